Source: an optimization exercise on an open RTL-to-GDS flow (aim: small area and a short achievable clock period). Production flows keep margins and buffers that such runs may drop. RTL that was checked went through simulation tests only; none was proved equivalent to the original. Runs are listed by start time; runs that overlapped did not see each other's results, and the first one shown may already differ from the original design. Not every run is shown, and edits may drop behaviour that the tests do not exercise. For run 4, only the layout was checked, not whether the RTL still works.

`flow/config.mk`:
```
export PLATFORM = sky130hd
export DESIGN_NAME = thumb_core
export DESIGN_NICKNAME = thumb_core
export VERILOG_FILES = /design/flow/design.v
export SDC_FILE = /design/flow/constraint.sdc
export NUM_CORES = 4
export LEC_CHECK = 0
export CAP_MARGIN = 20
export CORE_MARGIN = 2
export CORE_UTILIZATION = 40
export SLEW_MARGIN = 20
```
`flow/constraint.sdc`:
```
create_clock -name core_clock -period 13.5 [get_ports {rst}]
set_input_delay 2.7000 -clock core_clock [delete_from_list [all_inputs] [get_ports {rst}]]
set_output_delay 2.7000 -clock core_clock [all_outputs]
set_load 0.01 [all_outputs]
```
`flow/design.v`:
```
`timescale 1ns/1ps
package thumb_isa_pkg;
    typedef logic [15:0] cmd_t;
    typedef enum logic [3:0] {
        op_lsl,
        op_lsr,
        op_asr,
        op_ror,
        op_add,
        op_and,
        op_orr,
        op_eor,
        op_mul,
        op_none
    } op_e;
    typedef enum logic [3:0] {
        dp_and = 4'h0,
        dp_eor = 4'h1,
        dp_lsl = 4'h2,
        dp_lsr = 4'h3,
        dp_asr = 4'h4,
        dp_adc = 4'h5,
        dp_sbc = 4'h6,
        dp_ror = 4'h7,
        dp_tst = 4'h8,
        dp_rsb = 4'h9,
        dp_cmp = 4'ha,
        dp_cmn = 4'hb,
        dp_orr = 4'hc,
        dp_mul = 4'hd,
        dp_bic = 4'he,
        dp_mvn = 4'hf
    } dp_opcode_e;
    typedef enum logic [1:0] {
        sh_lsl = 2'b00,
        sh_lsr = 2'b01,
        sh_asr = 2'b10
    } shift_imm_e;
    typedef enum logic [1:0] {
        imm8_mov = 2'b00,
        imm8_cmp = 2'b01,
        imm8_add = 2'b10,
        imm8_sub = 2'b11
    } imm8_mode_e;
    localparam logic [2:0] grp_shift_imm = 3'b000;
    localparam logic [4:0] grp_add_sub   = 5'b00011;
    localparam logic [2:0] grp_imm8      = 3'b001;
    localparam logic [5:0] grp_data_proc = 6'b010000;
    localparam logic [5:0] shift_sat = 6'd33;
endpackage
`timescale 1ns/1ps
package core_types_pkg;
    localparam int sys_bits  = 32;
    localparam int reg_count = 16;
    typedef logic [sys_bits-1:0]          word_t;
    typedef logic [$clog2(reg_count)-1:0] reg_idx_t;
    typedef struct packed {
        logic n;
        logic z;
        logic c;
        logic v;
    } flags_t;
    typedef struct packed {
        logic [3:0] op;   
        word_t    operand_n;
        word_t    operand_m;
        logic     carry_in;
        reg_idx_t dest;
        logic     write_en;
        logic     set_flags;
        logic     valid;
    } exec_req_t;
    typedef struct packed {
        word_t value;
        logic  carry;
        logic  overflow;
    } exec_res_t;
    typedef struct packed {
        logic     valid;
        logic     write_en;
        reg_idx_t dest;
        word_t    value;
    } wb_t;
endpackage
`timescale 1ns/1ps
module thumb_decoder (
    input  thumb_isa_pkg::cmd_t      cmd_i,
    input  logic      cmd_valid_i,
    input  core_types_pkg::flags_t    flags_i,
    input  core_types_pkg::word_t     rd_data_n_i,
    input  core_types_pkg::word_t     rd_data_m_i,
    output core_types_pkg::reg_idx_t  rd_idx_n_o,
    output core_types_pkg::reg_idx_t  rd_idx_m_o,
    output core_types_pkg::exec_req_t req_o
);
    thumb_isa_pkg::dp_opcode_e dp_op;
    thumb_isa_pkg::imm8_mode_e imm_mode;
    assign dp_op    = thumb_isa_pkg::dp_opcode_e'(cmd_i[9:6]);
    assign imm_mode = thumb_isa_pkg::imm8_mode_e'(cmd_i[12:11]);
    always_comb begin
        rd_idx_n_o = core_types_pkg::reg_idx_t'(cmd_i[5:3]);
        rd_idx_m_o = core_types_pkg::reg_idx_t'(cmd_i[8:6]);
        if (cmd_i[15:13] == thumb_isa_pkg::grp_imm8) begin
            rd_idx_n_o = core_types_pkg::reg_idx_t'(cmd_i[10:8]);
        end else if (cmd_i[15:10] == thumb_isa_pkg::grp_data_proc) begin
            rd_idx_n_o = core_types_pkg::reg_idx_t'(cmd_i[2:0]);
            rd_idx_m_o = core_types_pkg::reg_idx_t'(cmd_i[5:3]);
        end
    end
    always_comb begin
        req_o           = '0;
        req_o.op        = thumb_isa_pkg::op_none;
        req_o.dest      = core_types_pkg::reg_idx_t'(cmd_i[2:0]);
        req_o.write_en  = 1'b1;
        req_o.set_flags = 1'b1;
        if (cmd_i[15:11] == thumb_isa_pkg::grp_add_sub) begin
            req_o.valid     = cmd_valid_i;
            req_o.op        = thumb_isa_pkg::op_add;
            req_o.operand_n = rd_data_n_i;
            req_o.operand_m = (cmd_i[10] ? core_types_pkg::word_t'(cmd_i[8:6]) : rd_data_m_i)
                              ^ {core_types_pkg::sys_bits{cmd_i[9]}};
            req_o.carry_in  = cmd_i[9];
        end else if (cmd_i[15:13] == thumb_isa_pkg::grp_shift_imm) begin
            req_o.valid     = cmd_valid_i;
            req_o.operand_n = rd_data_n_i;
            req_o.operand_m = core_types_pkg::word_t'(cmd_i[10:6]);
            case (cmd_i[12:11])
                thumb_isa_pkg::sh_lsl:  req_o.op = thumb_isa_pkg::op_lsl;
                thumb_isa_pkg::sh_lsr:  req_o.op = thumb_isa_pkg::op_lsr;
                thumb_isa_pkg::sh_asr:  req_o.op = thumb_isa_pkg::op_asr;
                default: req_o.op = thumb_isa_pkg::op_none;
            endcase
        end else if (cmd_i[15:13] == thumb_isa_pkg::grp_imm8) begin
            req_o.dest      = core_types_pkg::reg_idx_t'(cmd_i[10:8]);
            req_o.valid     = cmd_valid_i;
            req_o.op        = thumb_isa_pkg::op_add;
            req_o.operand_n = (imm_mode == thumb_isa_pkg::imm8_mov) ? '0 : rd_data_n_i;
            req_o.operand_m = core_types_pkg::word_t'(cmd_i[7:0]) ^ {core_types_pkg::sys_bits{cmd_i[11]}};
            req_o.carry_in  = cmd_i[11];
            req_o.write_en  = (imm_mode != thumb_isa_pkg::imm8_cmp);
        end else if (cmd_i[15:10] == thumb_isa_pkg::grp_data_proc) begin
            req_o.valid     = cmd_valid_i;
            req_o.operand_n = rd_data_n_i;
            req_o.operand_m = rd_data_m_i;
            case (dp_op)
                thumb_isa_pkg::dp_and, thumb_isa_pkg::dp_tst: req_o.op = thumb_isa_pkg::op_and;
                thumb_isa_pkg::dp_eor:         req_o.op = thumb_isa_pkg::op_eor;
                thumb_isa_pkg::dp_orr:         req_o.op = thumb_isa_pkg::op_orr;
                thumb_isa_pkg::dp_mul:         req_o.op = thumb_isa_pkg::op_mul;
                thumb_isa_pkg::dp_lsl:         req_o.op = thumb_isa_pkg::op_lsl;
                thumb_isa_pkg::dp_lsr:         req_o.op = thumb_isa_pkg::op_lsr;
                thumb_isa_pkg::dp_asr:         req_o.op = thumb_isa_pkg::op_asr;
                thumb_isa_pkg::dp_ror:         req_o.op = thumb_isa_pkg::op_ror;
                thumb_isa_pkg::dp_cmn:         req_o.op = thumb_isa_pkg::op_add;
                thumb_isa_pkg::dp_adc: begin
                    req_o.op       = thumb_isa_pkg::op_add;
                    req_o.carry_in = flags_i.c;
                end
                thumb_isa_pkg::dp_sbc: begin
                    req_o.op        = thumb_isa_pkg::op_add;
                    req_o.operand_m = ~rd_data_m_i;
                    req_o.carry_in  = flags_i.c;
                end
                thumb_isa_pkg::dp_cmp: begin
                    req_o.op        = thumb_isa_pkg::op_add;
                    req_o.operand_m = ~rd_data_m_i;
                    req_o.carry_in  = 1'b1;
                end
                thumb_isa_pkg::dp_rsb: begin
                    req_o.op        = thumb_isa_pkg::op_add;
                    req_o.operand_n = '0;
                    req_o.operand_m = ~rd_data_m_i;
                    req_o.carry_in  = 1'b1;
                end
                thumb_isa_pkg::dp_bic: begin
                    req_o.op        = thumb_isa_pkg::op_and;
                    req_o.operand_m = ~rd_data_m_i;
                end
                thumb_isa_pkg::dp_mvn: begin
                    req_o.op        = thumb_isa_pkg::op_eor;
                    req_o.operand_n = rd_data_m_i;
                    req_o.operand_m = '1;
                end
                default: req_o.op = thumb_isa_pkg::op_none;
            endcase
            req_o.write_en = !((dp_op == thumb_isa_pkg::dp_tst) || (dp_op == thumb_isa_pkg::dp_cmp) ||
                                (dp_op == thumb_isa_pkg::dp_cmn));
        end
    end
endmodule
`timescale 1ns/1ps
module barrel_shifter (
    input  core_types_pkg::exec_req_t req_i,
    input  core_types_pkg::flags_t    flags_i,
    output core_types_pkg::exec_res_t res_o
);
    logic [5:0]                   amount;
    logic [4:0]                   rot;
    logic [core_types_pkg::sys_bits:0]            lsl_full;
    logic [2*core_types_pkg::sys_bits-1:0]        lsr_full;
    logic signed [2*core_types_pkg::sys_bits-1:0] asr_full;
    logic [2*core_types_pkg::sys_bits-1:0]        ror_full;
    assign amount = (req_i.operand_m[7:0] > 8'(core_types_pkg::sys_bits)) ? thumb_isa_pkg::shift_sat
                                                          : req_i.operand_m[5:0];
    assign rot    = req_i.operand_m[4:0];
    assign lsl_full = {flags_i.c, req_i.operand_n} << amount;
    assign lsr_full = {req_i.operand_n, {core_types_pkg::sys_bits{1'b0}}} >> amount;
    assign asr_full = $signed({req_i.operand_n, {core_types_pkg::sys_bits{1'b0}}}) >>> amount;
    assign ror_full = {req_i.operand_n, req_i.operand_n} >> rot;
    always_comb begin
        res_o.value    = req_i.operand_n;
        res_o.carry    = flags_i.c;
        res_o.overflow = flags_i.v;
        case (req_i.op)
            thumb_isa_pkg::op_lsl: begin
                res_o.value = lsl_full[core_types_pkg::sys_bits-1:0];
                res_o.carry = lsl_full[core_types_pkg::sys_bits];
            end
            thumb_isa_pkg::op_lsr: begin
                res_o.value = lsr_full[2*core_types_pkg::sys_bits-1:core_types_pkg::sys_bits];
                res_o.carry = (amount == '0) ? flags_i.c : lsr_full[core_types_pkg::sys_bits-1];
            end
            thumb_isa_pkg::op_asr: begin
                res_o.value = asr_full[2*core_types_pkg::sys_bits-1:core_types_pkg::sys_bits];
                res_o.carry = (amount == '0) ? flags_i.c : asr_full[core_types_pkg::sys_bits-1];
            end
            thumb_isa_pkg::op_ror: begin
                res_o.value = ror_full[core_types_pkg::sys_bits-1:0];
                res_o.carry = (amount == '0) ? flags_i.c : ror_full[core_types_pkg::sys_bits-1];
            end
            default: res_o.value = req_i.operand_n;
        endcase
    end
endmodule
`timescale 1ns/1ps
module arith_logic_unit (
    input  core_types_pkg::exec_req_t req_i,
    input  core_types_pkg::flags_t    flags_i,
    output core_types_pkg::exec_res_t res_o
);
    logic [core_types_pkg::sys_bits:0] sum;
    core_types_pkg::word_t             bitwise;
    core_types_pkg::word_t             product;
    logic              sel_inv;
    logic              sel_or;
    assign sum = {1'b0, req_i.operand_n} + {1'b0, req_i.operand_m}
                 + {{core_types_pkg::sys_bits{1'b0}}, req_i.carry_in};
    assign product = req_i.operand_n * req_i.operand_m;
    assign sel_inv = (req_i.op == thumb_isa_pkg::op_eor);
    assign sel_or  = (req_i.op == thumb_isa_pkg::op_orr);
    assign bitwise =
        ((sel_inv ? ~req_i.operand_n : req_i.operand_n)
            & (sel_or ? {core_types_pkg::sys_bits{1'b1}} : req_i.operand_m)) |
        ((sel_or ? {core_types_pkg::sys_bits{1'b1}} : req_i.operand_n)
            & (sel_inv ? ~req_i.operand_m : req_i.operand_m));
    always_comb begin
        res_o.value    = bitwise;
        res_o.carry    = flags_i.c;
        res_o.overflow = flags_i.v;
        case (req_i.op)
            thumb_isa_pkg::op_add: begin
                res_o.value    = sum[core_types_pkg::sys_bits-1:0];
                res_o.carry    = sum[core_types_pkg::sys_bits];
                res_o.overflow = (req_i.operand_n[core_types_pkg::sys_bits-1] == req_i.operand_m[core_types_pkg::sys_bits-1])
                                 && (sum[core_types_pkg::sys_bits-1] != req_i.operand_n[core_types_pkg::sys_bits-1]);
            end
            thumb_isa_pkg::op_mul:  res_o.value = product;
            default: res_o.value = bitwise;
        endcase
    end
endmodule
`timescale 1ns/1ps
module reg_file (
    input  logic      rst,
    input  logic      reset,
    input  core_types_pkg::reg_idx_t  rd_idx_n_i,
    input  core_types_pkg::reg_idx_t  rd_idx_m_i,
    output core_types_pkg::word_t     rd_data_n_o,
    output core_types_pkg::word_t     rd_data_m_o,
    input  core_types_pkg::exec_req_t req_i,
    input  core_types_pkg::exec_res_t res_i,
    output core_types_pkg::wb_t       wb_o,
    output core_types_pkg::flags_t    flags_o
);
    core_types_pkg::word_t    regs [core_types_pkg::reg_count];
    core_types_pkg::flags_t   flags_q;
    logic     wb_valid_q;
    logic     wb_we_q;
    core_types_pkg::reg_idx_t wb_dest_q;
    core_types_pkg::word_t    wb_value_q;
    assign rd_data_n_o = regs[rd_idx_n_i];
    assign rd_data_m_o = regs[rd_idx_m_i];
    assign flags_o     = flags_q;
    assign wb_o        = {wb_valid_q, wb_we_q, wb_dest_q, wb_value_q};
    always_ff @(posedge rst) begin
        if (reset) begin
            for (int i = 0; i < core_types_pkg::reg_count; i++) begin
                regs[i] <= '0;
            end
            flags_q    <= '0;
            wb_valid_q <= 1'b0;
        end else begin
            wb_valid_q <= req_i.valid;
            if (req_i.valid && req_i.write_en) begin
                regs[req_i.dest] <= res_i.value;
            end
            if (req_i.valid && req_i.set_flags) begin
                flags_q.n <= res_i.value[core_types_pkg::sys_bits-1];
                flags_q.z <= (res_i.value == '0);
                flags_q.c <= res_i.carry;
                flags_q.v <= res_i.overflow;
            end
        end
    end
    always_ff @(posedge rst) begin
        if (req_i.valid) begin
            wb_we_q    <= req_i.write_en;
            wb_dest_q  <= req_i.dest;
            wb_value_q <= res_i.value;
        end
    end
endmodule
`timescale 1ns/1ps
module thumb_core (
    input  logic   rst,
    input  logic   reset,
    input  thumb_isa_pkg::cmd_t   cmd_i,
    input  logic   cmd_valid_i,
    output core_types_pkg::wb_t    wb_o,
    output core_types_pkg::flags_t flags_o
);
    core_types_pkg::reg_idx_t  rd_idx_n;
    core_types_pkg::reg_idx_t  rd_idx_m;
    core_types_pkg::word_t     rd_data_n;
    core_types_pkg::word_t     rd_data_m;
    core_types_pkg::exec_req_t req;
    core_types_pkg::exec_res_t shift_res;
    core_types_pkg::exec_res_t alu_res;
    core_types_pkg::exec_res_t res;
    thumb_decoder u_decoder (
        .cmd_i       (cmd_i),
        .cmd_valid_i (cmd_valid_i),
        .flags_i     (flags_o),
        .rd_data_n_i (rd_data_n),
        .rd_data_m_i (rd_data_m),
        .rd_idx_n_o  (rd_idx_n),
        .rd_idx_m_o  (rd_idx_m),
        .req_o       (req)
    );
    barrel_shifter u_shifter (
        .req_i   (req),
        .flags_i (flags_o),
        .res_o   (shift_res)
    );
    arith_logic_unit u_alu (
        .req_i   (req),
        .flags_i (flags_o),
        .res_o   (alu_res)
    );
    assign res = ((req.op == thumb_isa_pkg::op_lsl) || (req.op == thumb_isa_pkg::op_lsr) ||
                  (req.op == thumb_isa_pkg::op_asr) || (req.op == thumb_isa_pkg::op_ror)) ? shift_res : alu_res;
    reg_file u_regs (
        .rst         (rst),
        .reset       (reset),
        .rd_idx_n_i  (rd_idx_n),
        .rd_idx_m_i  (rd_idx_m),
        .rd_data_n_o (rd_data_n),
        .rd_data_m_o (rd_data_m),
        .req_i       (req),
        .res_i       (res),
        .wb_o        (wb_o),
        .flags_o     (flags_o)
    );
endmodule
```
`flow/run.sh`:
```
#!/bin/bash
# synth_recipe.tcl (not shown) runs the flow's synth.tcl, then flattens the netlist and writes it again
# the make line also repeats each setting of config.mk as NAME=value (left out here)
make -C /OpenROAD-flow-scripts/flow DESIGN_CONFIG=/design/flow/config.mk WORK_HOME=/design/flow/orfs CLKGATE_MAP_FILE= SYNTH_SCRIPT=/design/flow/synth_recipe.tcl finish
```
==> results of run 1 <==
-- timing repair --
| item | in CTS | in global routing |
|---|---|---|
| gates cloned | 0 | 2 |
| gates resized for setup | 5 | 84 |
| pin swaps | 0 | 39 |
| endpoints found under the hold margin | 0 | 0 |
| setup buffers | 0 | 26 |
| setup endpoints to repair | 19 | 46 |
-- worst max-delay path: cells and delay by family --
| kind | cells | cell delay [ps] |
|---|---|---|
| muxes | 1 | 340 |
| AOI/OAI and AO/OA | 10 | 2700 |
| buffers and inverters | 11 | 2000 |
| adders and majority gates | 9 | 4110 |
| xor gates and xnor gates | 1 | 190 |
| and+or+nand+nor | 8 | 1490 |
-- worst max path at each step --
| stage | start | endpoint | slack (ps) | cells past startpoint |
|---|---|---|---|---|
| final | cmd_i[10] | u_regs.regs[1][31]$_SDFFCE_PN0P_ | 270 | 40 |
| after global routing | cmd_i[10] | u_regs.flags_q[2]$_SDFFE_PP0P_ | -30 | 46 |
| after CTS | cmd_i[13] | u_regs.flags_q[2]$_SDFFE_PP0P_ | 30 | 47 |
| after detailed placement | cmd_i[10] | u_regs.flags_q[2]$_SDFFE_PP0P_ | -1140 | 42 |
| after global placement | cmd_i[10] | u_regs.flags_q[2]$_SDFFE_PP0P_ | -1010 | 42 |
| after floorplan | cmd_i[10] | u_regs.flags_q[2]$_SDFFE_PP0P_ | 4 | 43 |
-- cell usage in the layout (no fill, tap or decap), types with 109 or more instances in the layout --
cell,n
a21oi_1,293
nand2_1,566
fa_1,409
buf_4,730
xnor2_1,109
nor2_1,717
o21ai_0,220
mux2i_1,246
nand3_1,109
ha_1,151
edfxtp_1,292
inv_1,503
-- stage by stage --
| step | hold slack, ps | setup TNS (ps) | utilization, % |
|---|---|---|---|
| 2_1_floorplan | 494 | 0 | - |
| 3_3_place_gp | 512 | -24390 | 46.9 |
| 3_5_place_dp | 516 | -36110 | 46.9 |
| 4_1_cts | 531 | 0 | 47.9 |
| 5_1_grt | 541 | -25.2 | 48.6 |
| 6_report | 526 | 0 | 48.6 |
-- logic make-up (layout without fill, tap and decap cells) --
family / Yosys count / in the layout / share of synthesized area (%)
AO/OA/AOI/OAI: 1224 / 1224 / 19.3
XOR/XNOR: 141 / 141 / 2.86
adder cells (fa/ha/maj): 566 / 566 / 23.3
AND/OR/NAND/NOR: 1783 / 1783 / 17.9
other: 1 / 3 / 0.00859
multiplexers: 311 / 311 / 7.71
buffers and inverters: 961 / 1445 / 8.63
flip-flops: 297 / 297 / 20.3
-- layout make-up --
type                            instances  area [sq um]  area share (%)
Sequential cell                       297          8870            16.8
Timing Repair Buffer                  861          7400            14.0
Inverter                              529          1990            3.78
Tap cell                             1414          1770            3.35
Multi-Input combinational cell       4026         31600            60.0
Clock buffer                           32           779            1.48
Clock inverter                         23           290           0.550
Antenna cell                            2          5.00         0.00949
-- flip-flops by register name, summed over array words and instances, names as in the netlist --
name,flops
u_regs.wb_valid_q,1
u_regs.wb_we_q,1
u_regs.regs,256
u_regs.flags_q,4
u_regs.wb_value_q,32
u_regs.wb_dest_q,3
-- layer usage --
layer	wire [microns]	track usage [%]	up-vias
li1	-	-	19252
met1	87900	50.4	22564
met2	105000	65.6	2735
met3	21200	7.05	747
met4	19300	27.3	10
met5	63	0	-
==> results.json, run 1 <==
{
  "syn_area_sq_mm": 0.0436,
  "tritoncts": "built",
  "ys.flop_type": "edfxtp_1",
  "setup_violations": 0,
  "clk_pin_slew_ps": 70,
  "ys_ff_latch": 297,
  "hold_viol_final": 0,
  "via_count": 45308,
  "h-tree-depth": 1,
  "cts_buffer_depth": 3,
  "io_buffers": 59,
  "numClockSinks": 297,
  "die_height_microns": 334,
  "place_hpwl_mm": 183,
  "status": "timing/DRC/antenna clean",
  "num_io_pins": 61,
  "worst-setup-path-type": "in -> reg",
  "slowest_stage": "fa_1",
  "ys_types": 107,
  "die_area_sq_mm": 0.112,
  "min_from": "u_regs.flags_q[2]$_SDFFE_PP0P_",
  "worstPathArrival_ps": 13560,
  "reg2reg_slack_ps": 3260,
  "insertion_delay_ps": 630,
  "via_per_inst": 6.31,
  "min_to": "u_regs.flags_q[2]$_SDFFE_PP0P_",
  "numCtsBuffers": 30,
  "wl_mm": 233,
  "avgSynthCellArea_sq_um": 8.26,
  "rsz0062_at_grt": "true",
  "synth_cells": 5284,
  "hp-class": "reg -> reg",
  "post-route-period-util_pct": 98.0,
  "placed_area_sq_mm": 0.0509,
  "r2r_start": "u_regs.regs[5][7]$_SDFFCE_PN0P_",
  "start_util_pct": 40.2,
  "dp_cells": 7099,
  "clock-root-buffer": "clkbuf_16",
  "slew_violations": 0,
  "cap_violations": 0,
  "postCtsHoldBufs": 0,
  "grt_max_degree": 57,
  "crit_top_cell": "fa_1",
  "skew_ps": 36.7,
  "yosys-top-cells-area": "edfxtp_1, fa_1, nor2_1",
  "first_pass_iters": 6,
  "ant_nets": 0,
  "async_reset_ff_share_pct": 0,
  "wl_per_cell_microns": 32.5,
  "yosysSeqAreaShare_pct": 20.3,
  "critPathMaxFanout": 9,
  "end_kind": "register",
  "worst_slack_ps": 268,
  "drc": 0,
  "r2r_cells": 39,
  "min_path_cells": 2,
  "gr-total-overflow": 0,
  "grt_pass1_vias": 44435,
  "synth_top_area_cell": "edfxtp_1",
  "max_clock_freq_ghz": 0.0756,
  "first_iter_violations": 5732,
  "dp_slack_ps": -1140,
  "fillers": 10606,
  "grt_pass1_wl_mm": 328,
  "track_usage_pct": 40.9,
  "synth_edf_count": 292,
  "synth_nets": 5868,
  "tightestPinTransition_ps": 1210,
  "r2r-end": "u_regs.flags_q[2]$_SDFFE_PP0P_",
  "synthDominantCellAreaShare_pct": 20.1,
  "yosysWarningCount": 4,
  "fin_cells": 7184,
  "design_area_sq_mm": 0.0528,
  "drive_above_1_share_pct": 18.9,
  "cp_slowest_stage_delay_ps": 570,
  "die_w_microns": 334,
  "area_growth_pct": 20.9,
  "min_period_ps": 13230,
  "core_area_sq_mm": 0.109,
  "critPathLaunchType": "input pin",
  "yosys-top-cells-count": "nor2_1, nand2_1, inv_1",
  "yosysMostFrequentCell": "nor2_1",
  "core.rowCount": 121,
  "critPathRequiredTime_ps": 13820,
  "fin_nets": 6329,
  "globalplace.congestion": 1.07,
  "antenna_found_initial": 10,
  "relSlewSlack_pct": 18.2
}
Power of run 1 is not shown: the default activity estimate is doubtful for this run.
==> inputs of run 2 (changes only) <==
==> flow/design.v (replaced) <==
`timescale 1ns/1ps
package thumb_isa_pkg;
    typedef logic [15:0] cmd_t;
    localparam logic [3:0] dp_and = 4'h0;
    localparam logic [3:0] dp_eor = 4'h1;
    localparam logic [3:0] dp_lsl = 4'h2;
    localparam logic [3:0] dp_lsr = 4'h3;
    localparam logic [3:0] dp_asr = 4'h4;
    localparam logic [3:0] dp_adc = 4'h5;
    localparam logic [3:0] dp_sbc = 4'h6;
    localparam logic [3:0] dp_ror = 4'h7;
    localparam logic [3:0] dp_tst = 4'h8;
    localparam logic [3:0] dp_rsb = 4'h9;
    localparam logic [3:0] dp_cmp = 4'ha;
    localparam logic [3:0] dp_cmn = 4'hb;
    localparam logic [3:0] dp_orr = 4'hc;
    localparam logic [3:0] dp_mul = 4'hd;
    localparam logic [3:0] dp_bic = 4'he;
    localparam logic [3:0] dp_mvn = 4'hf;
endpackage
`timescale 1ns/1ps
package core_types_pkg;
    typedef logic [31:0] word_t;
    typedef struct packed {
        logic n;
        logic z;
        logic c;
        logic v;
    } flags_t;
    typedef struct packed {
        logic       valid;
        logic       write_en;
        logic [3:0] dest;
        word_t      value;
    } wb_t;
endpackage
`timescale 1ns/1ps
module thumb_decoder (
    input  logic [15:0] cmd_i,
    output logic        exec_o,       
    output logic [7:0]  sel_a_o,      
    output logic [7:0]  sel_b_o,      
    output logic [2:0]  dest_o,
    output logic        wen_o,
    output logic        is_mul_o,
    output logic        is_add_o,
    output logic        is_shift_o,
    output logic        x_zero_o,     
    output logic        y_reg_o,      
    output logic        y_inv_o,      
    output logic        cin_one_o,    
    output logic        cin_c_o,      
    output logic [7:0]  imm_o,        
    output logic        sh_imm_o,     
    output logic        sh_lsl_o,
    output logic        sh_asr_o,
    output logic        sh_ror_o,     
    output logic        lg_and_o,
    output logic        lg_eor_o,
    output logic        lg_orr_o,
    output logic        lg_bic_o      
);
    logic       f_lo;    
    logic       f_as;    
    logic       f_i8;    
    logic       f_dp;    
    logic [3:0] op;
    logic [2:0] ia;
    logic [2:0] ib;
    assign f_lo = (cmd_i[15:13] == 3'b000);
    assign f_as = f_lo && (cmd_i[12:11] == 2'b11);
    assign f_i8 = (cmd_i[15:13] == 3'b001);
    assign f_dp = (cmd_i[15:10] == 6'b010000);
    assign op   = cmd_i[9:6];
    assign exec_o = f_lo || f_i8 || f_dp;
    assign ia = cmd_i[14] ? cmd_i[2:0] : (cmd_i[13] ? cmd_i[10:8] : cmd_i[5:3]);
    assign ib = cmd_i[14] ? cmd_i[5:3] : cmd_i[8:6];
    always_comb begin
        for (int i = 0; i < 8; i++) begin
            sel_a_o[i] = (ia == 3'(i));
            sel_b_o[i] = (ib == 3'(i));
        end
    end
    assign dest_o = f_i8 ? cmd_i[10:8] : cmd_i[2:0];
    assign wen_o  = f_i8 ? (cmd_i[12:11] != 2'b01)
                         : !(f_dp && ((op == thumb_isa_pkg::dp_tst) || (op == thumb_isa_pkg::dp_cmp) ||
                                      (op == thumb_isa_pkg::dp_cmn)));
    assign is_mul_o   = f_dp && (op == thumb_isa_pkg::dp_mul);
    assign is_shift_o = (f_lo && !f_as) ||
                        (f_dp && ((op == thumb_isa_pkg::dp_lsl) || (op == thumb_isa_pkg::dp_lsr) ||
                                  (op == thumb_isa_pkg::dp_asr) || (op == thumb_isa_pkg::dp_ror)));
    assign is_add_o   = f_as || f_i8 ||
                        (f_dp && ((op == thumb_isa_pkg::dp_adc) || (op == thumb_isa_pkg::dp_sbc) ||
                                  (op == thumb_isa_pkg::dp_rsb) || (op == thumb_isa_pkg::dp_cmp) ||
                                  (op == thumb_isa_pkg::dp_cmn)));
    assign x_zero_o  = (f_i8 && (cmd_i[12:11] == 2'b00)) || (f_dp && (op == thumb_isa_pkg::dp_rsb));
    assign y_reg_o   = f_dp || (f_as && !cmd_i[10]);
    assign y_inv_o   = f_as ? cmd_i[9] :
                       f_i8 ? cmd_i[11] :
                       ((op == thumb_isa_pkg::dp_sbc) || (op == thumb_isa_pkg::dp_rsb) ||
                        (op == thumb_isa_pkg::dp_cmp));
    assign cin_one_o = f_as ? cmd_i[9] :
                       f_i8 ? cmd_i[11] :
                       ((op == thumb_isa_pkg::dp_rsb) || (op == thumb_isa_pkg::dp_cmp));
    assign cin_c_o   = f_dp && ((op == thumb_isa_pkg::dp_adc) || (op == thumb_isa_pkg::dp_sbc));
    assign imm_o     = f_i8 ? cmd_i[7:0] : {5'b0, cmd_i[8:6]};
    assign sh_imm_o = !f_dp;
    assign sh_lsl_o = f_dp ? (op == thumb_isa_pkg::dp_lsl) : (cmd_i[12:11] == 2'b00);
    assign sh_asr_o = f_dp ? (op == thumb_isa_pkg::dp_asr) : (cmd_i[12:11] == 2'b10);
    assign sh_ror_o = f_dp && (op == thumb_isa_pkg::dp_ror);
    assign lg_and_o = (op == thumb_isa_pkg::dp_and) || (op == thumb_isa_pkg::dp_tst);
    assign lg_eor_o = (op == thumb_isa_pkg::dp_eor);
    assign lg_orr_o = (op == thumb_isa_pkg::dp_orr);
    assign lg_bic_o = (op == thumb_isa_pkg::dp_bic);
endmodule
`timescale 1ns/1ps
module barrel_shifter (
    input  logic [31:0] value_i,
    input  logic [7:0]  amount_i,
    input  logic        lsl_i,
    input  logic        asr_i,
    input  logic        ror_i,
    output logic [31:0] value_o,
    output logic        carry_o,    
    output logic        zero_o      
);
    logic [31:0] rot_in;
    logic [4:0]  rot_amt;
    logic [31:0] rot;
    logic [31:0] therm;
    logic [31:0] mask;
    logic        ge32;
    logic        gt32;
    logic        fill;
    assign rot_in  = lsl_i ? {value_i[0], value_i[31:1]} : value_i;
    assign rot_amt = lsl_i ? ~amount_i[4:0] : amount_i[4:0];
    assign rot     = 32'({rot_in, rot_in} >> rot_amt);
    assign ge32   = |amount_i[7:5];
    assign gt32   = (|amount_i[7:6]) || (amount_i[5] && (|amount_i[4:0]));
    assign zero_o = (amount_i == 8'd0);
    assign fill   = asr_i && value_i[31];
    always_comb begin
        for (int j = 0; j < 32; j++) begin
            therm[j] = (5'(j) >= amount_i[4:0]);
        end
        for (int i = 0; i < 32; i++) begin
            mask[i] = ror_i || (!ge32 && (lsl_i ? therm[i] : therm[31-i]));
        end
    end
    assign value_o = (rot & mask) | ({32{fill}} & ~mask);
    always_comb begin
        if (ror_i) begin
            carry_o = rot[31];
        end else if (gt32) begin
            carry_o = fill;
        end else begin
            carry_o = lsl_i ? rot[0] : rot[31];
        end
    end
endmodule
`timescale 1ns/1ps
module mul_rows (
    input  logic [31:0] n,
    input  logic [31:0] m,
    output logic [31:0] r0,
    output logic [31:0] r1,
    output logic [31:0] r2
);
    logic [15:0] b_one, b_two, b_neg;
    logic pp1;
    logic pp2;
    logic pp3;
    logic pp4;
    logic pp5;
    logic pp6;
    logic pp7;
    logic pp8;
    logic pp9;
    logic pp10;
    logic pp11;
    logic pp12;
    logic pp13;
    logic pp14;
    logic pp15;
    logic pp16;
    logic pp17;
    logic pp18;
    logic pp19;
    logic pp20;
    logic pp21;
    logic pp22;
    logic pp23;
    logic pp24;
    logic pp25;
    logic pp26;
    logic pp27;
    logic pp28;
    logic pp29;
    logic pp30;
    logic pp31;
    logic pp32;
    logic pp33;
    logic pp34;
    logic pp35;
    logic pp36;
    logic pp37;
    logic pp38;
    logic pp39;
    logic pp40;
    logic pp41;
    logic pp42;
    logic pp43;
    logic pp44;
    logic pp45;
    logic pp46;
    logic pp47;
    logic pp48;
    logic pp49;
    logic pp50;
    logic pp51;
    logic pp52;
    logic pp53;
    logic pp54;
    logic pp55;
    logic pp56;
    logic pp57;
    logic pp58;
    logic pp59;
    logic pp60;
    logic pp61;
    logic pp62;
    logic pp63;
    logic pp64;
    logic pp65;
    logic pp66;
    logic pp67;
    logic pp68;
    logic pp69;
    logic pp70;
    logic pp71;
    logic pp72;
    logic pp73;
    logic pp74;
    logic pp75;
    logic pp76;
    logic pp77;
    logic pp78;
    logic pp79;
    logic pp80;
    logic pp81;
    logic pp82;
    logic pp83;
    logic pp84;
    logic pp85;
    logic pp86;
    logic pp87;
    logic pp88;
    logic pp89;
    logic pp90;
    logic pp91;
    logic pp92;
    logic pp93;
    logic pp94;
    logic pp95;
    logic pp96;
    logic pp97;
    logic pp98;
    logic pp99;
    logic pp100;
    logic pp101;
    logic pp102;
    logic pp103;
    logic pp104;
    logic pp105;
    logic pp106;
    logic pp107;
    logic pp108;
    logic pp109;
    logic pp110;
    logic pp111;
    logic pp112;
    logic pp113;
    logic pp114;
    logic pp115;
    logic pp116;
    logic pp117;
    logic pp118;
    logic pp119;
    logic pp120;
    logic pp121;
    logic pp122;
    logic pp123;
    logic pp124;
    logic pp125;
    logic pp126;
    logic pp127;
    logic pp128;
    logic pp129;
    logic pp130;
    logic pp131;
    logic pp132;
    logic pp133;
    logic pp134;
    logic pp135;
    logic pp136;
    logic pp137;
    logic pp138;
    logic pp139;
    logic pp140;
    logic pp141;
    logic pp142;
    logic pp143;
    logic pp144;
    logic pp145;
    logic pp146;
    logic pp147;
    logic pp148;
    logic pp149;
    logic pp150;
    logic pp151;
    logic pp152;
    logic pp153;
    logic pp154;
    logic pp155;
    logic pp156;
    logic pp157;
    logic pp158;
    logic pp159;
    logic pp160;
    logic pp161;
    logic pp162;
    logic pp163;
    logic pp164;
    logic pp165;
    logic pp166;
    logic pp167;
    logic pp168;
    logic pp169;
    logic pp170;
    logic pp171;
    logic pp172;
    logic pp173;
    logic pp174;
    logic pp175;
    logic pp176;
    logic pp177;
    logic pp178;
    logic pp179;
    logic pp180;
    logic pp181;
    logic pp182;
    logic pp183;
    logic pp184;
    logic pp185;
    logic pp186;
    logic pp187;
    logic pp188;
    logic pp189;
    logic pp190;
    logic pp191;
    logic pp192;
    logic pp193;
    logic pp194;
    logic pp195;
    logic pp196;
    logic pp197;
    logic pp198;
    logic pp199;
    logic pp200;
    logic pp201;
    logic pp202;
    logic pp203;
    logic pp204;
    logic pp205;
    logic pp206;
    logic pp207;
    logic pp208;
    logic pp209;
    logic pp210;
    logic pp211;
    logic pp212;
    logic pp213;
    logic pp214;
    logic pp215;
    logic pp216;
    logic pp217;
    logic pp218;
    logic pp219;
    logic pp220;
    logic pp221;
    logic pp222;
    logic pp223;
    logic pp224;
    logic pp225;
    logic pp226;
    logic pp227;
    logic pp228;
    logic pp229;
    logic pp230;
    logic pp231;
    logic pp232;
    logic pp233;
    logic pp234;
    logic pp235;
    logic pp236;
    logic pp237;
    logic pp238;
    logic pp239;
    logic pp240;
    logic pp241;
    logic pp242;
    logic pp243;
    logic pp244;
    logic pp245;
    logic pp246;
    logic pp247;
    logic pp248;
    logic pp249;
    logic pp250;
    logic pp251;
    logic pp252;
    logic pp253;
    logic pp254;
    logic pp255;
    logic pp256;
    logic pp257;
    logic pp258;
    logic pp259;
    logic pp260;
    logic pp261;
    logic pp262;
    logic pp263;
    logic pp264;
    logic pp265;
    logic pp266;
    logic pp267;
    logic pp268;
    logic pp269;
    logic pp270;
    logic pp271;
    logic pp272;
    logic s273;
    logic c274;
    logic s275;
    logic c276;
    logic s277;
    logic c278;
    logic s279;
    logic c280;
    logic s281;
    logic c282;
    logic s283;
    logic c284;
    logic s285;
    logic c286;
    logic s287;
    logic c288;
    logic s289;
    logic c290;
    logic s291;
    logic c292;
    logic s293;
    logic c294;
    logic s295;
    logic c296;
    logic s297;
    logic c298;
    logic s299;
    logic c300;
    logic s301;
    logic c302;
    logic s303;
    logic c304;
    logic s305;
    logic c306;
    logic s307;
    logic c308;
    logic s309;
    logic c310;
    logic s311;
    logic c312;
    logic s313;
    logic c314;
    logic s315;
    logic c316;
    logic s317;
    logic c318;
    logic s319;
    logic c320;
    logic s321;
    logic c322;
    logic s323;
    logic c324;
    logic s325;
    logic c326;
    logic s327;
    logic c328;
    logic s329;
    logic c330;
    logic s331;
    logic c332;
    logic s333;
    logic c334;
    logic s335;
    logic c336;
    logic s337;
    logic c338;
    logic s339;
    logic c340;
    logic s341;
    logic c342;
    logic s343;
    logic c344;
    logic s345;
    logic c346;
    logic s347;
    logic c348;
    logic s349;
    logic c350;
    logic s351;
    logic c352;
    logic s353;
    logic c354;
    logic s355;
    logic c356;
    logic s357;
    logic c358;
    logic s359;
    logic c360;
    logic s361;
    logic c362;
    logic s363;
    logic c364;
    logic s365;
    logic c366;
    logic s367;
    logic c368;
    logic s369;
    logic c370;
    logic s371;
    logic c372;
    logic s373;
    logic c374;
    logic s375;
    logic c376;
    logic s377;
    logic c378;
    logic s379;
    logic c380;
    logic s381;
    logic c382;
    logic s383;
    logic c384;
    logic s385;
    logic c386;
    logic s387;
    logic c388;
    logic s389;
    logic c390;
    logic s391;
    logic c392;
    logic s393;
    logic c394;
    logic s395;
    logic c396;
    logic s397;
    logic c398;
    logic s399;
    logic c400;
    logic s401;
    logic c402;
    logic s403;
    logic c404;
    logic s405;
    logic c406;
    logic s407;
    logic c408;
    logic s409;
    logic c410;
    logic s411;
    logic c412;
    logic s413;
    logic c414;
    logic s415;
    logic c416;
    logic s417;
    logic c418;
    logic s419;
    logic c420;
    logic s421;
    logic c422;
    logic s423;
    logic c424;
    logic s425;
    logic c426;
    logic s427;
    logic c428;
    logic s429;
    logic c430;
    logic s431;
    logic c432;
    logic s433;
    logic c434;
    logic s435;
    logic c436;
    logic s437;
    logic c438;
    logic s439;
    logic c440;
    logic s441;
    logic c442;
    logic s443;
    logic c444;
    logic s445;
    logic c446;
    logic s447;
    logic c448;
    logic s449;
    logic c450;
    logic s451;
    logic c452;
    logic s453;
    logic c454;
    logic s455;
    logic c456;
    logic s457;
    logic c458;
    logic s459;
    logic c460;
    logic s461;
    logic c462;
    logic s463;
    logic c464;
    logic s465;
    logic c466;
    logic s467;
    logic c468;
    logic s469;
    logic c470;
    logic s471;
    logic c472;
    logic s473;
    logic c474;
    logic s475;
    logic c476;
    logic s477;
    logic c478;
    logic s479;
    logic c480;
    logic s481;
    logic c482;
    logic s483;
    logic c484;
    logic s485;
    logic c486;
    logic s487;
    logic c488;
    logic s489;
    logic c490;
    logic s491;
    logic c492;
    logic s493;
    logic c494;
    logic s495;
    logic c496;
    logic s497;
    logic c498;
    logic s499;
    logic c500;
    logic s501;
    logic c502;
    logic s503;
    logic c504;
    logic s505;
    logic c506;
    logic s507;
    logic c508;
    logic s509;
    logic c510;
    logic s511;
    logic c512;
    logic s513;
    logic c514;
    logic s515;
    logic c516;
    logic s517;
    logic c518;
    logic s519;
    logic c520;
    logic s521;
    logic c522;
    logic s523;
    logic c524;
    logic s525;
    logic c526;
    logic s527;
    logic c528;
    logic s529;
    logic c530;
    logic s531;
    logic c532;
    logic s533;
    logic c534;
    logic s535;
    logic c536;
    logic s537;
    logic c538;
    logic s539;
    logic c540;
    logic s541;
    logic c542;
    logic s543;
    logic c544;
    logic s545;
    logic c546;
    logic s547;
    logic c548;
    logic s549;
    logic c550;
    logic s551;
    logic c552;
    logic s553;
    logic c554;
    logic s555;
    logic c556;
    logic s557;
    logic c558;
    logic s559;
    logic c560;
    logic s561;
    logic c562;
    logic s563;
    logic c564;
    logic s565;
    logic c566;
    logic s567;
    logic c568;
    logic s569;
    logic c570;
    logic s571;
    logic c572;
    logic s573;
    logic c574;
    logic s575;
    logic c576;
    logic s577;
    logic c578;
    logic s579;
    logic c580;
    logic s581;
    logic c582;
    logic s583;
    logic c584;
    logic s585;
    logic c586;
    logic s587;
    logic c588;
    logic s589;
    logic c590;
    logic s591;
    logic c592;
    logic s593;
    logic c594;
    logic s595;
    logic c596;
    logic s597;
    logic c598;
    logic s599;
    logic c600;
    logic s601;
    logic c602;
    logic s603;
    logic c604;
    logic s605;
    logic c606;
    logic s607;
    logic c608;
    logic s609;
    logic c610;
    logic s611;
    logic c612;
    logic s613;
    logic c614;
    logic s615;
    logic c616;
    logic s617;
    logic c618;
    logic s619;
    logic c620;
    logic s621;
    logic c622;
    logic s623;
    logic c624;
    logic s625;
    logic c626;
    logic s627;
    logic c628;
    logic s629;
    logic c630;
    logic s631;
    logic c632;
    logic s633;
    logic c634;
    logic s635;
    logic c636;
    logic s637;
    logic c638;
    logic s639;
    logic c640;
    logic s641;
    logic c642;
    logic s643;
    logic c644;
    logic s645;
    logic c646;
    logic s647;
    logic c648;
    logic s649;
    logic c650;
    logic s651;
    logic c652;
    logic s653;
    logic c654;
    logic s655;
    logic c656;
    logic s657;
    logic c658;
    logic s659;
    logic c660;
    logic s661;
    logic c662;
    logic s663;
    logic c664;
    logic s665;
    logic s666;
    logic s667;
    logic s668;
    logic s669;
    logic s670;
    logic s671;
    logic s672;
    logic s673;
    logic s674;
    logic s675;
    logic s676;
    logic s677;
    logic s678;
    assign b_one[0] = m[0] ^ 1'b0;
    assign b_two[0] = (m[1] & ~m[0] & ~1'b0) | (~m[1] & m[0] & 1'b0);
    assign b_neg[0] = m[1];
    assign pp1 = (b_one[0] & n[0]) ^ b_neg[0];
    assign pp2 = ((b_one[0] & n[1]) | (b_two[0] & n[0])) ^ b_neg[0];
    assign pp3 = ((b_one[0] & n[2]) | (b_two[0] & n[1])) ^ b_neg[0];
    assign pp4 = ((b_one[0] & n[3]) | (b_two[0] & n[2])) ^ b_neg[0];
    assign pp5 = ((b_one[0] & n[4]) | (b_two[0] & n[3])) ^ b_neg[0];
    assign pp6 = ((b_one[0] & n[5]) | (b_two[0] & n[4])) ^ b_neg[0];
    assign pp7 = ((b_one[0] & n[6]) | (b_two[0] & n[5])) ^ b_neg[0];
    assign pp8 = ((b_one[0] & n[7]) | (b_two[0] & n[6])) ^ b_neg[0];
    assign pp9 = ((b_one[0] & n[8]) | (b_two[0] & n[7])) ^ b_neg[0];
    assign pp10 = ((b_one[0] & n[9]) | (b_two[0] & n[8])) ^ b_neg[0];
    assign pp11 = ((b_one[0] & n[10]) | (b_two[0] & n[9])) ^ b_neg[0];
    assign pp12 = ((b_one[0] & n[11]) | (b_two[0] & n[10])) ^ b_neg[0];
    assign pp13 = ((b_one[0] & n[12]) | (b_two[0] & n[11])) ^ b_neg[0];
    assign pp14 = ((b_one[0] & n[13]) | (b_two[0] & n[12])) ^ b_neg[0];
    assign pp15 = ((b_one[0] & n[14]) | (b_two[0] & n[13])) ^ b_neg[0];
    assign pp16 = ((b_one[0] & n[15]) | (b_two[0] & n[14])) ^ b_neg[0];
    assign pp17 = ((b_one[0] & n[16]) | (b_two[0] & n[15])) ^ b_neg[0];
    assign pp18 = ((b_one[0] & n[17]) | (b_two[0] & n[16])) ^ b_neg[0];
    assign pp19 = ((b_one[0] & n[18]) | (b_two[0] & n[17])) ^ b_neg[0];
    assign pp20 = ((b_one[0] & n[19]) | (b_two[0] & n[18])) ^ b_neg[0];
    assign pp21 = ((b_one[0] & n[20]) | (b_two[0] & n[19])) ^ b_neg[0];
    assign pp22 = ((b_one[0] & n[21]) | (b_two[0] & n[20])) ^ b_neg[0];
    assign pp23 = ((b_one[0] & n[22]) | (b_two[0] & n[21])) ^ b_neg[0];
    assign pp24 = ((b_one[0] & n[23]) | (b_two[0] & n[22])) ^ b_neg[0];
    assign pp25 = ((b_one[0] & n[24]) | (b_two[0] & n[23])) ^ b_neg[0];
    assign pp26 = ((b_one[0] & n[25]) | (b_two[0] & n[24])) ^ b_neg[0];
    assign pp27 = ((b_one[0] & n[26]) | (b_two[0] & n[25])) ^ b_neg[0];
    assign pp28 = ((b_one[0] & n[27]) | (b_two[0] & n[26])) ^ b_neg[0];
    assign pp29 = ((b_one[0] & n[28]) | (b_two[0] & n[27])) ^ b_neg[0];
    assign pp30 = ((b_one[0] & n[29]) | (b_two[0] & n[28])) ^ b_neg[0];
    assign pp31 = ((b_one[0] & n[30]) | (b_two[0] & n[29])) ^ b_neg[0];
    assign pp32 = ((b_one[0] & n[31]) | (b_two[0] & n[30])) ^ b_neg[0];
    assign b_one[1] = m[2] ^ m[1];
    assign b_two[1] = (m[3] & ~m[2] & ~m[1]) | (~m[3] & m[2] & m[1]);
    assign b_neg[1] = m[3];
    assign pp33 = (b_one[1] & n[0]) ^ b_neg[1];
    assign pp34 = ((b_one[1] & n[1]) | (b_two[1] & n[0])) ^ b_neg[1];
    assign pp35 = ((b_one[1] & n[2]) | (b_two[1] & n[1])) ^ b_neg[1];
    assign pp36 = ((b_one[1] & n[3]) | (b_two[1] & n[2])) ^ b_neg[1];
    assign pp37 = ((b_one[1] & n[4]) | (b_two[1] & n[3])) ^ b_neg[1];
    assign pp38 = ((b_one[1] & n[5]) | (b_two[1] & n[4])) ^ b_neg[1];
    assign pp39 = ((b_one[1] & n[6]) | (b_two[1] & n[5])) ^ b_neg[1];
    assign pp40 = ((b_one[1] & n[7]) | (b_two[1] & n[6])) ^ b_neg[1];
    assign pp41 = ((b_one[1] & n[8]) | (b_two[1] & n[7])) ^ b_neg[1];
    assign pp42 = ((b_one[1] & n[9]) | (b_two[1] & n[8])) ^ b_neg[1];
    assign pp43 = ((b_one[1] & n[10]) | (b_two[1] & n[9])) ^ b_neg[1];
    assign pp44 = ((b_one[1] & n[11]) | (b_two[1] & n[10])) ^ b_neg[1];
    assign pp45 = ((b_one[1] & n[12]) | (b_two[1] & n[11])) ^ b_neg[1];
    assign pp46 = ((b_one[1] & n[13]) | (b_two[1] & n[12])) ^ b_neg[1];
    assign pp47 = ((b_one[1] & n[14]) | (b_two[1] & n[13])) ^ b_neg[1];
    assign pp48 = ((b_one[1] & n[15]) | (b_two[1] & n[14])) ^ b_neg[1];
    assign pp49 = ((b_one[1] & n[16]) | (b_two[1] & n[15])) ^ b_neg[1];
    assign pp50 = ((b_one[1] & n[17]) | (b_two[1] & n[16])) ^ b_neg[1];
    assign pp51 = ((b_one[1] & n[18]) | (b_two[1] & n[17])) ^ b_neg[1];
    assign pp52 = ((b_one[1] & n[19]) | (b_two[1] & n[18])) ^ b_neg[1];
    assign pp53 = ((b_one[1] & n[20]) | (b_two[1] & n[19])) ^ b_neg[1];
    assign pp54 = ((b_one[1] & n[21]) | (b_two[1] & n[20])) ^ b_neg[1];
    assign pp55 = ((b_one[1] & n[22]) | (b_two[1] & n[21])) ^ b_neg[1];
    assign pp56 = ((b_one[1] & n[23]) | (b_two[1] & n[22])) ^ b_neg[1];
    assign pp57 = ((b_one[1] & n[24]) | (b_two[1] & n[23])) ^ b_neg[1];
    assign pp58 = ((b_one[1] & n[25]) | (b_two[1] & n[24])) ^ b_neg[1];
    assign pp59 = ((b_one[1] & n[26]) | (b_two[1] & n[25])) ^ b_neg[1];
    assign pp60 = ((b_one[1] & n[27]) | (b_two[1] & n[26])) ^ b_neg[1];
    assign pp61 = ((b_one[1] & n[28]) | (b_two[1] & n[27])) ^ b_neg[1];
    assign pp62 = ((b_one[1] & n[29]) | (b_two[1] & n[28])) ^ b_neg[1];
    assign b_one[2] = m[4] ^ m[3];
    assign b_two[2] = (m[5] & ~m[4] & ~m[3]) | (~m[5] & m[4] & m[3]);
    assign b_neg[2] = m[5];
    assign pp63 = (b_one[2] & n[0]) ^ b_neg[2];
    assign pp64 = ((b_one[2] & n[1]) | (b_two[2] & n[0])) ^ b_neg[2];
    assign pp65 = ((b_one[2] & n[2]) | (b_two[2] & n[1])) ^ b_neg[2];
    assign pp66 = ((b_one[2] & n[3]) | (b_two[2] & n[2])) ^ b_neg[2];
    assign pp67 = ((b_one[2] & n[4]) | (b_two[2] & n[3])) ^ b_neg[2];
    assign pp68 = ((b_one[2] & n[5]) | (b_two[2] & n[4])) ^ b_neg[2];
    assign pp69 = ((b_one[2] & n[6]) | (b_two[2] & n[5])) ^ b_neg[2];
    assign pp70 = ((b_one[2] & n[7]) | (b_two[2] & n[6])) ^ b_neg[2];
    assign pp71 = ((b_one[2] & n[8]) | (b_two[2] & n[7])) ^ b_neg[2];
    assign pp72 = ((b_one[2] & n[9]) | (b_two[2] & n[8])) ^ b_neg[2];
    assign pp73 = ((b_one[2] & n[10]) | (b_two[2] & n[9])) ^ b_neg[2];
    assign pp74 = ((b_one[2] & n[11]) | (b_two[2] & n[10])) ^ b_neg[2];
    assign pp75 = ((b_one[2] & n[12]) | (b_two[2] & n[11])) ^ b_neg[2];
    assign pp76 = ((b_one[2] & n[13]) | (b_two[2] & n[12])) ^ b_neg[2];
    assign pp77 = ((b_one[2] & n[14]) | (b_two[2] & n[13])) ^ b_neg[2];
    assign pp78 = ((b_one[2] & n[15]) | (b_two[2] & n[14])) ^ b_neg[2];
    assign pp79 = ((b_one[2] & n[16]) | (b_two[2] & n[15])) ^ b_neg[2];
    assign pp80 = ((b_one[2] & n[17]) | (b_two[2] & n[16])) ^ b_neg[2];
    assign pp81 = ((b_one[2] & n[18]) | (b_two[2] & n[17])) ^ b_neg[2];
    assign pp82 = ((b_one[2] & n[19]) | (b_two[2] & n[18])) ^ b_neg[2];
    assign pp83 = ((b_one[2] & n[20]) | (b_two[2] & n[19])) ^ b_neg[2];
    assign pp84 = ((b_one[2] & n[21]) | (b_two[2] & n[20])) ^ b_neg[2];
    assign pp85 = ((b_one[2] & n[22]) | (b_two[2] & n[21])) ^ b_neg[2];
    assign pp86 = ((b_one[2] & n[23]) | (b_two[2] & n[22])) ^ b_neg[2];
    assign pp87 = ((b_one[2] & n[24]) | (b_two[2] & n[23])) ^ b_neg[2];
    assign pp88 = ((b_one[2] & n[25]) | (b_two[2] & n[24])) ^ b_neg[2];
    assign pp89 = ((b_one[2] & n[26]) | (b_two[2] & n[25])) ^ b_neg[2];
    assign pp90 = ((b_one[2] & n[27]) | (b_two[2] & n[26])) ^ b_neg[2];
    assign b_one[3] = m[6] ^ m[5];
    assign b_two[3] = (m[7] & ~m[6] & ~m[5]) | (~m[7] & m[6] & m[5]);
    assign b_neg[3] = m[7];
    assign pp91 = (b_one[3] & n[0]) ^ b_neg[3];
    assign pp92 = ((b_one[3] & n[1]) | (b_two[3] & n[0])) ^ b_neg[3];
    assign pp93 = ((b_one[3] & n[2]) | (b_two[3] & n[1])) ^ b_neg[3];
    assign pp94 = ((b_one[3] & n[3]) | (b_two[3] & n[2])) ^ b_neg[3];
    assign pp95 = ((b_one[3] & n[4]) | (b_two[3] & n[3])) ^ b_neg[3];
    assign pp96 = ((b_one[3] & n[5]) | (b_two[3] & n[4])) ^ b_neg[3];
    assign pp97 = ((b_one[3] & n[6]) | (b_two[3] & n[5])) ^ b_neg[3];
    assign pp98 = ((b_one[3] & n[7]) | (b_two[3] & n[6])) ^ b_neg[3];
    assign pp99 = ((b_one[3] & n[8]) | (b_two[3] & n[7])) ^ b_neg[3];
    assign pp100 = ((b_one[3] & n[9]) | (b_two[3] & n[8])) ^ b_neg[3];
    assign pp101 = ((b_one[3] & n[10]) | (b_two[3] & n[9])) ^ b_neg[3];
    assign pp102 = ((b_one[3] & n[11]) | (b_two[3] & n[10])) ^ b_neg[3];
    assign pp103 = ((b_one[3] & n[12]) | (b_two[3] & n[11])) ^ b_neg[3];
    assign pp104 = ((b_one[3] & n[13]) | (b_two[3] & n[12])) ^ b_neg[3];
    assign pp105 = ((b_one[3] & n[14]) | (b_two[3] & n[13])) ^ b_neg[3];
    assign pp106 = ((b_one[3] & n[15]) | (b_two[3] & n[14])) ^ b_neg[3];
    assign pp107 = ((b_one[3] & n[16]) | (b_two[3] & n[15])) ^ b_neg[3];
    assign pp108 = ((b_one[3] & n[17]) | (b_two[3] & n[16])) ^ b_neg[3];
    assign pp109 = ((b_one[3] & n[18]) | (b_two[3] & n[17])) ^ b_neg[3];
    assign pp110 = ((b_one[3] & n[19]) | (b_two[3] & n[18])) ^ b_neg[3];
    assign pp111 = ((b_one[3] & n[20]) | (b_two[3] & n[19])) ^ b_neg[3];
    assign pp112 = ((b_one[3] & n[21]) | (b_two[3] & n[20])) ^ b_neg[3];
    assign pp113 = ((b_one[3] & n[22]) | (b_two[3] & n[21])) ^ b_neg[3];
    assign pp114 = ((b_one[3] & n[23]) | (b_two[3] & n[22])) ^ b_neg[3];
    assign pp115 = ((b_one[3] & n[24]) | (b_two[3] & n[23])) ^ b_neg[3];
    assign pp116 = ((b_one[3] & n[25]) | (b_two[3] & n[24])) ^ b_neg[3];
    assign b_one[4] = m[8] ^ m[7];
    assign b_two[4] = (m[9] & ~m[8] & ~m[7]) | (~m[9] & m[8] & m[7]);
    assign b_neg[4] = m[9];
    assign pp117 = (b_one[4] & n[0]) ^ b_neg[4];
    assign pp118 = ((b_one[4] & n[1]) | (b_two[4] & n[0])) ^ b_neg[4];
    assign pp119 = ((b_one[4] & n[2]) | (b_two[4] & n[1])) ^ b_neg[4];
    assign pp120 = ((b_one[4] & n[3]) | (b_two[4] & n[2])) ^ b_neg[4];
    assign pp121 = ((b_one[4] & n[4]) | (b_two[4] & n[3])) ^ b_neg[4];
    assign pp122 = ((b_one[4] & n[5]) | (b_two[4] & n[4])) ^ b_neg[4];
    assign pp123 = ((b_one[4] & n[6]) | (b_two[4] & n[5])) ^ b_neg[4];
    assign pp124 = ((b_one[4] & n[7]) | (b_two[4] & n[6])) ^ b_neg[4];
    assign pp125 = ((b_one[4] & n[8]) | (b_two[4] & n[7])) ^ b_neg[4];
    assign pp126 = ((b_one[4] & n[9]) | (b_two[4] & n[8])) ^ b_neg[4];
    assign pp127 = ((b_one[4] & n[10]) | (b_two[4] & n[9])) ^ b_neg[4];
    assign pp128 = ((b_one[4] & n[11]) | (b_two[4] & n[10])) ^ b_neg[4];
    assign pp129 = ((b_one[4] & n[12]) | (b_two[4] & n[11])) ^ b_neg[4];
    assign pp130 = ((b_one[4] & n[13]) | (b_two[4] & n[12])) ^ b_neg[4];
    assign pp131 = ((b_one[4] & n[14]) | (b_two[4] & n[13])) ^ b_neg[4];
    assign pp132 = ((b_one[4] & n[15]) | (b_two[4] & n[14])) ^ b_neg[4];
    assign pp133 = ((b_one[4] & n[16]) | (b_two[4] & n[15])) ^ b_neg[4];
    assign pp134 = ((b_one[4] & n[17]) | (b_two[4] & n[16])) ^ b_neg[4];
    assign pp135 = ((b_one[4] & n[18]) | (b_two[4] & n[17])) ^ b_neg[4];
    assign pp136 = ((b_one[4] & n[19]) | (b_two[4] & n[18])) ^ b_neg[4];
    assign pp137 = ((b_one[4] & n[20]) | (b_two[4] & n[19])) ^ b_neg[4];
    assign pp138 = ((b_one[4] & n[21]) | (b_two[4] & n[20])) ^ b_neg[4];
    assign pp139 = ((b_one[4] & n[22]) | (b_two[4] & n[21])) ^ b_neg[4];
    assign pp140 = ((b_one[4] & n[23]) | (b_two[4] & n[22])) ^ b_neg[4];
    assign b_one[5] = m[10] ^ m[9];
    assign b_two[5] = (m[11] & ~m[10] & ~m[9]) | (~m[11] & m[10] & m[9]);
    assign b_neg[5] = m[11];
    assign pp141 = (b_one[5] & n[0]) ^ b_neg[5];
    assign pp142 = ((b_one[5] & n[1]) | (b_two[5] & n[0])) ^ b_neg[5];
    assign pp143 = ((b_one[5] & n[2]) | (b_two[5] & n[1])) ^ b_neg[5];
    assign pp144 = ((b_one[5] & n[3]) | (b_two[5] & n[2])) ^ b_neg[5];
    assign pp145 = ((b_one[5] & n[4]) | (b_two[5] & n[3])) ^ b_neg[5];
    assign pp146 = ((b_one[5] & n[5]) | (b_two[5] & n[4])) ^ b_neg[5];
    assign pp147 = ((b_one[5] & n[6]) | (b_two[5] & n[5])) ^ b_neg[5];
    assign pp148 = ((b_one[5] & n[7]) | (b_two[5] & n[6])) ^ b_neg[5];
    assign pp149 = ((b_one[5] & n[8]) | (b_two[5] & n[7])) ^ b_neg[5];
    assign pp150 = ((b_one[5] & n[9]) | (b_two[5] & n[8])) ^ b_neg[5];
    assign pp151 = ((b_one[5] & n[10]) | (b_two[5] & n[9])) ^ b_neg[5];
    assign pp152 = ((b_one[5] & n[11]) | (b_two[5] & n[10])) ^ b_neg[5];
    assign pp153 = ((b_one[5] & n[12]) | (b_two[5] & n[11])) ^ b_neg[5];
    assign pp154 = ((b_one[5] & n[13]) | (b_two[5] & n[12])) ^ b_neg[5];
    assign pp155 = ((b_one[5] & n[14]) | (b_two[5] & n[13])) ^ b_neg[5];
    assign pp156 = ((b_one[5] & n[15]) | (b_two[5] & n[14])) ^ b_neg[5];
    assign pp157 = ((b_one[5] & n[16]) | (b_two[5] & n[15])) ^ b_neg[5];
    assign pp158 = ((b_one[5] & n[17]) | (b_two[5] & n[16])) ^ b_neg[5];
    assign pp159 = ((b_one[5] & n[18]) | (b_two[5] & n[17])) ^ b_neg[5];
    assign pp160 = ((b_one[5] & n[19]) | (b_two[5] & n[18])) ^ b_neg[5];
    assign pp161 = ((b_one[5] & n[20]) | (b_two[5] & n[19])) ^ b_neg[5];
    assign pp162 = ((b_one[5] & n[21]) | (b_two[5] & n[20])) ^ b_neg[5];
    assign b_one[6] = m[12] ^ m[11];
    assign b_two[6] = (m[13] & ~m[12] & ~m[11]) | (~m[13] & m[12] & m[11]);
    assign b_neg[6] = m[13];
    assign pp163 = (b_one[6] & n[0]) ^ b_neg[6];
    assign pp164 = ((b_one[6] & n[1]) | (b_two[6] & n[0])) ^ b_neg[6];
    assign pp165 = ((b_one[6] & n[2]) | (b_two[6] & n[1])) ^ b_neg[6];
    assign pp166 = ((b_one[6] & n[3]) | (b_two[6] & n[2])) ^ b_neg[6];
    assign pp167 = ((b_one[6] & n[4]) | (b_two[6] & n[3])) ^ b_neg[6];
    assign pp168 = ((b_one[6] & n[5]) | (b_two[6] & n[4])) ^ b_neg[6];
    assign pp169 = ((b_one[6] & n[6]) | (b_two[6] & n[5])) ^ b_neg[6];
    assign pp170 = ((b_one[6] & n[7]) | (b_two[6] & n[6])) ^ b_neg[6];
    assign pp171 = ((b_one[6] & n[8]) | (b_two[6] & n[7])) ^ b_neg[6];
    assign pp172 = ((b_one[6] & n[9]) | (b_two[6] & n[8])) ^ b_neg[6];
    assign pp173 = ((b_one[6] & n[10]) | (b_two[6] & n[9])) ^ b_neg[6];
    assign pp174 = ((b_one[6] & n[11]) | (b_two[6] & n[10])) ^ b_neg[6];
    assign pp175 = ((b_one[6] & n[12]) | (b_two[6] & n[11])) ^ b_neg[6];
    assign pp176 = ((b_one[6] & n[13]) | (b_two[6] & n[12])) ^ b_neg[6];
    assign pp177 = ((b_one[6] & n[14]) | (b_two[6] & n[13])) ^ b_neg[6];
    assign pp178 = ((b_one[6] & n[15]) | (b_two[6] & n[14])) ^ b_neg[6];
    assign pp179 = ((b_one[6] & n[16]) | (b_two[6] & n[15])) ^ b_neg[6];
    assign pp180 = ((b_one[6] & n[17]) | (b_two[6] & n[16])) ^ b_neg[6];
    assign pp181 = ((b_one[6] & n[18]) | (b_two[6] & n[17])) ^ b_neg[6];
    assign pp182 = ((b_one[6] & n[19]) | (b_two[6] & n[18])) ^ b_neg[6];
    assign b_one[7] = m[14] ^ m[13];
    assign b_two[7] = (m[15] & ~m[14] & ~m[13]) | (~m[15] & m[14] & m[13]);
    assign b_neg[7] = m[15];
    assign pp183 = (b_one[7] & n[0]) ^ b_neg[7];
    assign pp184 = ((b_one[7] & n[1]) | (b_two[7] & n[0])) ^ b_neg[7];
    assign pp185 = ((b_one[7] & n[2]) | (b_two[7] & n[1])) ^ b_neg[7];
    assign pp186 = ((b_one[7] & n[3]) | (b_two[7] & n[2])) ^ b_neg[7];
    assign pp187 = ((b_one[7] & n[4]) | (b_two[7] & n[3])) ^ b_neg[7];
    assign pp188 = ((b_one[7] & n[5]) | (b_two[7] & n[4])) ^ b_neg[7];
    assign pp189 = ((b_one[7] & n[6]) | (b_two[7] & n[5])) ^ b_neg[7];
    assign pp190 = ((b_one[7] & n[7]) | (b_two[7] & n[6])) ^ b_neg[7];
    assign pp191 = ((b_one[7] & n[8]) | (b_two[7] & n[7])) ^ b_neg[7];
    assign pp192 = ((b_one[7] & n[9]) | (b_two[7] & n[8])) ^ b_neg[7];
    assign pp193 = ((b_one[7] & n[10]) | (b_two[7] & n[9])) ^ b_neg[7];
    assign pp194 = ((b_one[7] & n[11]) | (b_two[7] & n[10])) ^ b_neg[7];
    assign pp195 = ((b_one[7] & n[12]) | (b_two[7] & n[11])) ^ b_neg[7];
    assign pp196 = ((b_one[7] & n[13]) | (b_two[7] & n[12])) ^ b_neg[7];
    assign pp197 = ((b_one[7] & n[14]) | (b_two[7] & n[13])) ^ b_neg[7];
    assign pp198 = ((b_one[7] & n[15]) | (b_two[7] & n[14])) ^ b_neg[7];
    assign pp199 = ((b_one[7] & n[16]) | (b_two[7] & n[15])) ^ b_neg[7];
    assign pp200 = ((b_one[7] & n[17]) | (b_two[7] & n[16])) ^ b_neg[7];
    assign b_one[8] = m[16] ^ m[15];
    assign b_two[8] = (m[17] & ~m[16] & ~m[15]) | (~m[17] & m[16] & m[15]);
    assign b_neg[8] = m[17];
    assign pp201 = (b_one[8] & n[0]) ^ b_neg[8];
    assign pp202 = ((b_one[8] & n[1]) | (b_two[8] & n[0])) ^ b_neg[8];
    assign pp203 = ((b_one[8] & n[2]) | (b_two[8] & n[1])) ^ b_neg[8];
    assign pp204 = ((b_one[8] & n[3]) | (b_two[8] & n[2])) ^ b_neg[8];
    assign pp205 = ((b_one[8] & n[4]) | (b_two[8] & n[3])) ^ b_neg[8];
    assign pp206 = ((b_one[8] & n[5]) | (b_two[8] & n[4])) ^ b_neg[8];
    assign pp207 = ((b_one[8] & n[6]) | (b_two[8] & n[5])) ^ b_neg[8];
    assign pp208 = ((b_one[8] & n[7]) | (b_two[8] & n[6])) ^ b_neg[8];
    assign pp209 = ((b_one[8] & n[8]) | (b_two[8] & n[7])) ^ b_neg[8];
    assign pp210 = ((b_one[8] & n[9]) | (b_two[8] & n[8])) ^ b_neg[8];
    assign pp211 = ((b_one[8] & n[10]) | (b_two[8] & n[9])) ^ b_neg[8];
    assign pp212 = ((b_one[8] & n[11]) | (b_two[8] & n[10])) ^ b_neg[8];
    assign pp213 = ((b_one[8] & n[12]) | (b_two[8] & n[11])) ^ b_neg[8];
    assign pp214 = ((b_one[8] & n[13]) | (b_two[8] & n[12])) ^ b_neg[8];
    assign pp215 = ((b_one[8] & n[14]) | (b_two[8] & n[13])) ^ b_neg[8];
    assign pp216 = ((b_one[8] & n[15]) | (b_two[8] & n[14])) ^ b_neg[8];
    assign b_one[9] = m[18] ^ m[17];
    assign b_two[9] = (m[19] & ~m[18] & ~m[17]) | (~m[19] & m[18] & m[17]);
    assign b_neg[9] = m[19];
    assign pp217 = (b_one[9] & n[0]) ^ b_neg[9];
    assign pp218 = ((b_one[9] & n[1]) | (b_two[9] & n[0])) ^ b_neg[9];
    assign pp219 = ((b_one[9] & n[2]) | (b_two[9] & n[1])) ^ b_neg[9];
    assign pp220 = ((b_one[9] & n[3]) | (b_two[9] & n[2])) ^ b_neg[9];
    assign pp221 = ((b_one[9] & n[4]) | (b_two[9] & n[3])) ^ b_neg[9];
    assign pp222 = ((b_one[9] & n[5]) | (b_two[9] & n[4])) ^ b_neg[9];
    assign pp223 = ((b_one[9] & n[6]) | (b_two[9] & n[5])) ^ b_neg[9];
    assign pp224 = ((b_one[9] & n[7]) | (b_two[9] & n[6])) ^ b_neg[9];
    assign pp225 = ((b_one[9] & n[8]) | (b_two[9] & n[7])) ^ b_neg[9];
    assign pp226 = ((b_one[9] & n[9]) | (b_two[9] & n[8])) ^ b_neg[9];
    assign pp227 = ((b_one[9] & n[10]) | (b_two[9] & n[9])) ^ b_neg[9];
    assign pp228 = ((b_one[9] & n[11]) | (b_two[9] & n[10])) ^ b_neg[9];
    assign pp229 = ((b_one[9] & n[12]) | (b_two[9] & n[11])) ^ b_neg[9];
    assign pp230 = ((b_one[9] & n[13]) | (b_two[9] & n[12])) ^ b_neg[9];
    assign b_one[10] = m[20] ^ m[19];
    assign b_two[10] = (m[21] & ~m[20] & ~m[19]) | (~m[21] & m[20] & m[19]);
    assign b_neg[10] = m[21];
    assign pp231 = (b_one[10] & n[0]) ^ b_neg[10];
    assign pp232 = ((b_one[10] & n[1]) | (b_two[10] & n[0])) ^ b_neg[10];
    assign pp233 = ((b_one[10] & n[2]) | (b_two[10] & n[1])) ^ b_neg[10];
    assign pp234 = ((b_one[10] & n[3]) | (b_two[10] & n[2])) ^ b_neg[10];
    assign pp235 = ((b_one[10] & n[4]) | (b_two[10] & n[3])) ^ b_neg[10];
    assign pp236 = ((b_one[10] & n[5]) | (b_two[10] & n[4])) ^ b_neg[10];
    assign pp237 = ((b_one[10] & n[6]) | (b_two[10] & n[5])) ^ b_neg[10];
    assign pp238 = ((b_one[10] & n[7]) | (b_two[10] & n[6])) ^ b_neg[10];
    assign pp239 = ((b_one[10] & n[8]) | (b_two[10] & n[7])) ^ b_neg[10];
    assign pp240 = ((b_one[10] & n[9]) | (b_two[10] & n[8])) ^ b_neg[10];
    assign pp241 = ((b_one[10] & n[10]) | (b_two[10] & n[9])) ^ b_neg[10];
    assign pp242 = ((b_one[10] & n[11]) | (b_two[10] & n[10])) ^ b_neg[10];
    assign b_one[11] = m[22] ^ m[21];
    assign b_two[11] = (m[23] & ~m[22] & ~m[21]) | (~m[23] & m[22] & m[21]);
    assign b_neg[11] = m[23];
    assign pp243 = (b_one[11] & n[0]) ^ b_neg[11];
    assign pp244 = ((b_one[11] & n[1]) | (b_two[11] & n[0])) ^ b_neg[11];
    assign pp245 = ((b_one[11] & n[2]) | (b_two[11] & n[1])) ^ b_neg[11];
    assign pp246 = ((b_one[11] & n[3]) | (b_two[11] & n[2])) ^ b_neg[11];
    assign pp247 = ((b_one[11] & n[4]) | (b_two[11] & n[3])) ^ b_neg[11];
    assign pp248 = ((b_one[11] & n[5]) | (b_two[11] & n[4])) ^ b_neg[11];
    assign pp249 = ((b_one[11] & n[6]) | (b_two[11] & n[5])) ^ b_neg[11];
    assign pp250 = ((b_one[11] & n[7]) | (b_two[11] & n[6])) ^ b_neg[11];
    assign pp251 = ((b_one[11] & n[8]) | (b_two[11] & n[7])) ^ b_neg[11];
    assign pp252 = ((b_one[11] & n[9]) | (b_two[11] & n[8])) ^ b_neg[11];
    assign b_one[12] = m[24] ^ m[23];
    assign b_two[12] = (m[25] & ~m[24] & ~m[23]) | (~m[25] & m[24] & m[23]);
    assign b_neg[12] = m[25];
    assign pp253 = (b_one[12] & n[0]) ^ b_neg[12];
    assign pp254 = ((b_one[12] & n[1]) | (b_two[12] & n[0])) ^ b_neg[12];
    assign pp255 = ((b_one[12] & n[2]) | (b_two[12] & n[1])) ^ b_neg[12];
    assign pp256 = ((b_one[12] & n[3]) | (b_two[12] & n[2])) ^ b_neg[12];
    assign pp257 = ((b_one[12] & n[4]) | (b_two[12] & n[3])) ^ b_neg[12];
    assign pp258 = ((b_one[12] & n[5]) | (b_two[12] & n[4])) ^ b_neg[12];
    assign pp259 = ((b_one[12] & n[6]) | (b_two[12] & n[5])) ^ b_neg[12];
    assign pp260 = ((b_one[12] & n[7]) | (b_two[12] & n[6])) ^ b_neg[12];
    assign b_one[13] = m[26] ^ m[25];
    assign b_two[13] = (m[27] & ~m[26] & ~m[25]) | (~m[27] & m[26] & m[25]);
    assign b_neg[13] = m[27];
    assign pp261 = (b_one[13] & n[0]) ^ b_neg[13];
    assign pp262 = ((b_one[13] & n[1]) | (b_two[13] & n[0])) ^ b_neg[13];
    assign pp263 = ((b_one[13] & n[2]) | (b_two[13] & n[1])) ^ b_neg[13];
    assign pp264 = ((b_one[13] & n[3]) | (b_two[13] & n[2])) ^ b_neg[13];
    assign pp265 = ((b_one[13] & n[4]) | (b_two[13] & n[3])) ^ b_neg[13];
    assign pp266 = ((b_one[13] & n[5]) | (b_two[13] & n[4])) ^ b_neg[13];
    assign b_one[14] = m[28] ^ m[27];
    assign b_two[14] = (m[29] & ~m[28] & ~m[27]) | (~m[29] & m[28] & m[27]);
    assign b_neg[14] = m[29];
    assign pp267 = (b_one[14] & n[0]) ^ b_neg[14];
    assign pp268 = ((b_one[14] & n[1]) | (b_two[14] & n[0])) ^ b_neg[14];
    assign pp269 = ((b_one[14] & n[2]) | (b_two[14] & n[1])) ^ b_neg[14];
    assign pp270 = ((b_one[14] & n[3]) | (b_two[14] & n[2])) ^ b_neg[14];
    assign b_one[15] = m[30] ^ m[29];
    assign b_two[15] = (m[31] & ~m[30] & ~m[29]) | (~m[31] & m[30] & m[29]);
    assign b_neg[15] = m[31];
    assign pp271 = (b_one[15] & n[0]) ^ b_neg[15];
    assign pp272 = ((b_one[15] & n[1]) | (b_two[15] & n[0])) ^ b_neg[15];
    assign s273 = b_neg[2] ^ pp35;
    assign c274 = b_neg[2] & pp35;
    assign s275 = pp36 ^ pp6;
    assign c276 = pp36 & pp6;
    assign s277 = b_neg[3] ^ pp37 ^ pp65;
    assign c278 = (b_neg[3] & pp37) | (b_neg[3] & pp65) | (pp37 & pp65);
    assign s279 = pp7 ^ pp91;
    assign c280 = pp7 & pp91;
    assign s281 = pp38 ^ pp66 ^ pp8;
    assign c282 = (pp38 & pp66) | (pp38 & pp8) | (pp66 & pp8);
    assign s283 = pp92 ^ c280;
    assign c284 = pp92 & c280;
    assign s285 = b_neg[4] ^ pp117 ^ pp39;
    assign c286 = (b_neg[4] & pp117) | (b_neg[4] & pp39) | (pp117 & pp39);
    assign s287 = pp67 ^ pp9 ^ pp93;
    assign c288 = (pp67 & pp9) | (pp67 & pp93) | (pp9 & pp93);
    assign s289 = c284 ^ c282;
    assign c290 = c284 & c282;
    assign s291 = pp10 ^ pp118 ^ pp40;
    assign c292 = (pp10 & pp118) | (pp10 & pp40) | (pp118 & pp40);
    assign s293 = pp68 ^ pp94 ^ c286;
    assign c294 = (pp68 & pp94) | (pp68 & c286) | (pp94 & c286);
    assign s295 = c288 ^ s291;
    assign c296 = c288 & s291;
    assign s297 = b_neg[5] ^ pp11 ^ pp119;
    assign c298 = (b_neg[5] & pp11) | (b_neg[5] & pp119) | (pp11 & pp119);
    assign s299 = pp141 ^ pp41 ^ pp69;
    assign c300 = (pp141 & pp41) | (pp141 & pp69) | (pp41 & pp69);
    assign s301 = pp95 ^ c292 ^ s297;
    assign c302 = (pp95 & c292) | (pp95 & s297) | (c292 & s297);
    assign s303 = s299 ^ c296;
    assign c304 = s299 & c296;
    assign s305 = pp12 ^ pp120 ^ pp142;
    assign c306 = (pp12 & pp120) | (pp12 & pp142) | (pp120 & pp142);
    assign s307 = pp42 ^ pp70 ^ pp96;
    assign c308 = (pp42 & pp70) | (pp42 & pp96) | (pp70 & pp96);
    assign s309 = c298 ^ c300 ^ s305;
    assign c310 = (c298 & c300) | (c298 & s305) | (c300 & s305);
    assign s311 = s307 ^ c304;
    assign c312 = s307 & c304;
    assign s313 = b_neg[6] ^ pp121 ^ pp13;
    assign c314 = (b_neg[6] & pp121) | (b_neg[6] & pp13) | (pp121 & pp13);
    assign s315 = pp143 ^ pp163 ^ pp43;
    assign c316 = (pp143 & pp163) | (pp143 & pp43) | (pp163 & pp43);
    assign s317 = pp71 ^ pp97 ^ c306;
    assign c318 = (pp71 & pp97) | (pp71 & c306) | (pp97 & c306);
    assign s319 = c308 ^ s313 ^ s315;
    assign c320 = (c308 & s313) | (c308 & s315) | (s313 & s315);
    assign s321 = c310 ^ s317;
    assign c322 = c310 & s317;
    assign s323 = pp122 ^ pp14 ^ pp144;
    assign c324 = (pp122 & pp14) | (pp122 & pp144) | (pp14 & pp144);
    assign s325 = pp164 ^ pp44 ^ pp72;
    assign c326 = (pp164 & pp44) | (pp164 & pp72) | (pp44 & pp72);
    assign s327 = pp98 ^ c314 ^ c316;
    assign c328 = (pp98 & c314) | (pp98 & c316) | (c314 & c316);
    assign s329 = s323 ^ s325 ^ c318;
    assign c330 = (s323 & s325) | (s323 & c318) | (s325 & c318);
    assign s331 = c320 ^ s327;
    assign c332 = c320 & s327;
    assign s333 = b_neg[7] ^ pp123 ^ pp145;
    assign c334 = (b_neg[7] & pp123) | (b_neg[7] & pp145) | (pp123 & pp145);
    assign s335 = pp15 ^ pp165 ^ pp183;
    assign c336 = (pp15 & pp165) | (pp15 & pp183) | (pp165 & pp183);
    assign s337 = pp45 ^ pp73 ^ pp99;
    assign c338 = (pp45 & pp73) | (pp45 & pp99) | (pp73 & pp99);
    assign s339 = c324 ^ c326 ^ s333;
    assign c340 = (c324 & c326) | (c324 & s333) | (c326 & s333);
    assign s341 = s335 ^ s337 ^ c328;
    assign c342 = (s335 & s337) | (s335 & c328) | (s337 & c328);
    assign s343 = s339 ^ c332;
    assign c344 = s339 & c332;
    assign s345 = pp100 ^ pp124 ^ pp146;
    assign c346 = (pp100 & pp124) | (pp100 & pp146) | (pp124 & pp146);
    assign s347 = pp16 ^ pp166 ^ pp184;
    assign c348 = (pp16 & pp166) | (pp16 & pp184) | (pp166 & pp184);
    assign s349 = pp46 ^ pp74 ^ c334;
    assign c350 = (pp46 & pp74) | (pp46 & c334) | (pp74 & c334);
    assign s351 = c336 ^ c338 ^ s345;
    assign c352 = (c336 & c338) | (c336 & s345) | (c338 & s345);
    assign s353 = s347 ^ c340 ^ s349;
    assign c354 = (s347 & c340) | (s347 & s349) | (c340 & s349);
    assign s355 = s351 ^ c342;
    assign c356 = s351 & c342;
    assign s357 = b_neg[8] ^ pp101 ^ pp125;
    assign c358 = (b_neg[8] & pp101) | (b_neg[8] & pp125) | (pp101 & pp125);
    assign s359 = pp147 ^ pp167 ^ pp17;
    assign c360 = (pp147 & pp167) | (pp147 & pp17) | (pp167 & pp17);
    assign s361 = pp185 ^ pp201 ^ pp47;
    assign c362 = (pp185 & pp201) | (pp185 & pp47) | (pp201 & pp47);
    assign s363 = pp75 ^ c346 ^ c348;
    assign c364 = (pp75 & c346) | (pp75 & c348) | (c346 & c348);
    assign s365 = s357 ^ s359 ^ s361;
    assign c366 = (s357 & s359) | (s357 & s361) | (s359 & s361);
    assign s367 = c350 ^ c352 ^ s363;
    assign c368 = (c350 & c352) | (c350 & s363) | (c352 & s363);
    assign s369 = s365 ^ c354;
    assign c370 = s365 & c354;
    assign s371 = pp102 ^ pp126 ^ pp148;
    assign c372 = (pp102 & pp126) | (pp102 & pp148) | (pp126 & pp148);
    assign s373 = pp168 ^ pp18 ^ pp186;
    assign c374 = (pp168 & pp18) | (pp168 & pp186) | (pp18 & pp186);
    assign s375 = pp202 ^ pp48 ^ pp76;
    assign c376 = (pp202 & pp48) | (pp202 & pp76) | (pp48 & pp76);
    assign s377 = c358 ^ c360 ^ c362;
    assign c378 = (c358 & c360) | (c358 & c362) | (c360 & c362);
    assign s379 = s371 ^ s373 ^ s375;
    assign c380 = (s371 & s373) | (s371 & s375) | (s373 & s375);
    assign s381 = c364 ^ c366 ^ s377;
    assign c382 = (c364 & c366) | (c364 & s377) | (c366 & s377);
    assign s383 = s379 ^ c368;
    assign c384 = s379 & c368;
    assign s385 = b_neg[9] ^ pp103 ^ pp127;
    assign c386 = (b_neg[9] & pp103) | (b_neg[9] & pp127) | (pp103 & pp127);
    assign s387 = pp149 ^ pp169 ^ pp187;
    assign c388 = (pp149 & pp169) | (pp149 & pp187) | (pp169 & pp187);
    assign s389 = pp19 ^ pp203 ^ pp217;
    assign c390 = (pp19 & pp203) | (pp19 & pp217) | (pp203 & pp217);
    assign s391 = pp49 ^ pp77 ^ c372;
    assign c392 = (pp49 & pp77) | (pp49 & c372) | (pp77 & c372);
    assign s393 = c374 ^ c376 ^ s385;
    assign c394 = (c374 & c376) | (c374 & s385) | (c376 & s385);
    assign s395 = s387 ^ s389 ^ c378;
    assign c396 = (s387 & s389) | (s387 & c378) | (s389 & c378);
    assign s397 = c380 ^ s391 ^ s393;
    assign c398 = (c380 & s391) | (c380 & s393) | (s391 & s393);
    assign s399 = c382 ^ s395;
    assign c400 = c382 & s395;
    assign s401 = pp104 ^ pp128 ^ pp150;
    assign c402 = (pp104 & pp128) | (pp104 & pp150) | (pp128 & pp150);
    assign s403 = pp170 ^ pp188 ^ pp20;
    assign c404 = (pp170 & pp188) | (pp170 & pp20) | (pp188 & pp20);
    assign s405 = pp204 ^ pp218 ^ pp50;
    assign c406 = (pp204 & pp218) | (pp204 & pp50) | (pp218 & pp50);
    assign s407 = pp78 ^ c386 ^ c388;
    assign c408 = (pp78 & c386) | (pp78 & c388) | (c386 & c388);
    assign s409 = c390 ^ s401 ^ s403;
    assign c410 = (c390 & s401) | (c390 & s403) | (s401 & s403);
    assign s411 = s405 ^ c392 ^ c394;
    assign c412 = (s405 & c392) | (s405 & c394) | (c392 & c394);
    assign s413 = s407 ^ s409 ^ c396;
    assign c414 = (s407 & s409) | (s407 & c396) | (s409 & c396);
    assign s415 = c398 ^ s411;
    assign c416 = c398 & s411;
    assign s417 = b_neg[10] ^ pp105 ^ pp129;
    assign c418 = (b_neg[10] & pp105) | (b_neg[10] & pp129) | (pp105 & pp129);
    assign s419 = pp151 ^ pp171 ^ pp189;
    assign c420 = (pp151 & pp171) | (pp151 & pp189) | (pp171 & pp189);
    assign s421 = pp205 ^ pp21 ^ pp219;
    assign c422 = (pp205 & pp21) | (pp205 & pp219) | (pp21 & pp219);
    assign s423 = pp231 ^ pp51 ^ pp79;
    assign c424 = (pp231 & pp51) | (pp231 & pp79) | (pp51 & pp79);
    assign s425 = c402 ^ c404 ^ c406;
    assign c426 = (c402 & c404) | (c402 & c406) | (c404 & c406);
    assign s427 = s417 ^ s419 ^ s421;
    assign c428 = (s417 & s419) | (s417 & s421) | (s419 & s421);
    assign s429 = s423 ^ c408 ^ c410;
    assign c430 = (s423 & c408) | (s423 & c410) | (c408 & c410);
    assign s431 = s425 ^ s427 ^ c412;
    assign c432 = (s425 & s427) | (s425 & c412) | (s427 & c412);
    assign s433 = s429 ^ c416;
    assign c434 = s429 & c416;
    assign s435 = pp106 ^ pp130 ^ pp152;
    assign c436 = (pp106 & pp130) | (pp106 & pp152) | (pp130 & pp152);
    assign s437 = pp172 ^ pp190 ^ pp206;
    assign c438 = (pp172 & pp190) | (pp172 & pp206) | (pp190 & pp206);
    assign s439 = pp22 ^ pp220 ^ pp232;
    assign c440 = (pp22 & pp220) | (pp22 & pp232) | (pp220 & pp232);
    assign s441 = pp52 ^ pp80 ^ c418;
    assign c442 = (pp52 & pp80) | (pp52 & c418) | (pp80 & c418);
    assign s443 = c420 ^ c422 ^ c424;
    assign c444 = (c420 & c422) | (c420 & c424) | (c422 & c424);
    assign s445 = s435 ^ s437 ^ s439;
    assign c446 = (s435 & s437) | (s435 & s439) | (s437 & s439);
    assign s447 = c426 ^ c428 ^ s441;
    assign c448 = (c426 & c428) | (c426 & s441) | (c428 & s441);
    assign s449 = s443 ^ s445 ^ c430;
    assign c450 = (s443 & s445) | (s443 & c430) | (s445 & c430);
    assign s451 = s447 ^ c432;
    assign c452 = s447 & c432;
    assign s453 = b_neg[11] ^ pp107 ^ pp131;
    assign c454 = (b_neg[11] & pp107) | (b_neg[11] & pp131) | (pp107 & pp131);
    assign s455 = pp153 ^ pp173 ^ pp191;
    assign c456 = (pp153 & pp173) | (pp153 & pp191) | (pp173 & pp191);
    assign s457 = pp207 ^ pp221 ^ pp23;
    assign c458 = (pp207 & pp221) | (pp207 & pp23) | (pp221 & pp23);
    assign s459 = pp233 ^ pp243 ^ pp53;
    assign c460 = (pp233 & pp243) | (pp233 & pp53) | (pp243 & pp53);
    assign s461 = pp81 ^ c436 ^ c438;
    assign c462 = (pp81 & c436) | (pp81 & c438) | (c436 & c438);
    assign s463 = c440 ^ s453 ^ s455;
    assign c464 = (c440 & s453) | (c440 & s455) | (s453 & s455);
    assign s465 = s457 ^ s459 ^ c442;
    assign c466 = (s457 & s459) | (s457 & c442) | (s459 & c442);
    assign s467 = c444 ^ c446 ^ s461;
    assign c468 = (c444 & c446) | (c444 & s461) | (c446 & s461);
    assign s469 = s463 ^ c448 ^ s465;
    assign c470 = (s463 & c448) | (s463 & s465) | (c448 & s465);
    assign s471 = s467 ^ c450;
    assign c472 = s467 & c450;
    assign s473 = pp108 ^ pp132 ^ pp154;
    assign c474 = (pp108 & pp132) | (pp108 & pp154) | (pp132 & pp154);
    assign s475 = pp174 ^ pp192 ^ pp208;
    assign c476 = (pp174 & pp192) | (pp174 & pp208) | (pp192 & pp208);
    assign s477 = pp222 ^ pp234 ^ pp24;
    assign c478 = (pp222 & pp234) | (pp222 & pp24) | (pp234 & pp24);
    assign s479 = pp244 ^ pp54 ^ pp82;
    assign c480 = (pp244 & pp54) | (pp244 & pp82) | (pp54 & pp82);
    assign s481 = c454 ^ c456 ^ c458;
    assign c482 = (c454 & c456) | (c454 & c458) | (c456 & c458);
    assign s483 = c460 ^ s473 ^ s475;
    assign c484 = (c460 & s473) | (c460 & s475) | (s473 & s475);
    assign s485 = s477 ^ s479 ^ c462;
    assign c486 = (s477 & s479) | (s477 & c462) | (s479 & c462);
    assign s487 = c464 ^ s481 ^ s483;
    assign c488 = (c464 & s481) | (c464 & s483) | (s481 & s483);
    assign s489 = c466 ^ c468 ^ s485;
    assign c490 = (c466 & c468) | (c466 & s485) | (c468 & s485);
    assign s491 = s487 ^ c470;
    assign c492 = s487 & c470;
    assign s493 = b_neg[12] ^ pp109 ^ pp133;
    assign c494 = (b_neg[12] & pp109) | (b_neg[12] & pp133) | (pp109 & pp133);
    assign s495 = pp155 ^ pp175 ^ pp193;
    assign c496 = (pp155 & pp175) | (pp155 & pp193) | (pp175 & pp193);
    assign s497 = pp209 ^ pp223 ^ pp235;
    assign c498 = (pp209 & pp223) | (pp209 & pp235) | (pp223 & pp235);
    assign s499 = pp245 ^ pp25 ^ pp253;
    assign c500 = (pp245 & pp25) | (pp245 & pp253) | (pp25 & pp253);
    assign s501 = pp55 ^ pp83 ^ c474;
    assign c502 = (pp55 & pp83) | (pp55 & c474) | (pp83 & c474);
    assign s503 = c476 ^ c478 ^ c480;
    assign c504 = (c476 & c478) | (c476 & c480) | (c478 & c480);
    assign s505 = s493 ^ s495 ^ s497;
    assign c506 = (s493 & s495) | (s493 & s497) | (s495 & s497);
    assign s507 = s499 ^ c482 ^ c484;
    assign c508 = (s499 & c482) | (s499 & c484) | (c482 & c484);
    assign s509 = s501 ^ s503 ^ s505;
    assign c510 = (s501 & s503) | (s501 & s505) | (s503 & s505);
    assign s511 = c486 ^ c488 ^ s507;
    assign c512 = (c486 & c488) | (c486 & s507) | (c488 & s507);
    assign s513 = s509 ^ c490;
    assign c514 = s509 & c490;
    assign s515 = pp110 ^ pp134 ^ pp156;
    assign c516 = (pp110 & pp134) | (pp110 & pp156) | (pp134 & pp156);
    assign s517 = pp176 ^ pp194 ^ pp210;
    assign c518 = (pp176 & pp194) | (pp176 & pp210) | (pp194 & pp210);
    assign s519 = pp224 ^ pp236 ^ pp246;
    assign c520 = (pp224 & pp236) | (pp224 & pp246) | (pp236 & pp246);
    assign s521 = pp254 ^ pp26 ^ pp56;
    assign c522 = (pp254 & pp26) | (pp254 & pp56) | (pp26 & pp56);
    assign s523 = pp84 ^ c494 ^ c496;
    assign c524 = (pp84 & c494) | (pp84 & c496) | (c494 & c496);
    assign s525 = c498 ^ c500 ^ s515;
    assign c526 = (c498 & c500) | (c498 & s515) | (c500 & s515);
    assign s527 = s517 ^ s519 ^ s521;
    assign c528 = (s517 & s519) | (s517 & s521) | (s519 & s521);
    assign s529 = c502 ^ c504 ^ c506;
    assign c530 = (c502 & c504) | (c502 & c506) | (c504 & c506);
    assign s531 = s523 ^ s525 ^ s527;
    assign c532 = (s523 & s525) | (s523 & s527) | (s525 & s527);
    assign s533 = c508 ^ c510 ^ s529;
    assign c534 = (c508 & c510) | (c508 & s529) | (c510 & s529);
    assign s535 = s531 ^ c512;
    assign c536 = s531 & c512;
    assign s537 = b_neg[13] ^ pp111 ^ pp135;
    assign c538 = (b_neg[13] & pp111) | (b_neg[13] & pp135) | (pp111 & pp135);
    assign s539 = pp157 ^ pp177 ^ pp195;
    assign c540 = (pp157 & pp177) | (pp157 & pp195) | (pp177 & pp195);
    assign s541 = pp211 ^ pp225 ^ pp237;
    assign c542 = (pp211 & pp225) | (pp211 & pp237) | (pp225 & pp237);
    assign s543 = pp247 ^ pp255 ^ pp261;
    assign c544 = (pp247 & pp255) | (pp247 & pp261) | (pp255 & pp261);
    assign s545 = pp27 ^ pp57 ^ pp85;
    assign c546 = (pp27 & pp57) | (pp27 & pp85) | (pp57 & pp85);
    assign s547 = c516 ^ c518 ^ c520;
    assign c548 = (c516 & c518) | (c516 & c520) | (c518 & c520);
    assign s549 = c522 ^ s537 ^ s539;
    assign c550 = (c522 & s537) | (c522 & s539) | (s537 & s539);
    assign s551 = s541 ^ s543 ^ s545;
    assign c552 = (s541 & s543) | (s541 & s545) | (s543 & s545);
    assign s553 = c524 ^ c526 ^ c528;
    assign c554 = (c524 & c526) | (c524 & c528) | (c526 & c528);
    assign s555 = s547 ^ s549 ^ s551;
    assign c556 = (s547 & s549) | (s547 & s551) | (s549 & s551);
    assign s557 = c530 ^ c532 ^ s553;
    assign c558 = (c530 & c532) | (c530 & s553) | (c532 & s553);
    assign s559 = s555 ^ c534;
    assign c560 = s555 & c534;
    assign s561 = pp112 ^ pp136 ^ pp158;
    assign c562 = (pp112 & pp136) | (pp112 & pp158) | (pp136 & pp158);
    assign s563 = pp178 ^ pp196 ^ pp212;
    assign c564 = (pp178 & pp196) | (pp178 & pp212) | (pp196 & pp212);
    assign s565 = pp226 ^ pp238 ^ pp248;
    assign c566 = (pp226 & pp238) | (pp226 & pp248) | (pp238 & pp248);
    assign s567 = pp256 ^ pp262 ^ pp28;
    assign c568 = (pp256 & pp262) | (pp256 & pp28) | (pp262 & pp28);
    assign s569 = pp58 ^ pp86 ^ c538;
    assign c570 = (pp58 & pp86) | (pp58 & c538) | (pp86 & c538);
    assign s571 = c540 ^ c542 ^ c544;
    assign c572 = (c540 & c542) | (c540 & c544) | (c542 & c544);
    assign s573 = c546 ^ s561 ^ s563;
    assign c574 = (c546 & s561) | (c546 & s563) | (s561 & s563);
    assign s575 = s565 ^ s567 ^ c548;
    assign c576 = (s565 & s567) | (s565 & c548) | (s567 & c548);
    assign s577 = c550 ^ c552 ^ s569;
    assign c578 = (c550 & c552) | (c550 & s569) | (c552 & s569);
    assign s579 = s571 ^ s573 ^ c554;
    assign c580 = (s571 & s573) | (s571 & c554) | (s573 & c554);
    assign s581 = s575 ^ c556 ^ s577;
    assign c582 = (s575 & c556) | (s575 & s577) | (c556 & s577);
    assign s583 = s579 ^ c558;
    assign c584 = s579 & c558;
    assign s585 = b_neg[14] ^ pp113 ^ pp137;
    assign c586 = (b_neg[14] & pp113) | (b_neg[14] & pp137) | (pp113 & pp137);
    assign s587 = pp159 ^ pp179 ^ pp197;
    assign c588 = (pp159 & pp179) | (pp159 & pp197) | (pp179 & pp197);
    assign s589 = pp213 ^ pp227 ^ pp239;
    assign c590 = (pp213 & pp227) | (pp213 & pp239) | (pp227 & pp239);
    assign s591 = pp249 ^ pp257 ^ pp263;
    assign c592 = (pp249 & pp257) | (pp249 & pp263) | (pp257 & pp263);
    assign s593 = pp267 ^ pp29 ^ pp59;
    assign c594 = (pp267 & pp29) | (pp267 & pp59) | (pp29 & pp59);
    assign s595 = pp87 ^ c562 ^ c564;
    assign c596 = (pp87 & c562) | (pp87 & c564) | (c562 & c564);
    assign s597 = c566 ^ c568 ^ s585;
    assign c598 = (c566 & c568) | (c566 & s585) | (c568 & s585);
    assign s599 = s587 ^ s589 ^ s591;
    assign c600 = (s587 & s589) | (s587 & s591) | (s589 & s591);
    assign s601 = s593 ^ c570 ^ c572;
    assign c602 = (s593 & c570) | (s593 & c572) | (c570 & c572);
    assign s603 = c574 ^ s595 ^ s597;
    assign c604 = (c574 & s595) | (c574 & s597) | (s595 & s597);
    assign s605 = s599 ^ c576 ^ c578;
    assign c606 = (s599 & c576) | (s599 & c578) | (c576 & c578);
    assign s607 = s601 ^ s603 ^ c580;
    assign c608 = (s601 & s603) | (s601 & c580) | (s603 & c580);
    assign s609 = s605 ^ c582;
    assign c610 = s605 & c582;
    assign s611 = pp114 ^ pp138 ^ pp160;
    assign c612 = (pp114 & pp138) | (pp114 & pp160) | (pp138 & pp160);
    assign s613 = pp180 ^ pp198 ^ pp214;
    assign c614 = (pp180 & pp198) | (pp180 & pp214) | (pp198 & pp214);
    assign s615 = pp228 ^ pp240 ^ pp250;
    assign c616 = (pp228 & pp240) | (pp228 & pp250) | (pp240 & pp250);
    assign s617 = pp258 ^ pp264 ^ pp268;
    assign c618 = (pp258 & pp264) | (pp258 & pp268) | (pp264 & pp268);
    assign s619 = pp30 ^ pp60 ^ pp88;
    assign c620 = (pp30 & pp60) | (pp30 & pp88) | (pp60 & pp88);
    assign s621 = c586 ^ c588 ^ c590;
    assign c622 = (c586 & c588) | (c586 & c590) | (c588 & c590);
    assign s623 = c592 ^ c594 ^ s611;
    assign c624 = (c592 & c594) | (c592 & s611) | (c594 & s611);
    assign s625 = s613 ^ s615 ^ s617;
    assign c626 = (s613 & s615) | (s613 & s617) | (s615 & s617);
    assign s627 = s619 ^ c596 ^ c598;
    assign c628 = (s619 & c596) | (s619 & c598) | (c596 & c598);
    assign s629 = c600 ^ s621 ^ s623;
    assign c630 = (c600 & s621) | (c600 & s623) | (s621 & s623);
    assign s631 = s625 ^ c602 ^ c604;
    assign c632 = (s625 & c602) | (s625 & c604) | (c602 & c604);
    assign s633 = s627 ^ s629 ^ c606;
    assign c634 = (s627 & s629) | (s627 & c606) | (s629 & c606);
    assign s635 = s631 ^ c610;
    assign c636 = s631 & c610;
    assign s637 = b_neg[15] ^ pp115 ^ pp139;
    assign c638 = (b_neg[15] & pp115) | (b_neg[15] & pp139) | (pp115 & pp139);
    assign s639 = pp161 ^ pp181 ^ pp199;
    assign c640 = (pp161 & pp181) | (pp161 & pp199) | (pp181 & pp199);
    assign s641 = pp215 ^ pp229 ^ pp241;
    assign c642 = (pp215 & pp229) | (pp215 & pp241) | (pp229 & pp241);
    assign s643 = pp251 ^ pp259 ^ pp265;
    assign c644 = (pp251 & pp259) | (pp251 & pp265) | (pp259 & pp265);
    assign s645 = pp269 ^ pp271 ^ pp31;
    assign c646 = (pp269 & pp271) | (pp269 & pp31) | (pp271 & pp31);
    assign s647 = pp61 ^ pp89 ^ c612;
    assign c648 = (pp61 & pp89) | (pp61 & c612) | (pp89 & c612);
    assign s649 = c614 ^ c616 ^ c618;
    assign c650 = (c614 & c616) | (c614 & c618) | (c616 & c618);
    assign s651 = c620 ^ s637 ^ s639;
    assign c652 = (c620 & s637) | (c620 & s639) | (s637 & s639);
    assign s653 = s641 ^ s643 ^ s645;
    assign c654 = (s641 & s643) | (s641 & s645) | (s643 & s645);
    assign s655 = c622 ^ c624 ^ c626;
    assign c656 = (c622 & c624) | (c622 & c626) | (c624 & c626);
    assign s657 = s647 ^ s649 ^ s651;
    assign c658 = (s647 & s649) | (s647 & s651) | (s649 & s651);
    assign s659 = s653 ^ c628 ^ c630;
    assign c660 = (s653 & c628) | (s653 & c630) | (c628 & c630);
    assign s661 = s655 ^ s657 ^ c632;
    assign c662 = (s655 & s657) | (s655 & c632) | (s657 & c632);
    assign s663 = s659 ^ c634;
    assign c664 = s659 & c634;
    assign s665 = pp116 ^ pp140 ^ pp162;
    assign s666 = pp182 ^ pp200 ^ pp216;
    assign s667 = pp230 ^ pp242 ^ pp252;
    assign s668 = pp260 ^ pp266 ^ pp270;
    assign s669 = pp272 ^ pp32 ^ pp62;
    assign s670 = pp90 ^ c638 ^ c640;
    assign s671 = c642 ^ c644 ^ c646;
    assign s672 = s665 ^ s666 ^ s667;
    assign s673 = s668 ^ s669 ^ c648;
    assign s674 = c650 ^ c652 ^ c654;
    assign s675 = s670 ^ s671 ^ s672;
    assign s676 = c656 ^ s673 ^ c658;
    assign s677 = s674 ^ s675 ^ c660;
    assign s678 = s676 ^ c662;
    assign r0[0] = pp1;
    assign r1[0] = b_neg[0];
    assign r2[0] = 1'b0;
    assign r0[1] = pp2;
    assign r1[1] = 1'b0;
    assign r2[1] = 1'b0;
    assign r0[2] = pp3;
    assign r1[2] = pp33;
    assign r2[2] = b_neg[1];
    assign r0[3] = pp4;
    assign r1[3] = pp34;
    assign r2[3] = 1'b0;
    assign r0[4] = pp5;
    assign r1[4] = pp63;
    assign r2[4] = s273;
    assign r0[5] = pp64;
    assign r1[5] = c274;
    assign r2[5] = s275;
    assign r0[6] = c276;
    assign r1[6] = s279;
    assign r2[6] = s277;
    assign r0[7] = c278;
    assign r1[7] = s281;
    assign r2[7] = s283;
    assign r0[8] = s285;
    assign r1[8] = s287;
    assign r2[8] = s289;
    assign r0[9] = c290;
    assign r1[9] = s295;
    assign r2[9] = s293;
    assign r0[10] = c294;
    assign r1[10] = s301;
    assign r2[10] = s303;
    assign r0[11] = c302;
    assign r1[11] = s309;
    assign r2[11] = s311;
    assign r0[12] = s319;
    assign r1[12] = c312;
    assign r2[12] = s321;
    assign r0[13] = c322;
    assign r1[13] = s331;
    assign r2[13] = s329;
    assign r0[14] = c330;
    assign r1[14] = s341;
    assign r2[14] = s343;
    assign r0[15] = c344;
    assign r1[15] = s353;
    assign r2[15] = s355;
    assign r0[16] = s367;
    assign r1[16] = c356;
    assign r2[16] = s369;
    assign r0[17] = s381;
    assign r1[17] = c370;
    assign r2[17] = s383;
    assign r0[18] = s397;
    assign r1[18] = c384;
    assign r2[18] = s399;
    assign r0[19] = c400;
    assign r1[19] = s415;
    assign r2[19] = s413;
    assign r0[20] = c414;
    assign r1[20] = s431;
    assign r2[20] = s433;
    assign r0[21] = c434;
    assign r1[21] = s449;
    assign r2[21] = s451;
    assign r0[22] = s469;
    assign r1[22] = c452;
    assign r2[22] = s471;
    assign r0[23] = s489;
    assign r1[23] = c472;
    assign r2[23] = s491;
    assign r0[24] = s511;
    assign r1[24] = c492;
    assign r2[24] = s513;
    assign r0[25] = s533;
    assign r1[25] = c514;
    assign r2[25] = s535;
    assign r0[26] = s557;
    assign r1[26] = c536;
    assign r2[26] = s559;
    assign r0[27] = s581;
    assign r1[27] = c560;
    assign r2[27] = s583;
    assign r0[28] = c584;
    assign r1[28] = s609;
    assign r2[28] = s607;
    assign r0[29] = c608;
    assign r1[29] = s633;
    assign r2[29] = s635;
    assign r0[30] = c636;
    assign r1[30] = s661;
    assign r2[30] = s663;
    assign r0[31] = s677;
    assign r1[31] = c664;
    assign r2[31] = s678;
endmodule
`timescale 1ns/1ps
module reg_file (
    input  logic        rst,
    input  logic        reset,
    input  logic        we_i,
    input  logic [2:0]  wr_idx_i,
    input  logic [31:0] wr_data_i,
    output logic [7:0][31:0] regs_o
);
    logic [31:0] regs [8];
    always_comb begin
        for (int i = 0; i < 8; i++) begin
            regs_o[i] = regs[i];
        end
    end
    logic [31:0] wd;
    logic [7:0]  wen;
    assign wd = reset ? 32'd0 : wr_data_i;
    always_comb begin
        for (int i = 0; i < 8; i++) begin
            wen[i] = reset || (we_i && (wr_idx_i == 3'(i)));
        end
    end
    always_ff @(posedge rst) begin
        for (int i = 0; i < 8; i++) begin
            if (wen[i]) begin
                regs[i] <= wd;
            end
        end
    end
endmodule
`timescale 1ns/1ps
module thumb_core (
    input  logic   rst,
    input  logic   reset,
    input  thumb_isa_pkg::cmd_t   cmd_i,
    input  logic   cmd_valid_i,
    output core_types_pkg::wb_t    wb_o,
    output core_types_pkg::flags_t flags_o
);
    logic        exec;
    logic [7:0]  sel_a, sel_b;
    logic [2:0]  dest;
    logic        wen, is_mul, is_add, is_shift;
    logic        x_zero, y_reg, y_inv, cin_one, cin_c;
    logic [7:0]  imm;
    logic        sh_imm, sh_lsl, sh_asr, sh_ror;
    logic        lg_and, lg_eor, lg_orr, lg_bic;
    thumb_decoder u_decoder (
        .cmd_i      (cmd_i),
        .exec_o     (exec),
        .sel_a_o    (sel_a),
        .sel_b_o    (sel_b),
        .dest_o     (dest),
        .wen_o      (wen),
        .is_mul_o   (is_mul),
        .is_add_o   (is_add),
        .is_shift_o (is_shift),
        .x_zero_o   (x_zero),
        .y_reg_o    (y_reg),
        .y_inv_o    (y_inv),
        .cin_one_o  (cin_one),
        .cin_c_o    (cin_c),
        .imm_o      (imm),
        .sh_imm_o   (sh_imm),
        .sh_lsl_o   (sh_lsl),
        .sh_asr_o   (sh_asr),
        .sh_ror_o   (sh_ror),
        .lg_and_o   (lg_and),
        .lg_eor_o   (lg_eor),
        .lg_orr_o   (lg_orr),
        .lg_bic_o   (lg_bic)
    );
    logic [31:0] row0_q, row1_q, row2_q;
    logic        wb_valid_q;
    logic        wb_we_q;
    logic [2:0]  wb_dest_q;
    logic        nz_upd_q, c_add_q, c_sh_q, shc_q, v_add_q;
    logic        n_hold_q, z_hold_q, c_hold_q, v_hold_q;
    logic [31:0] csa_s, csa_c;
    logic [32:0] sum;
    logic [31:0] res;
    logic        c_flag, v_flag, n_flag, z_flag;
    assign csa_s = row0_q ^ row1_q ^ row2_q;
    assign csa_c = (row0_q & row1_q) | (row0_q & row2_q) | (row1_q & row2_q);
    assign sum   = {1'b0, csa_s} + {1'b0, csa_c[30:0], 1'b0};
    assign res   = sum[31:0];
    assign n_flag = nz_upd_q ? res[31] : n_hold_q;
    assign z_flag = nz_upd_q ? (res == 32'd0) : z_hold_q;
    assign c_flag = c_add_q ? (sum[32] | csa_c[31]) : (c_sh_q ? shc_q : c_hold_q);
    assign v_flag = v_add_q ? ((row0_q[31] == row1_q[31]) && (res[31] != row0_q[31])) : v_hold_q;
    assign flags_o = {n_flag, z_flag, c_flag, v_flag};
    assign wb_o    = {wb_valid_q, wb_we_q, 1'b0, wb_dest_q, res};
    logic [7:0][31:0] regs;
    logic [7:0]  fwd_hit;
    logic [31:0] opa, opb;
    reg_file u_regs (
        .rst       (rst),
        .reset     (reset),
        .we_i      (wb_we_q),
        .wr_idx_i  (wb_dest_q),
        .wr_data_i (res),
        .regs_o    (regs)
    );
    always_comb begin
        for (int i = 0; i < 8; i++) begin
            fwd_hit[i] = wb_we_q && (wb_dest_q == 3'(i));
        end
        opa = {32{|(sel_a & fwd_hit)}} & res;
        opb = {32{|(sel_b & fwd_hit)}} & res;
        for (int i = 0; i < 8; i++) begin
            opa = opa | ({32{sel_a[i] & ~fwd_hit[i]}} & regs[i]);
            opb = opb | ({32{sel_b[i] & ~fwd_hit[i]}} & regs[i]);
        end
    end
    logic [31:0] mr0, mr1, mr2;
    logic [31:0] sh_val;
    logic        sh_carry, sh_zero;
    logic [31:0] lg_val;
    logic [31:0] add_x, add_y;
    logic        add_cin;
    logic [31:0] other;
    mul_rows u_mul (
        .n  (opa),
        .m  (opb),
        .r0 (mr0),
        .r1 (mr1),
        .r2 (mr2)
    );
    barrel_shifter u_shifter (
        .value_i  (opa),
        .amount_i (sh_imm ? {3'b0, cmd_i[10:6]} : opb[7:0]),
        .lsl_i    (sh_lsl),
        .asr_i    (sh_asr),
        .ror_i    (sh_ror),
        .value_o  (sh_val),
        .carry_o  (sh_carry),
        .zero_o   (sh_zero)
    );
    always_comb begin
        if (lg_and)      lg_val = opa & opb;
        else if (lg_eor) lg_val = opa ^ opb;
        else if (lg_orr) lg_val = opa | opb;
        else if (lg_bic) lg_val = opa & ~opb;
        else             lg_val = ~opb;
    end
    assign add_x   = x_zero ? 32'd0 : opa;
    assign add_y   = (y_reg ? opb : {24'd0, imm}) ^ {32{y_inv}};
    assign add_cin = cin_one || (cin_c && c_flag);
    assign other   = is_shift ? sh_val : lg_val;
    logic exec_v;
    assign exec_v = cmd_valid_i && exec && !reset;
    always_ff @(posedge rst) begin
        row0_q    <= is_mul ? mr0 : (is_add ? add_x : other);
        row1_q    <= is_mul ? mr1 : (is_add ? add_y : 32'd0);
        row2_q    <= is_mul ? mr2 : {31'd0, is_add && add_cin};
        wb_dest_q <= dest;
        shc_q     <= sh_carry;
    end
    always_ff @(posedge rst) begin
        wb_valid_q <= exec_v;
        wb_we_q    <= exec_v && wen;
        nz_upd_q   <= exec_v;
        c_add_q    <= exec_v && is_add;
        v_add_q    <= exec_v && is_add;
        c_sh_q     <= exec_v && is_shift && !sh_zero;
        if (reset) begin
            n_hold_q <= 1'b0;
            z_hold_q <= 1'b0;
            c_hold_q <= 1'b0;
            v_hold_q <= 1'b0;
        end else begin
            n_hold_q <= n_flag;
            z_hold_q <= z_flag;
            c_hold_q <= c_flag;
            v_hold_q <= v_flag;
        end
    end
endmodule
--- a/flow/config.mk
+++ b/flow/config.mk
@@ -9,3 +9,4 @@
 export CORE_MARGIN = 2
 export CORE_UTILIZATION = 40
+export SETUP_SLACK_MARGIN = 5
 export SLEW_MARGIN = 20
==> run 2 against run 1 <==
  * Non-clock buffer count down 421
  * Clock skew up 19 ps
  * Flip-flop and latch count rose by 65
  * Register-to-register slack improved by 1700 ps
  * Sequential share of layout area up 4.0 points
  * Worst hold slack better by 65 ps
  * Setup slack better by 4300 ps
  * Synthesized cell count is 5.4% lower
  * Cell area shrank 10%
  * Routed wire length is 5.6% lower
  * Highest routed layer unchanged
==> results.json, run 2 <==
{
  "status": "timing/DRC/antenna clean",
  "cpLargestDelayFamily": "XOR/XNOR gates",
  "worst-setup-path-type": "in -> reg",
  "globalplace.congestion": 1.06,
  "core.rowCount": 116,
  "min_period_ps": 8910,
  "end_kind": "register",
  "ys_types": 117,
  "wl_mm": 220,
  "track_usage_pct": 41.2,
  "post-route-period-util_pct": 66.0,
  "ant_nets": 0,
  "via_count": 45592,
  "async_reset_ff_share_pct": 0,
  "grt_pass1_vias": 40296,
  "first_pass_iters": 10,
  "setup_violations": 0,
  "largest_reg_flops": 256,
  "critPathLaunchType": "input pin",
  "crit_path_start": "cmd_i[13]",
  "syn_area_sq_mm": 0.0401,
  "tightestPinTransition_ps": 1240,
  "die_w_microns": 321,
  "clock-root-buffer": "clkbuf_16",
  "relSlewSlack_pct": 17.1,
  "synthDominantCellAreaShare_pct": 19.2,
  "postCtsHoldBufs": 0,
  "h-tree-depth": 2,
  "antenna_found_initial": 12,
  "yosys-top-cells-area": "edfxtp_1, fa_1, a21oi_1",
  "hp-class": "reg -> reg",
  "die_height_microns": 321,
  "via_per_inst": 7.26,
  "cts_buffer_depth": 3,
  "min_from": "z_hold_q$_SDFF_PP0_",
  "avgSynthCellArea_sq_um": 8.02,
  "num_io_pins": 61,
  "grt_pass1_wl_mm": 307,
  "slowest_stage": "fa_1",
  "regMostFlops": "u_regs.regs",
  "gr-total-overflow": 0,
  "ys.flop_type": "edfxtp_1",
  "dp_cells": 5973,
  "crit_cells": 31,
  "fin_cells": 6276,
  "place_hpwl_mm": 145,
  "reg2reg_slack_ps": 4970,
  "die_area_sq_mm": 0.103,
  "grt_max_degree": 77,
  "wl_per_cell_microns": 35.1,
  "reg_top3": "u_regs.regs (256), row0_q (32), row1_q (32)",
  "drive_above_1_share_pct": 16.5,
  "area_growth_pct": 17.8,
  "first_iter_violations": 9705,
  "synth_cells": 5000,
  "numCtsBuffers": 42,
  "tritoncts": "built",
  "fillers": 9538,
  "start_util_pct": 40.2,
  "clk_pin_slew_ps": 70,
  "path_buf_inv": 6,
  "min_path_cells": 3,
  "yosysSeqAreaShare_pct": 24.5,
  "synth_nets": 5374,
  "r2r_cells": 29,
  "slew_violations": 0,
  "max_clock_freq_ghz": 0.112,
  "ys_ff_latch": 362,
  "io_buffers": 59,
  "hold_viol_final": 0,
  "synth_edf_count": 256,
  "layout_commonest_cell": "a21oi_1",
  "final_cell_mix": "a21oi_1, o21ai_0, nand2_1",
  "rsz0062_at_grt": "true",
  "cap_violations": 0,
  "drc": 0,
  "cp_slowest_stage_delay_ps": 590,
  "crit_top_cell": "xnor2_1",
  "worstPathArrival_ps": 9440,
  "final.setup.tns_ps": 0,
  "fin_nets": 5312,
  "insertion_delay_ps": 650,
  "yosysWarningCount": 5,
  "r2r_start": "row0_q[0]$_DFF_P_",
  "yosys-top-cells-count": "a21oi_1, o21ai_0, nand2_1",
  "synth_top_area_cell": "edfxtp_1",
  "core_area_sq_mm": 0.0997,
  "critPathRequiredTime_ps": 14030,
  "critPathMaxFanout": 14,
  "numClockSinks": 362,
  "skew_ps": 55.6
}
run 2: changes by cell type in the layout (fill, tap and decap cells not counted), moves of 123 or more:
| cell | change |
|---|---|
| buf_4 | -457 |
| nor2_1 | -428 |
| inv_1 | -291 |
| o21ai_0 | +245 |
| fa_1 | -220 |
| mux2i_1 | -189 |
| nand2_1 | -183 |
| a21oi_1 | +176 |
| o22ai_1 | +142 |
| a22oi_1 | +123 |
run 2: per-stage QoR:
| step | worst slack, ps | instance area, sq um | utilization [%] | hold slack (ps) |
|---|---|---|---|---|
| finish | 4590 | 47200 | 47.4 | 591 |
| CTS | 4770 | 46600 | 46.7 | 591 |
| global placement | 1980 | 41800 | 41.9 | 572 |
| floorplan | 4730 | 40600 | - | 554 |
| global route | 4390 | 47200 | 47.4 | 626 |
| detailed placement | 1840 | 41800 | 41.9 | 579 |
run 2: tightest hold or removal path, delay by kind of cell (launching register included):
family | cells | cell delay [ps]
flops | 1 | 300
simple gates | 1 | 130
buf+inv | 1 | 40
compound gates | 1 | 80
run 2: kinds of logic (layout without fill, tap and decap cells):
group           count (synthesis)  after routing  share of synthesized area [%]
compound gates               2028           2033                           33.0
simple gates                 1216           1221                           14.3
buf+inv                       831            792                           8.41
fa+ha+maj                     363            363                           15.0
flops                         362            362                           24.5
xor+xnor                      127            127                           2.84
mux                            72             72                           1.90
other cells                     1              8                        0.00935
run 2: cell type report:
cell class,count,area (sq um),share of cell area (%)
Clock inverter,31,387,0.819
Clock buffer,46,1070,2.26
Sequential cell,362,9810,20.8
Timing Repair inverter,9,66.3,0.140
Inverter,266,1270,2.69
Antenna cell,7,17.5,0.0371
Tap cell,1298,1620,3.44
Multi-Input combinational cell,3817,28400,60.2
Timing Repair Buffer,440,4560,9.66
run 2: timing repair:
item,in CTS,in global routing
resized for setup,425,87
setup buffers,155,29
gates cloned,32,3
pin swaps,63,32
endpoints found under the setup margin,67,13
run 2: worst paths after layout:
check | to
max reg2reg | row0_q[31]$_DFF_P_
max | row0_q[31]$_DFF_P_
min reg2reg | z_hold_q$_SDFF_PP0_
min | z_hold_q$_SDFF_PP0_
run 2: metal layers:
| metal | wire length [microns] | vias to the layer above | track usage [%] | share of wire, % |
|---|---|---|---|---|
| met4 | 19700 | 12 | 27.5 | 9.0 |
| met1 | 78700 | 21654 | 53.0 | 36 |
| li1 | - | 18601 | - | - |
| met5 | 81 | - | 0 | 0.037 |
| met2 | 86100 | 4336 | 56.8 | 39 |
| met3 | 35800 | 989 | 15.6 | 16 |
Power of run 2 is not shown: the default activity estimate is doubtful for this run.
==> inputs of run 3 (changes only) <==
--- a/flow/config.mk
+++ b/flow/config.mk
@@ -6,7 +6,7 @@
 export NUM_CORES = 4
 export LEC_CHECK = 0
+export ABC_AREA = 1
 export CAP_MARGIN = 20
 export CORE_MARGIN = 2
 export CORE_UTILIZATION = 40
-export SETUP_SLACK_MARGIN = 5
 export SLEW_MARGIN = 20
==> run 3 against run 2 <==
  * Synthesized area decreased by 7.6%
  * Sequential share of layout area increased by 3.7 points
  * Cell count decreased by 1.4%
  * Critical endpoint is now row2_q[30]$_SDFF_PN0_
==> results.json, run 3 <==
{
  "status": "timing/DRC/antenna clean",
  "ant_nets": 0,
  "async_reset_ff_share_pct": 0,
  "synth_edf_count": 256,
  "tightestPinTransition_ps": 1250,
  "core.rowCount": 111,
  "tritoncts": "built",
  "worstPathArrival_ps": 11180,
  "globalplace.congestion": 1.04,
  "synthDominantCellAreaShare_pct": 20.7,
  "numCtsBuffers": 42,
  "yosys-top-cells-count": "nand2_1, nand3_1, inv_1",
  "io_buffers": 59,
  "max_clock_freq_ghz": 0.0933,
  "cp_slowest_stage_delay_ps": 1050,
  "die_w_microns": 308,
  "die_height_microns": 308,
  "h-tree-depth": 2,
  "place_hpwl_mm": 125,
  "post-route-period-util_pct": 79.4,
  "numClockSinks": 362,
  "relSlewSlack_pct": 16.8,
  "cts_buffer_depth": 3,
  "cts_resized": 0,
  "reg_top3": "u_regs.regs (256), row0_q (32), row1_q (32)",
  "yosys-top-cells-area": "edfxtp_1, nand2_1, fa_1",
  "via_per_inst": 6.24,
  "critPathRequiredTime_ps": 13960,
  "path_buf_inv": 8,
  "area_growth_pct": 8.09,
  "gr-total-overflow": 0,
  "skew_ps": 78.1,
  "critPathMaxFanout": 53,
  "synth_top_area_cell": "edfxtp_1",
  "wl_mm": 176,
  "fin_nets": 5342,
  "slowest_stage": "inv_2",
  "postCtsHoldBufs": 0,
  "first_iter_violations": 6108,
  "syn_area_sq_mm": 0.0371,
  "wl_per_cell_microns": 28.4,
  "final.setup.tns_ps": 0,
  "end_kind": "register",
  "crit_top_cell": "fa_1",
  "cap_violations": 0,
  "grt_max_degree": 58,
  "via_count": 38584,
  "worst-setup-path-type": "in -> reg",
  "num_io_pins": 61,
  "first_pass_iters": 9,
  "grt_pass1_wl_mm": 251,
  "clock-root-buffer": "clkbuf_16",
  "insertion_delay_ps": 640,
  "track_usage_pct": 36.2,
  "yosysSeqAreaShare_pct": 26.5,
  "antenna_found_initial": 5,
  "setup_violations": 0,
  "post-cts-setup-buffer-count": 0,
  "ys.flop_type": "edfxtp_1",
  "synth_cells": 5092,
  "regMostFlops": "u_regs.regs",
  "hold_viol_final": 0,
  "avgSynthCellArea_sq_um": 7.28,
  "ys_types": 62,
  "drc": 0,
  "cpLargestDelayFamily": "buffers and inverters",
  "yosysMostFrequentCell": "nand2_1",
  "critPathLaunchType": "input pin",
  "layout_commonest_cell": "nand2_1",
  "die_area_sq_mm": 0.0951,
  "start_util_pct": 40.4,
  "slew_violations": 0,
  "clk_pin_slew_ps": 60,
  "ys_ff_latch": 362,
  "rsz0062_at_grt": "false",
  "grt_pass1_vias": 35880,
  "hp-class": "reg -> reg",
  "largest_reg_flops": 256,
  "yosysWarningCount": 5,
  "drive_above_1_share_pct": 5.70,
  "core_area_sq_mm": 0.0917,
  "synth_nets": 5466,
  "final_cell_mix": "nand2_1, nand3_1, inv_1",
  "min_period_ps": 10710
}
==> run 3: final timing paths <==
check | startpoint | endpoint | slack [ps] | cells past startpoint
hold / removal | n_hold_q$_SDFF_PP0_ | n_hold_q$_SDFF_PP0_ | 480 | 2
setup / recovery | cmd_i[14] | row2_q[30]$_SDFF_PN0_ | 2790 | 25
hold reg to reg | n_hold_q$_SDFF_PP0_ | n_hold_q$_SDFF_PP0_ | 480 | 2
setup reg to reg | row0_q[0]$_DFF_P_ | row2_q[31]$_SDFF_PN0_ | 4120 | 32
==> run 3: final cells by class <==
type                       count  area [sq um]
antenna                        2          5.00
clock buffer                  48          1090
clock inverter                28           383
fill                        9397         51600
inverter                     591          2220
multi-input combinational   3808         23700
sequential                   362          9810
tap                         1186          1480
timing repair buffer         163          1380
==> run 3: per-layer routing <==
| metal | vias up | global-route usage (%) | part of all wire, % |
|---|---|---|---|
| li1 | 16833 | - | - |
| met1 | 18176 | 46.9 | 38 |
| met2 | 2922 | 51.7 | 40 |
| met3 | 645 | 10.4 | 13 |
| met4 | 8 | 25.5 | 8.5 |
| met5 | - | 0 | 0.030 |
==> run 3: worst min-delay path: cells and delay by family, from the launching register on <==
kind             cells  cell delay [ps]
flip-flops           1              300
AO/OA/AOI/OAI        1               60
AND/OR/NAND/NOR      1               70
==> run 3: cell families (layout without fill, tap and decap cells) <==
logic type / Yosys count / count (layout) / synth area share, %
DFF: 362 / 362 / 26.5
and+or+nand+nor: 2472 / 2472 / 29.4
buffers and inverters: 922 / 830 / 9.92
adders and majority gates: 355 / 355 / 16.0
xor gates and xnor gates: 286 / 286 / 6.85
AOI/OAI and AO/OA: 694 / 694 / 11.3
other: 1 / 3 / 0.0101
==> run 3: per-stage QoR <==
| step | worst slack [ps] | util [%] | hold WS, ps | area (sq um) | cells |
|---|---|---|---|---|---|
| 3_3_place_gp | 2540 | 42.0 | 459 | 38500 | 6109 |
| 4_1_cts | 3170 | 43.7 | 475 | 40000 | 6185 |
| 2_1_floorplan | 5500 | - | 451 | 37100 | 5092 |
| 5_1_grt | 2510 | 43.7 | 515 | 40000 | 6186 |
| 3_5_place_dp | 2560 | 42.1 | 466 | 38500 | 6109 |
| 6_report | 2790 | 43.7 | 477 | 40000 | 6188 |
Power of run 3 is not shown: the default activity estimate is doubtful for this run.
--- run 4: outline of the changes from run 3 ---
flow/design.v: 1849 -> 2407 lines; modules unchanged: 2
  barrel_shifter: edited, 44 -> 42 lines
  mul_rows: edited, 1509 -> 1717 lines, shown in part
  rows_sum: new, 337 lines
  thumb_core: edited, 147 -> 162 lines
==> module barrel_shifter, changes in run 4 <==
@@ -9,5 +9,4 @@
     output logic        zero_o      
 );
-    logic [31:0] rot_in;
     logic [4:0]  rot_amt;
     logic [31:0] rot;
@@ -17,7 +16,6 @@
     logic        gt32;
     logic        fill;
-    assign rot_in  = lsl_i ? {value_i[0], value_i[31:1]} : value_i;
-    assign rot_amt = lsl_i ? ~amount_i[4:0] : amount_i[4:0];
-    assign rot     = 32'({rot_in, rot_in} >> rot_amt);
+    assign rot_amt = lsl_i ? 5'(5'd0 - amount_i[4:0]) : amount_i[4:0];
+    assign rot     = 32'({value_i, value_i} >> rot_amt);
     assign ge32   = |amount_i[7:5];
     assign gt32   = (|amount_i[7:6]) || (amount_i[5] && (|amount_i[4:0]));
==> module mul_rows, changes in run 4, first 95 of 1966 lines <==
@@ -2,9 +2,24 @@
     input  logic [31:0] n,
     input  logic [31:0] m,
-    output logic [31:0] r0,
-    output logic [31:0] r1,
-    output logic [31:0] r2
+    output logic [3:0][31:0] r,
+    output logic [2:0] x    
 );
     logic [15:0] b_one, b_two, b_neg;
+    logic [31:0] z0;
+    logic [29:0] z1;
+    logic [27:0] z2;
+    logic [25:0] z3;
+    logic [23:0] z4;
+    logic [21:0] z5;
+    logic [19:0] z6;
+    logic [17:0] z7;
+    logic [15:0] z8;
+    logic [13:0] z9;
+    logic [11:0] z10;
+    logic [9:0] z11;
+    logic [7:0] z12;
+    logic [5:0] z13;
+    logic [3:0] z14;
+    logic [1:0] z15;
     logic pp1;
     logic pp2;
@@ -618,892 +633,1085 @@
     logic c610;
     logic s611;
-    logic c612;
+    logic s612;
     logic s613;
-    logic c614;
+    logic s614;
     logic s615;
-    logic c616;
+    logic s616;
     logic s617;
-    logic c618;
+    logic s618;
     logic s619;
-    logic c620;
+    logic s620;
     logic s621;
-    logic c622;
-    logic s623;
-    logic c624;
-    logic s625;
-    logic c626;
-    logic s627;
-    logic c628;
-    logic s629;
-    logic c630;
-    logic s631;
-    logic c632;
-    logic s633;
-    logic c634;
-    logic s635;
-    logic c636;
-    logic s637;
-    logic c638;
-    logic s639;
-    logic c640;
-    logic s641;
-    logic c642;
-    logic s643;
-    logic c644;
-    logic s645;
-    logic c646;
-    logic s647;
-    logic c648;
-    logic s649;
-    logic c650;
-    logic s651;
-    logic c652;
-    logic s653;
-    logic c654;
-    logic s655;
-    logic c656;
-    logic s657;
-    logic c658;
-    logic s659;
-    logic c660;
-    logic s661;
-    logic c662;
-    logic s663;
-    logic c664;
-    logic s665;
-    logic s666;
-    logic s667;
-    logic s668;
-    logic s669;
-    logic s670;
==> module rows_sum as of run 4 <==
module rows_sum (
    input  logic [3:0][31:0] r,
    input  logic [2:0] x,
    output logic [31:0] sum,
    output logic        carry,   
    output logic        zero
);
    logic [31:0] a, b;
    logic t622;
    logic u623;
    logic t624;
    logic u625;
    logic t626;
    logic u627;
    logic t628;
    logic u629;
    logic t630;
    logic u631;
    logic t632;
    logic u633;
    logic t634;
    logic u635;
    logic t636;
    logic u637;
    logic t638;
    logic u639;
    logic t640;
    logic u641;
    logic t642;
    logic u643;
    logic t644;
    logic u645;
    logic t646;
    logic u647;
    logic t648;
    logic u649;
    logic t650;
    logic u651;
    logic t652;
    logic u653;
    logic t654;
    logic u655;
    logic t656;
    logic u657;
    logic t658;
    logic u659;
    logic t660;
    logic u661;
    logic t662;
    logic u663;
    logic t664;
    logic u665;
    logic t666;
    logic u667;
    logic t668;
    logic u669;
    logic t670;
    logic u671;
    logic t672;
    logic u673;
    logic t674;
    logic u675;
    logic t676;
    logic u677;
    logic t678;
    logic u679;
    logic t680;
    logic u681;
    logic t682;
    logic u683;
    logic t684;
    logic u685;
    logic t686;
    logic u687;
    logic t688;
    logic u689;
    logic t690;
    logic u691;
    logic t692;
    logic u693;
    logic t694;
    logic u695;
    logic t696;
    logic u697;
    logic t698;
    logic u699;
    logic t700;
    logic u701;
    logic t702;
    logic u703;
    logic t704;
    logic u705;
    logic t706;
    logic u707;
    logic t708;
    logic u709;
    logic t710;
    logic u711;
    logic t712;
    logic u713;
    logic t714;
    logic u715;
    logic t716;
    logic u717;
    logic t718;
    logic u719;
    logic t720;
    logic u721;
    logic t722;
    logic u723;
    logic t724;
    logic u725;
    logic t726;
    logic u727;
    logic t728;
    logic u729;
    logic t730;
    logic u731;
    logic t732;
    logic u733;
    logic t734;
    logic u735;
    logic t736;
    logic u737;
    logic t738;
    logic u739;
    logic t740;
    logic u741;
    logic t742;
    logic u743;
    logic t744;
    logic u745;
    logic t746;
    logic u747;
    logic t748;
    logic u749;
    logic t750;
    logic u751;
    assign t622 = r[0][0] ^ r[1][0] ^ r[2][0];
    assign u623 = (r[0][0] & r[1][0]) | (r[0][0] & r[2][0]) | (r[1][0] & r[2][0]);
    assign t624 = r[0][1] ^ r[1][1] ^ r[2][1];
    assign u625 = (r[0][1] & r[1][1]) | (r[0][1] & r[2][1]) | (r[1][1] & r[2][1]);
    assign t626 = r[3][1] ^ u623;
    assign u627 = r[3][1] & u623;
    assign t628 = r[0][2] ^ r[1][2] ^ r[2][2];
    assign u629 = (r[0][2] & r[1][2]) | (r[0][2] & r[2][2]) | (r[1][2] & r[2][2]);
    assign t630 = r[3][2] ^ u625 ^ t628;
    assign u631 = (r[3][2] & u625) | (r[3][2] & t628) | (u625 & t628);
    assign t632 = r[0][3] ^ r[1][3] ^ r[2][3];
    assign u633 = (r[0][3] & r[1][3]) | (r[0][3] & r[2][3]) | (r[1][3] & r[2][3]);
    assign t634 = r[3][3] ^ u629 ^ t632;
    assign u635 = (r[3][3] & u629) | (r[3][3] & t632) | (u629 & t632);
    assign t636 = r[0][4] ^ r[1][4] ^ r[2][4];
    assign u637 = (r[0][4] & r[1][4]) | (r[0][4] & r[2][4]) | (r[1][4] & r[2][4]);
    assign t638 = r[3][4] ^ u633 ^ t636;
    assign u639 = (r[3][4] & u633) | (r[3][4] & t636) | (u633 & t636);
    assign t640 = r[0][5] ^ r[1][5] ^ r[2][5];
    assign u641 = (r[0][5] & r[1][5]) | (r[0][5] & r[2][5]) | (r[1][5] & r[2][5]);
    assign t642 = r[3][5] ^ u637 ^ t640;
    assign u643 = (r[3][5] & u637) | (r[3][5] & t640) | (u637 & t640);
    assign t644 = r[0][6] ^ r[1][6] ^ r[2][6];
    assign u645 = (r[0][6] & r[1][6]) | (r[0][6] & r[2][6]) | (r[1][6] & r[2][6]);
    assign t646 = r[3][6] ^ u641 ^ t644;
    assign u647 = (r[3][6] & u641) | (r[3][6] & t644) | (u641 & t644);
    assign t648 = r[0][7] ^ r[1][7] ^ r[2][7];
    assign u649 = (r[0][7] & r[1][7]) | (r[0][7] & r[2][7]) | (r[1][7] & r[2][7]);
    assign t650 = r[3][7] ^ u645 ^ t648;
    assign u651 = (r[3][7] & u645) | (r[3][7] & t648) | (u645 & t648);
    assign t652 = r[0][8] ^ r[1][8] ^ r[2][8];
    assign u653 = (r[0][8] & r[1][8]) | (r[0][8] & r[2][8]) | (r[1][8] & r[2][8]);
    assign t654 = r[3][8] ^ u649 ^ t652;
    assign u655 = (r[3][8] & u649) | (r[3][8] & t652) | (u649 & t652);
    assign t656 = r[0][9] ^ r[1][9] ^ r[2][9];
    assign u657 = (r[0][9] & r[1][9]) | (r[0][9] & r[2][9]) | (r[1][9] & r[2][9]);
    assign t658 = r[3][9] ^ u653 ^ t656;
    assign u659 = (r[3][9] & u653) | (r[3][9] & t656) | (u653 & t656);
    assign t660 = r[0][10] ^ r[1][10] ^ r[2][10];
    assign u661 = (r[0][10] & r[1][10]) | (r[0][10] & r[2][10]) | (r[1][10] & r[2][10]);
    assign t662 = r[3][10] ^ u657 ^ t660;
    assign u663 = (r[3][10] & u657) | (r[3][10] & t660) | (u657 & t660);
    assign t664 = r[0][11] ^ r[1][11] ^ r[2][11];
    assign u665 = (r[0][11] & r[1][11]) | (r[0][11] & r[2][11]) | (r[1][11] & r[2][11]);
    assign t666 = r[3][11] ^ u661 ^ t664;
    assign u667 = (r[3][11] & u661) | (r[3][11] & t664) | (u661 & t664);
    assign t668 = r[0][12] ^ r[1][12] ^ r[2][12];
    assign u669 = (r[0][12] & r[1][12]) | (r[0][12] & r[2][12]) | (r[1][12] & r[2][12]);
    assign t670 = r[3][12] ^ u665 ^ t668;
    assign u671 = (r[3][12] & u665) | (r[3][12] & t668) | (u665 & t668);
    assign t672 = r[0][13] ^ r[1][13] ^ r[2][13];
    assign u673 = (r[0][13] & r[1][13]) | (r[0][13] & r[2][13]) | (r[1][13] & r[2][13]);
    assign t674 = r[3][13] ^ u669 ^ t672;
    assign u675 = (r[3][13] & u669) | (r[3][13] & t672) | (u669 & t672);
    assign t676 = r[0][14] ^ r[1][14] ^ r[2][14];
    assign u677 = (r[0][14] & r[1][14]) | (r[0][14] & r[2][14]) | (r[1][14] & r[2][14]);
    assign t678 = r[3][14] ^ u673 ^ t676;
    assign u679 = (r[3][14] & u673) | (r[3][14] & t676) | (u673 & t676);
    assign t680 = r[0][15] ^ r[1][15] ^ r[2][15];
    assign u681 = (r[0][15] & r[1][15]) | (r[0][15] & r[2][15]) | (r[1][15] & r[2][15]);
    assign t682 = r[3][15] ^ u677 ^ t680;
    assign u683 = (r[3][15] & u677) | (r[3][15] & t680) | (u677 & t680);
    assign t684 = r[0][16] ^ r[1][16] ^ r[2][16];
    assign u685 = (r[0][16] & r[1][16]) | (r[0][16] & r[2][16]) | (r[1][16] & r[2][16]);
    assign t686 = r[3][16] ^ u681 ^ t684;
    assign u687 = (r[3][16] & u681) | (r[3][16] & t684) | (u681 & t684);
    assign t688 = r[0][17] ^ r[1][17] ^ r[2][17];
    assign u689 = (r[0][17] & r[1][17]) | (r[0][17] & r[2][17]) | (r[1][17] & r[2][17]);
    assign t690 = r[3][17] ^ u685 ^ t688;
    assign u691 = (r[3][17] & u685) | (r[3][17] & t688) | (u685 & t688);
    assign t692 = r[0][18] ^ r[1][18] ^ r[2][18];
    assign u693 = (r[0][18] & r[1][18]) | (r[0][18] & r[2][18]) | (r[1][18] & r[2][18]);
    assign t694 = r[3][18] ^ u689 ^ t692;
    assign u695 = (r[3][18] & u689) | (r[3][18] & t692) | (u689 & t692);
    assign t696 = r[0][19] ^ r[1][19] ^ r[2][19];
    assign u697 = (r[0][19] & r[1][19]) | (r[0][19] & r[2][19]) | (r[1][19] & r[2][19]);
    assign t698 = r[3][19] ^ u693 ^ t696;
    assign u699 = (r[3][19] & u693) | (r[3][19] & t696) | (u693 & t696);
    assign t700 = r[0][20] ^ r[1][20] ^ r[2][20];
    assign u701 = (r[0][20] & r[1][20]) | (r[0][20] & r[2][20]) | (r[1][20] & r[2][20]);
    assign t702 = r[3][20] ^ u697 ^ t700;
    assign u703 = (r[3][20] & u697) | (r[3][20] & t700) | (u697 & t700);
    assign t704 = r[0][21] ^ r[1][21] ^ r[2][21];
    assign u705 = (r[0][21] & r[1][21]) | (r[0][21] & r[2][21]) | (r[1][21] & r[2][21]);
    assign t706 = r[3][21] ^ u701 ^ t704;
    assign u707 = (r[3][21] & u701) | (r[3][21] & t704) | (u701 & t704);
    assign t708 = r[0][22] ^ r[1][22] ^ r[2][22];
    assign u709 = (r[0][22] & r[1][22]) | (r[0][22] & r[2][22]) | (r[1][22] & r[2][22]);
    assign t710 = r[3][22] ^ u705 ^ t708;
    assign u711 = (r[3][22] & u705) | (r[3][22] & t708) | (u705 & t708);
    assign t712 = r[0][23] ^ r[1][23] ^ r[2][23];
    assign u713 = (r[0][23] & r[1][23]) | (r[0][23] & r[2][23]) | (r[1][23] & r[2][23]);
    assign t714 = r[3][23] ^ u709 ^ t712;
    assign u715 = (r[3][23] & u709) | (r[3][23] & t712) | (u709 & t712);
    assign t716 = r[0][24] ^ r[1][24] ^ r[2][24];
    assign u717 = (r[0][24] & r[1][24]) | (r[0][24] & r[2][24]) | (r[1][24] & r[2][24]);
    assign t718 = r[3][24] ^ u713 ^ t716;
    assign u719 = (r[3][24] & u713) | (r[3][24] & t716) | (u713 & t716);
    assign t720 = r[0][25] ^ r[1][25] ^ r[2][25];
    assign u721 = (r[0][25] & r[1][25]) | (r[0][25] & r[2][25]) | (r[1][25] & r[2][25]);
    assign t722 = r[3][25] ^ u717 ^ t720;
    assign u723 = (r[3][25] & u717) | (r[3][25] & t720) | (u717 & t720);
    assign t724 = r[0][26] ^ r[1][26] ^ r[2][26];
    assign u725 = (r[0][26] & r[1][26]) | (r[0][26] & r[2][26]) | (r[1][26] & r[2][26]);
    assign t726 = r[3][26] ^ u721 ^ t724;
    assign u727 = (r[3][26] & u721) | (r[3][26] & t724) | (u721 & t724);
    assign t728 = r[0][27] ^ r[1][27] ^ r[2][27];
    assign u729 = (r[0][27] & r[1][27]) | (r[0][27] & r[2][27]) | (r[1][27] & r[2][27]);
    assign t730 = r[3][27] ^ u725 ^ t728;
    assign u731 = (r[3][27] & u725) | (r[3][27] & t728) | (u725 & t728);
    assign t732 = r[0][28] ^ r[1][28] ^ r[2][28];
    assign u733 = (r[0][28] & r[1][28]) | (r[0][28] & r[2][28]) | (r[1][28] & r[2][28]);
    assign t734 = r[3][28] ^ u729 ^ t732;
    assign u735 = (r[3][28] & u729) | (r[3][28] & t732) | (u729 & t732);
    assign t736 = r[0][29] ^ r[1][29] ^ r[2][29];
    assign u737 = (r[0][29] & r[1][29]) | (r[0][29] & r[2][29]) | (r[1][29] & r[2][29]);
    assign t738 = r[3][29] ^ u733 ^ t736;
    assign u739 = (r[3][29] & u733) | (r[3][29] & t736) | (u733 & t736);
    assign t740 = r[0][30] ^ r[1][30] ^ r[2][30];
    assign u741 = (r[0][30] & r[1][30]) | (r[0][30] & r[2][30]) | (r[1][30] & r[2][30]);
    assign t742 = r[3][30] ^ u737 ^ t740;
    assign u743 = (r[3][30] & u737) | (r[3][30] & t740) | (u737 & t740);
    assign t744 = r[0][31] ^ r[1][31] ^ r[2][31];
    assign u745 = (r[0][31] & r[1][31]) | (r[0][31] & r[2][31]) | (r[1][31] & r[2][31]);
    assign t746 = r[3][31] ^ x[0] ^ x[1];
    assign u747 = (r[3][31] & x[0]) | (r[3][31] & x[1]) | (x[0] & x[1]);
    assign t748 = x[2] ^ u741 ^ t744;
    assign u749 = (x[2] & u741) | (x[2] & t744) | (u741 & t744);
    assign t750 = t746 ^ u743;
    assign u751 = t746 & u743;
    assign a[0] = r[3][0];
    assign b[0] = t622;
    assign a[1] = t624;
    assign b[1] = t626;
    assign a[2] = u627;
    assign b[2] = t630;
    assign a[3] = u631;
    assign b[3] = t634;
    assign a[4] = u635;
    assign b[4] = t638;
    assign a[5] = u639;
    assign b[5] = t642;
    assign a[6] = u643;
    assign b[6] = t646;
    assign a[7] = u647;
    assign b[7] = t650;
    assign a[8] = u651;
    assign b[8] = t654;
    assign a[9] = u655;
    assign b[9] = t658;
    assign a[10] = u659;
    assign b[10] = t662;
    assign a[11] = u663;
    assign b[11] = t666;
    assign a[12] = u667;
    assign b[12] = t670;
    assign a[13] = u671;
    assign b[13] = t674;
    assign a[14] = u675;
    assign b[14] = t678;
    assign a[15] = u679;
    assign b[15] = t682;
    assign a[16] = u683;
    assign b[16] = t686;
    assign a[17] = u687;
    assign b[17] = t690;
    assign a[18] = u691;
    assign b[18] = t694;
    assign a[19] = u695;
    assign b[19] = t698;
    assign a[20] = u699;
    assign b[20] = t702;
    assign a[21] = u703;
    assign b[21] = t706;
    assign a[22] = u707;
    assign b[22] = t710;
    assign a[23] = u711;
    assign b[23] = t714;
    assign a[24] = u715;
    assign b[24] = t718;
    assign a[25] = u719;
    assign b[25] = t722;
    assign a[26] = u723;
    assign b[26] = t726;
    assign a[27] = u727;
    assign b[27] = t730;
    assign a[28] = u731;
    assign b[28] = t734;
    assign a[29] = u735;
    assign b[29] = t738;
    assign a[30] = u739;
    assign b[30] = t742;
    assign a[31] = t748;
    assign b[31] = t750;
    logic cpa_c;
    assign {cpa_c, sum} = {1'b0, a} + {1'b0, b};
    assign carry = cpa_c | u745 | u747 | u749 | u751;
    assign zero = &((a ^ b) ~^ {(a[30:0] | b[30:0]), 1'b0});
endmodule
==> module thumb_core, changes in run 4 <==
@@ -40,22 +40,27 @@
         .lg_bic_o   (lg_bic)
     );
-    logic [31:0] row0_q, row1_q, row2_q;
+    localparam int K = 4;    
+    localparam int E = 3;    
+    logic [K-1:0][31:0] row_q;
+    logic [E-1:0]       x_q;
     logic        wb_valid_q;
     logic        wb_we_q;
     logic [2:0]  wb_dest_q;
-    logic        nz_upd_q, c_add_q, c_sh_q, shc_q, v_add_q;
+    logic        nz_upd_q, c_add_q, c_sh_q, shc_q;
     logic        n_hold_q, z_hold_q, c_hold_q, v_hold_q;
-    logic [31:0] csa_s, csa_c;
-    logic [32:0] sum;
     logic [31:0] res;
+    logic        res_carry, res_zero;
     logic        c_flag, v_flag, n_flag, z_flag;
-    assign csa_s = row0_q ^ row1_q ^ row2_q;
-    assign csa_c = (row0_q & row1_q) | (row0_q & row2_q) | (row1_q & row2_q);
-    assign sum   = {1'b0, csa_s} + {1'b0, csa_c[30:0], 1'b0};
-    assign res   = sum[31:0];
+    rows_sum u_sum (
+        .r     (row_q),
+        .x     (x_q),
+        .sum   (res),
+        .carry (res_carry),
+        .zero  (res_zero)
+    );
     assign n_flag = nz_upd_q ? res[31] : n_hold_q;
-    assign z_flag = nz_upd_q ? (res == 32'd0) : z_hold_q;
-    assign c_flag = c_add_q ? (sum[32] | csa_c[31]) : (c_sh_q ? shc_q : c_hold_q);
-    assign v_flag = v_add_q ? ((row0_q[31] == row1_q[31]) && (res[31] != row0_q[31])) : v_hold_q;
+    assign z_flag = nz_upd_q ? res_zero : z_hold_q;
+    assign c_flag = c_add_q ? res_carry : (c_sh_q ? shc_q : c_hold_q);
+    assign v_flag = c_add_q ? ((row_q[0][31] == row_q[1][31]) && (res[31] != row_q[0][31])) : v_hold_q;
     assign flags_o = {n_flag, z_flag, c_flag, v_flag};
     assign wb_o    = {wb_valid_q, wb_we_q, 1'b0, wb_dest_q, res};
@@ -82,5 +87,6 @@
         end
     end
-    logic [31:0] mr0, mr1, mr2;
+    logic [K-1:0][31:0] mrow;
+    logic [E-1:0]       mx;
     logic [31:0] sh_val;
     logic        sh_carry, sh_zero;
@@ -90,9 +96,8 @@
     logic [31:0] other;
     mul_rows u_mul (
-        .n  (opa),
-        .m  (opb),
-        .r0 (mr0),
-        .r1 (mr1),
-        .r2 (mr2)
+        .n (opa),
+        .m (opb),
+        .r (mrow),
+        .x (mx)
     );
     barrel_shifter u_shifter (
@@ -120,7 +125,18 @@
     assign exec_v = cmd_valid_i && exec && !reset;
     always_ff @(posedge rst) begin
-        row0_q    <= is_mul ? mr0 : (is_add ? add_x : other);
-        row1_q    <= is_mul ? mr1 : (is_add ? add_y : 32'd0);
-        row2_q    <= is_mul ? mr2 : {31'd0, is_add && add_cin};
+        for (int i = 0; i < K; i++) begin
+            if (is_mul) begin
+                row_q[i] <= mrow[i];
+            end else if (i == 0) begin
+                row_q[i] <= is_add ? add_x : other;
+            end else if (i == 1) begin
+                row_q[i] <= is_add ? add_y : 32'd0;
+            end else if (i == 2) begin
+                row_q[i] <= {31'd0, is_add && add_cin};
+            end else begin
+                row_q[i] <= 32'd0;
+            end
+        end
+        x_q       <= is_mul ? mx : '0;
         wb_dest_q <= dest;
         shc_q     <= sh_carry;
@@ -131,5 +147,4 @@
         nz_upd_q   <= exec_v;
         c_add_q    <= exec_v && is_add;
-        v_add_q    <= exec_v && is_add;
         c_sh_q     <= exec_v && is_shift && !sh_zero;
         if (reset) begin
--- a/flow/config.mk
+++ b/flow/config.mk
@@ -6,7 +6,6 @@
 export NUM_CORES = 4
 export LEC_CHECK = 0
-export ABC_AREA = 1
 export CAP_MARGIN = 20
 export CORE_MARGIN = 2
-export CORE_UTILIZATION = 40
+export CORE_UTILIZATION = 50
 export SLEW_MARGIN = 20
==> run 4 against run 3 <==
  * Setup slack better by 870 ps
  * Still clean
  * Clock skew down 29 ps
  * Register-to-register slack worse by 280 ps
  * Count of clock-buffer cells in the layout up 12
==> results.json, run 4 <==
{
  "status": "timing/DRC/antenna clean",
  "synth_top_area_cell": "edfxtp_1",
  "slew_violations": 0,
  "post-route-period-util_pct": 72.9,
  "final_cell_mix": "inv_1, nand2_1, xnor2_1",
  "ys_types": 127,
  "ys.flop_type": "edfxtp_1",
  "busiest_layer": "met2",
  "end_kind": "register",
  "min_period_ps": 9840,
  "clock-root-buffer": "clkbuf_16",
  "rsz0062_at_grt": "false",
  "critPathMaxFanout": 19,
  "die_w_microns": 282,
  "die_area_sq_mm": 0.0797,
  "track_usage_pct": 45.4,
  "num_io_pins": 61,
  "yosysMostFrequentCell": "inv_1",
  "reg2reg_slack_ps": 3840,
  "post-cts-setup-buffer-count": 0,
  "globalplace.congestion": 1.05,
  "skew_ps": 48.9,
  "wl_mm": 184,
  "relSlewSlack_pct": 13.7,
  "cap_violations": 0,
  "die_height_microns": 282,
  "drive_above_1_share_pct": 9.92,
  "numCtsBuffers": 46,
  "syn_area_sq_mm": 0.0387,
  "cts_buffer_depth": 3,
  "synth_cells": 4243,
  "insertion_delay_ps": 660,
  "yosys-top-cells-area": "edfxtp_1, fa_1, dfxtp_1",
  "cts_resized": 0,
  "io_buffers": 59,
  "clk_pin_slew_ps": 60,
  "setup_violations": 0,
  "yosys-top-cells-count": "inv_1, nand2_1, xnor2_1",
  "critPathRequiredTime_ps": 14000,
  "fin_nets": 4584,
  "antenna_found_initial": 10,
  "wl_per_cell_microns": 35.1,
  "gr-total-overflow": 0,
  "first_pass_iters": 9,
  "r2r-end": "row_q[29]$_DFF_P_",
  "drc": 0,
  "regMostFlops": "u_regs.regs",
  "reg_top3": "u_regs.regs (256), row_q (121)",
  "tightestPinTransition_ps": 1290,
  "grt.met1_usage_pct": 57.9,
  "ant_nets": 0,
  "ys_ff_latch": 392,
  "place_hpwl_mm": 133,
  "r2r_start": "row_q[68]$_SDFF_PN0_",
  "via_per_inst": 7.04,
  "h-tree-depth": 2,
  "hold_viol_final": 0,
  "grt_pass1_wl_mm": 256,
  "largest_reg_flops": 256,
  "core_area_sq_mm": 0.0771,
  "via_count": 36893,
  "tritoncts": "built",
  "grt.met2_usage_pct": 63.8,
  "synth_edf_count": 256,
  "grt_max_degree": 68,
  "worstPathArrival_ps": 10340,
  "grt_pass1_vias": 34123,
  "r2r_cells": 25,
  "grt_use_met3_pct": 20.5,
  "numClockSinks": 392,
  "core.rowCount": 102,
  "yosysWarningCount": 5,
  "final.setup.tns_ps": 0,
  "postCtsHoldBufs": 0,
  "start_util_pct": 50.2,
  "worst-setup-path-type": "in -> reg",
  "layout_commonest_cell": "inv_1",
  "avgSynthCellArea_sq_um": 9.12,
  "worstSetupEndpoint": "row_q[29]$_DFF_P_",
  "critPathLaunchType": "input pin",
  "async_reset_ff_share_pct": 0,
  "synthDominantCellAreaShare_pct": 19.9,
  "yosysSeqAreaShare_pct": 26.9,
  "synth_nets": 4673,
  "hp-class": "reg -> reg",
  "max_clock_freq_ghz": 0.102,
  "crit_path_start": "cmd_i[7]",
  "area_growth_pct": 8.98,
  "first_iter_violations": 6049
}
-- run 4: worst min-delay path by stage --
| stage | from | end | slack, ps | cells past startpoint |
|---|---|---|---|---|
| after detailed placement | z_hold_q$_SDFF_PP0_ | z_hold_q$_SDFF_PP0_ | 590 | 3 |
| final | z_hold_q$_SDFF_PP0_ | z_hold_q$_SDFF_PP0_ | 600 | 3 |
| after CTS | z_hold_q$_SDFF_PP0_ | z_hold_q$_SDFF_PP0_ | 600 | 3 |
| after global placement | n_hold_q$_SDFF_PP0_ | n_hold_q$_SDFF_PP0_ | 570 | 2 |
| after floorplan | z_hold_q$_SDFF_PP0_ | z_hold_q$_SDFF_PP0_ | 550 | 3 |
| after global routing | z_hold_q$_SDFF_PP0_ | z_hold_q$_SDFF_PP0_ | 620 | 3 |
-- run 4: critical path, cell delays in order --
cell and delay, ps:
clkdlybuf4s50_1 1070, mux2i_4 410, o211a_1 490, buf_4 370, a22o_1 260, a221oi_1 200, nand2_1 80, a21oi_1 490
inv_1 180, ha_1 240, nor2_1 810, xnor2_1 200, a22o_1 300, fa_1 440, fa_1 490, inv_1 50
fa_1 490, inv_1 50, ha_1 240, o221ai_1 210, a31oi_1 100, a222oi_1 320, o21ai_1 110
-- run 4: cell type report --
type / instances / area [sq um]
Antenna cell: 11 / 27.5
Clock buffer: 60 / 1230
Clock inverter: 26 / 402
Fill cell: 7183 / 34900
Inverter: 372 / 1400
Multi-Input combinational cell: 3122 / 25600
Sequential cell: 392 / 10400
Tap cell: 1040 / 1300
Timing Repair Buffer: 220 / 1790
-- run 4: per-stage QoR --
step / hold slack [ps] / setup WS, ps / instances / utilization, % / cell area (sq um)
after floorplan: 554 / 5000 / 4243 / - / 38700
after global placement: 571 / 3350 / 5145 / 52.5 / 40500
after detailed placement: 595 / 3240 / 5145 / 52.5 / 40500
after CTS: 600 / 3870 / 5231 / 54.7 / 42100
after global routing: 625 / 3370 / 5232 / 54.7 / 42200
final: 596 / 3660 / 5243 / 54.7 / 42200
-- run 4: logic make-up (layout without fill, tap and decap cells) --
logic type / Yosys count / in the layout / synth area share, %
AOI/OAI and AO/OA: 1205 / 1205 / 22.8
xor gates and xnor gates: 377 / 377 / 8.69
adders and majority gates: 411 / 411 / 17.2
buffers and inverters: 729 / 678 / 7.88
DFF: 392 / 392 / 26.9
muxes: 101 / 101 / 3.03
other: 1 / 12 / 0.00969
and+or+nand+nor: 1027 / 1027 / 13.5
-- run 4: metal layers --
metal  up-vias  routed length (microns)
met5         -                       98
met4         4                    12100
met3       626                    28900
met2      2967                    74600
met1     18049                    68500
li1      15247                        -
Power of run 4 is not shown: the default activity estimate is doubtful for this run.
==> inputs of run 5 (changes only) <==
--- a/flow/design.v
+++ b/flow/design.v
@@ -161,4 +161,5 @@
     input  logic [31:0] n,
     input  logic [31:0] m,
+    input  logic        en,    
     output logic [3:0][31:0] r,
     output logic [2:0] x    
@@ -802,7 +803,7 @@
     logic s620;
     logic s621;
-    assign b_one[0] = m[0] ^ 1'b0;
-    assign b_two[0] = (m[1] & ~m[0] & ~1'b0) | (~m[1] & m[0] & 1'b0);
-    assign b_neg[0] = m[1] & ~(m[0] & 1'b0);
+    assign b_one[0] = en & (m[0] ^ 1'b0);
+    assign b_two[0] = en & ((m[1] & ~m[0] & ~1'b0) | (~m[1] & m[0] & 1'b0));
+    assign b_neg[0] = en & m[1] & ~(m[0] & 1'b0);
     assign z0[0] = n[0] ^ b_neg[0];
     assign z0[1] = n[1] ^ b_neg[0];
@@ -869,7 +870,7 @@
     assign pp31 = (b_one[0] & z0[30]) | (b_two[0] & z0[29]);
     assign pp32 = (b_one[0] & z0[31]) | (b_two[0] & z0[30]);
-    assign b_one[1] = m[2] ^ m[1];
-    assign b_two[1] = (m[3] & ~m[2] & ~m[1]) | (~m[3] & m[2] & m[1]);
-    assign b_neg[1] = m[3] & ~(m[2] & m[1]);
+    assign b_one[1] = en & (m[2] ^ m[1]);
+    assign b_two[1] = en & ((m[3] & ~m[2] & ~m[1]) | (~m[3] & m[2] & m[1]));
+    assign b_neg[1] = en & m[3] & ~(m[2] & m[1]);
     assign z1[0] = n[0] ^ b_neg[1];
     assign z1[1] = n[1] ^ b_neg[1];
@@ -932,7 +933,7 @@
     assign pp61 = (b_one[1] & z1[28]) | (b_two[1] & z1[27]);
     assign pp62 = (b_one[1] & z1[29]) | (b_two[1] & z1[28]);
-    assign b_one[2] = m[4] ^ m[3];
-    assign b_two[2] = (m[5] & ~m[4] & ~m[3]) | (~m[5] & m[4] & m[3]);
-    assign b_neg[2] = m[5] & ~(m[4] & m[3]);
+    assign b_one[2] = en & (m[4] ^ m[3]);
+    assign b_two[2] = en & ((m[5] & ~m[4] & ~m[3]) | (~m[5] & m[4] & m[3]));
+    assign b_neg[2] = en & m[5] & ~(m[4] & m[3]);
     assign z2[0] = n[0] ^ b_neg[2];
     assign z2[1] = n[1] ^ b_neg[2];
@@ -991,7 +992,7 @@
     assign pp89 = (b_one[2] & z2[26]) | (b_two[2] & z2[25]);
     assign pp90 = (b_one[2] & z2[27]) | (b_two[2] & z2[26]);
-    assign b_one[3] = m[6] ^ m[5];
-    assign b_two[3] = (m[7] & ~m[6] & ~m[5]) | (~m[7] & m[6] & m[5]);
-    assign b_neg[3] = m[7] & ~(m[6] & m[5]);
+    assign b_one[3] = en & (m[6] ^ m[5]);
+    assign b_two[3] = en & ((m[7] & ~m[6] & ~m[5]) | (~m[7] & m[6] & m[5]));
+    assign b_neg[3] = en & m[7] & ~(m[6] & m[5]);
     assign z3[0] = n[0] ^ b_neg[3];
     assign z3[1] = n[1] ^ b_neg[3];
@@ -1046,7 +1047,7 @@
     assign pp115 = (b_one[3] & z3[24]) | (b_two[3] & z3[23]);
     assign pp116 = (b_one[3] & z3[25]) | (b_two[3] & z3[24]);
-    assign b_one[4] = m[8] ^ m[7];
-    assign b_two[4] = (m[9] & ~m[8] & ~m[7]) | (~m[9] & m[8] & m[7]);
-    assign b_neg[4] = m[9] & ~(m[8] & m[7]);
+    assign b_one[4] = en & (m[8] ^ m[7]);
+    assign b_two[4] = en & ((m[9] & ~m[8] & ~m[7]) | (~m[9] & m[8] & m[7]));
+    assign b_neg[4] = en & m[9] & ~(m[8] & m[7]);
     assign z4[0] = n[0] ^ b_neg[4];
     assign z4[1] = n[1] ^ b_neg[4];
@@ -1097,7 +1098,7 @@
     assign pp139 = (b_one[4] & z4[22]) | (b_two[4] & z4[21]);
     assign pp140 = (b_one[4] & z4[23]) | (b_two[4] & z4[22]);
-    assign b_one[5] = m[10] ^ m[9];
-    assign b_two[5] = (m[11] & ~m[10] & ~m[9]) | (~m[11] & m[10] & m[9]);
-    assign b_neg[5] = m[11] & ~(m[10] & m[9]);
+    assign b_one[5] = en & (m[10] ^ m[9]);
+    assign b_two[5] = en & ((m[11] & ~m[10] & ~m[9]) | (~m[11] & m[10] & m[9]));
+    assign b_neg[5] = en & m[11] & ~(m[10] & m[9]);
     assign z5[0] = n[0] ^ b_neg[5];
     assign z5[1] = n[1] ^ b_neg[5];
@@ -1144,7 +1145,7 @@
     assign pp161 = (b_one[5] & z5[20]) | (b_two[5] & z5[19]);
     assign pp162 = (b_one[5] & z5[21]) | (b_two[5] & z5[20]);
-    assign b_one[6] = m[12] ^ m[11];
-    assign b_two[6] = (m[13] & ~m[12] & ~m[11]) | (~m[13] & m[12] & m[11]);
-    assign b_neg[6] = m[13] & ~(m[12] & m[11]);
+    assign b_one[6] = en & (m[12] ^ m[11]);
+    assign b_two[6] = en & ((m[13] & ~m[12] & ~m[11]) | (~m[13] & m[12] & m[11]));
+    assign b_neg[6] = en & m[13] & ~(m[12] & m[11]);
     assign z6[0] = n[0] ^ b_neg[6];
     assign z6[1] = n[1] ^ b_neg[6];
@@ -1187,7 +1188,7 @@
     assign pp181 = (b_one[6] & z6[18]) | (b_two[6] & z6[17]);
     assign pp182 = (b_one[6] & z6[19]) | (b_two[6] & z6[18]);
-    assign b_one[7] = m[14] ^ m[13];
-    assign b_two[7] = (m[15] & ~m[14] & ~m[13]) | (~m[15] & m[14] & m[13]);
-    assign b_neg[7] = m[15] & ~(m[14] & m[13]);
+    assign b_one[7] = en & (m[14] ^ m[13]);
+    assign b_two[7] = en & ((m[15] & ~m[14] & ~m[13]) | (~m[15] & m[14] & m[13]));
+    assign b_neg[7] = en & m[15] & ~(m[14] & m[13]);
     assign z7[0] = n[0] ^ b_neg[7];
     assign z7[1] = n[1] ^ b_neg[7];
@@ -1226,7 +1227,7 @@
     assign pp199 = (b_one[7] & z7[16]) | (b_two[7] & z7[15]);
     assign pp200 = (b_one[7] & z7[17]) | (b_two[7] & z7[16]);
-    assign b_one[8] = m[16] ^ m[15];
-    assign b_two[8] = (m[17] & ~m[16] & ~m[15]) | (~m[17] & m[16] & m[15]);
-    assign b_neg[8] = m[17] & ~(m[16] & m[15]);
+    assign b_one[8] = en & (m[16] ^ m[15]);
+    assign b_two[8] = en & ((m[17] & ~m[16] & ~m[15]) | (~m[17] & m[16] & m[15]));
+    assign b_neg[8] = en & m[17] & ~(m[16] & m[15]);
     assign z8[0] = n[0] ^ b_neg[8];
     assign z8[1] = n[1] ^ b_neg[8];
@@ -1261,7 +1262,7 @@
     assign pp215 = (b_one[8] & z8[14]) | (b_two[8] & z8[13]);
     assign pp216 = (b_one[8] & z8[15]) | (b_two[8] & z8[14]);
-    assign b_one[9] = m[18] ^ m[17];
-    assign b_two[9] = (m[19] & ~m[18] & ~m[17]) | (~m[19] & m[18] & m[17]);
-    assign b_neg[9] = m[19] & ~(m[18] & m[17]);
+    assign b_one[9] = en & (m[18] ^ m[17]);
+    assign b_two[9] = en & ((m[19] & ~m[18] & ~m[17]) | (~m[19] & m[18] & m[17]));
+    assign b_neg[9] = en & m[19] & ~(m[18] & m[17]);
     assign z9[0] = n[0] ^ b_neg[9];
     assign z9[1] = n[1] ^ b_neg[9];
@@ -1292,7 +1293,7 @@
     assign pp229 = (b_one[9] & z9[12]) | (b_two[9] & z9[11]);
     assign pp230 = (b_one[9] & z9[13]) | (b_two[9] & z9[12]);
-    assign b_one[10] = m[20] ^ m[19];
-    assign b_two[10] = (m[21] & ~m[20] & ~m[19]) | (~m[21] & m[20] & m[19]);
-    assign b_neg[10] = m[21] & ~(m[20] & m[19]);
+    assign b_one[10] = en & (m[20] ^ m[19]);
+    assign b_two[10] = en & ((m[21] & ~m[20] & ~m[19]) | (~m[21] & m[20] & m[19]));
+    assign b_neg[10] = en & m[21] & ~(m[20] & m[19]);
     assign z10[0] = n[0] ^ b_neg[10];
     assign z10[1] = n[1] ^ b_neg[10];
@@ -1319,7 +1320,7 @@
     assign pp241 = (b_one[10] & z10[10]) | (b_two[10] & z10[9]);
     assign pp242 = (b_one[10] & z10[11]) | (b_two[10] & z10[10]);
-    assign b_one[11] = m[22] ^ m[21];
-    assign b_two[11] = (m[23] & ~m[22] & ~m[21]) | (~m[23] & m[22] & m[21]);
-    assign b_neg[11] = m[23] & ~(m[22] & m[21]);
+    assign b_one[11] = en & (m[22] ^ m[21]);
+    assign b_two[11] = en & ((m[23] & ~m[22] & ~m[21]) | (~m[23] & m[22] & m[21]));
+    assign b_neg[11] = en & m[23] & ~(m[22] & m[21]);
     assign z11[0] = n[0] ^ b_neg[11];
     assign z11[1] = n[1] ^ b_neg[11];
@@ -1342,7 +1343,7 @@
     assign pp251 = (b_one[11] & z11[8]) | (b_two[11] & z11[7]);
     assign pp252 = (b_one[11] & z11[9]) | (b_two[11] & z11[8]);
-    assign b_one[12] = m[24] ^ m[23];
-    assign b_two[12] = (m[25] & ~m[24] & ~m[23]) | (~m[25] & m[24] & m[23]);
-    assign b_neg[12] = m[25] & ~(m[24] & m[23]);
+    assign b_one[12] = en & (m[24] ^ m[23]);
+    assign b_two[12] = en & ((m[25] & ~m[24] & ~m[23]) | (~m[25] & m[24] & m[23]));
+    assign b_neg[12] = en & m[25] & ~(m[24] & m[23]);
     assign z12[0] = n[0] ^ b_neg[12];
     assign z12[1] = n[1] ^ b_neg[12];
@@ -1361,7 +1362,7 @@
     assign pp259 = (b_one[12] & z12[6]) | (b_two[12] & z12[5]);
     assign pp260 = (b_one[12] & z12[7]) | (b_two[12] & z12[6]);
-    assign b_one[13] = m[26] ^ m[25];
-    assign b_two[13] = (m[27] & ~m[26] & ~m[25]) | (~m[27] & m[26] & m[25]);
-    assign b_neg[13] = m[27] & ~(m[26] & m[25]);
+    assign b_one[13] = en & (m[26] ^ m[25]);
+    assign b_two[13] = en & ((m[27] & ~m[26] & ~m[25]) | (~m[27] & m[26] & m[25]));
+    assign b_neg[13] = en & m[27] & ~(m[26] & m[25]);
     assign z13[0] = n[0] ^ b_neg[13];
     assign z13[1] = n[1] ^ b_neg[13];
@@ -1376,7 +1377,7 @@
     assign pp265 = (b_one[13] & z13[4]) | (b_two[13] & z13[3]);
     assign pp266 = (b_one[13] & z13[5]) | (b_two[13] & z13[4]);
-    assign b_one[14] = m[28] ^ m[27];
-    assign b_two[14] = (m[29] & ~m[28] & ~m[27]) | (~m[29] & m[28] & m[27]);
-    assign b_neg[14] = m[29] & ~(m[28] & m[27]);
+    assign b_one[14] = en & (m[28] ^ m[27]);
+    assign b_two[14] = en & ((m[29] & ~m[28] & ~m[27]) | (~m[29] & m[28] & m[27]));
+    assign b_neg[14] = en & m[29] & ~(m[28] & m[27]);
     assign z14[0] = n[0] ^ b_neg[14];
     assign z14[1] = n[1] ^ b_neg[14];
@@ -1387,7 +1388,7 @@
     assign pp269 = (b_one[14] & z14[2]) | (b_two[14] & z14[1]);
     assign pp270 = (b_one[14] & z14[3]) | (b_two[14] & z14[2]);
-    assign b_one[15] = m[30] ^ m[29];
-    assign b_two[15] = (m[31] & ~m[30] & ~m[29]) | (~m[31] & m[30] & m[29]);
-    assign b_neg[15] = m[31] & ~(m[30] & m[29]);
+    assign b_one[15] = en & (m[30] ^ m[29]);
+    assign b_two[15] = en & ((m[31] & ~m[30] & ~m[29]) | (~m[31] & m[30] & m[29]));
+    assign b_neg[15] = en & m[31] & ~(m[30] & m[29]);
     assign z15[0] = n[0] ^ b_neg[15];
     assign z15[1] = n[1] ^ b_neg[15];
@@ -2289,4 +2290,5 @@
     logic [K-1:0][31:0] row_q;
     logic [E-1:0]       x_q;
+    logic [31:0]        nm_q;     
     logic        wb_valid_q;
     logic        wb_we_q;
@@ -2297,6 +2299,11 @@
     logic        res_carry, res_zero;
     logic        c_flag, v_flag, n_flag, z_flag;
+    logic [K-1:0][31:0] row_in;
+    always_comb begin
+        row_in    = row_q;
+        row_in[0] = row_q[0] | nm_q;
+    end
     rows_sum u_sum (
-        .r     (row_q),
+        .r     (row_in),
         .x     (x_q),
         .sum   (res),
@@ -2307,5 +2314,5 @@
     assign z_flag = nz_upd_q ? res_zero : z_hold_q;
     assign c_flag = c_add_q ? res_carry : (c_sh_q ? shc_q : c_hold_q);
-    assign v_flag = c_add_q ? ((row_q[0][31] == row_q[1][31]) && (res[31] != row_q[0][31])) : v_hold_q;
+    assign v_flag = c_add_q ? ((nm_q[31] == row_q[1][31]) && (res[31] != nm_q[31])) : v_hold_q;
     assign flags_o = {n_flag, z_flag, c_flag, v_flag};
     assign wb_o    = {wb_valid_q, wb_we_q, 1'b0, wb_dest_q, res};
@@ -2341,8 +2348,9 @@
     logic [31:0] other;
     mul_rows u_mul (
-        .n (opa),
-        .m (opb),
-        .r (mrow),
-        .x (mx)
+        .n  (opa),
+        .m  (opb),
+        .en (is_mul),
+        .r  (mrow),
+        .x  (mx)
     );
     barrel_shifter u_shifter (
@@ -2369,19 +2377,19 @@
     logic exec_v;
     assign exec_v = cmd_valid_i && exec && !reset;
+    logic [31:0] nm0, nm1;
+    assign nm0 = is_mul ? 32'd0 : (is_add ? add_x : other);
+    assign nm1 = (is_add && !is_mul) ? add_y : 32'd0;
     always_ff @(posedge rst) begin
         for (int i = 0; i < K; i++) begin
-            if (is_mul) begin
-                row_q[i] <= mrow[i];
-            end else if (i == 0) begin
-                row_q[i] <= is_add ? add_x : other;
-            end else if (i == 1) begin
-                row_q[i] <= is_add ? add_y : 32'd0;
+            if (i == 1) begin
+                row_q[i] <= mrow[i] | nm1;
             end else if (i == 2) begin
-                row_q[i] <= {31'd0, is_add && add_cin};
+                row_q[i] <= mrow[i] | {31'd0, is_add && !is_mul && add_cin};
             end else begin
-                row_q[i] <= 32'd0;
+                row_q[i] <= mrow[i];
             end
         end
-        x_q       <= is_mul ? mx : '0;
+        x_q       <= mx;
+        nm_q      <= nm0;
         wb_dest_q <= dest;
         shc_q     <= sh_carry;
--- a/flow/config.mk
+++ b/flow/config.mk
@@ -9,3 +9,4 @@
 export CORE_MARGIN = 2
 export CORE_UTILIZATION = 50
+export SETUP_SLACK_MARGIN = 4
 export SLEW_MARGIN = 20
==> run 5 against run 4 <==
  * Still clean on timing, DRC and antenna
  * Global-route usage increased by 0.94 points
  * Synthesized cell count is 4.9% higher
  * Critical path depth decreased by 8
  * First-iteration DRC count up 9.0%
  * Non-clock buffer count rose by 22
  * Die area rose by 2.4%
  * Critical path type is now reg -> out
  * Largest cell class unchanged
==> results.json, run 5 <==
{
  "post-route-period-util_pct": 70.5,
  "end_kind": "output pin",
  "wl_per_cell_microns": 35.8,
  "max_clock_freq_ghz": 0.105,
  "worstPathArrival_ps": 6820,
  "wl_mm": 195,
  "yosys-top-cells-area": "edfxtp_1, fa_1, dfxtp_1",
  "final.setup.tns_ps": 0,
  "num_io_pins": 61,
  "syn_area_sq_mm": 0.0397,
  "worst-setup-path-type": "reg -> out",
  "layout_commonest_cell": "inv_1",
  "insertion_delay_ps": 650,
  "ys_ff_latch": 424,
  "min_period_ps": 9520,
  "r2r-end": "row_q[62]$_DFF_P_",
  "via_count": 38878,
  "die_area_sq_mm": 0.0816,
  "first_pass_iters": 10,
  "hold_viol_final": 0,
  "critPathRequiredTime_ps": 10800,
  "post-route-util_pct": 55.1,
  "yosysWarningCount": 5,
  "ant_nets": 0,
  "synth_cells": 4449,
  "drc": 0,
  "worst_slack_ps": 3980,
  "area_growth_pct": 9.43,
  "core_area_sq_mm": 0.0787,
  "fin_nets": 4764,
  "grt_pass1_wl_mm": 272,
  "start_util_pct": 50.4,
  "track_usage_pct": 46.4,
  "critPathMaxFanout": 11,
  "critPathLaunchType": "register",
  "hp-class": "reg -> reg",
  "slew_violations": 0,
  "synth_edf_count": 256,
  "skew_ps": 57.6,
  "r2r_cells": 22,
  "avgSynthCellArea_sq_um": 8.92,
  "worstSetupEndpoint": "flags_o[1]",
  "globalplace.congestion": 1.04,
  "synth_top_area_cell": "edfxtp_1",
  "gr-total-overflow": 0,
  "min_from": "v_hold_q$_SDFF_PP0_",
  "antenna_found_initial": 12,
  "status": "timing/DRC/antenna clean",
  "numCtsBuffers": 50,
  "async_reset_ff_share_pct": 0,
  "ys_types": 121,
  "regMostFlops": "u_regs.regs",
  "crit_path_start": "nm_q[15]$_SDFF_PP0_",
  "synth_nets": 4868,
  "clk_pin_slew_ps": 70,
  "tritoncts": "built",
  "first_iter_violations": 6596,
  "h-tree-depth": 2,
  "grt_max_degree": 59,
  "relSlewSlack_pct": 12.9,
  "reg_top3": "u_regs.regs (256), row_q (121), nm_q (32)",
  "yosysSeqAreaShare_pct": 27.9,
  "ys.flop_type": "edfxtp_1",
  "setup_violations": 0,
  "largest_reg_flops": 256,
  "drive_above_1_share_pct": 10.9,
  "io_buffers": 59,
  "yosys-top-cells-count": "inv_1, nand2_1, edfxtp_1",
  "tightestPinTransition_ps": 1300,
  "reg2reg_slack_ps": 4630,
  "postCtsHoldBufs": 0,
  "core.rowCount": 103,
  "synthDominantCellAreaShare_pct": 19.4,
  "die_w_microns": 286,
  "r2r_start": "nm_q[13]$_SDFF_PP0_",
  "yosysMostFrequentCell": "inv_1",
  "die_height_microns": 286,
  "clock-root-buffer": "clkbuf_16",
  "min_path_cells": 3,
  "dp_slack_ps": 3190,
  "place_hpwl_mm": 139,
  "rsz0062_at_grt": "false",
  "grt_pass1_vias": 36104,
  "cts_buffer_depth": 3,
  "numClockSinks": 424,
  "cap_violations": 0,
  "via_per_inst": 7.15,
  "final_cell_mix": "inv_1, nand2_1, edfxtp_1"
}
==> run 5: cell types whose count changed in the layout (fill, tap and decap cells not counted), sizes merged, moves of 33 or more <==
| cell | delta |
|---|---|
| a22o | -101 |
| a22oi | -92 |
| and2 | -41 |
| inv | +35 |
| nand3 | -40 |
| nand4 | -33 |
| nor2 | +59 |
| o21ai | +75 |
| o221ai | +59 |
| o22ai | +100 |
| xnor2 | -76 |
==> run 5: layout make-up <==
class / count / area (sq um)
multi-input cells: 3222 / 25700
fillers: 7234 / 35300
clock inverters: 38 / 541
well taps: 1050 / 1310
flip-flops and latches: 424 / 11100
diodes: 4 / 10.0
repair buffers: 242 / 1960
inverters: 405 / 1520
clock buffers: 56 / 1300
==> run 5: timing repair <==
action	in CTS	in global routing
gates resized for setup	1	6
endpoints found under the setup margin	14	33
setup buffers	0	0
cloned	0	1
hold endpoints to repair	0	0
==> run 5: worst min-delay path by stage <==
stage                                to  slack, ps
floorplan           z_hold_q$_SDFF_PP0_        550
global placement    n_hold_q$_SDFF_PP0_        570
detailed placement  v_hold_q$_SDFF_PP0_        580
CTS                 v_hold_q$_SDFF_PP0_        600
global route        v_hold_q$_SDFF_PP0_        630
finish              v_hold_q$_SDFF_PP0_        590
==> run 5: metal layers <==
| metal | up-vias | share of wire (%) | track usage [%] |
|---|---|---|---|
| met1 | 18725 | 37 | 61.5 |
| li1 | 16080 | - | - |
| met5 | - | 0.045 | 0 |
| met3 | 700 | 16 | 18.3 |
| met2 | 3359 | 40 | 64.6 |
| met4 | 14 | 6.5 | 24.9 |
==> run 5: cell families after synthesis <==
kind of cell | synth area share [%]
and+or+nand+nor | 12.6
DFF | 27.9
adders and majority gates | 16.4
muxes | 3.20
buffers and inverters | 8.15
other | 0.00945
AOI/OAI and AO/OA | 25.4
xor gates and xnor gates | 6.39
==> run 5: stage by stage <==
step / hold WS (ps) / instance area, sq um / instances
finish: 590 / 43400 / 5441
floorplan: 554 / 39700 / 4449
global route: 633 / 43400 / 5437
detailed placement: 583 / 41500 / 5341
global placement: 567 / 41500 / 5341
CTS: 595 / 43400 / 5435
==> run 5: worst max-delay path: stages, from the launching register on <==
cell,delay [ps]
dfxtp_1,490
or2_2,390
fa_1,490
inv_1,60
fa_1,530
inv_1,50
ha_1,520
a21oi_1,150
o21ai_0,510
a21oi_1,250
a311o_1,460
a21oi_1,190
buf_4,250
o21ai_0,140
a41oi_1,970
clkdlybuf4s50_1,710
Power of run 5 is not shown: the default activity estimate is doubtful for this run.
==> inputs of run 6 (changes only) <==
--- a/flow/config.mk
+++ b/flow/config.mk
@@ -9,4 +9,4 @@
 export CORE_MARGIN = 2
 export CORE_UTILIZATION = 50
-export SETUP_SLACK_MARGIN = 4
+export SETUP_SLACK_MARGIN = 5
 export SLEW_MARGIN = 20
==> run 6 against run 5 <==
  * Still clean on timing, DRC and antenna
  * Cell count increased by 0.81%
  * Routed wire length grew 0.98%
  * Global-route usage grew 0.44 points
  * Die area unchanged
  * Critical path type unchanged
  * Largest cell class unchanged
==> results.json, run 6 <==
{
  "grt_pass1_wl_mm": 274,
  "r2r_start": "nm_q[13]$_SDFF_PP0_",
  "first_iter_violations": 6590,
  "clock-root-buffer": "clkbuf_16",
  "path_buf_inv": 4,
  "worstSetupEndpoint": "wb_o[17]",
  "numCtsBuffers": 50,
  "fin_nets": 4806,
  "synth.area.mux_share_pct": 3.20,
  "cap_violations": 0,
  "layout_commonest_cell": "inv_1",
  "crit_cells": 13,
  "h-tree-depth": 2,
  "globalplace.congestion": 1.04,
  "via_count": 39307,
  "ant_nets": 0,
  "clk_pin_slew_ps": 70,
  "slowest_stage": "o31ai_1",
  "cp_slowest_stage_delay_ps": 1020,
  "critPathMaxFanout": 9,
  "hold_viol_final": 0,
  "r2r-end": "row_q[62]$_DFF_P_",
  "critPathLaunchType": "register",
  "core.rowCount": 103,
  "cts_buffer_depth": 3,
  "first_pass_iters": 7,
  "synth-simple-area-share_pct": 12.6,
  "syn_area_sq_mm": 0.0397,
  "die_area_sq_mm": 0.0816,
  "post-route-period-util_pct": 63.1,
  "ys_ff_latch": 424,
  "cp_cell_sequence": "or2_2 -> fa_1 -> inv_1 -> fa_1 -> inv_1 -> ha_2 -> a211oi_1 -> nor2_1 -> or2_2 -> o31ai_1 -> nand2_1 -> inv_1 -> clkdlybuf4s50_1",
  "die_height_microns": 286,
  "synth_edf_count": 256,
  "yosysMostFrequentCell": "inv_1",
  "start_util_pct": 50.4,
  "synthDominantCellAreaShare_pct": 19.4,
  "max_clock_freq_ghz": 0.117,
  "place_hpwl_mm": 139,
  "gr-total-overflow": 0,
  "grt_max_degree": 59,
  "rsz0062_at_grt": "true",
  "yosys-top-cells-count": "inv_1, nand2_1, edfxtp_1",
  "crit_path_start": "nm_q[10]$_SDFF_PP0_",
  "synth_top_area_cell": "edfxtp_1",
  "io_buffers": 59,
  "synthAdderAreaFrac_pct": 16.4,
  "yosys-top-cells-area": "edfxtp_1, fa_1, dfxtp_1",
  "async_reset_ff_share_pct": 0,
  "die_w_microns": 286,
  "yosysSeqAreaShare_pct": 27.9,
  "worstPathArrival_ps": 5820,
  "end_kind": "output pin",
  "ys_types": 121,
  "wl_mm": 197,
  "crit_top_cell": "inv_1",
  "wl_per_cell_microns": 35.8,
  "avgSynthCellArea_sq_um": 8.92,
  "final.setup.tns_ps": 0,
  "critPathRequiredTime_ps": 10800,
  "slew_violations": 0,
  "reg_top3": "u_regs.regs (256), row_q (121), nm_q (32)",
  "via_per_inst": 7.17,
  "relSlewSlack_pct": 16.2,
  "ys.flop_type": "edfxtp_1",
  "status": "timing/DRC/antenna clean",
  "antenna_found_initial": 14,
  "tritoncts": "built",
  "area_growth_pct": 11.6,
  "largest_reg_flops": 256,
  "worst-setup-path-type": "reg -> out",
  "cpLargestDelayFamily": "adder cells",
  "num_io_pins": 61,
  "synth_nets": 4868,
  "numClockSinks": 424,
  "regMostFlops": "u_regs.regs",
  "r2r_cells": 22,
  "reg2reg_slack_ps": 5410,
  "tightestPinTransition_ps": 1250,
  "min_period_ps": 8520,
  "final_cell_mix": "inv_1, nand2_1, edfxtp_1",
  "synth_compound_area_share_pct": 25.4,
  "hp-class": "reg -> reg",
  "insertion_delay_ps": 650,
  "track_usage_pct": 46.8,
  "synth_xor_area_share_pct": 6.39,
  "drive_above_1_share_pct": 13.1,
  "synth_comb_area_leader": "compound AO/OA/AOI/OAI gates",
  "post-route-util_pct": 56.2,
  "setup_violations": 0,
  "synth_cells": 4449,
  "skew_ps": 58.7,
  "core_area_sq_mm": 0.0787,
  "drc": 0,
  "grt_pass1_vias": 36350,
  "yosysWarningCount": 5
}
==> run 6: worst register-to-register path: cells and delay by family (launching register included) <==
family / cells / cell delay (ps)
AOI/OAI and AO/OA: 4 / 1500
DFF: 1 / 470
adders and majority gates: 8 / 3640
and+or+nand+nor: 5 / 1670
buffers and inverters: 5 / 690
==> run 6: how the worst min path moves through the flow <==
stage / start / endpoint / cells after the start
after detailed placement: v_hold_q$_SDFF_PP0_ / v_hold_q$_SDFF_PP0_ / 3
after CTS: v_hold_q$_SDFF_PP0_ / v_hold_q$_SDFF_PP0_ / 3
after floorplan: z_hold_q$_SDFF_PP0_ / z_hold_q$_SDFF_PP0_ / 3
final: v_hold_q$_SDFF_PP0_ / v_hold_q$_SDFF_PP0_ / 3
after global routing: v_hold_q$_SDFF_PP0_ / v_hold_q$_SDFF_PP0_ / 3
after global placement: n_hold_q$_SDFF_PP0_ / n_hold_q$_SDFF_PP0_ / 2
==> run 6: cell type report <==
type | count | area (sq um)
diodes | 6 | 15.0
clock buffers | 56 | 1300
clock inverters | 38 | 541
fillers | 7160 | 34500
inverters | 405 | 1560
multi-input cells | 3224 | 26100
flip-flops and latches | 424 | 11100
well taps | 1050 | 1310
repair buffers | 282 | 2430
==> run 6: metrics by stage <==
stage | instances | instance area [sq um] | setup WS [ps] | hold slack (ps)
2_1_floorplan | 4449 | 39700 | 5540 | 554
3_3_place_gp | 5341 | 41500 | 3320 | 567
4_1_cts | 5463 | 43900 | 5000 | 595
5_1_grt | 5479 | 44200 | 4940 | 633
6_report | 5485 | 44300 | 4980 | 590
3_5_place_dp | 5341 | 41500 | 3190 | 583
==> run 6: metal layers <==
| metal | track usage (%) | share of wire (%) |
|---|---|---|
| met1 | 61.2 | 37 |
| met4 | 26.4 | 6.7 |
| met2 | 64.7 | 40 |
| met5 | 0 | 0.046 |
| met3 | 19.9 | 16 |
==> run 6: what timing repair did <==
action,4_1_cts,5_1_grt
setup buffers,26,13
hold buffers,0,0
gates resized for setup,57,57
pin swaps,4,4
cloned,2,2
endpoints found under the setup margin,108,77
==> run 6: logic make-up (layout without fill, tap and decap cells) <==
| group | after synthesis | in the layout |
|---|---|---|
| AO/OA/AOI/OAI | 1398 | 1399 |
| XOR/XNOR | 283 | 283 |
| adder cells (fa/ha/maj) | 400 | 400 |
| buffers and inverters | 804 | 781 |
| flip-flops | 424 | 424 |
| multiplexers | 108 | 108 |
| other | 1 | 7 |
| AND/OR/NAND/NOR | 1031 | 1033 |
Power of run 6 is not shown: the default activity estimate is doubtful for this run.
==> inputs of run 7 (changes only) <==
==> flow/flow/run.sh (new file) <==
#!/bin/bash
set -euo pipefail
MARGIN=6.5
bash standard.sh "SETUP_SLACK_MARGIN=$MARGIN" \
    "BUFFER_PORTS_ARGS=-buffer_cell sky130_fd_sc_hd__buf_4" finish > make_finish.log 2>&1
==> flow/standard.sh (new file) <==
#!/bin/bash
# synth_recipe.tcl (not shown) runs the flow's synth.tcl, then flattens the netlist and writes it again
# the make line also repeats each setting of config.mk as NAME=value (left out here)
make -C /OpenROAD-flow-scripts/flow DESIGN_CONFIG=/design/flow/config.mk WORK_HOME=/design/flow/orfs CLKGATE_MAP_FILE= SYNTH_SCRIPT=/design/flow/synth_recipe.tcl "${@:-finish}"
--- a/flow/config.mk
+++ b/flow/config.mk
@@ -9,4 +9,3 @@
 export CORE_MARGIN = 2
 export CORE_UTILIZATION = 50
-export SETUP_SLACK_MARGIN = 5
 export SLEW_MARGIN = 20
removed: flow/run.sh
==> run 7 against run 6 <==
  * Die area stayed put
  * Clock skew down 25 ps
  * Via count rose by 5.1%
  * Largest cell class unchanged
  * Synthesized cell count stayed put
  * Core utilization rose by 7.6 points
  * Global-route usage is 0.75 points higher
  * Register-to-register slack improved by 920 ps
  * Critical path type unchanged
==> results.json, run 7 <==
{
  "status": "timing/DRC/antenna clean",
  "ant_nets": 0,
  "clock-root-buffer": "clkbuf_16",
  "grt.met1_usage_pct": 62.6,
  "syn_area_sq_mm": 0.0397,
  "grt_max_degree": 59,
  "reg_top3": "u_regs.regs (256), row_q (121), nm_q (32)",
  "numCtsBuffers": 51,
  "synthDominantCellAreaShare_pct": 19.4,
  "synth_edf_count": 256,
  "end_kind": "output pin",
  "place_hpwl_mm": 136,
  "globalplace.congestion": 1.10,
  "via_count": 41300,
  "track_usage_pct": 47.6,
  "path_buf_inv": 6,
  "grt_pass1_wl_mm": 279,
  "die_area_sq_mm": 0.0816,
  "grt_use_met3_pct": 19.6,
  "yosysMostFrequentCell": "inv_1",
  "yosysSeqAreaShare_pct": 27.9,
  "wl_mm": 203,
  "cp_cell_sequence": "or2_4 -> fa_2 -> inv_2 -> fa_1 -> inv_2 -> ha_4 -> a21oi_2 -> o211ai_1 -> a41o_1 -> o31ai_4 -> buf_12 -> nand3_4 -> nand2_4 -> clkinvlp_4 -> buf_12 -> mux2_4 -> buf_6",
  "synth_comb_area_leader": "compound AO/OA/AOI/OAI gates",
  "min_period_ps": 7510,
  "layout_commonest_cell": "buf_4",
  "area_growth_pct": 26.6,
  "io_buffers": 59,
  "gr-total-overflow": 0,
  "clk_pin_slew_ps": 60,
  "relSlewSlack_pct": 18.0,
  "drive_above_1_share_pct": 27.4,
  "ys.flop_type": "edfxtp_1",
  "cap_violations": 0,
  "avgSynthCellArea_sq_um": 8.92,
  "critPathLaunchType": "register",
  "cpLargestDelayFamily": "adder cells",
  "hp-class": "reg -> reg",
  "post-route-period-util_pct": 55.6,
  "die_height_microns": 286,
  "fin_nets": 5113,
  "critPathRequiredTime_ps": 10800,
  "cp_slowest_stage_delay_ps": 570,
  "synth-simple-area-share_pct": 12.6,
  "synth_nets": 4868,
  "synth_top_area_cell": "edfxtp_1",
  "yosysWarningCount": 5,
  "yosys-top-cells-area": "edfxtp_1, fa_1, dfxtp_1",
  "critPathMaxFanout": 7,
  "postCtsHoldBufs": 0,
  "start_util_pct": 50.4,
  "insertion_delay_ps": 650,
  "regMostFlops": "u_regs.regs",
  "slowest_stage": "fa_2",
  "die_w_microns": 286,
  "grt_pass1_vias": 37741,
  "synthAdderAreaFrac_pct": 16.4,
  "num_io_pins": 61,
  "setup_violations": 0,
  "hold_viol_final": 0,
  "antenna_found_initial": 13,
  "tightestPinTransition_ps": 1210,
  "h-tree-depth": 2,
  "slew_violations": 0,
  "first_pass_iters": 9,
  "tritoncts": "built",
  "rsz0062_at_grt": "true",
  "core.rowCount": 103,
  "worstPathArrival_ps": 4810,
  "final_cell_mix": "buf_4, inv_1, nand2_1",
  "skew_ps": 34.1,
  "largest_reg_flops": 256,
  "wl_per_cell_microns": 35.0,
  "drc": 0,
  "synth_compound_area_share_pct": 25.4,
  "worst-setup-path-type": "reg -> out",
  "synth_xor_area_share_pct": 6.39,
  "via_per_inst": 7.13,
  "async_reset_ff_share_pct": 0,
  "multiInputGateArea_sq_mm": 0.0286,
  "fillers": 6574,
  "seq_area_sq_mm": 0.0111,
  "first_iter_violations": 6799,
  "synth.area.mux_share_pct": 3.20,
  "ys_ff_latch": 424,
  "ys_types": 121,
  "busiest_layer": "met2",
  "synth_cells": 4449,
  "yosys-top-cells-count": "inv_1, nand2_1, edfxtp_1",
  "cts_buffer_depth": 3,
  "final.setup.tns_ps": 0,
  "grt.met2_usage_pct": 65.3,
  "numClockSinks": 424,
  "max_clock_freq_ghz": 0.133,
  "core_area_sq_mm": 0.0787
}
-- run 7: area by class of cell --
cell class,count,share of cell area (%)
antenna,8,0.0399
clock buffer,63,2.71
clock inverter,31,0.825
inverter,405,3.32
multi-input combinational,3227,56.9
sequential,424,22.1
tap,1050,2.62
timing repair buffer,585,11.4
-- run 7: cells by family after synthesis --
kind of cell             Yosys count
AO/OA/AOI/OAI                   1398
AND/OR/NAND/NOR                 1031
buffers and inverters            804
flip-flops                       424
adder cells (fa/ha/maj)          400
XOR/XNOR                         283
multiplexers                     108
other                              1
-- run 7: worst paths after layout --
path                       start                   to  slack, ps  depth (start not counted)
max          nm_q[20]$_SDFF_PP0_           flags_o[3]       5990                         17
max reg2reg  nm_q[14]$_SDFF_PP0_    row_q[62]$_DFF_P_       6330                         29
min reg2reg  z_hold_q$_SDFF_PP0_  z_hold_q$_SDFF_PP0_        570                          3
min          z_hold_q$_SDFF_PP0_  z_hold_q$_SDFF_PP0_        570                          3
-- run 7: what timing repair did --
| item | CTS | global route |
|---|---|---|
| cloned | 16 | 5 |
| pin swaps | 121 | 80 |
| hold endpoints to repair | 0 | 0 |
| setup endpoints to repair | 144 | 96 |
| resized for setup | 487 | 275 |
| setup buffers | 233 | 117 |
-- run 7: tightest hold or removal path, stage by stage (launching register included) --
cell and delay (ps):
dfxtp_1 300, inv_1 40, o21ai_1 60, nor2b_1 120
-- run 7: metal layers --
metal / vias up / wire, microns
met3: 876 / 33400
met4: 14 / 15000
met5: - / 93
li1: 16844 / -
met2: 3637 / 80100
met1: 19929 / 74300
-- run 7: per-stage QoR --
stage / setup slack (ps) / cell area, sq um / instances / hold slack [ps] / utilization, %
6_report: 5990 / 50200 / 5793 / 571 / 63.8
5_1_grt: 5910 / 50200 / 5785 / 594 / 63.8
4_1_cts: 6090 / 48000 / 5663 / 597 / 61.0
3_5_place_dp: 4300 / 41900 / 5320 / 581 / 53.2
3_3_place_gp: 4300 / 41900 / 5320 / 578 / 53.2
2_1_floorplan: 6220 / 40800 / 4449 / 554 / -
Power of run 7 is not shown: the default activity estimate is doubtful for this run.
==> inputs of run 8 (changes only) <==
==> flow/run.sh (new file) <==
#!/bin/bash
# synth_recipe.tcl (not shown) runs the flow's synth.tcl, then flattens the netlist and writes it again
# the make line also repeats each setting of config.mk as NAME=value (left out here)
make -C /OpenROAD-flow-scripts/flow DESIGN_CONFIG=/design/flow/config.mk WORK_HOME=/design/flow/orfs CLKGATE_MAP_FILE= SYNTH_SCRIPT=/design/flow/synth_recipe.tcl finish
--- a/flow/config.mk
+++ b/flow/config.mk
@@ -8,4 +8,5 @@
 export CAP_MARGIN = 20
 export CORE_MARGIN = 2
-export CORE_UTILIZATION = 50
+export CORE_UTILIZATION = 65
+export SETUP_SLACK_MARGIN = 5
 export SLEW_MARGIN = 20
removed: flow/flow/run.sh
removed: flow/standard.sh
==> run 8 against run 7 <==
  * Die area down 23%
  * Count of clock-buffer cells in the layout down 3
  * Via count down 1.4%
  * Critical path depth up 5
  * Setup slack worse by 1100 ps
  * Register-to-register slack worse by 870 ps
  * Critical path type is now in -> reg
  * Largest cell class unchanged
==> results.json, run 8 <==
{
  "fin_nets": 4785,
  "core_area_sq_mm": 0.0604,
  "avgSynthCellArea_sq_um": 8.92,
  "cts_buffer_depth": 3,
  "relSlewSlack_pct": 15.0,
  "wl_mm": 186,
  "reg_top3": "u_regs.regs (256), row_q (121), nm_q (32)",
  "cp_slowest_stage_delay_ps": 480,
  "synth_cells": 4449,
  "skew_ps": 60.1,
  "io_buffers": 59,
  "cap_violations": 0,
  "first_pass_iters": 14,
  "clock-root-buffer": "clkbuf_16",
  "cp_cell_sequence": "clkdlybuf4s50_1 -> buf_6 -> nor3b_2 -> nor2_1 -> buf_4 -> o221a_2 -> o221a_4 -> buf_4 -> o211ai_1 -> and2_1 -> inv_1 -> ha_1 -> o211ai_1 -> a21boi_0 -> o31a_1 -> nand3_4 -> mux2_2 -> mux2i_1 -> o21ai_0 -> o22ai_1 -> nor2_1 -> o211ai_1",
  "slew_violations": 0,
  "start_util_pct": 65.7,
  "status": "timing/DRC/antenna clean",
  "core.rowCount": 90,
  "synthDominantCellAreaShare_pct": 19.4,
  "die_area_sq_mm": 0.0630,
  "critPathMaxFanout": 27,
  "synth_nets": 4868,
  "synth_top_area_cell": "edfxtp_1",
  "yosysSeqAreaShare_pct": 27.9,
  "ant_nets": 0,
  "track_usage_pct": 57.0,
  "final_cell_mix": "inv_1, nand2_1, edfxtp_1",
  "die_height_microns": 251,
  "gr-total-overflow": 0,
  "path_buf_inv": 5,
  "place_hpwl_mm": 127,
  "num_io_pins": 61,
  "clk_pin_slew_ps": 60,
  "via_count": 40727,
  "end_kind": "register",
  "antenna_found_initial": 14,
  "syn_area_sq_mm": 0.0397,
  "max_clock_freq_ghz": 0.116,
  "area_growth_pct": 10.0,
  "reg2reg_slack_ps": 5460,
  "drive_above_1_share_pct": 12.5,
  "synth_edf_count": 256,
  "grt_max_degree": 62,
  "numCtsBuffers": 48,
  "drc": 0,
  "final.setup.tns_ps": 0,
  "regMostFlops": "u_regs.regs",
  "grt_pass1_wl_mm": 260,
  "ys_ff_latch": 424,
  "critPathLaunchType": "input pin",
  "min_period_ps": 8600,
  "yosys-top-cells-count": "inv_1, nand2_1, edfxtp_1",
  "setup_violations": 0,
  "yosys-top-cells-area": "edfxtp_1, fa_1, dfxtp_1",
  "ys.flop_type": "edfxtp_1",
  "grt_pass1_vias": 37670,
  "largest_reg_flops": 256,
  "yosysWarningCount": 5,
  "ys_types": 121,
  "via_per_inst": 7.85,
  "worst-setup-path-type": "in -> reg",
  "layout_commonest_cell": "inv_1",
  "worstPathArrival_ps": 9080,
  "tightestPinTransition_ps": 1260,
  "async_reset_ff_share_pct": 0,
  "cpLargestDelayFamily": "compound AO/OA/AOI/OAI gates",
  "tritoncts": "built",
  "h-tree-depth": 2,
  "die_w_microns": 251,
  "insertion_delay_ps": 660,
  "critPathRequiredTime_ps": 13980,
  "post-route-period-util_pct": 63.7,
  "slowest_stage": "clkdlybuf4s50_1",
  "crit_top_cell": "o211ai_1",
  "yosysMostFrequentCell": "inv_1",
  "globalplace.congestion": 1.08,
  "numClockSinks": 424,
  "rsz0062_at_grt": "false",
  "first_iter_violations": 8648,
  "hp-class": "reg -> reg",
  "hold_viol_final": 0,
  "wl_per_cell_microns": 35.8
}
run 8: cell count changes in the layout (fill, tap and decap cells not counted), moves of 19 or more:
cell / delta
clkdlybuf4s50_1: +53
fa_2: -25
inv_2: -19
inv_1: +41
a21oi_1: +31
o21ai_0: +29
xnor2_2: -25
ha_1: +29
fa_1: +25
buf_4: -251
xnor2_1: +36
ha_4: -27
buf_12: -49
buf_6: -54
run 8: layout make-up:
cell class,instances,area (sq um)
Timing Repair Buffer,262,2260
Clock inverter,27,347
Clock buffer,60,1280
Fill cell,4519,16700
Multi-Input combinational cell,3225,26200
Sequential cell,424,11100
Inverter,405,1560
Antenna cell,5,12.5
Tap cell,782,978
run 8: worst min-delay path: cells and delay by family (launching register included):
family          cells  cell delay [ps]
compound gates      1               70
buf+inv             1               40
flops               1              300
simple gates        1              130
run 8: through the flow:
| step | hold slack (ps) | worst slack (ps) | util [%] | cells | instance area (sq um) |
|---|---|---|---|---|---|
| after floorplan | 554 | 5540 | - | 4449 | 39700 |
| after global placement | 572 | 2760 | 67.9 | 5047 | 41000 |
| after detailed placement | 587 | 3230 | 67.9 | 5048 | 41000 |
| after CTS | 593 | 4910 | 71.5 | 5163 | 43100 |
| after global routing | 615 | 4950 | 72.3 | 5185 | 43600 |
| final | 592 | 4900 | 72.3 | 5190 | 43700 |
run 8: timing repair:
action | in CTS | in global routing
cloned | 2 | 2
hold buffers | 0 | 0
gates resized for setup | 67 | 72
hold endpoints to repair | 0 | 0
setup buffers | 26 | 19
setup endpoints to repair | 122 | 88
pin swaps | 9 | 7
run 8: worst paths after layout:
path,from,end,depth (start not counted)
worst max-delay path,cmd_i[7],nm_q[6]$_SDFF_PP0_,22
worst min-delay path,z_hold_q$_SDFF_PP0_,z_hold_q$_SDFF_PP0_,3
worst max register to register,nm_q[18]$_SDFF_PP0_,row_q[124]$_DFF_P_,22
worst min register to register,z_hold_q$_SDFF_PP0_,z_hold_q$_SDFF_PP0_,3
run 8: logic make-up after synthesis:
logic type                 Yosys count  share of synthesized area, %
muxes                              108                          3.20
adders and majority gates          400                          16.4
buffers and inverters              804                          8.15
other                                1                       0.00945
AOI/OAI and AO/OA                 1398                          25.4
DFF                                424                          27.9
xor gates and xnor gates           283                          6.39
and+or+nand+nor                   1031                          12.6
run 8: routing by layer:
metal | track usage (%) | vias up | routed length, microns
li1 | - | 16144 | -
met1 | 68.1 | 18918 | 60900
met2 | 76.5 | 4327 | 69600
met3 | 31.2 | 1318 | 35800
met4 | 41.7 | 20 | 18900
met5 | 2.70 | - | 516
Power of run 8 is not shown: the default activity estimate is doubtful for this run.
==> inputs of run 9 (changes only) <==
--- a/flow/design.v
+++ b/flow/design.v
@@ -2209,5 +2209,280 @@
     assign b[31] = t750;
     logic cpa_c;
-    assign {cpa_c, sum} = {1'b0, a} + {1'b0, b};
+    logic [31:0] pg0, pp0;
+    assign pg0 = a & b;
+    assign pp0 = a ^ b;
+    logic sg0_1, sp0_1;
+    assign sg0_1 = pg0[1] | (pp0[1] & pg0[0]);
+    assign sp0_1 = pp0[1] & pp0[0];
+    logic sg0_3, sp0_3;
+    assign sg0_3 = pg0[3] | (pp0[3] & pg0[2]);
+    assign sp0_3 = pp0[3] & pp0[2];
+    logic sg0_5, sp0_5;
+    assign sg0_5 = pg0[5] | (pp0[5] & pg0[4]);
+    assign sp0_5 = pp0[5] & pp0[4];
+    logic sg0_7, sp0_7;
+    assign sg0_7 = pg0[7] | (pp0[7] & pg0[6]);
+    assign sp0_7 = pp0[7] & pp0[6];
+    logic sg0_9, sp0_9;
+    assign sg0_9 = pg0[9] | (pp0[9] & pg0[8]);
+    assign sp0_9 = pp0[9] & pp0[8];
+    logic sg0_11, sp0_11;
+    assign sg0_11 = pg0[11] | (pp0[11] & pg0[10]);
+    assign sp0_11 = pp0[11] & pp0[10];
+    logic sg0_13, sp0_13;
+    assign sg0_13 = pg0[13] | (pp0[13] & pg0[12]);
+    assign sp0_13 = pp0[13] & pp0[12];
+    logic sg0_15, sp0_15;
+    assign sg0_15 = pg0[15] | (pp0[15] & pg0[14]);
+    assign sp0_15 = pp0[15] & pp0[14];
+    logic sg0_17, sp0_17;
+    assign sg0_17 = pg0[17] | (pp0[17] & pg0[16]);
+    assign sp0_17 = pp0[17] & pp0[16];
+    logic sg0_19, sp0_19;
+    assign sg0_19 = pg0[19] | (pp0[19] & pg0[18]);
+    assign sp0_19 = pp0[19] & pp0[18];
+    logic sg0_21, sp0_21;
+    assign sg0_21 = pg0[21] | (pp0[21] & pg0[20]);
+    assign sp0_21 = pp0[21] & pp0[20];
+    logic sg0_23, sp0_23;
+    assign sg0_23 = pg0[23] | (pp0[23] & pg0[22]);
+    assign sp0_23 = pp0[23] & pp0[22];
+    logic sg0_25, sp0_25;
+    assign sg0_25 = pg0[25] | (pp0[25] & pg0[24]);
+    assign sp0_25 = pp0[25] & pp0[24];
+    logic sg0_27, sp0_27;
+    assign sg0_27 = pg0[27] | (pp0[27] & pg0[26]);
+    assign sp0_27 = pp0[27] & pp0[26];
+    logic sg0_29, sp0_29;
+    assign sg0_29 = pg0[29] | (pp0[29] & pg0[28]);
+    assign sp0_29 = pp0[29] & pp0[28];
+    logic sg0_31, sp0_31;
+    assign sg0_31 = pg0[31] | (pp0[31] & pg0[30]);
+    assign sp0_31 = pp0[31] & pp0[30];
+    logic sg1_2, sp1_2;
+    assign sg1_2 = pg0[2] | (pp0[2] & sg0_1);
+    assign sp1_2 = pp0[2] & sp0_1;
+    logic sg1_3, sp1_3;
+    assign sg1_3 = sg0_3 | (sp0_3 & sg0_1);
+    assign sp1_3 = sp0_3 & sp0_1;
+    logic sg1_6, sp1_6;
+    assign sg1_6 = pg0[6] | (pp0[6] & sg0_5);
+    assign sp1_6 = pp0[6] & sp0_5;
+    logic sg1_7, sp1_7;
+    assign sg1_7 = sg0_7 | (sp0_7 & sg0_5);
+    assign sp1_7 = sp0_7 & sp0_5;
+    logic sg1_10, sp1_10;
+    assign sg1_10 = pg0[10] | (pp0[10] & sg0_9);
+    assign sp1_10 = pp0[10] & sp0_9;
+    logic sg1_11, sp1_11;
+    assign sg1_11 = sg0_11 | (sp0_11 & sg0_9);
+    assign sp1_11 = sp0_11 & sp0_9;
+    logic sg1_14, sp1_14;
+    assign sg1_14 = pg0[14] | (pp0[14] & sg0_13);
+    assign sp1_14 = pp0[14] & sp0_13;
+    logic sg1_15, sp1_15;
+    assign sg1_15 = sg0_15 | (sp0_15 & sg0_13);
+    assign sp1_15 = sp0_15 & sp0_13;
+    logic sg1_18, sp1_18;
+    assign sg1_18 = pg0[18] | (pp0[18] & sg0_17);
+    assign sp1_18 = pp0[18] & sp0_17;
+    logic sg1_19, sp1_19;
+    assign sg1_19 = sg0_19 | (sp0_19 & sg0_17);
+    assign sp1_19 = sp0_19 & sp0_17;
+    logic sg1_22, sp1_22;
+    assign sg1_22 = pg0[22] | (pp0[22] & sg0_21);
+    assign sp1_22 = pp0[22] & sp0_21;
+    logic sg1_23, sp1_23;
+    assign sg1_23 = sg0_23 | (sp0_23 & sg0_21);
+    assign sp1_23 = sp0_23 & sp0_21;
+    logic sg1_26, sp1_26;
+    assign sg1_26 = pg0[26] | (pp0[26] & sg0_25);
+    assign sp1_26 = pp0[26] & sp0_25;
+    logic sg1_27, sp1_27;
+    assign sg1_27 = sg0_27 | (sp0_27 & sg0_25);
+    assign sp1_27 = sp0_27 & sp0_25;
+    logic sg1_30, sp1_30;
+    assign sg1_30 = pg0[30] | (pp0[30] & sg0_29);
+    assign sp1_30 = pp0[30] & sp0_29;
+    logic sg1_31, sp1_31;
+    assign sg1_31 = sg0_31 | (sp0_31 & sg0_29);
+    assign sp1_31 = sp0_31 & sp0_29;
+    logic sg2_4, sp2_4;
+    assign sg2_4 = pg0[4] | (pp0[4] & sg1_3);
+    assign sp2_4 = pp0[4] & sp1_3;
+    logic sg2_5, sp2_5;
+    assign sg2_5 = sg0_5 | (sp0_5 & sg1_3);
+    assign sp2_5 = sp0_5 & sp1_3;
+    logic sg2_6, sp2_6;
+    assign sg2_6 = sg1_6 | (sp1_6 & sg1_3);
+    assign sp2_6 = sp1_6 & sp1_3;
+    logic sg2_7, sp2_7;
+    assign sg2_7 = sg1_7 | (sp1_7 & sg1_3);
+    assign sp2_7 = sp1_7 & sp1_3;
+    logic sg2_12, sp2_12;
+    assign sg2_12 = pg0[12] | (pp0[12] & sg1_11);
+    assign sp2_12 = pp0[12] & sp1_11;
+    logic sg2_13, sp2_13;
+    assign sg2_13 = sg0_13 | (sp0_13 & sg1_11);
+    assign sp2_13 = sp0_13 & sp1_11;
+    logic sg2_14, sp2_14;
+    assign sg2_14 = sg1_14 | (sp1_14 & sg1_11);
+    assign sp2_14 = sp1_14 & sp1_11;
+    logic sg2_15, sp2_15;
+    assign sg2_15 = sg1_15 | (sp1_15 & sg1_11);
+    assign sp2_15 = sp1_15 & sp1_11;
+    logic sg2_20, sp2_20;
+    assign sg2_20 = pg0[20] | (pp0[20] & sg1_19);
+    assign sp2_20 = pp0[20] & sp1_19;
+    logic sg2_21, sp2_21;
+    assign sg2_21 = sg0_21 | (sp0_21 & sg1_19);
+    assign sp2_21 = sp0_21 & sp1_19;
+    logic sg2_22, sp2_22;
+    assign sg2_22 = sg1_22 | (sp1_22 & sg1_19);
+    assign sp2_22 = sp1_22 & sp1_19;
+    logic sg2_23, sp2_23;
+    assign sg2_23 = sg1_23 | (sp1_23 & sg1_19);
+    assign sp2_23 = sp1_23 & sp1_19;
+    logic sg2_28, sp2_28;
+    assign sg2_28 = pg0[28] | (pp0[28] & sg1_27);
+    assign sp2_28 = pp0[28] & sp1_27;
+    logic sg2_29, sp2_29;
+    assign sg2_29 = sg0_29 | (sp0_29 & sg1_27);
+    assign sp2_29 = sp0_29 & sp1_27;
+    logic sg2_30, sp2_30;
+    assign sg2_30 = sg1_30 | (sp1_30 & sg1_27);
+    assign sp2_30 = sp1_30 & sp1_27;
+    logic sg2_31, sp2_31;
+    assign sg2_31 = sg1_31 | (sp1_31 & sg1_27);
+    assign sp2_31 = sp1_31 & sp1_27;
+    logic sg3_8, sp3_8;
+    assign sg3_8 = pg0[8] | (pp0[8] & sg2_7);
+    assign sp3_8 = pp0[8] & sp2_7;
+    logic sg3_9, sp3_9;
+    assign sg3_9 = sg0_9 | (sp0_9 & sg2_7);
+    assign sp3_9 = sp0_9 & sp2_7;
+    logic sg3_10, sp3_10;
+    assign sg3_10 = sg1_10 | (sp1_10 & sg2_7);
+    assign sp3_10 = sp1_10 & sp2_7;
+    logic sg3_11, sp3_11;
+    assign sg3_11 = sg1_11 | (sp1_11 & sg2_7);
+    assign sp3_11 = sp1_11 & sp2_7;
+    logic sg3_12, sp3_12;
+    assign sg3_12 = sg2_12 | (sp2_12 & sg2_7);
+    assign sp3_12 = sp2_12 & sp2_7;
+    logic sg3_13, sp3_13;
+    assign sg3_13 = sg2_13 | (sp2_13 & sg2_7);
+    assign sp3_13 = sp2_13 & sp2_7;
+    logic sg3_14, sp3_14;
+    assign sg3_14 = sg2_14 | (sp2_14 & sg2_7);
+    assign sp3_14 = sp2_14 & sp2_7;
+    logic sg3_15, sp3_15;
+    assign sg3_15 = sg2_15 | (sp2_15 & sg2_7);
+    assign sp3_15 = sp2_15 & sp2_7;
+    logic sg3_24, sp3_24;
+    assign sg3_24 = pg0[24] | (pp0[24] & sg2_23);
+    assign sp3_24 = pp0[24] & sp2_23;
+    logic sg3_25, sp3_25;
+    assign sg3_25 = sg0_25 | (sp0_25 & sg2_23);
+    assign sp3_25 = sp0_25 & sp2_23;
+    logic sg3_26, sp3_26;
+    assign sg3_26 = sg1_26 | (sp1_26 & sg2_23);
+    assign sp3_26 = sp1_26 & sp2_23;
+    logic sg3_27, sp3_27;
+    assign sg3_27 = sg1_27 | (sp1_27 & sg2_23);
+    assign sp3_27 = sp1_27 & sp2_23;
+    logic sg3_28, sp3_28;
+    assign sg3_28 = sg2_28 | (sp2_28 & sg2_23);
+    assign sp3_28 = sp2_28 & sp2_23;
+    logic sg3_29, sp3_29;
+    assign sg3_29 = sg2_29 | (sp2_29 & sg2_23);
+    assign sp3_29 = sp2_29 & sp2_23;
+    logic sg3_30, sp3_30;
+    assign sg3_30 = sg2_30 | (sp2_30 & sg2_23);
+    assign sp3_30 = sp2_30 & sp2_23;
+    logic sg3_31, sp3_31;
+    assign sg3_31 = sg2_31 | (sp2_31 & sg2_23);
+    assign sp3_31 = sp2_31 & sp2_23;
+    logic sg4_16, sp4_16;
+    assign sg4_16 = pg0[16] | (pp0[16] & sg3_15);
+    assign sp4_16 = pp0[16] & sp3_15;
+    logic sg4_17, sp4_17;
+    assign sg4_17 = sg0_17 | (sp0_17 & sg3_15);
+    assign sp4_17 = sp0_17 & sp3_15;
+    logic sg4_18, sp4_18;
+    assign sg4_18 = sg1_18 | (sp1_18 & sg3_15);
+    assign sp4_18 = sp1_18 & sp3_15;
+    logic sg4_19, sp4_19;
+    assign sg4_19 = sg1_19 | (sp1_19 & sg3_15);
+    assign sp4_19 = sp1_19 & sp3_15;
+    logic sg4_20, sp4_20;
+    assign sg4_20 = sg2_20 | (sp2_20 & sg3_15);
+    assign sp4_20 = sp2_20 & sp3_15;
+    logic sg4_21, sp4_21;
+    assign sg4_21 = sg2_21 | (sp2_21 & sg3_15);
+    assign sp4_21 = sp2_21 & sp3_15;
+    logic sg4_22, sp4_22;
+    assign sg4_22 = sg2_22 | (sp2_22 & sg3_15);
+    assign sp4_22 = sp2_22 & sp3_15;
+    logic sg4_23, sp4_23;
+    assign sg4_23 = sg2_23 | (sp2_23 & sg3_15);
+    assign sp4_23 = sp2_23 & sp3_15;
+    logic sg4_24, sp4_24;
+    assign sg4_24 = sg3_24 | (sp3_24 & sg3_15);
+    assign sp4_24 = sp3_24 & sp3_15;
+    logic sg4_25, sp4_25;
+    assign sg4_25 = sg3_25 | (sp3_25 & sg3_15);
+    assign sp4_25 = sp3_25 & sp3_15;
+    logic sg4_26, sp4_26;
+    assign sg4_26 = sg3_26 | (sp3_26 & sg3_15);
+    assign sp4_26 = sp3_26 & sp3_15;
+    logic sg4_27, sp4_27;
+    assign sg4_27 = sg3_27 | (sp3_27 & sg3_15);
+    assign sp4_27 = sp3_27 & sp3_15;
+    logic sg4_28, sp4_28;
+    assign sg4_28 = sg3_28 | (sp3_28 & sg3_15);
+    assign sp4_28 = sp3_28 & sp3_15;
+    logic sg4_29, sp4_29;
+    assign sg4_29 = sg3_29 | (sp3_29 & sg3_15);
+    assign sp4_29 = sp3_29 & sp3_15;
+    logic sg4_30, sp4_30;
+    assign sg4_30 = sg3_30 | (sp3_30 & sg3_15);
+    assign sp4_30 = sp3_30 & sp3_15;
+    logic sg4_31, sp4_31;
+    assign sg4_31 = sg3_31 | (sp3_31 & sg3_15);
+    assign sp4_31 = sp3_31 & sp3_15;
+    assign sum[0] = pp0[0];
+    assign sum[1] = pp0[1] ^ pg0[0];
+    assign sum[2] = pp0[2] ^ sg0_1;
+    assign sum[3] = pp0[3] ^ sg1_2;
+    assign sum[4] = pp0[4] ^ sg1_3;
+    assign sum[5] = pp0[5] ^ sg2_4;
+    assign sum[6] = pp0[6] ^ sg2_5;
+    assign sum[7] = pp0[7] ^ sg2_6;
+    assign sum[8] = pp0[8] ^ sg2_7;
+    assign sum[9] = pp0[9] ^ sg3_8;
+    assign sum[10] = pp0[10] ^ sg3_9;
+    assign sum[11] = pp0[11] ^ sg3_10;
+    assign sum[12] = pp0[12] ^ sg3_11;
+    assign sum[13] = pp0[13] ^ sg3_12;
+    assign sum[14] = pp0[14] ^ sg3_13;
+    assign sum[15] = pp0[15] ^ sg3_14;
+    assign sum[16] = pp0[16] ^ sg3_15;
+    assign sum[17] = pp0[17] ^ sg4_16;
+    assign sum[18] = pp0[18] ^ sg4_17;
+    assign sum[19] = pp0[19] ^ sg4_18;
+    assign sum[20] = pp0[20] ^ sg4_19;
+    assign sum[21] = pp0[21] ^ sg4_20;
+    assign sum[22] = pp0[22] ^ sg4_21;
+    assign sum[23] = pp0[23] ^ sg4_22;
+    assign sum[24] = pp0[24] ^ sg4_23;
+    assign sum[25] = pp0[25] ^ sg4_24;
+    assign sum[26] = pp0[26] ^ sg4_25;
+    assign sum[27] = pp0[27] ^ sg4_26;
+    assign sum[28] = pp0[28] ^ sg4_27;
+    assign sum[29] = pp0[29] ^ sg4_28;
+    assign sum[30] = pp0[30] ^ sg4_29;
+    assign sum[31] = pp0[31] ^ sg4_30;
+    assign cpa_c = sg4_31;
     assign carry = cpa_c | u745 | u747 | u749 | u751;
     assign zero = &((a ^ b) ~^ {(a[30:0] | b[30:0]), 1'b0});
--- a/flow/config.mk
+++ b/flow/config.mk
@@ -8,5 +8,5 @@
 export CAP_MARGIN = 20
 export CORE_MARGIN = 2
-export CORE_UTILIZATION = 65
+export CORE_UTILIZATION = 50
 export SETUP_SLACK_MARGIN = 5
 export SLEW_MARGIN = 20
==> run 9 against run 8 <==
  * Synthesized area is 2.1% lower
  * Highest routed layer unchanged
  * Setup slack improved by 170 ps
  * Synthesized cell count is 3.7% lower
  * Critical path depth down 8
  * Via count is 9.5% lower
  * Global-route usage is 14 points lower
  * Largest cell class unchanged
  * First-iteration DRC count is 26% lower
  * Die area is 27% higher
==> results.json, run 9 <==
{
  "drive_above_1_share_pct": 12.8,
  "cp_cell_sequence": "or2_2 -> fa_1 -> inv_1 -> fa_1 -> inv_1 -> ha_1 -> and2_1 -> a221o_1 -> or2_2 -> or3_4 -> fa_2 -> xnor2_4 -> inv_1 -> clkdlybuf4s50_1",
  "status": "timing/DRC/antenna clean",
  "grt_pass1_vias": 34753,
  "post-route-period-util_pct": 62.5,
  "largest_reg_flops": 256,
  "skew_ps": 41.1,
  "hold_viol_final": 0,
  "fin_nets": 4641,
  "min_to": "z_hold_q$_SDFF_PP0_",
  "core_area_sq_mm": 0.0772,
  "critPathLaunchType": "register",
  "async_reset_ff_share_pct": 0,
  "grt_max_degree": 64,
  "synth_edf_count": 256,
  "numClockSinks": 424,
  "clock-root-buffer": "clkbuf_16",
  "layout_commonest_cell": "inv_1",
  "drc": 0,
  "multiInputGateArea_sq_mm": 0.0254,
  "start_util_pct": 50.3,
  "path_buf_inv": 4,
  "wl_mm": 175,
  "yosys-top-cells-count": "inv_1, nand2_1, edfxtp_1",
  "insertion_delay_ps": 650,
  "setup_violations": 0,
  "cap_violations": 0,
  "min_path_cells": 3,
  "rsz0062_at_grt": "true",
  "first_pass_iters": 9,
  "h-tree-depth": 2,
  "r2r_start": "nm_q[14]$_SDFF_PP0_",
  "slowest_stage": "fa_1",
  "min_from": "z_hold_q$_SDFF_PP0_",
  "relSlewSlack_pct": 26.6,
  "numCtsBuffers": 49,
  "via_count": 36866,
  "core.rowCount": 102,
  "worst-setup-path-type": "reg -> out",
  "die_height_microns": 283,
  "die_area_sq_mm": 0.0799,
  "grt_pass1_wl_mm": 248,
  "final_cell_mix": "inv_1, nand2_1, edfxtp_1",
  "ys_ff_latch": 424,
  "synth_top_area_cell": "edfxtp_1",
  "area_growth_pct": 10.9,
  "critPathMaxFanout": 9,
  "reg_top3": "u_regs.regs (256), row_q (121), nm_q (32)",
  "via_per_inst": 6.96,
  "yosysWarningCount": 5,
  "synthDominantCellAreaShare_pct": 19.8,
  "syn_area_sq_mm": 0.0388,
  "io_buffers": 59,
  "clk_pin_slew_ps": 60,
  "ys.flop_type": "edfxtp_1",
  "worstPathArrival_ps": 5730,
  "regMostFlops": "u_regs.regs",
  "synth_cells": 4285,
  "yosys-top-cells-area": "edfxtp_1, fa_1, dfxtp_1",
  "hp-class": "reg -> reg",
  "whs_ps": 588,
  "slew_violations": 0,
  "num_io_pins": 61,
  "track_usage_pct": 43.3,
  "gr-total-overflow": 0,
  "r2r_cells": 26,
  "crit_top_cell": "inv_1",
  "yosysMostFrequentCell": "inv_1",
  "antenna_found_initial": 8,
  "final.setup.tns_ps": 0,
  "yosysSeqAreaShare_pct": 28.5,
  "cpLargestDelayFamily": "adder cells",
  "avgSynthCellArea_sq_um": 9.06,
  "r2r-end": "row_q[126]$_DFF_P_",
  "seq_area_sq_mm": 0.0111,
  "ant_nets": 0,
  "crit_cells": 14,
  "globalplace.congestion": 1.01,
  "reg2reg_slack_ps": 5270,
  "tritoncts": "built",
  "max_clock_freq_ghz": 0.119,
  "die_w_microns": 283,
  "place_hpwl_mm": 124,
  "min_period_ps": 8430,
  "cp_slowest_stage_delay_ps": 550,
  "end_kind": "output pin",
  "tightestPinTransition_ps": 1100,
  "synth_nets": 4715,
  "first_iter_violations": 6361,
  "ys_types": 123,
  "cts_buffer_depth": 3,
  "wl_per_cell_microns": 33.1,
  "critPathRequiredTime_ps": 10800,
  "fillers": 7021
}
==> run 9: layer usage <==
layer / up-vias / routed length (microns) / global-route usage [%]
met1: 17731 / 62700 / 54.5
met5: - / 54 / 0
met4: 8 / 14700 / 30.6
met2: 2877 / 73000 / 63.3
met3: 727 / 24700 / 13.2
li1: 15523 / - / -
==> run 9: cell type report <==
| cell class | instances | share of cell area (%) |
|---|---|---|
| clock buffer | 58 | 3.02 |
| sequential | 424 | 25.7 |
| antenna | 6 | 0.0349 |
| inverter | 382 | 3.44 |
| multi-input combinational | 3100 | 58.9 |
| tap | 1040 | 3.02 |
| clock inverter | 30 | 0.938 |
| timing repair buffer | 254 | 5.02 |
==> run 9: how the worst max path moves through the flow <==
stage                             start                   to  slack (ps)
global route                   cmd_i[3]   nm_q[8]$_SDFF_PP0_        4940
global placement              cmd_i[14]  nm_q[18]$_SDFF_PP0_        3130
floorplan                     cmd_i[14]   row_q[126]$_DFF_P_        5240
CTS                           cmd_i[13]   row_q[125]$_DFF_P_        5010
finish              nm_q[14]$_SDFF_PP0_             wb_o[17]        5070
detailed placement            cmd_i[14]  nm_q[18]$_SDFF_PP0_        3180
==> run 9: logic make-up after synthesis <==
kind of cell    after synthesis  synth area share [%]
compound gates             1330                  24.3
simple gates                963                  12.2
buf+inv                     763                  7.98
flops                       424                  28.5
fa+ha+maj                   411                  17.2
xor+xnor                    250                  5.81
mux                         143                  4.00
other cells                   1               0.00966
==> run 9: worst min-delay path, stage by stage, from the launching register on <==
cell and delay [ps]:
dfxtp_1 300, inv_1 40, o21ai_0 80, nor2b_1 130
==> run 9: through the flow <==
step / cell area, sq um / worst slack, ps / util (%) / cells
floorplan: 38800 / 5240 / - / 4285
global placement: 40500 / 3130 / 52.4 / 5157
detailed placement: 40500 / 3180 / 52.4 / 5158
CTS: 42600 / 5010 / 55.2 / 5269
global route: 43100 / 4940 / 55.8 / 5288
finish: 43100 / 5070 / 55.8 / 5294
==> run 9: repair_timing <==
action | 4_1_cts | 5_1_grt
pin swaps | 10 | 3
hold buffers | 0 | 0
resized for setup | 64 | 66
hold endpoints to repair | 0 | 0
gates cloned | 2 | 0
setup buffers | 21 | 19
endpoints found under the setup margin | 110 | 74
Power of run 9 is not shown: the default activity estimate is doubtful for this run.
==> inputs of run 10 (changes only) <==
==> flow/flow/run.sh (new file) <==
#!/bin/bash
set -euo pipefail
MARGIN=6
bash standard.sh "SETUP_SLACK_MARGIN=$MARGIN" \
    "BUFFER_PORTS_ARGS=-buffer_cell sky130_fd_sc_hd__buf_4" finish > make_finish.log 2>&1
==> flow/standard.sh (new file) <==
#!/bin/bash
# synth_recipe.tcl (not shown) runs the flow's synth.tcl, then flattens the netlist and writes it again
# the make line also repeats each setting of config.mk as NAME=value (left out here)
make -C /OpenROAD-flow-scripts/flow DESIGN_CONFIG=/design/flow/config.mk WORK_HOME=/design/flow/orfs CLKGATE_MAP_FILE= SYNTH_SCRIPT=/design/flow/synth_recipe.tcl "${@:-finish}"
--- a/flow/config.mk
+++ b/flow/config.mk
@@ -9,4 +9,3 @@
 export CORE_MARGIN = 2
 export CORE_UTILIZATION = 50
-export SETUP_SLACK_MARGIN = 5
 export SLEW_MARGIN = 20
removed: flow/run.sh
==> run 10 against run 9 <==
  * Critical path type is now in -> reg
  * Non-clock buffer count grew 108
  * Routed wire length grew 6.8%
  * Maximum frequency grew 9.0%
  * First-iteration DRC count grew 9.4%
  * Critical endpoint is now row_q[62]$_DFF_P_
  * Synthesized area is the same
  * Synthesized cell count is the same
  * Sequential share of layout area shrank 1.1 points
  * Die area is the same
  * Flip-flop and latch count is the same
  * Still clean
  * Via count grew 4.5%
  * Core utilization grew 2.7 points
  * Register-to-register slack gained 590 ps
==> results.json, run 10 <==
{
  "post-route-period-util_pct": 57.3,
  "wl_per_cell_microns": 34.6,
  "synth_cells": 4285,
  "place_hpwl_mm": 129,
  "synth_top_area_cell": "edfxtp_1",
  "grt_pass1_vias": 35369,
  "synth_nets": 4715,
  "min_from": "z_hold_q$_SDFF_PP0_",
  "yosysWarningCount": 5,
  "yosys-top-cells-count": "inv_1, nand2_1, edfxtp_1",
  "tightestPinTransition_ps": 1210,
  "via_per_inst": 7.12,
  "syn_area_sq_mm": 0.0388,
  "ant_nets": 0,
  "core.rowCount": 102,
  "skew_ps": 38.8,
  "max_clock_freq_ghz": 0.129,
  "hp-class": "reg -> reg",
  "critPathLaunchType": "input pin",
  "ys_ff_latch": 424,
  "final.setup.tns_ps": 0,
  "design_area_sq_mm": 0.0451,
  "die_area_sq_mm": 0.0799,
  "antenna_found_initial": 12,
  "r2r_start": "nm_q[7]$_SDFF_PP0_",
  "tritoncts": "built",
  "fin_nets": 4754,
  "worstSetupEndpoint": "row_q[62]$_DFF_P_",
  "synth_comb_area_leader": "compound AO/OA/AOI/OAI gates",
  "rsz0062_at_grt": "true",
  "critPathRequiredTime_ps": 13990,
  "first_pass_iters": 11,
  "r2r-end": "row_q[62]$_DFF_P_",
  "yosys-top-cells-area": "edfxtp_1, fa_1, dfxtp_1",
  "track_usage_pct": 45.5,
  "ys_types": 123,
  "worstPathArrival_ps": 8220,
  "synthAdderAreaFrac_pct": 17.2,
  "cap_violations": 0,
  "drc": 0,
  "clock-root-buffer": "clkbuf_16",
  "avgSynthCellArea_sq_um": 9.06,
  "synth.area.mux_share_pct": 4.00,
  "via_count": 38513,
  "core_area_sq_mm": 0.0772,
  "critPathMaxFanout": 26,
  "grt_max_degree": 64,
  "final_cell_mix": "inv_1, nand2_1, buf_4",
  "start_util_pct": 50.3,
  "placed_area_sq_mm": 0.0404,
  "setup_violations": 0,
  "die_height_microns": 283,
  "postCtsHoldBufs": 0,
  "regMostFlops": "u_regs.regs",
  "wl_mm": 187,
  "clk_pin_slew_ps": 60,
  "slowest_stage": "nor3_1",
  "path_buf_inv": 6,
  "cp_cell_sequence": "buf_4 -> mux2i_2 -> o21a_4 -> buf_6 -> nor3_1 -> a22o_1 -> a21oi_1 -> o2111ai_2 -> buf_4 -> inv_2 -> buf_4 -> xnor2_1 -> a22o_1 -> nand2_1 -> fa_1 -> fa_1 -> inv_1 -> fa_1 -> ha_1 -> o21bai_1",
  "numCtsBuffers": 48,
  "reg2reg_slack_ps": 5860,
  "synth_xor_area_share_pct": 5.81,
  "largest_reg_flops": 256,
  "die_w_microns": 283,
  "crit_cells": 20,
  "worst-setup-path-type": "in -> reg",
  "drive_above_1_share_pct": 19.9,
  "end_kind": "register",
  "layout_commonest_cell": "inv_1",
  "ys.flop_type": "edfxtp_1",
  "yosysSeqAreaShare_pct": 28.5,
  "reg_top3": "u_regs.regs (256), row_q (121), nm_q (32)",
  "globalplace.congestion": 1.01,
  "synth-simple-area-share_pct": 12.2,
  "grt_pass1_wl_mm": 259,
  "cts_buffer_depth": 3,
  "numClockSinks": 424,
  "cpLargestDelayFamily": "adder cells",
  "num_io_pins": 61,
  "slew_violations": 0,
  "synthDominantCellAreaShare_pct": 19.8,
  "synth_compound_area_share_pct": 24.3,
  "h-tree-depth": 2,
  "async_reset_ff_share_pct": 0,
  "crit_path_start": "cmd_i[13]",
  "yosysMostFrequentCell": "inv_1",
  "first_iter_violations": 6959,
  "area_growth_pct": 16.2,
  "r2r_cells": 24,
  "io_buffers": 59,
  "min_period_ps": 7740,
  "gr-total-overflow": 0,
  "synth_edf_count": 256,
  "relSlewSlack_pct": 18.7,
  "hold_viol_final": 0,
  "status": "timing/DRC/antenna clean",
  "cp_slowest_stage_delay_ps": 880,
  "insertion_delay_ps": 650
}
[run 10: worst register-to-register path, delay by kind of cell (launching register included)]
family / cells / cell delay [ps]
adder cells (fa/ha/maj): 8 / 3810
AO/OA/AOI/OAI: 5 / 930
AND/OR/NAND/NOR: 5 / 1440
flip-flops: 1 / 370
buffers and inverters: 6 / 950
[run 10: logic make-up (layout without fill, tap and decap cells)]
logic type / count (synthesis) / count (layout)
mux: 143 / 144
simple gates: 963 / 969
fa+ha+maj: 411 / 411
compound gates: 1330 / 1330
flops: 424 / 424
other cells: 1 / 4
xor+xnor: 250 / 251
buf+inv: 763 / 833
[run 10: per-stage QoR]
step                cells  worst slack [ps]  hold WS [ps]  util (%)
finish               5406              5760           590      58.5
detailed placement   5152              4280           582      52.4
floorplan            4285              5950           554         -
CTS                  5324              5900           594      56.6
global route         5404              5790           638      58.4
global placement     5152              4230           575      52.4
[run 10: worst min-delay path by stage]
| stage | end | slack (ps) | cells past startpoint |
|---|---|---|---|
| 6_report | z_hold_q$_SDFF_PP0_ | 590 | 3 |
| 5_1_grt | z_hold_q$_SDFF_PP0_ | 640 | 3 |
| 4_1_cts | z_hold_q$_SDFF_PP0_ | 590 | 3 |
| 3_5_place_dp | v_hold_q$_SDFF_PP0_ | 580 | 3 |
| 3_3_place_gp | n_hold_q$_SDFF_PP0_ | 580 | 2 |
| 2_1_floorplan | z_hold_q$_SDFF_PP0_ | 550 | 3 |
[run 10: routing by layer]
metal  GRT usage [%]  routed length (microns)
met1            57.6                    67200
met3            14.7                    26900
met4            32.6                    16800
met2            65.1                    76100
met5               0                      128
[run 10: layout make-up]
class	count	area, sq um
antenna	3	7.51
clock buffer	64	1330
clock inverter	25	243
fill	6890	32100
inverter	382	1530
multi-input combinational	3106	26500
sequential	424	11100
tap	1040	1300
timing repair buffer	362	3160
[run 10: what timing repair did]
action | in CTS | in global routing
pin swaps | 52 | 58
endpoints found under the setup margin | 128 | 89
cloned | 3 | 9
setup buffers | 80 | 70
resized for setup | 245 | 192
Power of run 10 is not shown: the default activity estimate is doubtful for this run.
==> inputs of run 11 (changes only) <==
==> flow/run.sh (new file) <==
#!/bin/bash
# synth_recipe.tcl (not shown) runs the flow's synth.tcl, then flattens the netlist and writes it again
# the make line also repeats each setting of config.mk as NAME=value (left out here)
make -C /OpenROAD-flow-scripts/flow DESIGN_CONFIG=/design/flow/config.mk WORK_HOME=/design/flow/orfs CLKGATE_MAP_FILE= SYNTH_SCRIPT=/design/flow/synth_recipe.tcl finish
--- a/flow/config.mk
+++ b/flow/config.mk
@@ -8,4 +8,5 @@
 export CAP_MARGIN = 20
 export CORE_MARGIN = 2
-export CORE_UTILIZATION = 50
+export CORE_UTILIZATION = 45
+export SETUP_SLACK_MARGIN = 5
 export SLEW_MARGIN = 20
removed: flow/flow/run.sh
removed: flow/standard.sh
==> run 11 against run 10 <==
  * Flip-flop and latch count stayed put
  * Core utilization is 7.7 points lower
  * Critical path type is now reg -> out
  * Cell count is 0.22% higher
  * Clock skew is 13 ps lower
  * Highest routed layer unchanged
  * Critical path depth is 7 lower
  * Still clean on timing, DRC and antenna
  * Worst hold slack worse by 8.4 ps
==> results.json, run 11 <==
{
  "status": "timing/DRC/antenna clean",
  "synth_top_area_cell": "edfxtp_1",
  "skew_ps": 25.6,
  "tightestPinTransition_ps": 1280,
  "ys_types": 123,
  "rsz0062_at_grt": "true",
  "final_cell_mix": "inv_1, nand2_1, edfxtp_1",
  "die_height_microns": 298,
  "post-route-period-util_pct": 62.8,
  "gr-total-overflow": 0,
  "numClockSinks": 424,
  "globalplace.congestion": 0.994,
  "cap_violations": 0,
  "cts_buffer_depth": 3,
  "first_pass_iters": 9,
  "largest_reg_flops": 256,
  "relSlewSlack_pct": 13.8,
  "synth_cells": 4285,
  "die_area_sq_mm": 0.0887,
  "slew_violations": 0,
  "async_reset_ff_share_pct": 0,
  "ys.flop_type": "edfxtp_1",
  "core.rowCount": 107,
  "grt_max_degree": 64,
  "worst-setup-path-type": "reg -> out",
  "place_hpwl_mm": 123,
  "wl_met1_mm": 64.5,
  "min_period_ps": 8470,
  "insertion_delay_ps": 650,
  "path_buf_inv": 3,
  "drc": 0,
  "h-tree-depth": 2,
  "io_buffers": 59,
  "cp_slowest_stage_delay_ps": 650,
  "grt_pass1_vias": 34214,
  "yosysWarningCount": 5,
  "layout_commonest_cell": "inv_1",
  "ys_ff_latch": 424,
  "synth_nets": 4715,
  "critPathLaunchType": "register",
  "track_usage_pct": 38.2,
  "yosysSeqAreaShare_pct": 28.5,
  "worstPathArrival_ps": 5770,
  "dr_wl_met2_mm": 73.3,
  "critPathRequiredTime_ps": 10800,
  "num_io_pins": 61,
  "clk_pin_slew_ps": 50,
  "die_w_microns": 298,
  "routed.top_layer": "met5",
  "numCtsBuffers": 50,
  "grt_pass1_wl_mm": 247,
  "ant_nets": 0,
  "drive_above_1_share_pct": 12.7,
  "syn_area_sq_mm": 0.0388,
  "met3WireLength_mm": 22.8,
  "setup_violations": 0,
  "fin_nets": 4659,
  "clock-root-buffer": "clkbuf_16",
  "hold_viol_final": 0,
  "reg_top3": "u_regs.regs (256), row_q (121), nm_q (32)",
  "max_clock_freq_ghz": 0.118,
  "first_iter_violations": 6573,
  "tritoncts": "built",
  "hp-class": "reg -> reg",
  "yosys-top-cells-count": "inv_1, nand2_1, edfxtp_1",
  "cpLargestDelayFamily": "compound AO/OA/AOI/OAI gates",
  "wl_per_cell_microns": 32.2,
  "via_per_inst": 6.80,
  "wl_mm": 174,
  "start_util_pct": 45.5,
  "core_area_sq_mm": 0.0853,
  "synth_edf_count": 256,
  "end_kind": "output pin",
  "regMostFlops": "u_regs.regs",
  "cp_cell_sequence": "or2_2 -> fa_1 -> inv_1 -> fa_1 -> inv_1 -> ha_1 -> a21o_1 -> a221o_1 -> o21ai_4 -> nand4_1 -> a31oi_1 -> and2_1 -> clkdlybuf4s50_1",
  "via_count": 36823,
  "critPathMaxFanout": 7,
  "final.setup.tns_ps": 0,
  "yosys-top-cells-area": "edfxtp_1, fa_1, dfxtp_1",
  "area_growth_pct": 11.5,
  "synthDominantCellAreaShare_pct": 19.8,
  "slowest_stage": "clkdlybuf4s50_1",
  "avgSynthCellArea_sq_um": 9.06,
  "antenna_found_initial": 9,
  "yosysMostFrequentCell": "inv_1"
}
run 11: final cells by class:
class                           count  area, sq um
Clock buffer                       63         1370
Multi-Input combinational cell   3100        25400
Antenna cell                        3         7.51
Inverter                          382         1480
Fill cell                        7948        42000
Timing Repair Buffer              271         2300
Sequential cell                   424        11100
Clock inverter                     31          300
Tap cell                         1144         1430
run 11: path summary, 6_finish.rpt:
path	depth (start not counted)	from	to	slack, ps
hold reg to reg	3	v_hold_q$_SDFF_PP0_	v_hold_q$_SDFF_PP0_	580
setup / recovery	13	nm_q[13]$_SDFF_PP0_	wb_o[28]	5030
hold / removal	3	v_hold_q$_SDFF_PP0_	v_hold_q$_SDFF_PP0_	580
setup reg to reg	24	nm_q[13]$_SDFF_PP0_	row_q[124]$_DFF_P_	5110
run 11: stage by stage:
step                      util [%]  hold WS [ps]  setup slack (ps)  std cells  cell area [sq um]
after floorplan                  -           554              5240       4285              38800
after global routing          50.8           638              4970       5416              43300
after detailed placement      47.6           579              2940       5256              40600
final                         50.8           581              5030       5418              43300
after global placement        47.6           571              3000       5256              40600
after CTS                     50.0           590              4940       5372              42700
run 11: logic make-up (layout without fill, tap and decap cells):
kind of cell | Yosys count | after routing | synth area share (%)
buf+inv | 763 | 747 | 7.98
xor+xnor | 250 | 251 | 5.81
flops | 424 | 424 | 28.5
compound gates | 1330 | 1331 | 24.3
other cells | 1 | 4 | 0.00966
fa+ha+maj | 411 | 411 | 17.2
simple gates | 963 | 963 | 12.2
mux | 143 | 143 | 4.00
run 11: metal layers:
layer  global-route usage (%)  vias to the layer above
met1                     49.5                    17799
li1                         -                    15534
met3                     10.2                      644
met2                     56.3                     2838
met5                        0                        -
met4                     24.8                        8
run 11: worst min-delay path, stage by stage, from the launching register on:
cell and delay, ps:
dfxtp_1 290, nor2_1 70, a21oi_1 50, nor2b_1 120
run 11: what timing repair did:
action | CTS | global route
setup buffers | 20 | 43
pin swaps | 11 | 6
resized for setup | 53 | 70
cloned | 2 | 0
setup endpoints to repair | 113 | 69
hold buffers | 0 | 0
Power of run 11 is not shown: the default activity estimate is doubtful for this run.
==> inputs of run 12 (changes only) <==
==> flow/flow/run.sh (new file) <==
#!/bin/bash
set -euo pipefail
MARGIN=7
bash standard.sh "SETUP_SLACK_MARGIN=$MARGIN" \
    "BUFFER_PORTS_ARGS=-buffer_cell sky130_fd_sc_hd__buf_4" finish > make_finish.log 2>&1
==> flow/standard.sh (new file) <==
#!/bin/bash
# synth_recipe.tcl (not shown) runs the flow's synth.tcl, then flattens the netlist and writes it again
# the make line also repeats each setting of config.mk as NAME=value (left out here)
make -C /OpenROAD-flow-scripts/flow DESIGN_CONFIG=/design/flow/config.mk WORK_HOME=/design/flow/orfs CLKGATE_MAP_FILE= SYNTH_SCRIPT=/design/flow/synth_recipe.tcl "${@:-finish}"
--- a/flow/config.mk
+++ b/flow/config.mk
@@ -8,5 +8,4 @@
 export CAP_MARGIN = 20
 export CORE_MARGIN = 2
-export CORE_UTILIZATION = 45
-export SETUP_SLACK_MARGIN = 5
+export CORE_UTILIZATION = 50
 export SLEW_MARGIN = 20
removed: flow/run.sh
==> run 12 against run 11 <==
  * Synthesized area unchanged
  * Via count increased by 8.3%
  * Die area decreased by 9.9%
  * Core utilization increased by 14 points
  * Global-route usage increased by 7.4 points
  * Still clean
  * Sequential share of layout area decreased by 3.5 points
  * Cell count increased by 3.8%
  * Flip-flop and latch count unchanged
  * Highest routed layer unchanged
  * Count of clock-buffer cells in the layout increased by 3
==> results.json, run 12 <==
{
  "status": "timing/DRC/antenna clean",
  "ys_types": 123,
  "numClockSinks": 424,
  "via_count": 39891,
  "wl_mm": 190,
  "regMostFlops": "u_regs.regs",
  "worstPathArrival_ps": 5000,
  "relSlewSlack_pct": 20.0,
  "antenna_found_initial": 10,
  "yosysSeqAreaShare_pct": 28.5,
  "core_area_sq_mm": 0.0772,
  "cts_buffer_depth": 3,
  "design_area_sq_mm": 0.0502,
  "grt.met2_usage_pct": 62.2,
  "post-route-util_pct": 65.1,
  "slew_violations": 0,
  "critPathRequiredTime_ps": 10800,
  "gr-total-overflow": 0,
  "yosys-top-cells-count": "inv_1, nand2_1, edfxtp_1",
  "end_kind": "output pin",
  "worst-setup-path-type": "reg -> out",
  "via_per_inst": 7.09,
  "track_usage_pct": 45.7,
  "syn_area_sq_mm": 0.0388,
  "ys.flop_type": "edfxtp_1",
  "synthDominantCellAreaShare_pct": 19.8,
  "globalplace.congestion": 0.991,
  "clk_pin_slew_ps": 60,
  "core.rowCount": 102,
  "hp-class": "reg -> reg",
  "yosysMostFrequentCell": "inv_1",
  "synth_nets": 4715,
  "placed_area_sq_mm": 0.0407,
  "grt_use_met3_pct": 16.5,
  "wl_per_cell_microns": 33.8,
  "tritoncts": "built",
  "async_reset_ff_share_pct": 0,
  "grt_pass1_vias": 36190,
  "start_util_pct": 50.3,
  "first_iter_violations": 7543,
  "dp_slack_ps": 4060,
  "ys_ff_latch": 424,
  "hold_viol_final": 0,
  "postCtsHoldBufs": 0,
  "die_height_microns": 283,
  "die_area_sq_mm": 0.0799,
  "final_cell_mix": "buf_4, nand2_1, inv_1",
  "synth_top_area_cell": "edfxtp_1",
  "grt.met1_usage_pct": 59.9,
  "area_growth_pct": 29.4,
  "cap_violations": 0,
  "layout_commonest_cell": "buf_4",
  "die_w_microns": 283,
  "setup_violations": 0,
  "yosysWarningCount": 5,
  "io_buffers": 59,
  "drive_above_1_share_pct": 31.3,
  "skew_ps": 23.3,
  "insertion_delay_ps": 640,
  "largest_reg_flops": 256,
  "grt_pass1_wl_mm": 261,
  "synth_cells": 4285,
  "yosys-top-cells-area": "edfxtp_1, fa_1, dfxtp_1",
  "first_pass_iters": 7,
  "reg_top3": "u_regs.regs (256), row_q (121), nm_q (32)",
  "grt_max_degree": 64,
  "ant_nets": 0,
  "tightestPinTransition_ps": 1180,
  "numCtsBuffers": 51,
  "fin_nets": 4968,
  "worst_slack_ps": 5800,
  "h-tree-depth": 2,
  "post-route-period-util_pct": 57.1,
  "avgSynthCellArea_sq_um": 9.06,
  "clock-root-buffer": "clkbuf_16",
  "final.setup.tns_ps": 0,
  "place_hpwl_mm": 124,
  "num_io_pins": 61,
  "max_clock_freq_ghz": 0.130,
  "rsz0062_at_grt": "true",
  "critPathMaxFanout": 4,
  "min_period_ps": 7700,
  "critPathLaunchType": "register",
  "drc": 0,
  "synth_edf_count": 256,
  "busiest_layer": "met2"
}
[run 12: changes by cell type in the layout (fill, tap and decap cells not counted), moves of 60 or more]
| cell | previous run | this run |
|---|---|---|
| mux2i_1 | 102 | 42 |
| buf_6 | 15 | 94 |
| buf_4 | 191 | 396 |
| inv_1 | 349 | 280 |
| fa_2 | 1 | 84 |
| fa_1 | 204 | 121 |
[run 12: worst paths after layout]
check	slack, ps	to	cells after the start	startpoint
setup / recovery	5800	flags_o[3]	16	row_q[13]$_DFF_P_
hold / removal	570	z_hold_q$_SDFF_PP0_	3	z_hold_q$_SDFF_PP0_
setup reg to reg	5810	row_q[59]$_DFF_P_	29	row_q[13]$_DFF_P_
hold reg to reg	570	z_hold_q$_SDFF_PP0_	3	z_hold_q$_SDFF_PP0_
[run 12: worst max-delay path, stage by stage, from the launching register on]
cell and delay (ps):
dfxtp_1 300, or2_4 260, fa_1 560, inv_2 60, fa_2 650, inv_2 70
ha_4 230, a21o_4 220, a221o_2 400, buf_6 150, o21ai_4 160, a31oi_4 140
or4_4 470, and2_4 200, buf_12 140, mux2_4 260, buf_6 120
[run 12: cell families (layout without fill, tap and decap cells)]
group	after synthesis	after routing	synth area share [%]
xor gates and xnor gates	250	252	5.81
AOI/OAI and AO/OA	1330	1331	24.3
muxes	143	145	4.00
and+or+nand+nor	963	966	12.2
other	1	6	0.00966
buffers and inverters	763	1048	7.98
DFF	424	424	28.5
adders and majority gates	411	411	17.2
[run 12: stage by stage]
| stage | hold WS (ps) | cells |
|---|---|---|
| after global routing | 604 | 5619 |
| after CTS | 574 | 5481 |
| after detailed placement | 571 | 5141 |
| after global placement | 572 | 5141 |
| final | 569 | 5623 |
| after floorplan | 554 | 4285 |
[run 12: area by class of cell]
type                            count  area, sq um
Multi-Input combinational cell   3106        28800
Fill cell                        6187        27000
Sequential cell                   424        11100
Timing Repair Buffer              571         5730
Inverter                          382         1580
Clock buffer                       66         1380
Tap cell                         1040         1300
Clock inverter                     27          382
Timing Repair inverter              2         13.8
Antenna cell                        5         12.5
[run 12: timing repair]
action | in CTS | in global routing
setup buffers | 227 | 130
pin swaps | 190 | 131
cloned | 20 | 7
setup endpoints to repair | 171 | 138
resized for setup | 699 | 257
[run 12: metal layers]
layer | up-vias | wire [microns]
li1 | 16228 | -
met5 | - | 231
met4 | 12 | 16900
met2 | 3610 | 74200
met1 | 19118 | 68100
met3 | 923 | 30700
Power of run 12 is not shown: the default activity estimate is doubtful for this run.

[what the ideal ports hide]
No port has a modelled driver above. Below, the same layouts with a new extraction and two added sets of constraints. Step 1, drivers: a clkbuf_16 drives rst and a buf_2 each remaining input, both assumed. Step 2 moves the port delays by t, midway between the first and last clock arrival at a register: inputs arrive t later, outputs are due t later. That takes back most of the time a late clock gives input paths. Slacks: ideal ports / drivers / drivers and shift; pairs: ideal ports / drivers.
run	t, ns	slack for setup (ns)	latest minus earliest clock arrival (ns)	worst register clock-pin slew, ns	worst slew at a driven data input, ns
run 1	0.673	0.268 / 0.306 / -0.367	0.037 / 0.037	0.09 / 0.09	0.04
run 2	0.692	4.588 / 4.635 / 3.943	0.056 / 0.055	0.08 / 0.08	0.07
run 3	0.673	2.786 / 2.821 / 2.148	0.078 / 0.078	0.08 / 0.08	0.05
run 4	0.714	3.657 / 3.712 / 2.997	0.049 / 0.049	0.07 / 0.07	0.04
run 5	0.693	3.985 / 3.914 / 3.466	0.058 / 0.058	0.07 / 0.07	0.04
run 6	0.698	4.977 / 4.904 / 4.356	0.059 / 0.059	0.07 / 0.07	0.04
run 7	0.710	5.990 / 5.916 / 5.586	0.034 / 0.034	0.07 / 0.07	0.19
run 8	0.698	4.897 / 4.911 / 4.245	0.060 / 0.061	0.08 / 0.08	0.04
run 9	0.703	5.067 / 4.990 / 4.460	0.041 / 0.041	0.07 / 0.07	0.08
run 10	0.698	5.762 / 5.744 / 5.046	0.039 / 0.038	0.07 / 0.07	0.14
run 11	0.718	5.027 / 4.947 / 4.434	0.026 / 0.027	0.07 / 0.07	0.06
run 12	0.701	5.796 / 5.721 / 5.125	0.023 / 0.024	0.07 / 0.07	0.28
Met with ideal ports but missed after step 2: setup timing in run 1. For run 10, which loses most, drivers alone change the setup slack by -0.018 ns; drivers and shift together by -0.716 ns.
